This design comes from an exercise in tuning for small area, a short achievable clock period and few clock cycles on the open sky130 flow, not from production work.
In this exercise RTL edits were held to simulation tests only and were not proved equivalent to the original.
Order is by start time. A run may have started before the one above it ended, and the first run may already hold edits.
The series may have gaps, and a smaller design here may also do less where the tests do not look.

### run.sh
#!/bin/bash
# synth_recipe.tcl (not shown) runs the flow's synth.tcl, then flattens the netlist and writes it again
# the make line also repeats each setting of config.mk as NAME=value (left out here)
make -C /OpenROAD-flow-scripts/flow DESIGN_CONFIG=/design/flow/config.mk WORK_HOME=/design/flow/orfs CLKGATE_MAP_FILE= SYNTH_SCRIPT=/design/flow/synth_recipe.tcl finish
### config.mk
export PLATFORM = sky130hd
export DESIGN_NAME = periodic_can_frame_scheduler_core
export DESIGN_NICKNAME = periodic_can_frame_scheduler_core
export VERILOG_FILES = /design/flow/design.v
export SDC_FILE = /design/flow/constraint.sdc
export NUM_CORES = 4
export LEC_CHECK = 0
export CAP_MARGIN = 20
export CORE_MARGIN = 2
export CORE_UTILIZATION = 45
export SLEW_MARGIN = 20
### constraint.sdc
create_clock -name core_clock -period 6.0 [get_ports {i_clk}]
set_input_delay 1.2000 -clock core_clock [delete_from_list [all_inputs] [get_ports {i_clk}]]
set_output_delay 1.2000 -clock core_clock [all_outputs]
set_load 0.01 [all_outputs]
### design.v
package pcfs_pkg;
    localparam int TIME_W = 32;
    localparam int PER_W  = 14;
    localparam int ID_W   = 29;
    localparam int DATA_W = 64;
    localparam int KIND_W = 2;
    localparam int ENTRY_W = TIME_W + PER_W + 1 + ID_W + DATA_W;
    localparam int RAW_W   = 32;
    localparam int BUS_BIT = 29;
    localparam logic [PER_W-1:0] MIN_PERIOD = PER_W'(10);
    localparam int MAX_RESULTS = 16;
    localparam int HIT_W       = $clog2(MAX_RESULTS + 1);
    localparam int DEF_MAX_MSGS = 16;
    localparam logic [KIND_W-1:0] KIND_TICK  = 2'd0;
    localparam logic [KIND_W-1:0] KIND_ADD   = 2'd1;
    localparam logic [KIND_W-1:0] KIND_CLEAR = 2'd2;
    typedef struct packed {
        logic [TIME_W-1:0] last_sent;
        logic [PER_W-1:0]  period;
        logic              bus;
        logic [ID_W-1:0]   id;
        logic [DATA_W-1:0] data;
    } t_entry;
endpackage
module pcfs_cell (
    input  logic                       i_clk,
    input  logic                       i_rst_n,
    input  logic                       i_shift,
    input  logic [pcfs_pkg::ENTRY_W-1:0] i_shift_in,
    input  logic                       i_wr,
    input  logic [pcfs_pkg::PER_W-1:0] i_wr_period,
    input  logic                       i_wr_bus,
    input  logic [pcfs_pkg::ID_W-1:0]  i_wr_id,
    input  logic [pcfs_pkg::DATA_W-1:0] i_wr_data,
    output logic [pcfs_pkg::ENTRY_W-1:0] o_entry
);
    pcfs_pkg::t_entry            shift_in;
    logic [pcfs_pkg::TIME_W-1:0] r_last_sent;
    logic [pcfs_pkg::PER_W-1:0]  r_period;
    logic                        r_bus;
    logic [pcfs_pkg::ID_W-1:0]   r_id;
    logic [pcfs_pkg::DATA_W-1:0] r_data;
    assign shift_in = i_shift_in;
    always_ff @(posedge i_clk) begin
        if (!i_rst_n) begin
            r_last_sent <= '0;
        end else if (i_shift) begin
            r_last_sent <= shift_in.last_sent;
        end
    end
    always_ff @(posedge i_clk) begin
        if (i_shift) begin
            r_period <= shift_in.period;
            r_bus    <= shift_in.bus;
            r_id     <= shift_in.id;
            r_data   <= shift_in.data;
        end else if (i_wr) begin
            r_period <= i_wr_period;
            r_bus    <= i_wr_bus;
            r_id     <= i_wr_id;
            r_data   <= i_wr_data;
        end
    end
    assign o_entry = {r_last_sent, r_period, r_bus, r_id, r_data};
endmodule
module periodic_can_frame_scheduler_core #(
    parameter int MAX_MSGS = pcfs_pkg::DEF_MAX_MSGS
) (
    input  logic                          i_clk,
    input  logic                          i_rst_n,
    input  logic                          start,
    output logic                          busy,
    input  logic [pcfs_pkg::KIND_W-1:0]   i_kind,
    input  logic [pcfs_pkg::TIME_W-1:0]   i_now_ms,
    input  logic                          i_ignition_on,
    input  logic [pcfs_pkg::RAW_W-1:0]    i_raw_id,
    input  logic [pcfs_pkg::PER_W-1:0]    i_period_ms,
    input  logic [pcfs_pkg::DATA_W-1:0]   i_payload,
    output logic                          o_strobe,
    output logic                          o_bus_select,
    output logic [pcfs_pkg::ID_W-1:0]     o_frame_id,
    output logic [pcfs_pkg::DATA_W-1:0]   o_frame_data,
    output logic                          o_last
);
    localparam int CNT_W = $clog2(MAX_MSGS + 1);
    localparam int IDX_W = (MAX_MSGS > 1) ? $clog2(MAX_MSGS) : 1;
    typedef enum logic [1:0] {
        ST_IDLE,
        ST_SCAN,
        ST_FLUSH
    } t_state;
    t_state                        r_state;
    logic [CNT_W-1:0]              r_count;
    logic [IDX_W-1:0]              r_idx;
    logic [pcfs_pkg::HIT_W-1:0]    r_hits;
    logic [pcfs_pkg::TIME_W-1:0]   r_now;
    logic                          r_pend_v;
    logic                          r_pend_bus;
    logic [pcfs_pkg::ID_W-1:0]     r_pend_id;
    logic [pcfs_pkg::DATA_W-1:0]   r_pend_data;
    logic                          r_strobe;
    logic                          r_bus;
    logic [pcfs_pkg::ID_W-1:0]     r_id;
    logic [pcfs_pkg::DATA_W-1:0]   r_data;
    logic                          r_last;
    logic [pcfs_pkg::ENTRY_W-1:0]  cell_q [MAX_MSGS];
    pcfs_pkg::t_entry              head_q;
    pcfs_pkg::t_entry              head_upd;
    logic [pcfs_pkg::TIME_W-1:0]   elapsed;
    logic                          scan;
    logic                          due;
    logic                          add_acc;
    logic [pcfs_pkg::PER_W-1:0]    wr_period;
    assign busy      = (r_state != ST_IDLE);
    assign scan      = (r_state == ST_SCAN);
    assign add_acc   = start && !busy && (i_kind == pcfs_pkg::KIND_ADD) &&
                       (r_count < CNT_W'(MAX_MSGS));
    assign wr_period = (i_period_ms < pcfs_pkg::MIN_PERIOD) ? pcfs_pkg::MIN_PERIOD
                                                            : i_period_ms;
    assign head_q = cell_q[0];
    always_comb begin
        elapsed  = r_now - head_q.last_sent;
        due      = scan && (CNT_W'(r_idx) < r_count) &&
                   (elapsed > {{(pcfs_pkg::TIME_W - pcfs_pkg::PER_W){1'b0}},
                               head_q.period}) &&
                   (r_hits != pcfs_pkg::HIT_W'(pcfs_pkg::MAX_RESULTS));
        head_upd = head_q;
        if (due) begin
            head_upd.last_sent = r_now;
        end
    end
    for (genvar k = 0; k < MAX_MSGS; k++) begin : g_cell
        logic [pcfs_pkg::ENTRY_W-1:0] shift_in;
        if (k == MAX_MSGS - 1) begin : g_tail
            assign shift_in = head_upd;
        end else begin : g_mid
            assign shift_in = cell_q[k+1];
        end
        pcfs_cell u_cell (
            .i_clk       (i_clk),
            .i_rst_n     (i_rst_n),
            .i_shift     (scan),
            .i_shift_in  (shift_in),
            .i_wr        (add_acc && (r_count == CNT_W'(k))),
            .i_wr_period (wr_period),
            .i_wr_bus    (i_raw_id[pcfs_pkg::BUS_BIT]),
            .i_wr_id     (i_raw_id[pcfs_pkg::ID_W-1:0]),
            .i_wr_data   (i_payload),
            .o_entry     (cell_q[k])
        );
    end
    always_ff @(posedge i_clk) begin
        if (!i_rst_n) begin
            r_state  <= ST_IDLE;
            r_count  <= '0;
            r_idx    <= '0;
            r_hits   <= '0;
            r_pend_v <= 1'b0;
            r_strobe <= 1'b0;
        end else begin
            r_strobe <= 1'b0;
            unique case (r_state)
                ST_IDLE: begin
                    if (start) begin
                        case (i_kind)
                            pcfs_pkg::KIND_ADD: begin
                                if (add_acc) begin
                                    r_count <= r_count + CNT_W'(1);
                                end
                            end
                            pcfs_pkg::KIND_CLEAR: begin
                                r_count <= '0;
                            end
                            pcfs_pkg::KIND_TICK: begin
                                if (i_ignition_on && (r_count != '0)) begin
                                    r_now    <= i_now_ms;
                                    r_idx    <= '0;
                                    r_hits   <= '0;
                                    r_pend_v <= 1'b0;
                                    r_state  <= ST_SCAN;
                                end
                            end
                            default: begin
                            end
                        endcase
                    end
                end
                ST_SCAN: begin
                    if (due) begin
                        r_hits <= r_hits + pcfs_pkg::HIT_W'(1);
                        if (r_pend_v) begin
                            r_strobe <= 1'b1;
                            r_bus    <= r_pend_bus;
                            r_id     <= r_pend_id;
                            r_data   <= r_pend_data;
                            r_last   <= 1'b0;
                        end
                        r_pend_v    <= 1'b1;
                        r_pend_bus  <= head_q.bus;
                        r_pend_id   <= head_q.id;
                        r_pend_data <= head_q.data;
                    end
                    if (r_idx == IDX_W'(MAX_MSGS - 1)) begin
                        r_state <= ST_FLUSH;
                    end else begin
                        r_idx <= r_idx + IDX_W'(1);
                    end
                end
                ST_FLUSH: begin
                    if (r_pend_v) begin
                        r_strobe <= 1'b1;
                        r_bus    <= r_pend_bus;
                        r_id     <= r_pend_id;
                        r_data   <= r_pend_data;
                        r_last   <= 1'b1;
                    end
                    r_pend_v <= 1'b0;
                    r_state  <= ST_IDLE;
                end
                default: begin
                    r_state <= ST_IDLE;
                end
            endcase
        end
    end
    assign o_strobe     = r_strobe;
    assign o_bus_select = r_bus;
    assign o_frame_id   = r_id;
    assign o_frame_data = r_data;
    assign o_last       = r_last;
endmodule
==> summary.txt, run 1 <==
Drt:
- The detailed-route via count is 57,191.
- After detailed routing, the average wire length per cell comes to 18.4 µm.
- The final routed DRC violation total is 0.
- Once detail routing completed, the nets flagged for antenna violations numbered 0.
- The first detailed-routing pass ran for 5 iterations.
- The total length of routed wires is 206 mm.
- In the routed layout, each cell is associated on average with a via count of 5.09.
- The detailed router's first-iteration violation count is 5,098.

GRT:
- The first-pass GRT wire length is 323 mm.
- The via count of the first global-routing pass came to 55,335.
- The total global routing overflow is 0.
- Entering global routing, the biggest net connects 250 pins.
- The initial antenna violation count came to 7.
- In the global route stage, overall resource usage came out at 18.8%.

STA:
- The final period utilization is 88.7%.
- For the finished layout, the period the worst path requires is 5.32 ns.
- The headroom to the max-slew limit is 19.8%.
- The slew at the pin with the worst max-slew slack is 1.20 ns.
- The worst clock skew is 0.0656 ns.
- For the final routed database, the setup TNS stands at 0 ns.
- Timing would allow up to 0.188 GHz.
- The setup violation total in the final timing report is 0.
- The final-report max-slew violation count was 0.
- The final count of hold timing violations is 0.
- Setup repair after global routing left no endpoint under its margin.

Clock tree:
- Clock-pin slew was measured on the worst setup and hold paths at 0.06 ns.
- The CTS tree is done.
- At the later pin of the worst-skew pair, clock insertion delay measures 0.91 ns.
- The clock passes through at most 4 buffers.
- In this run the number of H-tree levels came out at 5.
- The number of post-CTS setup repair buffers is 0.
- Post-CTS repair changed the size of 0 cells.
- The total clock sinks is 2,479.
- Clock tree synthesis inserted a total of 277 buffers.
- Hold repair after CTS inserted 0 buffers.
- The buffer type at the clock tree root is clkbuf_16.

Cells and area:
- The top cell types in the final layout, fill and taps aside, are nand2_1, edfxtp_1, dfxtp_1.
- The synthesis-to-finish area growth is 14.2%.
- Of the cells placed in the final design, the portion with a size suffix greater than 1 is 5.52%.
- The library cell used most frequently in the layout, excluding fill and tap cells, is nand2_1.
- The filler cells instantiated in the layout total 18,473.
- In the final design database the tool counted 8,418 nets.

Die:
- The overall die height is 467 µm.
- The overall die area is 0.218 mm².
- In this run the count of I/O pins placed on the die edge is 245.
- The area inside the core boundary is 0.213 mm².
- The die extent in x is 467 µm.
- The starting utilization of the core area is 45.3%.
- The floorplan row count is 169.

Critical path:
- On the worst path, the slowest cell contributes a delay of 0.83 ns.
- The startpoint of the worst-slack reg-to-reg timing path is r_now[0].
- The nature of the critical path endpoint is a register.
- The family with the most delay on the worst path is simple AND/OR/NAND/NOR gates.
- At the worst endpoint, the required time is 6.56 ns.
- In this run the worst setup path begins at r_now[0].
- In this run the worst path has a maximum fanout of 54.
- The critical path goes through inv_1 -> ha_1 -> fa_1 -> nor2b_1 -> o2111ai_1 -> a21oi_1 -> nor2b_1 -> xnor2_1 -> ha_1 -> nand4_1 -> nor3_1 -> o21ai_0 -> a31oi_1 -> nor4b_2 -> nand4_1 -> or4_4 -> a21oi_4 -> nor2_4 -> buf_12.
- The number of buffers and inverters on the critical path is 2.
- On the critical path, the stage with the largest delay is an instance of nor2_4.
- The critical setup path kind is register to register.
- The launching element type of the critical path is a register.
- Data on the critical path arrives at its endpoint at 5.89 ns.

Synth:
- The most used flip-flop cell after synthesis is edfxtp_1.
- Synthesis produced 8,083 cells.
- The synthesized net count is 8,292.
- After synthesis the netlist holds a flip-flop and latch count of 2,479.
- The Yosys step of the flow raised 3 warnings.
- Summing every instance area after synthesis gives 0.0963 mm².
- The post-synthesis cell type count is 71.
- Of the synthesized area, sequential elements account for 71.8%.
- A synthesized cell averages 11.9 µm².
- The number of enable flip-flop cells after synthesis is 1,949.
- After synthesis, the share of flip-flops with an asynchronous set or reset is 0%.

Placed design:
- Routability-driven placement finished with a final weighted congestion of 0.819.
- The count of input and output buffers is 242.
- The HPWL after detailed placement is 112 mm.

Worst hold path:
- The worst hold-check path type is register to register.
- The critical hold path startpoint is r_pend_data[9].

Run:
- Across the run, the number of max-cap violations was 0.

Run status:
- The flow ran to the end and the layout has no timing, DRC or antenna violations.
-- metrics by stage --
step | std cells | hold WS, ns | instance area, µm² | setup WS, ns | util (%)
finish | 11228 | 0.383 | 110000 | 0.676 | 51.8
global route | 11227 | 0.394 | 110000 | 0.203 | 51.8
CTS | 11225 | 0.381 | 110000 | 0.671 | 51.8
detailed placement | 10751 | 0.405 | 102000 | 0.694 | 47.9
global placement | 10751 | 0.401 | 102000 | 0.675 | 47.9
floorplan | 8083 | 0.400 | 96300 | -1.37 | -
-- sequential cells by signal (all words and copies together) (netlist names), 16 cells and up --
register,count
g_cell.u_cell.r_data,1024
g_cell.u_cell.r_last_sent,512
g_cell.u_cell.r_id,464
g_cell.u_cell.r_period,224
r_data,64
r_pend_data,64
r_now,32
r_id,29
r_pend_id,29
g_cell.u_cell.r_bus,16
-- synthesized netlist by cell type (3+ instances only) --
library cell / count / area [µm²]
a211oi_1: 3 / 22.5
a21o_1: 42 / 315
a21oi_1: 40 / 200
a21oi_2: 4 / 35.0
a311o_1: 32 / 320
a31oi_1: 11 / 68.8
and2_1: 7 / 43.8
and3_1: 35 / 219
buf_1: 59 / 221
buf_2: 6 / 30.0
buf_6: 3 / 33.8
clkbuf_1: 395 / 1480
dfxtp_1: 530 / 10600
edfxtp_1: 1949 / 58500
ha_1: 60 / 751
inv_1: 65 / 244
mux2i_1: 485 / 4850
nand2_1: 3569 / 13400
nand3_1: 9 / 45.0
nand4_1: 18 / 113
nor2_1: 53 / 199
nor2b_1: 478 / 2990
nor3_1: 48 / 240
nor4_1: 6 / 37.5
o2111ai_1: 4 / 35.0
o211ai_1: 11 / 82.6
o21a_1: 11 / 82.6
o21ai_0: 51 / 255
o21ai_1: 6 / 30.0
o22ai_1: 3 / 18.8
o31ai_1: 8 / 60.1
or3_1: 7 / 43.8
or4_1: 4 / 30.0
xnor2_1: 14 / 123
xor2_1: 7 / 61.3
-- kinds of logic after synthesis --
kind of cell / Yosys count / share of synthesized area [%]
simple gates: 4246 / 18.1
flops: 2479 / 71.8
buf+inv: 530 / 2.10
mux: 486 / 5.05
compound gates: 260 / 1.94
fa+ha+maj: 61 / 0.800
xor+xnor: 21 / 0.191
-- cell type report --
| cell class | instances | area (µm²) | share of cell area, % |
|---|---|---|---|
| Antenna cell | 3 | 7.51 | 0.00682 |
| Clock buffer | 374 | 7600 | 6.90 |
| Clock inverter | 100 | 707 | 0.642 |
| Inverter | 65 | 251 | 0.229 |
| Multi-Input combinational cell | 5074 | 25400 | 23.1 |
| Sequential cell | 2479 | 69100 | 62.8 |
| Tap cell | 2821 | 3530 | 3.21 |
| Timing Repair Buffer | 312 | 3420 | 3.11 |
-- routing by layer --
layer | wire length (µm) | up-vias | part of all wire (%) | global-route usage [%]
met1 | 98100 | 27969 | 48 | 28.1
met5 | 26 | - | 0.013 | 0
li1 | - | 27486 | - | -
met2 | 90600 | 1373 | 44 | 28.0
met4 | 4890 | 4 | 2.4 | 5.09
met3 | 12400 | 359 | 6.0 | 3.61
-- worst paths after layout --
| check | end | slack [ns] | depth (start not counted) |
|---|---|---|---|
| setup reg to reg | r_data[55] | 0.68 | 19 |
| hold reg to reg | r_data[9] | 0.38 | 0 |
| setup / recovery | r_data[55] | 0.68 | 19 |
| hold / removal | r_data[9] | 0.38 | 0 |
Testbench counts, summed over its fixed seeds: cycles 85,347.
Power of run 1 is not shown: the default activity estimate is doubtful for this run.
==> run 2: changes to the inputs <==
==> design.v (replaced) <==
package pcfs_pkg;
    localparam int TIME_W = 32;
    localparam int PER_W  = 14;
    localparam int ID_W   = 29;
    localparam int DATA_W = 64;
    localparam int KIND_W = 2;
    localparam int FRAME_W = 1 + ID_W + DATA_W;
    localparam int RAW_W   = 32;
    localparam int BUS_BIT = 29;
    localparam logic [PER_W-1:0] MIN_PERIOD = PER_W'(10);
    localparam int DEF_MAX_MSGS = 16;
    localparam logic [KIND_W-1:0] KIND_TICK  = 2'd0;
    localparam logic [KIND_W-1:0] KIND_ADD   = 2'd1;
    localparam logic [KIND_W-1:0] KIND_CLEAR = 2'd2;
endpackage
module pcfs_cell (
    input  logic                          i_clk,
    input  logic                          i_rst_n,
    input  logic                          i_wr,
    input  logic [pcfs_pkg::PER_W-1:0]    i_wr_period,
    input  logic [pcfs_pkg::FRAME_W-1:0]  i_wr_frame,
    input  logic                          i_send,
    input  logic [pcfs_pkg::TIME_W-1:0]   i_now,
    output logic                          o_due,
    output logic [pcfs_pkg::FRAME_W-1:0]  o_frame
);
    logic [pcfs_pkg::TIME_W-1:0] r_last_sent;
    logic [pcfs_pkg::PER_W-1:0]  r_period;
    logic [pcfs_pkg::FRAME_W-1:0] r_frame;
    logic [pcfs_pkg::TIME_W-1:0] elapsed;
    always_ff @(posedge i_clk) begin
        if (!i_rst_n) begin
            r_last_sent <= '0;
        end else if (i_send) begin
            r_last_sent <= i_now;
        end
    end
    always_ff @(posedge i_clk) begin
        if (i_wr) begin
            r_period <= i_wr_period;
            r_frame  <= i_wr_frame;
        end
    end
    assign elapsed = i_now - r_last_sent;
    assign o_due   = (elapsed > {{(pcfs_pkg::TIME_W - pcfs_pkg::PER_W){1'b0}}, r_period});
    assign o_frame = r_frame;
endmodule
module periodic_can_frame_scheduler_core #(
    parameter int MAX_MSGS = pcfs_pkg::DEF_MAX_MSGS
) (
    input  logic                          i_clk,
    input  logic                          i_rst_n,
    input  logic                          start,
    output logic                          busy,
    input  logic [pcfs_pkg::KIND_W-1:0]   i_kind,
    input  logic [pcfs_pkg::TIME_W-1:0]   i_now_ms,
    input  logic                          i_ignition_on,
    input  logic [pcfs_pkg::RAW_W-1:0]    i_raw_id,
    input  logic [pcfs_pkg::PER_W-1:0]    i_period_ms,
    input  logic [pcfs_pkg::DATA_W-1:0]   i_payload,
    output logic                          o_strobe,
    output logic                          o_bus_select,
    output logic [pcfs_pkg::ID_W-1:0]     o_frame_id,
    output logic [pcfs_pkg::DATA_W-1:0]   o_frame_data,
    output logic                          o_last
);
    localparam int CNT_W = $clog2(MAX_MSGS + 1);
    logic [CNT_W-1:0]             r_count;
    logic [pcfs_pkg::TIME_W-1:0]  r_cmp;
    logic                         r_eval;
    logic                         r_busy;
    logic                         r_strobe;
    logic [MAX_MSGS-1:0]          r_sel;
    logic [MAX_MSGS-1:0]          r_rem;
    logic [MAX_MSGS-1:0]          due;
    logic [MAX_MSGS-1:0]          dmask;
    logic [MAX_MSGS-1:0]          dfirst;
    logic [MAX_MSGS-1:0]          rfirst;
    logic [MAX_MSGS-1:0]          send;
    logic [pcfs_pkg::FRAME_W-1:0] frame_q [MAX_MSGS];
    logic [pcfs_pkg::FRAME_W-1:0] frame_out;
    logic [pcfs_pkg::PER_W-1:0]   wr_period;
    logic                         acc;
    logic                         tick_acc;
    logic                         add_acc;
    logic                         hit;
    logic                         live;
    logic                         resolve;
    assign acc       = start && !r_busy;
    assign tick_acc  = acc && (i_kind == pcfs_pkg::KIND_TICK);
    assign add_acc   = acc && (i_kind == pcfs_pkg::KIND_ADD) &&
                       (r_count < CNT_W'(MAX_MSGS));
    assign hit       = (i_now_ms == r_cmp);
    assign live      = i_ignition_on && (r_count != '0);
    assign resolve   = r_eval || (tick_acc && live && hit);
    assign wr_period = (i_period_ms < pcfs_pkg::MIN_PERIOD) ? pcfs_pkg::MIN_PERIOD
                                                            : i_period_ms;
    always_comb begin
        for (int k = 0; k < MAX_MSGS; k++) begin
            dmask[k] = due[k] && (k < int'(r_count));
        end
    end
    assign dfirst = dmask & (~dmask + MAX_MSGS'(1));
    assign rfirst = r_rem & (~r_rem + MAX_MSGS'(1));
    assign send   = resolve ? dmask : '0;
    for (genvar k = 0; k < MAX_MSGS; k++) begin : g_cell
        pcfs_cell u_cell (
            .i_clk       (i_clk),
            .i_rst_n     (i_rst_n),
            .i_wr        (add_acc && (r_count == CNT_W'(k))),
            .i_wr_period (wr_period),
            .i_wr_frame  ({i_raw_id[pcfs_pkg::BUS_BIT], i_raw_id[pcfs_pkg::ID_W-1:0],
                           i_payload}),
            .i_send      (send[k]),
            .i_now       (r_cmp),
            .o_due       (due[k]),
            .o_frame     (frame_q[k])
        );
    end
    always_ff @(posedge i_clk) begin
        if (!i_rst_n) begin
            r_count  <= '0;
            r_cmp    <= '0;
            r_eval   <= 1'b0;
            r_busy   <= 1'b0;
            r_strobe <= 1'b0;
            r_sel    <= '0;
            r_rem    <= '0;
        end else begin
            r_eval <= 1'b0;
            if (add_acc) begin
                r_count <= r_count + CNT_W'(1);
            end
            if (acc && (i_kind == pcfs_pkg::KIND_CLEAR)) begin
                r_count <= '0;
            end
            if (tick_acc) begin
                r_cmp <= hit ? (r_cmp + pcfs_pkg::TIME_W'(1)) : i_now_ms;
            end else if (r_eval) begin
                r_cmp <= r_cmp + pcfs_pkg::TIME_W'(1);
            end
            if (resolve) begin
                r_sel    <= dfirst;
                r_rem    <= dmask & ~dfirst;
                r_strobe <= (dmask != '0);
                r_busy   <= ((dmask & ~dfirst) != '0);
            end else if (tick_acc && live) begin
                r_eval   <= 1'b1;
                r_sel    <= '0;
                r_rem    <= '0;
                r_strobe <= 1'b0;
                r_busy   <= 1'b1;
            end else begin
                r_sel    <= rfirst;
                r_rem    <= r_rem & ~rfirst;
                r_strobe <= (r_rem != '0);
                r_busy   <= ((r_rem & ~rfirst) != '0);
            end
        end
    end
    always_comb begin
        frame_out = '0;
        for (int k = 0; k < MAX_MSGS; k++) begin
            frame_out = frame_out | (r_sel[k] ? frame_q[k] : '0);
        end
    end
    assign busy         = r_busy;
    assign o_strobe     = r_strobe;
    assign o_last       = !r_busy;
    assign o_bus_select = frame_out[pcfs_pkg::FRAME_W-1];
    assign o_frame_id   = frame_out[pcfs_pkg::DATA_W +: pcfs_pkg::ID_W];
    assign o_frame_data = frame_out[pcfs_pkg::DATA_W-1:0];
endmodule
==> run 2 against run 1 <==
  * Critical path depth increased by 6
  * Maximum frequency decreased by 8.4%
  * Register-to-register slack got worse by 0.49 ns
  * Synthesized area increased by 23%
  * Wire length increased by 92%
  * Setup slack got worse by 0.49 ns
  * Synthesized cell count increased by 32%
  * Non-clock buffer count increased by 453
  * Die area increased by 23%
  * Cell count increased by 33%
  * Core utilization increased by 1.1 points
  * Sequential cell count decreased by 168
  * Critical path type unchanged
  * Critical endpoint is now r_busy
==> summary.txt, run 2 <==
Cells and area:
- The register area came to 0.0637 mm² (was 0.0691 mm²).
- The utilization of the core after routing is 52.8% (was 51.8%).
- The most common cell after layout, fill and taps aside was edfxtp_1 (was nand2_1).
- The total of fill cells in the finished design was 22,825 (was 18,473).
- The count of nets after finishing is 12,101 (was 8,418).
- Leading registers by flop count: g_cell.u_cell.r_frame: 1504 flops, g_cell.u_cell.r_last_sent: 512 flops, g_cell.u_cell.r_period: 224 flops (was g_cell.u_cell.r_data: 1024 flops, g_cell.u_cell.r_last_sent: 512 flops, g_cell.u_cell.r_id: 464 flops).
- The area of combinational cells with multiple inputs is 0.0507 mm² (was 0.0254 mm²).
- The share of final-layout standard cells stronger than drive strength 1 is 10.4% (was 5.52%).
- The largest register by flop count is g_cell.u_cell.r_frame (was g_cell.u_cell.r_data).
- The synthesis-to-finish area growth is 16.8% (was 14.2%).
- The flip-flop count of the largest register after layout is 1,504 (was 1,024).
- Commonest cells after routing, fill and taps aside: edfxtp_1, nor2_1, inv_1 (was nand2_1, edfxtp_1, dfxtp_1).

STA:
- The final period utilization is 96.8% (was 88.7%).
- The highest achievable clock rate is 0.172 GHz (was 0.188 GHz).
- The setup violation total in the final timing report came to 0 (unchanged).
- The worst hold slack after final layout came to 0.453 ns (was 0.383 ns).
- The headroom to the max-slew limit is 20.9% (was 19.8%).
- The final-report max-slew violation count came to 0 (unchanged).
- The final count of hold timing violations is 0 (unchanged).
- The shortest clock period the worst path allows after layout is 5.81 ns (was 5.32 ns).
- The worst clock skew came to 0.0719 ns (was 0.0656 ns).
- RSZ-0062 raised after global routing: yes (was no).
- The slew at the pin with the worst max-slew slack is 1.19 ns (was 1.20 ns).

Run:
- The max-cap check violation count is 0 (unchanged).

Drt:
- The total length of routed wires came to 395 mm (was 206 mm).
- The final routed DRC violation total is 0 (unchanged).
- The average wire per standard cell is 26.4 µm (was 18.4 µm).
- The detailed router's first-iteration violation count is 8,466 (was 5,098).
- The detailed-route vias per instance is 6.08 (was 5.09).
- The antenna violation net count after detailed routing is 0 (unchanged).
- The detailed-route via count came to 90,820 (was 57,191).
- The number of detailed-routing iterations run before antenna repair is 6 (was 5).

GRT:
- The initial antenna violation count is 46 (was 7).
- The via count of the first global-routing pass is 87,052 (was 55,335).
- The first-pass GRT wire length was 576 mm (was 323 mm).
- The largest net degree at the start of global routing is 140 (was 250).
- The overall fraction of global-route tracks in use is 28.8% (was 18.8%).
- The total global routing overflow is 0 (unchanged).

Clock tree:
- The H-tree depth reported by CTS is 5 (unchanged).
- The CTS tree was done (unchanged).
- The source-to-sink clock delay at the later pin of the worst-skew pair is 0.88 ns (was 0.91 ns).
- The buffer type at the clock tree root is clkbuf_16 (unchanged).
- The number of hold-repair buffers added at the cts stage came to 0 (unchanged).
- The number of buffers on the longest clock path came to 4 (unchanged).
- The number of CTS-inserted buffers came to 266 (was 277).
- The clock input transition at the sequential cells of the worst setup and hold paths is 0.06 ns (about the same).
- The total clock sinks is 2,311 (was 2,479).

Critical path:
- The critical setup path kind was register to register (unchanged).
- The maximum fanout along the worst path was 6 (was 54).
- The startpoint of the worst-slack reg-to-reg timing path is r_cmp[6] (was r_now[0]).
- The critical path launch point is r_cmp[6] (was r_now[0]).
- The data required time of the worst path is 6.68 ns (was 6.56 ns).
- The nature of the critical path endpoint is a register (unchanged).
- The data arrival time of the worst path is 6.49 ns (was 5.89 ns).
- The launching element type of the critical path is a register (unchanged).

Synth:
- Biggest area contributors in the synthesized netlist: edfxtp_1, dfxtp_1, ha_1 (was edfxtp_1, nand2_1, dfxtp_1).
- The number of enable flip-flop cells after synthesis was 1,728 (was 1,949).
- The largest area contributor in the synthesized netlist is edfxtp_1 (unchanged).
- The average instance area after synthesis is 11.1 µm² (was 11.9 µm²).
- The proportion of register bits with asynchronous set or reset after synthesis is 0% (unchanged).
- The most used standard cell by instance count after synthesis is edfxtp_1 (was nand2_1).
- Top cell types by occurrence after synthesis: edfxtp_1, nor2_1, inv_1 (was nand2_1, edfxtp_1, dfxtp_1).
- The most frequently used flop master after synthesis is edfxtp_1 (unchanged).
- The post-synthesis cell type count is 99 (was 71).
- The number of register bits inferred by synthesis is 2,311 (was 2,479).
- The post-synthesis cell area is 0.119 mm² (was 0.0963 mm²).
- The fraction of synthesized cell area taken by the top area cell type is 43.8% (was 60.8%).
- The portion of the post-synthesis area used by sequential elements came to 53.6% (was 71.8%).
- The count of warnings emitted by yosys is 3 (unchanged).
- The cell count after synthesis is 10,704 (was 8,083).
- The synthesized net count is 11,592 (was 8,292).

Worst hold path:
- The critical hold path startpoint is g_cell[3].u_cell.r_last_sent[13] (was r_pend_data[9]).
- The worst hold-check path type is register to register (unchanged).

Die:
- The starting utilization of the core area is 45.2% (was 45.3%).
- The overall die height came to 517 µm (was 467 µm).
- The die extent in x is 517 µm (was 467 µm).
- The number of I/O pins was 245 (unchanged).
- The overall die area was 0.267 mm² (was 0.218 mm²).
- The area inside the core boundary is 0.262 mm² (was 0.213 mm²).
- The floorplan row count was 188 (was 169).

Placed design:
- The estimated wirelength of the detail-placed design came to 252 mm (was 112 mm).
- The count of input and output buffers is 242 (unchanged).
- The global placement routability congestion is 0.912 (was 0.819).

Run status:
- Outcome: timing/DRC/antenna clean (unchanged).
[run 2: cell count changes in the layout (fill, tap and decap cells not counted), moves of 221 or more]
cell	before	now
buf_4	32	388
nor2_1	52	928
a21oi_1	40	644
a22o_1	0	382
inv_1	64	855
a221oi_1	2	394
nor2b_1	478	78
o21ai_0	40	340
nand2_1	3568	609
edfxtp_1	1949	1728
ha_1	59	715
[run 2: cell type report]
| cell class | instances | area share [%] |
|---|---|---|
| inverter | 859 | 2.33 |
| timing repair buffer | 765 | 5.75 |
| sequential | 2311 | 46.0 |
| antenna | 12 | 0.0217 |
| clock inverter | 128 | 0.927 |
| clock buffer | 339 | 5.19 |
| tap | 3515 | 3.18 |
| multi-input combinational | 7010 | 36.6 |
[run 2: metrics by stage]
stage	setup slack (ns)	area, µm²	TNS, ns	cells
after detailed placement	-0.312	129000	-3.66	14429
after global placement	-0.468	129000	-5.74	14429
after global routing	-0.0737	138000	-0.115	14934
after floorplan	-1.67	119000	-2682.34	10704
final	0.189	138000	0	14939
after CTS	0.0125	138000	0	14915
[run 2: cells by family after synthesis]
kind of cell	share of synthesized area [%]
AO/OA/AOI/OAI	17.0
XOR/XNOR	2.49
adder cells (fa/ha/maj)	7.94
buffers and inverters	4.44
flip-flops	53.6
multiplexers	4.11
AND/OR/NAND/NOR	10.4
[run 2: worst paths after layout]
| kind | slack, ns | cells past startpoint | to |
|---|---|---|---|
| min reg2reg | 0.45 | 2 | g_cell[3].u_cell.r_last_sent[13] |
| max | 0.19 | 25 | r_busy |
| min | 0.45 | 2 | g_cell[3].u_cell.r_last_sent[13] |
| max reg2reg | 0.19 | 25 | r_busy |
[run 2: routing by layer]
metal	global-route usage [%]	share of wire (%)
met2	46.8	46
met3	4.09	7.2
met1	40.2	44
met5	0	0.071
met4	7.44	2.8
[run 2: worst max-delay path, stage by stage, from the launching register on]
cell and delay, ns:
dfxtp_2 0.38, buf_12 0.17, ha_2 0.31, buf_4 0.16
a21o_1 0.18, or3_1 0.33, o21ai_0 0.29, xnor2_1 0.19
ha_1 0.29, and4_1 0.15, nand4_1 0.11, a21oi_1 0.07
a2111oi_2 0.27, buf_4 0.17, o32a_1 0.16, nand4_1 0.10
a2111o_1 0.40, nor4_4 0.42, buf_12 0.18, o22ai_4 0.09
and4bb_4 0.37, nand4_4 0.12, nand4bb_4 0.24, a211oi_2 0.21
or3_1 0.14, a41oi_2 0.12
[run 2: timing repair]
item                                    in CTS  in global routing
setup buffers                               17                 13
pin swaps                                   29                 96
cloned                                       2                  1
endpoints found under the setup margin      48                221
resized for setup                           61                132
Testbench counts for the RTL of run 2, summed over its fixed seeds: cycles 5,964.
Power of run 2 is not shown: the default activity estimate is doubtful for this run.
==> run 3: changes to the inputs <==
--- a/design.v
+++ b/design.v
@@ -17,3 +17,2 @@
     input  logic                          i_clk,
-    input  logic                          i_rst_n,
     input  logic                          i_wr,
@@ -21,4 +20,6 @@
     input  logic [pcfs_pkg::FRAME_W-1:0]  i_wr_frame,
-    input  logic                          i_send,
-    input  logic [pcfs_pkg::TIME_W-1:0]   i_now,
+    input  logic                          i_ls_wr,
+    input  logic [pcfs_pkg::TIME_W-1:0]   i_ls_data,
+    input  logic [pcfs_pkg::TIME_W-1:0]   i_t,
+    input  logic [pcfs_pkg::TIME_W-pcfs_pkg::PER_W-1:0] i_t_hi_m1,
     output logic                          o_due,
@@ -26,11 +27,9 @@
 );
-    logic [pcfs_pkg::TIME_W-1:0] r_last_sent;
-    logic [pcfs_pkg::PER_W-1:0]  r_period;
+    localparam int LO = pcfs_pkg::PER_W;
+    logic [pcfs_pkg::TIME_W-1:0]  r_last_sent;
+    logic [pcfs_pkg::PER_W-1:0]   r_period;
     logic [pcfs_pkg::FRAME_W-1:0] r_frame;
-    logic [pcfs_pkg::TIME_W-1:0] elapsed;
-    always_ff @(posedge i_clk) begin
-        if (!i_rst_n) begin
-            r_last_sent <= '0;
-        end else if (i_send) begin
-            r_last_sent <= i_now;
+    always_ff @(posedge i_clk) begin
+        if (i_ls_wr) begin
+            r_last_sent <= i_ls_data;
         end
@@ -43,4 +42,25 @@
     end
-    assign elapsed = i_now - r_last_sent;
-    assign o_due   = (elapsed > {{(pcfs_pkg::TIME_W - pcfs_pkg::PER_W){1'b0}}, r_period});
+    logic [LO-1:0] tl, ll, pp, s, cy;
+    logic          borrow, c_lo, w_lo, w_hi;
+    logic          eq0, eq1;
+    always_comb begin
+        tl = i_t[LO-1:0];
+        ll = r_last_sent[LO-1:0];
+        pp = r_period;
+        borrow = 1'b0;
+        for (int i = 0; i < LO; i++) begin
+            borrow = (~tl[i] & ll[i]) | (~(tl[i] ^ ll[i]) & borrow);
+        end
+        s  = tl ^ ~ll ^ ~pp;
+        cy = (tl & ~ll) | (tl & ~pp) | (~ll & ~pp);
+        c_lo = s[0];
+        for (int i = 1; i < LO; i++) begin
+            c_lo = (s[i] & cy[i-1]) | ((s[i] ^ cy[i-1]) & c_lo);
+        end
+        w_lo = cy[LO-1] ^ c_lo;
+        w_hi = cy[LO-1] & c_lo;
+    end
+    assign eq0 = (i_t[pcfs_pkg::TIME_W-1:LO] == r_last_sent[pcfs_pkg::TIME_W-1:LO]);
+    assign eq1 = (i_t_hi_m1 == r_last_sent[pcfs_pkg::TIME_W-1:LO]);
+    assign o_due   = !(borrow ? (eq1 && !w_hi && !w_lo) : (eq0 && !w_hi));
     assign o_frame = r_frame;
@@ -67,5 +87,10 @@
     localparam int CNT_W = $clog2(MAX_MSGS + 1);
+    localparam int TW    = pcfs_pkg::TIME_W;
+    localparam int LO    = pcfs_pkg::PER_W;
     logic [CNT_W-1:0]             r_count;
-    logic [pcfs_pkg::TIME_W-1:0]  r_cmp;
-    logic                         r_eval;
+    logic [TW-1:0]                r_t;
+    logic                         r_dv;
+    logic [MAX_MSGS-1:0]          r_due;
+    logic                         r_ev1;
+    logic                         r_ev2;
     logic                         r_busy;
@@ -75,6 +100,10 @@
     logic [MAX_MSGS-1:0]          due;
-    logic [MAX_MSGS-1:0]          dmask;
+    logic [MAX_MSGS-1:0]          gt;
     logic [MAX_MSGS-1:0]          dfirst;
     logic [MAX_MSGS-1:0]          rfirst;
-    logic [MAX_MSGS-1:0]          send;
+    logic [MAX_MSGS-1:0]          sent;
+    logic [TW-1:0]                t_m1;
+    logic [TW-1:0]                t_exp;
+    logic [TW-1:0]                ls_data;
+    logic [TW-LO-1:0]             t_hi_m1;
     logic [pcfs_pkg::FRAME_W-1:0] frame_q [MAX_MSGS];
@@ -85,3 +114,4 @@
     logic                         add_acc;
-    logic                         hit;
+    logic                         clr_acc;
+    logic                         on_time;
     logic                         live;
@@ -92,15 +122,20 @@
                        (r_count < CNT_W'(MAX_MSGS));
-    assign hit       = (i_now_ms == r_cmp);
+    assign clr_acc   = acc && (i_kind == pcfs_pkg::KIND_CLEAR);
     assign live      = i_ignition_on && (r_count != '0);
-    assign resolve   = r_eval || (tick_acc && live && hit);
     assign wr_period = (i_period_ms < pcfs_pkg::MIN_PERIOD) ? pcfs_pkg::MIN_PERIOD
                                                             : i_period_ms;
+    assign t_m1    = r_t - TW'(1);
+    assign t_exp   = r_dv ? t_m1 : r_t;
+    assign t_hi_m1 = r_t[TW-1:LO] - (TW-LO)'(1);
+    assign on_time = (i_now_ms == t_exp);
+    assign resolve = r_ev2 || (tick_acc && live && r_dv && on_time);
+    assign sent    = resolve ? r_due : '0;
+    assign ls_data = i_rst_n ? t_m1 : '0;
     always_comb begin
         for (int k = 0; k < MAX_MSGS; k++) begin
-            dmask[k] = due[k] && (k < int'(r_count));
-        end
-    end
-    assign dfirst = dmask & (~dmask + MAX_MSGS'(1));
+            gt[k] = due[k] && (k < int'(r_count));
+        end
+    end
+    assign dfirst = r_due & (~r_due + MAX_MSGS'(1));
     assign rfirst = r_rem & (~r_rem + MAX_MSGS'(1));
-    assign send   = resolve ? dmask : '0;
     for (genvar k = 0; k < MAX_MSGS; k++) begin : g_cell
@@ -108,3 +143,2 @@
             .i_clk       (i_clk),
-            .i_rst_n     (i_rst_n),
             .i_wr        (add_acc && (r_count == CNT_W'(k))),
@@ -113,4 +147,6 @@
                            i_payload}),
-            .i_send      (send[k]),
-            .i_now       (r_cmp),
+            .i_ls_wr     (sent[k] || !i_rst_n),
+            .i_ls_data   (ls_data),
+            .i_t         (r_t),
+            .i_t_hi_m1   (t_hi_m1),
             .o_due       (due[k]),
@@ -121,5 +157,40 @@
         if (!i_rst_n) begin
-            r_count  <= '0;
-            r_cmp    <= '0;
-            r_eval   <= 1'b0;
+            r_count <= '0;
+        end else if (clr_acc) begin
+            r_count <= '0;
+        end else if (add_acc) begin
+            r_count <= r_count + CNT_W'(1);
+        end
+    end
+    always_ff @(posedge i_clk) begin
+        if (!i_rst_n) begin
+            r_t   <= '0;
+            r_dv  <= 1'b0;
+            r_due <= '0;
+        end else if (resolve) begin
+            r_due <= gt & ~sent;
+            r_t   <= r_t + TW'(1);
+        end else if (r_ev1 || (tick_acc && !r_dv && on_time)) begin
+            r_due <= gt;
+            r_dv  <= 1'b1;
+            r_t   <= r_t + TW'(1);
+        end else if (tick_acc && !on_time) begin
+            r_t   <= i_now_ms;
+            r_dv  <= 1'b0;
+        end else if (tick_acc) begin
+            r_due <= gt;
+            r_t   <= r_t + TW'(1);
+        end else if (add_acc || clr_acc) begin
+            r_t   <= t_exp;
+            r_dv  <= 1'b0;
+        end else if (!r_dv && !r_busy) begin
+            r_due <= gt;
+            r_dv  <= 1'b1;
+            r_t   <= r_t + TW'(1);
+        end
+    end
+    always_ff @(posedge i_clk) begin
+        if (!i_rst_n) begin
+            r_ev1    <= 1'b0;
+            r_ev2    <= 1'b0;
             r_busy   <= 1'b0;
@@ -129,21 +200,12 @@
         end else begin
-            r_eval <= 1'b0;
-            if (add_acc) begin
-                r_count <= r_count + CNT_W'(1);
-            end
-            if (acc && (i_kind == pcfs_pkg::KIND_CLEAR)) begin
-                r_count <= '0;
-            end
-            if (tick_acc) begin
-                r_cmp <= hit ? (r_cmp + pcfs_pkg::TIME_W'(1)) : i_now_ms;
-            end else if (r_eval) begin
-                r_cmp <= r_cmp + pcfs_pkg::TIME_W'(1);
-            end
+            r_ev1 <= 1'b0;
+            r_ev2 <= 1'b0;
             if (resolve) begin
                 r_sel    <= dfirst;
-                r_rem    <= dmask & ~dfirst;
-                r_strobe <= (dmask != '0);
-                r_busy   <= ((dmask & ~dfirst) != '0);
-            end else if (tick_acc && live) begin
-                r_eval   <= 1'b1;
+                r_rem    <= r_due & ~dfirst;
+                r_strobe <= (r_due != '0);
+                r_busy   <= ((r_due & ~dfirst) != '0);
+            end else if (r_ev1 || (tick_acc && live)) begin
+                r_ev1    <= tick_acc && !on_time;
+                r_ev2    <= r_ev1 || on_time;
                 r_sel    <= '0;
==> run 3 against run 2 <==
  * Register-to-register slack gained 0.22 ns
  * Critical path type unchanged
  * Synthesized area shrank 11%
  * Critical path depth shrank 2
  * Hold slack lost 0.0076 ns
  * Non-clock buffer count shrank 243
  * Setup slack gained 0.22 ns
  * Die area shrank 11%
  * Core utilization shrank 0.93 points
  * Clock-buffer cell count shrank 34
  * Via count shrank 28%
==> summary.txt, run 3 <==
Clock tree:
- The CTS tree is done (unchanged).
- The total clock sinks is 2,329 (was 2,311).
- The post-CTS resize count came to 0 (was 61).
- The clock input transition at the sequential cells of the worst setup and hold paths is 0.06 ns (about the same).
- The H-tree depth reported by CTS is 4 (was 5).
- The buffer type at the clock tree root is clkbuf_16 (unchanged).
- The number of CTS-inserted buffers is 238 (was 266).
- The number of hold-repair buffers added at the cts stage is 0 (unchanged).
- The number of buffers on the longest clock path is 3 (was 4).
- The source-to-sink clock delay at the later pin of the worst-skew pair is 0.91 ns (was 0.88 ns).
- The number of post-CTS setup repair buffers is 0 (was 17).

Synth:
- The most frequently used flop master after synthesis is edfxtp_1 (unchanged).
- The count of warnings emitted by yosys is 3 (unchanged).
- The proportion of register bits with asynchronous set or reset after synthesis is 0% (unchanged).
- The post-synthesis cell area is 0.105 mm² (was 0.119 mm²).
- The number of register bits inferred by synthesis is 2,329 (was 2,311).
- The cell count after synthesis is 6,972 (was 10,704).
- The most used standard cell by instance count after synthesis is edfxtp_1 (unchanged).
- The post-synthesis cell type count is 90 (was 99).
- The largest area contributor in the synthesized netlist is edfxtp_1 (unchanged).
- The average instance area after synthesis is 15.1 µm² (was 11.1 µm²).
- Top cell types by occurrence after synthesis: edfxtp_1, inv_1, ha_1 (was edfxtp_1, nor2_1, inv_1).
- The number of enable flip-flop cells after synthesis was 2,240 (was 1,728).
- The portion of the post-synthesis area used by sequential elements is 65.7% (was 53.6%).
- The synthesized net count is 7,812 (was 11,592).
- Biggest area contributors in the synthesized netlist: edfxtp_1, ha_1, fa_1 (was edfxtp_1, dfxtp_1, ha_1).
- The fraction of synthesized cell area taken by the top area cell type came to 64.0% (was 43.8%).

Drt:
- The final routed DRC violation total is 0 (unchanged).
- The detailed-route vias per instance was 6.13 (was 6.08).
- The detailed-route via count was 65,397 (was 90,820).
- The average wire per standard cell was 30.9 µm (was 26.4 µm).
- The total length of routed wires is 329 mm (was 395 mm).
- The number of detailed-routing iterations run before antenna repair is 6 (unchanged).
- The antenna violation net count after detailed routing is 0 (unchanged).
- The detailed router's first-iteration violation count came to 7,010 (was 8,466).

Cells and area:
- The most common cell after layout, fill and taps aside is edfxtp_1 (unchanged).
- The count of nets after finishing is 8,251 (was 12,101).
- Commonest cells after routing, fill and taps aside: edfxtp_1, inv_1, ha_1 (was edfxtp_1, nor2_1, inv_1).
- The largest register by flop count is g_cell.u_cell.r_frame (unchanged).
- The number of cells in the finished layout apart from fillers is 10,662 (was 14,939).
- The share of final-layout standard cells stronger than drive strength 1 is 9.67% (was 10.4%).
- The total of fill cells in the finished design is 19,240 (was 22,825).
- The flip-flop count of the largest register after layout is 1,504 (unchanged).
- Leading registers by flop count: g_cell.u_cell.r_frame: 1504 flops, g_cell.u_cell.r_last_sent: 512 flops, g_cell.u_cell.r_period: 224 flops (unchanged).
- The synthesis-to-finish area growth is 14.8% (was 16.8%).

Run status:
- Outcome: timing/DRC/antenna clean (unchanged).

STA:
- The final-report max-slew violation count is 0 (unchanged).
- The slew at the pin with the worst max-slew slack is 1.23 ns (was 1.19 ns).
- RSZ-0062 raised after global routing: no (was yes).
- The final count of hold timing violations is 0 (unchanged).
- The headroom to the max-slew limit is 17.3% (was 20.9%).
- The worst clock skew is 0.0863 ns (was 0.0719 ns).
- The shortest clock period the worst path allows after layout is 5.59 ns (was 5.81 ns).
- The final period utilization came to 93.2% (was 96.8%).
- The setup violation total in the final timing report is 0 (unchanged).
- The highest achievable clock rate is 0.179 GHz (was 0.172 GHz).

Die:
- The overall die height is 487 µm (was 517 µm).
- The area inside the core boundary is 0.233 mm² (was 0.262 mm²).
- The overall die area is 0.238 mm² (was 0.267 mm²).
- The number of I/O pins is 245 (unchanged).
- The starting utilization of the core area is 45.2% (about the same).
- The floorplan row count is 177 (was 188).
- The die extent in x is 487 µm (was 517 µm).

Critical path:
- The worst path buffer plus inverter count came to 2 (was 4).
- The launching element type of the critical path is a register (unchanged).
- The data required time of the worst path is 6.74 ns (was 6.68 ns).
- The critical path goes through inv_1 -> fa_1 -> ha_1 -> a21o_1 -> a21o_1 -> a21o_1 -> a21o_1 -> a21o_1 -> a21oi_1 -> nor2b_1 -> o21ai_0 -> a31oi_1 -> or2_2 -> ha_1 -> or4_1 -> a2111oi_0 -> nand4_1 -> nor4_1 -> nand3_1 -> mux2i_1 -> buf_4 -> nor3_1 -> a31o_2.
- The data arrival time of the worst path is 6.34 ns (was 6.49 ns).
- The master of the slowest instance on the critical path is or4_1 (was nor4_4).
- The family with the most delay on the worst path is compound AO/OA/AOI/OAI gates (was simple AND/OR/NAND/NOR gates).
- The maximum fanout along the worst path is 2 (was 6).
- The library cell appearing most often on the critical path is a21o_1.
- The nature of the critical path endpoint is a register (unchanged).
- The critical setup path kind is register to register (unchanged).
- The delay of the slowest critical-path stage is 0.56 ns (was 0.42 ns).

GRT:
- The initial antenna violation count was 38 (was 46).
- The total global routing overflow is 0 (unchanged).
- The largest net degree at the start of global routing was 109 (was 140).
- The via count of the first global-routing pass is 65,140 (was 87,052).
- The overall fraction of global-route tracks in use is 27.4% (was 28.8%).
- The first-pass GRT wire length came to 469 mm (was 576 mm).

Placed design:
- The global placement routability congestion is 0.910 (was 0.912).
- The cell count after placement came to 10,214 (was 14,429).
- The count of input and output buffers is 242 (unchanged).
- The estimated wirelength of the detail-placed design came to 197 mm (was 252 mm).

Worst hold path:
- The worst hold-check path type is register to register (unchanged).

Run:
- The max-cap check violation count is 0 (unchanged).
[run 3: changes by cell type in the layout (fill, tap and decap cells not counted), moves of 211 or more]
cell      change
edfxtp_1    +512
dfxtp_1     -483
a21oi_1     -502
nand2_1     -440
fa_1        +211
nor2_1      -790
inv_1       -377
mux2i_1     -457
ha_1        -247
[run 3: metal layers]
metal	share of wire (%)	up-vias	routed length (µm)	global-route usage, %
met5	0.044	-	144	0
met4	3.5	20	11600	9.78
met3	8.5	600	28000	4.93
met2	46	3127	152000	43.0
met1	42	33763	137000	38.4
li1	-	27887	-	-
[run 3: kinds of logic after synthesis]
| kind of cell | synth area share [%] |
|---|---|
| DFF | 65.7 |
| muxes | 0.164 |
| AOI/OAI and AO/OA | 10.5 |
| buffers and inverters | 2.92 |
| xor gates and xnor gates | 5.43 |
| and+or+nand+nor | 5.39 |
| adders and majority gates | 9.90 |
[run 3: final cells by class]
class                   count  area (µm²)  area share (%)
well taps                3043        3810            3.15
clock buffers             305        6330            5.24
flip-flops and latches   2329       69100            57.3
inverters                 482        1810            1.50
clock inverters           123        1260            1.04
multi-input cells        3838       33200            27.5
repair buffers            522        5080            4.21
diodes                     20        50.0          0.0415
[run 3: final timing paths]
kind / startpoint / end / slack (ns) / depth (start not counted)
setup / recovery: g_cell[10].u_cell.r_last_sent[1] / r_due[10] / 0.41 / 23
hold / removal: r_rem[14] / r_sel[14] / 0.45 / 2
setup reg to reg: g_cell[10].u_cell.r_last_sent[1] / r_due[10] / 0.41 / 23
hold reg to reg: r_rem[14] / r_sel[14] / 0.45 / 2
[run 3: tightest hold or removal path, cell delays in order (launching register included)]
cell,delay (ns)
dfxtp_1,0.34
nand3_1,0.08
a21oi_1,0.05
[run 3: metrics by stage]
stage | util [%] | hold slack [ns] | setup slack, ns | TNS [ns] | area [µm²]
after floorplan | - | 0.470 | -1.07 | -682.85 | 105000
after global placement | 48.6 | 0.476 | 0.365 | 0 | 113000
after detailed placement | 48.6 | 0.489 | 0.432 | 0 | 113000
after CTS | 51.9 | 0.441 | 0.428 | 0 | 121000
after global routing | 51.9 | 0.482 | 0.00303 | 0 | 121000
final | 51.9 | 0.445 | 0.408 | 0 | 121000
Testbench counts for the RTL of run 3, summed over its fixed seeds: cycles 6,117.
Power of run 3 is not shown: the default activity estimate is doubtful for this run.
==> run 4: changes to the inputs <==
--- a/config.mk
+++ b/config.mk
@@ -7,2 +7,3 @@
 export LEC_CHECK = 0
+export ABC_CLOCK_PERIOD_IN_PS = 3500
 export CAP_MARGIN = 20
@@ -10,2 +11,3 @@
 export CORE_UTILIZATION = 45
+export SETUP_SLACK_MARGIN = 2.0
 export SLEW_MARGIN = 20
==> run 4 against run 3 <==
  * Global-route usage up 2.0 points
  * Core utilization up 3.1 points
  * Via count up 4.8%
  * Setup slack better by 0.52 ns
  * First-iteration DRC count up 20%
  * Largest cell class unchanged
==> summary.txt, run 4 <==
GRT:
- The met3 usage is 6.62% (was 4.93%).
- The largest net degree at the start of global routing is 109 (unchanged).
- The met2 demand-to-capacity share in global routing is 45.4% (was 43.0%).
- The overall fraction of global-route tracks in use is 29.4% (was 27.4%).
- The initial antenna violation count is 31 (was 38).
- The via count of the first global-routing pass is 67,300 (was 65,140).
- The most crowded layer after global routing is met2 (unchanged).
- The fraction of met1 tracks used by global routing is 40.7% (was 38.4%).
- The first-pass GRT wire length is 498 mm (was 469 mm).
- The total global routing overflow was 0 (unchanged).

Critical path:
- The delay of the slowest critical-path stage is 0.54 ns (was 0.56 ns).
- The critical path launch point is r_t[1] (was g_cell[10].u_cell.r_last_sent[1]).
- The critical setup path kind is register to register (unchanged).
- The launching element type of the critical path is a register (unchanged).
- The terminus of the critical flop-to-flop path was r_due[2] (was r_due[10]).
- The maximum fanout along the worst path is 5 (was 2).
- The library cell appearing most often on the critical path is a21o_1 (unchanged).
- The master of the slowest instance on the critical path is fa_1 (was or4_1).
- Sequence of cells on the critical path: buf_12 -> buf_12 -> fa_1 -> ha_1 -> a21o_1 -> a21o_1 -> a21o_1 -> a21o_1 -> a21o_1 -> a21oi_2 -> nor2b_1 -> o21ai_2 -> a31oi_1 -> or2_2 -> ha_1 -> nor2_1 -> nand3_1 -> a2111oi_2 -> o211ai_1 -> nor4_1 -> nand4_1 -> mux2i_2 -> a2111oi_0 -> o21a_1 (was inv_1 -> fa_1 -> ha_1 -> a21o_1 -> a21o_1 -> a21o_1 -> a21o_1 -> a21o_1 -> a21oi_1 -> nor2b_1 -> o21ai_0 -> a31oi_1 -> or2_2 -> ha_1 -> or4_1 -> a2111oi_0 -> nand4_1 -> nor4_1 -> nand3_1 -> mux2i_1 -> buf_4 -> nor3_1 -> a31o_2).
- The startpoint of the worst-slack reg-to-reg timing path is r_t[1] (was g_cell[10].u_cell.r_last_sent[1]).
- The data arrival time of the worst path came to 5.86 ns (was 6.34 ns).
- The nature of the critical path endpoint is a register (unchanged).
- The slack of the worst reg-to-reg path is 0.93 ns (was 0.41 ns).
- The data required time of the worst path is 6.79 ns (was 6.74 ns).
- The worst reg-to-reg path cell count was 24 (was 23).

STA:
- The final-layout setup total negative slack was 0 ns (unchanged).
- The final period utilization is 84.6% (was 93.2%).
- The setup violation total in the final timing report is 0 (unchanged).
- The headroom to the max-slew limit is 18.5% (was 17.3%).
- The shortest clock period the worst path allows after layout is 5.07 ns (was 5.59 ns).
- RSZ-0062 raised after global routing: yes (was no).
- The highest achievable clock rate was 0.197 GHz (was 0.179 GHz).
- The slew at the pin with the worst max-slew slack is 1.21 ns (was 1.23 ns).
- The final count of hold timing violations is 0 (unchanged).
- The post-route worst setup slack is 0.926 ns (was 0.408 ns).
- The final-report max-slew violation count is 0 (unchanged).
- The worst clock skew is 0.102 ns (was 0.0863 ns).

Placed design:
- The count of input and output buffers came to 242 (unchanged).
- The cell area reported after detailed placement is 0.113 mm² (about the same).
- The estimated wirelength of the detail-placed design is 198 mm (was 197 mm).
- The pre-CTS worst setup slack is 0.468 ns (was 0.432 ns).
- The cell count after placement is 10,208 (was 10,214).
- The global placement routability congestion is 0.915 (was 0.910).

Die:
- The overall die area is 0.238 mm² (unchanged).
- The starting utilization of the core area is 45.2% (unchanged).
- The area inside the core boundary was 0.233 mm² (unchanged).
- The die extent in x came to 487 µm (unchanged).
- The overall die height came to 487 µm (unchanged).
- The floorplan row count is 177 (unchanged).
- The number of I/O pins is 245 (unchanged).

Synth:
- The most frequently used flop master after synthesis is edfxtp_1 (unchanged).
- The number of enable flip-flop cells after synthesis is 2,240 (unchanged).
- Biggest area contributors in the synthesized netlist: edfxtp_1, ha_1, fa_1 (unchanged).
- The portion of the post-synthesis area used by sequential elements came to 65.7% (unchanged).
- The most used standard cell by instance count after synthesis is edfxtp_1 (unchanged).
- Top cell types by occurrence after synthesis: edfxtp_1, inv_1, ha_1 (unchanged).
- The fraction of synthesized cell area taken by the top area cell type came to 64.0% (unchanged).
- The cell count after synthesis came to 6,972 (unchanged).
- The post-synthesis cell type count is 90 (unchanged).
- The number of register bits inferred by synthesis is 2,329 (unchanged).
- The post-synthesis cell area came to 0.105 mm² (unchanged).
- The synthesized net count was 7,812 (unchanged).
- The proportion of register bits with asynchronous set or reset after synthesis is 0% (unchanged).
- The average instance area after synthesis was 15.1 µm² (unchanged).
- The largest area contributor in the synthesized netlist is edfxtp_1 (unchanged).
- The count of warnings emitted by yosys was 3 (unchanged).

Drt:
- The antenna violation net count after detailed routing is 0 (unchanged).
- The final routed DRC violation total was 0 (unchanged).
- The number of detailed-routing iterations run before antenna repair is 8 (was 6).
- The detailed-route vias per instance is 6.24 (was 6.13).
- The detailed-route via count is 68,559 (was 65,397).
- The detailed router's first-iteration violation count is 8,406 (was 7,010).
- The average wire per standard cell is 32.4 µm (was 30.9 µm).
- The total length of routed wires is 355 mm (was 329 mm).

Cells and area:
- The flip-flop count of the largest register after layout was 1,504 (unchanged).
- The post-route standard cell area excluding fillers is 0.128 mm² (was 0.121 mm²).
- The most common cell after layout, fill and taps aside is edfxtp_1 (unchanged).
- The share of final-layout standard cells stronger than drive strength 1 is 17.0% (was 9.67%).
- Leading registers by flop count: g_cell.u_cell.r_frame: 1504 flops, g_cell.u_cell.r_last_sent: 512 flops, g_cell.u_cell.r_period: 224 flops (unchanged).
- The synthesis-to-finish area growth is 21.6% (was 14.8%).
- The largest register by flop count is g_cell.u_cell.r_frame (unchanged).
- Commonest cells after routing, fill and taps aside: edfxtp_1, inv_1, ha_1 (unchanged).
- The number of cells in the finished layout apart from fillers is 10,980 (was 10,662).
- The count of nets after finishing was 8,570 (was 8,251).

Worst hold path:
- The worst hold-check path type was register to register (unchanged).
- The critical hold path startpoint is r_rem[9] (was r_rem[14]).
- The endpoint of the worst hold path is r_sel[9] (was r_sel[14]).
- The cell depth of the worst hold path is 2 (unchanged).

Clock tree:
- The H-tree depth reported by CTS is 4 (unchanged).
- The buffer type at the clock tree root is clkbuf_16 (unchanged).
- The clock input transition at the sequential cells of the worst setup and hold paths is 0.07 ns (was 0.06 ns).
- The number of CTS-inserted buffers came to 236 (was 238).
- The total clock sinks is 2,329 (unchanged).
- The number of buffers on the longest clock path is 3 (unchanged).
- The CTS tree is done (unchanged).
- The source-to-sink clock delay at the later pin of the worst-skew pair was 0.94 ns (was 0.91 ns).
- The number of hold-repair buffers added at the cts stage is 0 (unchanged).

Run:
- The max-cap check violation count came to 0 (unchanged).

Run status:
- Outcome: timing/DRC/antenna clean (unchanged).
## run 4: critical path: cells and delay by family, from the launching register on
family	cells	cell delay (ns)
buffers and inverters	2	0.26
AOI/OAI and AO/OA	12	2.11
adders and majority gates	3	1.05
and+or+nand+nor	6	0.93
DFF	1	0.36
muxes	1	0.26
## run 4: final cells by class
type                       count  area, µm²
clock buffer                 307       6340
multi-input combinational   3853      35600
antenna                        9       22.5
timing repair buffer         828       9750
fill                       18449     105000
tap                         3043       3810
inverter                     482       1830
clock inverter               129       1330
sequential                  2329      69200
## run 4: stage by stage
step / hold slack, ns / util (%)
floorplan: 0.470 / -
CTS: 0.435 / 54.2
detailed placement: 0.483 / 48.7
global route: 0.461 / 55.0
global placement: 0.484 / 48.7
finish: 0.452 / 55.0
## run 4: cell families (layout without fill, tap and decap cells)
group,count (synthesis),in the layout,synth area share [%]
simple gates,1042,1057,5.39
compound gates,1436,1436,10.5
other cells,0,9,0
fa+ha+maj,699,699,9.90
mux,17,17,0.164
xor+xnor,644,644,5.43
buf+inv,805,1746,2.92
flops,2329,2329,65.7
## run 4: timing repair
| item | CTS | global route |
|---|---|---|
| pin swaps | 273 | 152 |
| setup buffers | 197 | 71 |
| hold endpoints to repair | 0 | 0 |
| cloned | 53 | 5 |
| endpoints found under the setup margin | 762 | 653 |
| resized for setup | 608 | 161 |
## run 4: worst max path at each step
stage,to,cells after the start
floorplan,r_due[10],20
global placement,r_due[9],21
detailed placement,r_due[9],21
CTS,r_due[9],21
global route,r_due[9],21
finish,r_due[2],24
## run 4: per-layer routing
| metal | up-vias | wire [µm] |
|---|---|---|
| met4 | 26 | 14500 |
| met1 | 35251 | 143000 |
| met3 | 770 | 37000 |
| li1 | 28620 | - |
| met2 | 3892 | 161000 |
| met5 | - | 174 |
Power of run 4 is not shown: the default activity estimate is doubtful for this run.
==> run 5: changes to the inputs <==
--- a/design.v
+++ b/design.v
@@ -28,2 +28,3 @@
     localparam int LO = pcfs_pkg::PER_W;
+    localparam int HI = pcfs_pkg::TIME_W - pcfs_pkg::PER_W;
     logic [pcfs_pkg::TIME_W-1:0]  r_last_sent;
@@ -42,5 +43,17 @@
     end
+    function automatic logic carry_tree(input logic [15:0] g_in, input logic [15:0] p_in);
+        logic [15:0] g, p;
+        g = g_in;
+        p = p_in;
+        for (int w = 1; w < 16; w = w * 2) begin
+            for (int i = 0; i + w < 16; i = i + 2 * w) begin
+                g[i] = g[i + w] | (p[i + w] & g[i]);
+                p[i] = p[i + w] & p[i];
+            end
+        end
+        carry_tree = g[0];
+    endfunction
     logic [LO-1:0] tl, ll, pp, s, cy;
-    logic          borrow, c_lo, w_lo, w_hi;
-    logic          eq0, eq1;
+    logic [15:0]   bg, bp, cg, cp;
+    logic          borrow, c_top, eq0, eq1;
     always_comb begin
@@ -49,14 +62,19 @@
         pp = r_period;
-        borrow = 1'b0;
+        bg = '0;
+        bp = '1;
         for (int i = 0; i < LO; i++) begin
-            borrow = (~tl[i] & ll[i]) | (~(tl[i] ^ ll[i]) & borrow);
-        end
+            bg[i] = ~tl[i] & ll[i];
+            bp[i] = ~tl[i] | ll[i];
+        end
+        borrow = carry_tree(bg, bp);
         s  = tl ^ ~ll ^ ~pp;
         cy = (tl & ~ll) | (tl & ~pp) | (~ll & ~pp);
-        c_lo = s[0];
+        cg = '0;
+        cp = '1;
+        cg[0] = s[0];
         for (int i = 1; i < LO; i++) begin
-            c_lo = (s[i] & cy[i-1]) | ((s[i] ^ cy[i-1]) & c_lo);
-        end
-        w_lo = cy[LO-1] ^ c_lo;
-        w_hi = cy[LO-1] & c_lo;
+            cg[i] = s[i] & cy[i-1];
+            cp[i] = s[i] | cy[i-1];
+        end
+        c_top = carry_tree(cg, cp);
     end
@@ -64,3 +82,4 @@
     assign eq1 = (i_t_hi_m1 == r_last_sent[pcfs_pkg::TIME_W-1:LO]);
-    assign o_due   = !(borrow ? (eq1 && !w_hi && !w_lo) : (eq0 && !w_hi));
+    assign o_due   = !(borrow ? (eq1 && !(cy[LO-1] | c_top))
+                              : (eq0 && !(cy[LO-1] & c_top)));
     assign o_frame = r_frame;
@@ -93,2 +112,3 @@
     logic [MAX_MSGS-1:0]          r_due;
+    logic [MAX_MSGS-1:0]          r_pend;
     logic                         r_ev1;
@@ -97,4 +117,4 @@
     logic                         r_strobe;
-    logic [MAX_MSGS-1:0]          r_sel;
     logic [MAX_MSGS-1:0]          r_rem;
+    logic [pcfs_pkg::FRAME_W-1:0] r_frame;
     logic [MAX_MSGS-1:0]          due;
@@ -103,4 +123,6 @@
     logic [MAX_MSGS-1:0]          rfirst;
+    logic [MAX_MSGS-1:0]          nsel;
     logic [MAX_MSGS-1:0]          sent;
     logic [TW-1:0]                t_m1;
+    logic [TW-1:0]                t_m2;
     logic [TW-1:0]                t_exp;
@@ -109,3 +131,3 @@
     logic [pcfs_pkg::FRAME_W-1:0] frame_q [MAX_MSGS];
-    logic [pcfs_pkg::FRAME_W-1:0] frame_out;
+    logic [pcfs_pkg::FRAME_W-1:0] frame_nxt;
     logic [pcfs_pkg::PER_W-1:0]   wr_period;
@@ -118,2 +140,3 @@
     logic                         resolve;
+    logic                         stream;
     assign acc       = start && !r_busy;
@@ -127,2 +150,3 @@
     assign t_m1    = r_t - TW'(1);
+    assign t_m2    = r_t - TW'(2);
     assign t_exp   = r_dv ? t_m1 : r_t;
@@ -132,6 +156,6 @@
     assign sent    = resolve ? r_due : '0;
-    assign ls_data = i_rst_n ? t_m1 : '0;
+    assign ls_data = i_rst_n ? t_m2 : '0;
     always_comb begin
         for (int k = 0; k < MAX_MSGS; k++) begin
-            gt[k] = due[k] && (k < int'(r_count));
+            gt[k] = due[k] && (k < int'(r_count)) && !r_pend[k];
         end
@@ -147,3 +171,3 @@
                            i_payload}),
-            .i_ls_wr     (sent[k] || !i_rst_n),
+            .i_ls_wr     (r_pend[k] || !i_rst_n),
             .i_ls_data   (ls_data),
@@ -166,25 +190,29 @@
         if (!i_rst_n) begin
-            r_t   <= '0;
-            r_dv  <= 1'b0;
-            r_due <= '0;
-        end else if (resolve) begin
-            r_due <= gt & ~sent;
-            r_t   <= r_t + TW'(1);
-        end else if (r_ev1 || (tick_acc && !r_dv && on_time)) begin
-            r_due <= gt;
-            r_dv  <= 1'b1;
-            r_t   <= r_t + TW'(1);
-        end else if (tick_acc && !on_time) begin
-            r_t   <= i_now_ms;
-            r_dv  <= 1'b0;
-        end else if (tick_acc) begin
-            r_due <= gt;
-            r_t   <= r_t + TW'(1);
-        end else if (add_acc || clr_acc) begin
-            r_t   <= t_exp;
-            r_dv  <= 1'b0;
-        end else if (!r_dv && !r_busy) begin
-            r_due <= gt;
-            r_dv  <= 1'b1;
-            r_t   <= r_t + TW'(1);
+            r_t    <= '0;
+            r_dv   <= 1'b0;
+            r_due  <= '0;
+            r_pend <= '0;
+        end else begin
+            r_pend <= sent;
+            if (resolve) begin
+                r_due <= gt & ~sent;
+                r_t   <= r_t + TW'(1);
+            end else if (r_ev1 || (tick_acc && !r_dv && on_time)) begin
+                r_due <= gt;
+                r_dv  <= 1'b1;
+                r_t   <= r_t + TW'(1);
+            end else if (tick_acc && !on_time) begin
+                r_t   <= i_now_ms;
+                r_dv  <= 1'b0;
+            end else if (tick_acc) begin
+                r_due <= gt;
+                r_t   <= r_t + TW'(1);
+            end else if (add_acc || clr_acc) begin
+                r_t   <= t_exp;
+                r_dv  <= 1'b0;
+            end else if (!r_dv && !r_busy) begin
+                r_due <= gt;
+                r_dv  <= 1'b1;
+                r_t   <= r_t + TW'(1);
+            end
         end
@@ -197,3 +225,2 @@
             r_strobe <= 1'b0;
-            r_sel    <= '0;
             r_rem    <= '0;
@@ -203,3 +230,2 @@
             if (resolve) begin
-                r_sel    <= dfirst;
                 r_rem    <= r_due & ~dfirst;
@@ -210,3 +236,2 @@
                 r_ev2    <= r_ev1 || on_time;
-                r_sel    <= '0;
                 r_rem    <= '0;
@@ -215,3 +240,2 @@
             end else begin
-                r_sel    <= rfirst;
                 r_rem    <= r_rem & ~rfirst;
@@ -222,7 +246,12 @@
     end
+    assign stream = r_busy && !r_ev1 && !r_ev2;
+    assign nsel   = stream ? rfirst : dfirst;
     always_comb begin
-        frame_out = '0;
+        frame_nxt = '0;
         for (int k = 0; k < MAX_MSGS; k++) begin
-            frame_out = frame_out | (r_sel[k] ? frame_q[k] : '0);
-        end
+            frame_nxt = frame_nxt | (nsel[k] ? frame_q[k] : '0);
+        end
+    end
+    always_ff @(posedge i_clk) begin
+        r_frame <= frame_nxt;
     end
@@ -231,5 +260,5 @@
     assign o_last       = !r_busy;
-    assign o_bus_select = frame_out[pcfs_pkg::FRAME_W-1];
-    assign o_frame_id   = frame_out[pcfs_pkg::DATA_W +: pcfs_pkg::ID_W];
-    assign o_frame_data = frame_out[pcfs_pkg::DATA_W-1:0];
+    assign o_bus_select = r_frame[pcfs_pkg::FRAME_W-1];
+    assign o_frame_id   = r_frame[pcfs_pkg::DATA_W +: pcfs_pkg::ID_W];
+    assign o_frame_data = r_frame[pcfs_pkg::DATA_W-1:0];
 endmodule
--- a/config.mk
+++ b/config.mk
@@ -7,3 +7,2 @@
 export LEC_CHECK = 0
-export ABC_CLOCK_PERIOD_IN_PS = 3500
 export CAP_MARGIN = 20
@@ -11,3 +10,2 @@
 export CORE_UTILIZATION = 45
-export SETUP_SLACK_MARGIN = 2.0
 export SLEW_MARGIN = 20
==> run 5 against run 4 <==
  * Core utilization shrank 3.3 points
  * Wire length fell by 9.2%
  * Global-route usage decreased by 3.9 points
  * Via count grew 2.2%
  * Synthesized cell count up 17%
  * Cell area decreased by 0.78%
  * First-iteration DRC count is 20% lower
  * Synthesized area grew 5.2%
  * Clock skew down 0.024 ns
==> summary.txt, run 5 <==
Run status:
- Outcome: timing/DRC/antenna clean (unchanged).

Clock tree:
- The clock input transition at the sequential cells of the worst setup and hold paths is 0.06 ns (was 0.07 ns).
- The number of hold-repair buffers added at the cts stage came to 0 (unchanged).
- The CTS tree is done (unchanged).
- The buffer type at the clock tree root is clkbuf_16 (unchanged).
- The post-CTS resize count is 0 (was 608).
- The total clock sinks is 2,423 (was 2,329).
- The number of post-CTS setup repair buffers is 0 (was 197).
- The number of buffers on the longest clock path came to 4 (was 3).
- The number of CTS-inserted buffers was 281 (was 236).
- The H-tree depth reported by CTS is 5 (was 4).
- The source-to-sink clock delay at the later pin of the worst-skew pair is 0.95 ns (was 0.94 ns).

Synth:
- The fraction of synthesized cell area taken by the top area cell type was 60.8% (was 64.0%).
- The count of warnings emitted by yosys was 3 (unchanged).
- The average instance area after synthesis is 13.6 µm² (was 15.1 µm²).
- The number of register bits inferred by synthesis is 2,423 (was 2,329).
- The largest area contributor in the synthesized netlist is edfxtp_1 (unchanged).
- The post-synthesis cell type count is 99 (was 90).
- Biggest area contributors in the synthesized netlist: edfxtp_1, ha_1, fa_1 (unchanged).
- The number of enable flip-flop cells after synthesis is 2,240 (unchanged).
- The cell count after synthesis was 8,154 (was 6,972).
- The most used standard cell by instance count after synthesis was edfxtp_1 (unchanged).
- The portion of the post-synthesis area used by sequential elements is 64.1% (was 65.7%).
- The proportion of register bits with asynchronous set or reset after synthesis came to 0% (unchanged).
- The most frequently used flop master after synthesis is edfxtp_1 (unchanged).
- The synthesized net count was 8,968 (was 7,812).
- Top cell types by occurrence after synthesis: edfxtp_1, nand2_1, inv_1 (was edfxtp_1, inv_1, ha_1).
- The post-synthesis cell area was 0.111 mm² (was 0.105 mm²).

Die:
- The area inside the core boundary is 0.245 mm² (was 0.233 mm²).
- The floorplan row count is 182 (was 177).
- The overall die area came to 0.250 mm² (was 0.238 mm²).
- The die extent in x is 500 µm (was 487 µm).
- The overall die height is 500 µm (was 487 µm).
- The number of I/O pins came to 245 (unchanged).
- The starting utilization of the core area is 45.1% (was 45.2%).

GRT:
- The via count of the first global-routing pass is 70,205 (was 67,300).
- The largest net degree at the start of global routing is 109 (unchanged).
- The initial antenna violation count is 19 (was 31).
- The total global routing overflow is 0 (unchanged).
- The overall fraction of global-route tracks in use is 25.5% (was 29.4%).
- The first-pass GRT wire length is 470 mm (was 498 mm).

Run:
- The max-cap check violation count is 0 (unchanged).

STA:
- The shortest clock period the worst path allows after layout is 5.16 ns (was 5.07 ns).
- The headroom to the max-slew limit is 23.9% (was 18.5%).
- RSZ-0062 raised after global routing: no (was yes).
- The worst hold slack after final layout was 0.444 ns (was 0.452 ns).
- The slew at the pin with the worst max-slew slack is 1.13 ns (was 1.21 ns).
- The highest achievable clock rate is 0.194 GHz (was 0.197 GHz).
- The final-report max-slew violation count is 0 (unchanged).
- The final count of hold timing violations is 0 (unchanged).
- The worst clock skew is 0.0774 ns (was 0.102 ns).
- The setup violation total in the final timing report is 0 (unchanged).
- The final period utilization is 86.0% (was 84.6%).

Critical path:
- The maximum fanout along the worst path came to 13 (was 5).
- The master of the slowest instance on the critical path is nor3b_1 (was fa_1).
- The slack of the worst reg-to-reg path is 0.84 ns (was 0.93 ns).
- The startpoint of the worst-slack reg-to-reg timing path is r_t[1] (unchanged).
- The data required time of the worst path is 6.82 ns (was 6.79 ns).
- Sequence of cells on the critical path: inv_1 -> ha_1 -> nor3b_1 -> a41oi_1 -> or3_1 -> a22o_1 -> nor4_1 -> nand4_1 -> nor3_2 -> buf_4 -> or3_1 -> o21ai_0 -> o31a_1 -> o31ai_1 (was buf_12 -> buf_12 -> fa_1 -> ha_1 -> a21o_1 -> a21o_1 -> a21o_1 -> a21o_1 -> a21o_1 -> a21oi_2 -> nor2b_1 -> o21ai_2 -> a31oi_1 -> or2_2 -> ha_1 -> nor2_1 -> nand3_1 -> a2111oi_2 -> o211ai_1 -> nor4_1 -> nand4_1 -> mux2i_2 -> a2111oi_0 -> o21a_1).
- The critical setup path kind is register to register (unchanged).
- The library cell appearing most often on the critical path is or3_1 (was a21o_1).
- The launching element type of the critical path is a register (unchanged).
- The terminus of the critical flop-to-flop path was r_t[4] (was r_due[2]).
- The critical path launch point is r_t[1] (unchanged).
- The delay of the slowest critical-path stage was 0.57 ns (was 0.54 ns).
- The worst reg-to-reg path cell count is 14 (was 24).
- The data arrival time of the worst path is 5.98 ns (was 5.86 ns).
- The nature of the critical path endpoint is a register (unchanged).
- The timing endpoint of the critical path is r_t[4] (was r_due[2]).

Drt:
- The routed wire length on met3 was 23.8 mm (was 37.0 mm).
- The detailed-route via count is 70,066 (was 68,559).
- The detailed-routed wire length on met2 is 155 mm (was 161 mm).
- The wire length the detailed router placed on met1 is 132 mm (was 143 mm).
- The highest signal layer in the routed design is met5 (unchanged).
- The antenna violation net count after detailed routing is 0 (unchanged).
- The detailed router's first-iteration violation count is 6,715 (was 8,406).
- The total length of routed wires is 323 mm (was 355 mm).
- The final routed DRC violation total is 0 (unchanged).
- The detailed-route vias per instance is 5.85 (was 6.24).
- The number of detailed-routing iterations run before antenna repair is 5 (was 8).
- The average wire per standard cell is 26.9 µm (was 32.4 µm).

Cells and area:
- The flip-flop count of the largest register after layout is 1,504 (unchanged).
- The synthesis-to-finish area growth was 14.7% (was 21.6%).
- The share of final-layout standard cells stronger than drive strength 1 was 8.67% (was 17.0%).
- The count of nets after finishing is 9,375 (was 8,570).
- The utilization of the core after routing is 51.7% (was 55.0%).
- The most common cell after layout, fill and taps aside is edfxtp_1 (unchanged).
- Commonest cells after routing, fill and taps aside: edfxtp_1, nand2_1, inv_1 (was edfxtp_1, inv_1, ha_1).
- The total of fill cells in the finished design is 20,267 (was 18,449).
- The number of cells in the finished layout apart from fillers came to 11,980 (was 10,980).
- The largest register by flop count is g_cell.u_cell.r_frame (unchanged).
- Leading registers by flop count: g_cell.u_cell.r_frame: 1504 flops, g_cell.u_cell.r_last_sent: 512 flops, g_cell.u_cell.r_period: 224 flops (unchanged).

Placed design:
- The global placement routability congestion is 0.924 (was 0.915).
- The estimated wirelength of the detail-placed design was 198 mm (about the same).
- The count of input and output buffers is 242 (unchanged).
- The cell count after placement is 11,496 (was 10,208).

Worst hold path:
- The worst hold-check path type was register to register (unchanged).
- The cell depth of the worst hold path was 2 (unchanged).
run 5: cell types whose count changed after synthesis, moves of 84 or more:
| cell | before | now |
|---|---|---|
| nor2_1 | 149 | 325 |
| inv_1 | 479 | 574 |
| and3_1 | 23 | 133 |
| nand4_1 | 182 | 98 |
| nand2_1 | 170 | 771 |
| dfxtp_1 | 89 | 183 |
| a221oi_1 | 384 | 210 |
| nand3_1 | 97 | 380 |
| a21o_1 | 113 | 9 |
| a221o_1 | 0 | 198 |
| a21oi_1 | 144 | 311 |
| a22o_1 | 376 | 4 |
run 5: layout make-up:
type	instances	area, µm²	share of cell area [%]
clock inverters	106	902	0.711
flip-flops and latches	2423	70900	55.9
well taps	3220	4030	3.18
inverters	578	2170	1.71
diodes	5	12.5	0.00987
multi-input cells	4794	36400	28.7
repair buffers	483	4700	3.70
clock buffers	371	7640	6.02
run 5: logic make-up (layout without fill, tap and decap cells):
family / after synthesis / count (layout) / synth area share [%]
compound gates: 1251 / 1251 / 8.35
xor+xnor: 617 / 617 / 4.92
fa+ha+maj: 718 / 718 / 9.53
buf+inv: 937 / 1538 / 3.30
flops: 2423 / 2423 / 64.1
mux: 22 / 22 / 0.213
other cells: 0 / 5 / 0
simple gates: 2186 / 2186 / 9.56
run 5: routing by layer:
layer	up-vias	track usage, %
met5	-	0
met4	14	8.62
met3	606	4.07
met2	2889	42.5
met1	35746	34.0
li1	30811	-
run 5: through the flow:
step / area, µm² / setup slack, ns / TNS, ns
after floorplan: 111000 / -1.98 / -670.19
after global placement: 118000 / 0.862 / 0
after detailed placement: 118000 / 0.908 / 0
after CTS: 127000 / 1.05 / 0
after global routing: 127000 / 0.717 / 0
final: 127000 / 0.841 / 0
run 5: worst min path at each step:
| stage | start | end |
|---|---|---|
| 6_report | g_cell[15].u_cell.r_frame[56] | r_frame[56] |
| 3_5_place_dp | g_cell[15].u_cell.r_frame[12] | r_frame[12] |
| 5_1_grt | g_cell[14].u_cell.r_frame[4] | r_frame[4] |
| 3_3_place_gp | g_cell[13].u_cell.r_frame[7] | r_frame[7] |
| 2_1_floorplan | g_cell[14].u_cell.r_frame[0] | r_frame[0] |
| 4_1_cts | g_cell[15].u_cell.r_frame[56] | r_frame[56] |
run 5: critical path: cells and delay by family, from the launching register on:
family / cells / cell delay [ns]
and+or+nand+nor: 6 / 2.75
AOI/OAI and AO/OA: 5 / 1.30
buffers and inverters: 2 / 0.42
DFF: 1 / 0.31
adders and majority gates: 1 / 0.26
Testbench counts for the RTL of run 5, summed over its fixed seeds: cycles 6,117.
Power of run 5 is not shown: the default activity estimate is doubtful for this run.
==> run 6: changes to the inputs <==
--- a/config.mk
+++ b/config.mk
@@ -10,2 +10,3 @@
 export CORE_UTILIZATION = 45
+export SETUP_SLACK_MARGIN = 2.5
 export SLEW_MARGIN = 20
==> run 6 against run 5 <==
  * Still clean
  * Cell area is 5.6% higher
  * Setup slack better by 1.4 ns
  * Clock skew is 0.013 ns higher
  * Core utilization is 2.9 points higher
  * Sequential cell count stayed put
  * Critical path type unchanged
==> summary.txt, run 6 <==
Run status:
- Outcome: timing/DRC/antenna clean (unchanged).

Synth:
- The post-synthesis cell type count is 99 (unchanged).
- The post-synthesis cell area was 0.111 mm² (unchanged).
- The count of warnings emitted by yosys is 3 (unchanged).
- Top cell types by occurrence after synthesis: edfxtp_1, nand2_1, inv_1 (unchanged).
- Biggest area contributors in the synthesized netlist: edfxtp_1, ha_1, fa_1 (unchanged).
- The portion of the post-synthesis area used by sequential elements is 64.1% (unchanged).
- The cell count after synthesis was 8,154 (unchanged).
- The largest area contributor in the synthesized netlist is edfxtp_1 (unchanged).
- The proportion of register bits with asynchronous set or reset after synthesis is 0% (unchanged).
- The number of register bits inferred by synthesis is 2,423 (unchanged).
- The synthesized net count was 8,968 (unchanged).
- The number of enable flip-flop cells after synthesis is 2,240 (unchanged).
- The fraction of synthesized cell area taken by the top area cell type was 60.8% (unchanged).
- The most frequently used flop master after synthesis was edfxtp_1 (unchanged).
- The average instance area after synthesis is 13.6 µm² (unchanged).
- The most used standard cell by instance count after synthesis is edfxtp_1 (unchanged).

Die:
- The overall die area is 0.250 mm² (unchanged).
- The number of I/O pins is 245 (unchanged).
- The starting utilization of the core area came to 45.1% (unchanged).
- The area inside the core boundary was 0.245 mm² (unchanged).
- The overall die height is 500 µm (unchanged).
- The floorplan row count came to 182 (unchanged).
- The die extent in x came to 500 µm (unchanged).

GRT:
- The initial antenna violation count came to 18 (was 19).
- The fraction of met1 tracks used by global routing is 35.5% (was 34.0%).
- The largest net degree at the start of global routing was 109 (unchanged).
- The most crowded layer after global routing is met2 (unchanged).
- The met3 usage was 4.84% (was 4.07%).
- The met2 demand-to-capacity share in global routing is 44.6% (was 42.5%).
- The overall fraction of global-route tracks in use was 27.1% (was 25.5%).
- The via count of the first global-routing pass was 72,535 (was 70,205).
- The total global routing overflow was 0 (unchanged).
- The first-pass GRT wire length came to 497 mm (was 470 mm).

Drt:
- The antenna violation net count after detailed routing is 0 (unchanged).
- The detailed-route vias per instance came to 5.91 (was 5.85).
- The detailed-route via count is 72,300 (was 70,066).
- The total length of routed wires is 346 mm (was 323 mm).
- The final routed DRC violation total came to 0 (unchanged).
- The detailed router's first-iteration violation count was 7,023 (was 6,715).
- The number of detailed-routing iterations run before antenna repair is 5 (unchanged).
- The average wire per standard cell is 28.3 µm (was 26.9 µm).

STA:
- The shortest clock period the worst path allows after layout is 3.79 ns (was 5.16 ns).
- The highest achievable clock rate came to 0.264 GHz (was 0.194 GHz).
- The post-route worst setup slack is 2.21 ns (was 0.841 ns).
- The final count of hold timing violations came to 0 (unchanged).
- The setup violation total in the final timing report is 0 (unchanged).
- The final-layout setup total negative slack is 0 ns (unchanged).
- The worst clock skew is 0.0903 ns (was 0.0774 ns).
- The slew at the pin with the worst max-slew slack is 1.23 ns (was 1.13 ns).
- The headroom to the max-slew limit came to 18.0% (was 23.9%).
- RSZ-0062 raised after global routing: yes (was no).
- The final period utilization is 63.1% (was 86.0%).
- The final-report max-slew violation count was 0 (unchanged).
- The worst hold slack after final layout is 0.394 ns (was 0.444 ns).

Clock tree:
- The number of CTS-inserted buffers is 280 (was 281).
- The clock input transition at the sequential cells of the worst setup and hold paths is 0.06 ns (about the same).
- The total clock sinks is 2,423 (unchanged).
- The buffer type at the clock tree root is clkbuf_16 (unchanged).
- The H-tree depth reported by CTS is 5 (unchanged).
- The CTS tree was done (unchanged).
- The source-to-sink clock delay at the later pin of the worst-skew pair is 0.94 ns (was 0.95 ns).
- The number of buffers on the longest clock path came to 4 (unchanged).
- The number of hold-repair buffers added at the cts stage is 0 (unchanged).

Cells and area:
- The count of nets after finishing is 9,625 (was 9,375).
- The synthesis-to-finish area growth came to 21.1% (was 14.7%).
- Leading registers by flop count: g_cell.u_cell.r_frame: 1504 flops, g_cell.u_cell.r_last_sent: 512 flops, g_cell.u_cell.r_period: 224 flops (unchanged).
- The most common cell after layout, fill and taps aside is edfxtp_1 (unchanged).
- The share of final-layout standard cells stronger than drive strength 1 was 16.8% (was 8.67%).
- Commonest cells after routing, fill and taps aside: edfxtp_1, nand2_1, inv_1 (unchanged).
- The largest register by flop count is g_cell.u_cell.r_frame (unchanged).
- The flip-flop count of the largest register after layout is 1,504 (unchanged).

Critical path:
- The data required time of the worst path is 6.76 ns (was 6.82 ns).
- The launching element type of the critical path was a register (unchanged).
- The critical setup path kind is register to register (unchanged).
- The data arrival time of the worst path is 4.55 ns (was 5.98 ns).
- The nature of the critical path endpoint was a register (unchanged).
- The maximum fanout along the worst path is 9 (was 13).

Placed design:
- The global placement routability congestion is 0.938 (was 0.924).
- The count of input and output buffers is 242 (unchanged).
- The pre-CTS worst setup slack was 0.910 ns (was 0.908 ns).
- The estimated wirelength of the detail-placed design was 197 mm (was 198 mm).

Worst hold path:
- The worst hold-check path type is register to register (unchanged).

Run:
- The max-cap check violation count is 0 (unchanged).
## run 6: cell counts after synthesis
Identical to the previous run, type by type.
## run 6: per-layer routing
| metal | wire [µm] | vias to the layer above |
|---|---|---|
| met4 | 15900 | 18 |
| li1 | - | 31396 |
| met3 | 26500 | 768 |
| met1 | 139000 | 37063 |
| met2 | 165000 | 3055 |
| met5 | 117 | - |
## run 6: repair_timing
item,in CTS,in global routing
setup buffers,168,23
gates cloned,50,4
gates resized for setup,753,225
setup endpoints to repair,806,202
pin swaps,269,140
## run 6: cell type report
cell class / instances / area [µm²]
fill: 19845 / 111000
sequential: 2423 / 71000
multi-input combinational: 4811 / 39900
timing repair buffer: 717 / 8260
clock buffer: 360 / 7590
tap: 3220 / 4030
inverter: 578 / 2210
clock inverter: 117 / 927
antenna: 7 / 17.5
## run 6: cell families (layout without fill, tap and decap cells)
family / after synthesis / after routing / share of synthesized area, %
xor gates and xnor gates: 617 / 617 / 4.92
adders and majority gates: 718 / 718 / 9.53
muxes: 22 / 24 / 0.213
buffers and inverters: 937 / 1772 / 3.30
other: 0 / 7 / 0
AOI/OAI and AO/OA: 1251 / 1259 / 8.35
DFF: 2423 / 2423 / 64.1
and+or+nand+nor: 2186 / 2193 / 9.56
## run 6: critical path: stages (launching register included)
cell and delay (ns):
dfxtp_4 0.38, inv_4 0.08, ha_4 0.12, buf_6 0.10
nor3b_4 0.22, buf_6 0.14, buf_6 0.11, nand4_1 0.17
nor2_4 0.26, buf_6 0.14, nor3b_1 0.05, nor4_1 0.30
nand4_1 0.17, nor3_2 0.27, buf_6 0.21, a31oi_4 0.11
buf_12 0.22, o22ai_4 0.15, buf_12 0.16, nor2_1 0.05
o31ai_1 0.23
## run 6: worst paths after layout
check / slack (ns) / start / end / cells past startpoint
max: 2.21 / r_t[1] / r_t[4] / 20
min: 0.39 / g_cell[14].u_cell.r_frame[4] / r_frame[4] / 2
max reg2reg: 2.21 / r_t[1] / r_t[4] / 20
min reg2reg: 0.39 / g_cell[14].u_cell.r_frame[4] / r_frame[4] / 2
## run 6: stage by stage
step / utilization, % / cells / instance area (µm²)
detailed placement: 48.3 / 11504 / 118000
CTS: 54.1 / 12199 / 133000
finish: 54.6 / 12233 / 134000
floorplan: - / 8154 / 111000
global placement: 48.2 / 11501 / 118000
global route: 54.6 / 12227 / 134000
Power of run 6 is not shown: the default activity estimate is doubtful for this run.
==> run 7: changes to the inputs <==
--- a/design.v
+++ b/design.v
@@ -110,2 +110,3 @@
     logic [TW-1:0]                r_t;
+    logic [TW-1:0]                r_exp;
     logic                         r_dv;
@@ -125,5 +126,3 @@
     logic [MAX_MSGS-1:0]          sent;
-    logic [TW-1:0]                t_m1;
-    logic [TW-1:0]                t_m2;
-    logic [TW-1:0]                t_exp;
+    logic [TW-1:0]                t_sent;
     logic [TW-1:0]                ls_data;
@@ -149,10 +148,8 @@
                                                             : i_period_ms;
-    assign t_m1    = r_t - TW'(1);
-    assign t_m2    = r_t - TW'(2);
-    assign t_exp   = r_dv ? t_m1 : r_t;
+    assign t_sent  = r_exp - TW'(1);
     assign t_hi_m1 = r_t[TW-1:LO] - (TW-LO)'(1);
-    assign on_time = (i_now_ms == t_exp);
+    assign on_time = (i_now_ms == r_exp);
     assign resolve = r_ev2 || (tick_acc && live && r_dv && on_time);
     assign sent    = resolve ? r_due : '0;
-    assign ls_data = i_rst_n ? t_m2 : '0;
+    assign ls_data = i_rst_n ? t_sent : '0;
     always_comb begin
@@ -191,2 +188,3 @@
             r_t    <= '0;
+            r_exp  <= '0;
             r_dv   <= 1'b0;
@@ -199,2 +197,3 @@
                 r_t   <= r_t + TW'(1);
+                r_exp <= r_t;
             end else if (r_ev1 || (tick_acc && !r_dv && on_time)) begin
@@ -205,2 +204,3 @@
                 r_t   <= i_now_ms;
+                r_exp <= i_now_ms;
                 r_dv  <= 1'b0;
@@ -209,4 +209,5 @@
                 r_t   <= r_t + TW'(1);
+                r_exp <= r_t;
             end else if (add_acc || clr_acc) begin
-                r_t   <= t_exp;
+                r_t   <= r_exp;
                 r_dv  <= 1'b0;
==> run 7 against run 6 <==
  * Setup slack better by 0.12 ns
  * Clock skew is 0.014 ns lower
  * Global-route usage is 0.19 points lower
  * Largest cell class unchanged
==> summary.txt, run 7 <==
Run status:
- Outcome: timing/DRC/antenna clean (unchanged).

Critical path:
- The master of the slowest instance on the critical path is nand4_1 (was dfxtp_4).
- The launching element type of the critical path is a register (unchanged).
- The slack of the worst reg-to-reg path is 2.34 ns (was 2.21 ns).
- The startpoint of the worst-slack reg-to-reg timing path was r_t[14] (was r_t[1]).
- The nature of the critical path endpoint was a register (unchanged).
- The worst path buffer plus inverter count is 3 (was 8).
- The terminus of the critical flop-to-flop path is r_due[8] (was r_t[4]).
- The data arrival time of the worst path came to 4.46 ns (was 4.55 ns).
- The library cell appearing most often on the critical path is buf_4 (was buf_6).
- The critical setup path kind is register to register (unchanged).
- The worst reg-to-reg path cell count came to 12 (was 20).
- The maximum fanout along the worst path was 11 (was 9).
- The delay of the slowest critical-path stage is 0.53 ns (was 0.38 ns).
- The data required time of the worst path came to 6.79 ns (was 6.76 ns).
- Sequence of cells on the critical path: inv_4 -> ha_4 -> or3b_4 -> buf_4 -> nor3_2 -> buf_4 -> xnor2_1 -> a2111oi_4 -> nand4_1 -> mux2i_2 -> o211ai_1 -> a32o_1 (was inv_4 -> ha_4 -> buf_6 -> nor3b_4 -> buf_6 -> buf_6 -> nand4_1 -> nor2_4 -> buf_6 -> nor3b_1 -> nor4_1 -> nand4_1 -> nor3_2 -> buf_6 -> a31oi_4 -> buf_12 -> o22ai_4 -> buf_12 -> nor2_1 -> o31ai_1).
- The family with the most delay on the worst path is simple AND/OR/NAND/NOR gates (unchanged).

Drt:
- The detailed router's first-iteration violation count is 8,768 (was 7,023).
- The detailed-route vias per instance came to 6.02 (was 5.91).
- The final routed DRC violation total is 0 (unchanged).
- The average wire per standard cell is 29.7 µm (was 28.3 µm).
- The detailed-route via count came to 68,757 (was 72,300).
- The number of detailed-routing iterations run before antenna repair is 8 (was 5).
- The antenna violation net count after detailed routing is 0 (unchanged).
- The total length of routed wires was 339 mm (was 346 mm).

Placed design:
- The pre-CTS worst setup slack is 1.04 ns (was 0.910 ns).
- The count of input and output buffers is 242 (unchanged).
- The estimated wirelength of the detail-placed design is 198 mm (was 197 mm).
- The global placement routability congestion is 0.926 (was 0.938).

Cells and area:
- The flip-flop count of the largest register after layout is 1,504 (unchanged).
- The count of nets after finishing is 8,841 (was 9,625).
- The largest register by flop count is g_cell.u_cell.r_frame (unchanged).
- The most common cell after layout, fill and taps aside is edfxtp_1 (unchanged).
- The synthesis-to-finish area growth is 17.4% (was 21.1%).
- Leading registers by flop count: g_cell.u_cell.r_frame: 1504 flops, g_cell.u_cell.r_last_sent: 512 flops, g_cell.u_cell.r_period: 224 flops (unchanged).
- The share of final-layout standard cells stronger than drive strength 1 came to 12.0% (was 16.8%).
- Commonest cells after routing, fill and taps aside: edfxtp_1, inv_1, ha_1 (was edfxtp_1, nand2_1, inv_1).

Worst hold path:
- The endpoint of the worst hold path is r_frame[44] (was r_frame[4]).
- The cell depth of the worst hold path is 2 (unchanged).
- The critical hold path startpoint was g_cell[13].u_cell.r_frame[44] (was g_cell[14].u_cell.r_frame[4]).
- The worst hold-check path type is register to register (unchanged).

GRT:
- The overall fraction of global-route tracks in use was 26.9% (was 27.1%).
- The initial antenna violation count is 20 (was 18).
- The first-pass GRT wire length is 476 mm (was 497 mm).
- The largest net degree at the start of global routing is 109 (unchanged).
- The total global routing overflow is 0 (unchanged).
- The via count of the first global-routing pass is 67,969 (was 72,535).

Synth:
- The area share of and/or/nand/nor cells after synthesis is 6.29% (was 9.56%).
- The most used standard cell by instance count after synthesis is edfxtp_1 (unchanged).
- The xor-xnor portion of the synthesized cell area is 4.52% (was 4.92%).
- The cell count after synthesis is 7,460 (was 8,154).
- The most frequently used flop master after synthesis is edfxtp_1 (unchanged).
- The synthesized net count is 8,271 (was 8,968).
- Biggest area contributors in the synthesized netlist: edfxtp_1, ha_1, fa_1 (unchanged).
- The number of enable flip-flop cells after synthesis is 2,240 (unchanged).
- The post-synthesis cell area is 0.109 mm² (was 0.111 mm²).
- The count of warnings emitted by yosys is 3 (unchanged).
- The largest family of logic cells by synthesized area is compound AO/OA/AOI/OAI gates (was simple AND/OR/NAND/NOR gates).
- The number of register bits inferred by synthesis is 2,455 (was 2,423).
- The post-synthesis mux area share came to 0.176% (was 0.213%).
- The share of synthesized cell area in full adder, half adder and majority cells is 9.85% (was 9.53%).
- The fraction of synthesized cell area taken by the top area cell type is 62.0% (was 60.8%).
- The largest area contributor in the synthesized netlist is edfxtp_1 (unchanged).
- The portion of the post-synthesis area used by sequential elements is 65.9% (was 64.1%).
- The average instance area after synthesis was 14.6 µm² (was 13.6 µm²).
- The synthesized-area fraction occupied by ao, oa, aoi and oai cells is 10.2% (was 8.35%).
- Top cell types by occurrence after synthesis: edfxtp_1, inv_1, ha_1 (was edfxtp_1, nand2_1, inv_1).
- The post-synthesis cell type count is 96 (was 99).
- The proportion of register bits with asynchronous set or reset after synthesis came to 0% (unchanged).

Die:
- The number of I/O pins was 245 (unchanged).
- The overall die height is 495 µm (was 500 µm).
- The area inside the core boundary was 0.240 mm² (was 0.245 mm²).
- The die extent in x is 495 µm (was 500 µm).
- The floorplan row count is 180 (was 182).
- The starting utilization of the core area came to 45.2% (was 45.1%).
- The overall die area is 0.245 mm² (was 0.250 mm²).

Clock tree:
- The number of CTS-inserted buffers is 281 (was 280).
- The buffer type at the clock tree root is clkbuf_16 (unchanged).
- The CTS tree is done (unchanged).
- The number of hold-repair buffers added at the cts stage is 0 (unchanged).
- The clock input transition at the sequential cells of the worst setup and hold paths came to 0.06 ns (about the same).
- The total clock sinks is 2,455 (was 2,423).
- The number of buffers on the longest clock path was 4 (unchanged).
- The source-to-sink clock delay at the later pin of the worst-skew pair was 0.97 ns (was 0.94 ns).
- The H-tree depth reported by CTS is 5 (unchanged).

STA:
- RSZ-0062 raised after global routing: yes (unchanged).
- The slew at the pin with the worst max-slew slack is 1.18 ns (was 1.23 ns).
- The shortest clock period the worst path allows after layout is 3.66 ns (was 3.79 ns).
- The post-route worst setup slack is 2.34 ns (was 2.21 ns).
- The worst clock skew was 0.0758 ns (was 0.0903 ns).
- The headroom to the max-slew limit came to 21.5% (was 18.0%).
- The setup violation total in the final timing report is 0 (unchanged).
- The final-layout setup total negative slack came to 0 ns (unchanged).
- The final count of hold timing violations was 0 (unchanged).
- The highest achievable clock rate is 0.273 GHz (was 0.264 GHz).
- The final-report max-slew violation count came to 0 (unchanged).
- The final period utilization is 61.0% (was 63.1%).

Run:
- The max-cap check violation count is 0 (unchanged).
run 7: cells by family (layout without fill, tap and decap cells):
logic type	after synthesis	in the layout
compound gates	1473	1478
xor+xnor	560	560
fa+ha+maj	735	735
buf+inv	871	1627
flops	2455	2455
mux	19	19
other cells	0	5
simple gates	1347	1348
run 7: how the worst max path moves through the flow:
stage | start | end | cells after the start
2_1_floorplan | start | g_cell[13].u_cell.r_frame[0] | 5
3_3_place_gp | i_now_ms[10] | r_due[2] | 10
3_5_place_dp | i_now_ms[10] | r_due[2] | 10
4_1_cts | r_t[14] | r_due[8] | 12
5_1_grt | r_t[14] | r_due[8] | 14
6_report | r_t[14] | r_due[8] | 12
run 7: final cells by class:
| type | instances | area [µm²] |
|---|---|---|
| clock buffers | 384 | 7750 |
| well taps | 3185 | 3990 |
| clock inverters | 91 | 806 |
| inverters | 523 | 2020 |
| fillers | 19555 | 113000 |
| diodes | 5 | 12.5 |
| repair buffers | 629 | 6470 |
| flip-flops and latches | 2455 | 71600 |
| multi-input cells | 4140 | 34900 |
run 7: metal layers:
metal  vias up  global-route usage (%)  share of wire (%)
li1      29465                       -                  -
met3       705                    4.73                9.0
met1     35067                    36.4                 40
met4        16                    10.6                4.3
met5         -                       0              0.029
met2      3504                    43.4                 47
run 7: worst reg2reg max path: cells and delay by family (launching register included):
kind,cells,cell delay (ns)
buffers and inverters,3,0.55
AO/OA/AOI/OAI,3,0.74
flip-flops,1,0.38
adder cells (fa/ha/maj),1,0.14
multiplexers,1,0.45
XOR/XNOR,1,0.17
AND/OR/NAND/NOR,3,1.13
run 7: timing repair:
item,CTS,global route
pin swaps,27,44
cloned,12,8
gates resized for setup,170,133
hold endpoints to repair,0,0
endpoints found under the setup margin,525,261
setup buffers,50,76
run 7: per-stage QoR:
step | utilization (%) | std cells | cell area (µm²) | hold WS (ns)
after floorplan | - | 7460 | 109000 | 0.435
after global placement | 48.4 | 10786 | 116000 | 0.447
after detailed placement | 48.4 | 10786 | 116000 | 0.448
after CTS | 52.5 | 11323 | 126000 | 0.460
after global routing | 53.1 | 11408 | 128000 | 0.481
final | 53.1 | 11412 | 128000 | 0.454
Power of run 7 is not shown: the default activity estimate is doubtful for this run.
==> run 8: changes to the inputs <==
--- a/design.v
+++ b/design.v
@@ -111,2 +111,3 @@
     logic [TW-1:0]                r_exp;
+    logic [TW-LO-1:0]             r_t_hi_m1;
     logic                         r_dv;
@@ -128,3 +129,2 @@
     logic [TW-1:0]                ls_data;
-    logic [TW-LO-1:0]             t_hi_m1;
     logic [pcfs_pkg::FRAME_W-1:0] frame_q [MAX_MSGS];
@@ -149,3 +149,2 @@
     assign t_sent  = r_exp - TW'(1);
-    assign t_hi_m1 = r_t[TW-1:LO] - (TW-LO)'(1);
     assign on_time = (i_now_ms == r_exp);
@@ -171,3 +170,3 @@
             .i_t         (r_t),
-            .i_t_hi_m1   (t_hi_m1),
+            .i_t_hi_m1   (r_t_hi_m1),
             .o_due       (due[k]),
@@ -218,2 +217,17 @@
             end
+        end
+    end
+    always_ff @(posedge i_clk) begin
+        if (!i_rst_n) begin
+            r_t_hi_m1 <= '1;
+        end else if (resolve || r_ev1 || (!tick_acc && !add_acc && !clr_acc &&
+                                          !r_dv && !r_busy) ||
+                     (tick_acc && on_time)) begin
+            if (r_t[LO-1:0] == '1) begin
+                r_t_hi_m1 <= r_t[TW-1:LO];
+            end
+        end else if (tick_acc) begin
+            r_t_hi_m1 <= i_now_ms[TW-1:LO] - (TW-LO)'(1);
+        end else if (add_acc || clr_acc) begin
+            r_t_hi_m1 <= r_exp[TW-1:LO] - (TW-LO)'(1);
         end
--- a/config.mk
+++ b/config.mk
@@ -10,3 +10,3 @@
 export CORE_UTILIZATION = 45
-export SETUP_SLACK_MARGIN = 2.5
+export SETUP_SLACK_MARGIN = 3.0
 export SLEW_MARGIN = 20
==> run 8 against run 7 <==
  * Still clean
  * Synthesized cell count up 0.91%
  * Wire length up 4.9%
  * Die area up 0.82%
  * Maximum frequency up 0.37%
  * Cell area up 3.9%
  * Register-to-register slack about the same
  * Global-route usage up 1.0 points
  * Critical path depth unchanged
  * Largest cell class unchanged
==> summary.txt, run 8 <==
Run status:
- Outcome: timing/DRC/antenna clean (unchanged).

Die:
- The overall die area is 0.247 mm² (was 0.245 mm²).
- The die extent in x is 497 µm (was 495 µm).
- The area inside the core boundary is 0.243 mm² (was 0.240 mm²).
- The overall die height is 497 µm (was 495 µm).
- The floorplan row count is 181 (was 180).
- The number of I/O pins is 245 (unchanged).
- The starting utilization of the core area is 45.1% (was 45.2%).

Cells and area:
- The share of final-layout standard cells stronger than drive strength 1 is 15.7% (was 12.0%).
- The utilization of the core after routing is 54.6% (was 53.1%).
- Commonest cells after routing, fill and taps aside: edfxtp_1, inv_1, ha_1 (unchanged).
- Leading registers by flop count: g_cell.u_cell.r_frame: 1504 flops, g_cell.u_cell.r_last_sent: 512 flops, g_cell.u_cell.r_period: 224 flops (unchanged).
- The count of nets after finishing is 9,016 (was 8,841).
- The most common cell after layout, fill and taps aside is edfxtp_1 (unchanged).
- The flip-flop count of the largest register after layout is 1,504 (unchanged).
- The post-route standard cell area excluding fillers came to 0.132 mm² (was 0.128 mm²).
- The synthesis-to-finish area growth is 21.0% (was 17.4%).
- The largest register by flop count is g_cell.u_cell.r_frame (unchanged).

STA:
- The final count of hold timing violations is 0 (unchanged).
- RSZ-0062 raised after global routing: yes (unchanged).
- The setup violation total in the final timing report is 0 (unchanged).
- The final-report max-slew violation count is 0 (unchanged).
- The final-layout setup total negative slack is 0 ns (unchanged).
- The post-route worst setup slack came to 2.35 ns (was 2.34 ns).
- The shortest clock period the worst path allows after layout is 3.65 ns (was 3.66 ns).
- The slew at the pin with the worst max-slew slack is 1.13 ns (was 1.18 ns).
- The highest achievable clock rate was 0.274 GHz (was 0.273 GHz).
- The headroom to the max-slew limit is 24.6% (was 21.5%).
- The final period utilization is 60.8% (was 61.0%).
- The worst clock skew was 0.0684 ns (was 0.0758 ns).

Drt:
- The routed wire length on met3 is 34.8 mm (was 30.5 mm).
- The wire length the detailed router placed on met1 is 138 mm (was 135 mm).
- The antenna violation net count after detailed routing is 0 (unchanged).
- The highest signal layer in the routed design was met5 (unchanged).
- The average wire per standard cell was 30.6 µm (was 29.7 µm).
- The detailed-route vias per instance was 6.06 (was 6.02).
- The final routed DRC violation total is 0 (unchanged).
- The detailed-route via count came to 70,436 (was 68,757).
- The number of detailed-routing iterations run before antenna repair is 9 (was 8).
- The detailed router's first-iteration violation count was 8,849 (was 8,768).
- The total length of routed wires was 356 mm (was 339 mm).
- The detailed-routed wire length on met2 was 166 mm (was 159 mm).

Placed design:
- The global placement routability congestion is 0.920 (was 0.926).
- The estimated wirelength of the detail-placed design is 193 mm (was 198 mm).
- The cell area reported after detailed placement came to 0.117 mm² (was 0.116 mm²).
- The pre-CTS worst setup slack is 1.21 ns (was 1.04 ns).
- The count of input and output buffers was 242 (unchanged).

Critical path:
- The slack of the worst reg-to-reg path is 2.35 ns (was 2.34 ns).
- The launching element type of the critical path is a register (unchanged).
- The worst reg-to-reg path cell count is 12 (unchanged).
- The terminus of the critical flop-to-flop path is r_due[7] (was r_due[8]).
- The maximum fanout along the worst path is 4 (was 11).
- The library cell appearing most often on the critical path was maj3_2 (was buf_4).
- The delay of the slowest critical-path stage is 0.48 ns (was 0.53 ns).
- The critical setup path kind is register to register (unchanged).
- Sequence of cells on the critical path: inv_8 -> buf_4 -> fa_1 -> maj3_2 -> maj3_2 -> maj3_2 -> maj3_2 -> maj3_2 -> o21ai_4 -> a2111oi_4 -> a41oi_4 -> a22o_1 (was inv_4 -> ha_4 -> or3b_4 -> buf_4 -> nor3_2 -> buf_4 -> xnor2_1 -> a2111oi_4 -> nand4_1 -> mux2i_2 -> o211ai_1 -> a32o_1).
- The master of the slowest instance on the critical path is fa_1 (was nand4_1).
- The data required time of the worst path came to 6.87 ns (was 6.79 ns).
- The nature of the critical path endpoint is a register (unchanged).
- The startpoint of the worst-slack reg-to-reg timing path is r_t[0] (was r_t[14]).
- The data arrival time of the worst path came to 4.52 ns (was 4.46 ns).

Clock tree:
- The H-tree depth reported by CTS came to 5 (unchanged).
- The number of buffers on the longest clock path is 4 (unchanged).
- The clock input transition at the sequential cells of the worst setup and hold paths is 0.06 ns (about the same).
- The source-to-sink clock delay at the later pin of the worst-skew pair is 0.94 ns (was 0.97 ns).
- The buffer type at the clock tree root was clkbuf_16 (unchanged).
- The number of hold-repair buffers added at the cts stage is 0 (unchanged).
- The number of CTS-inserted buffers is 285 (was 281).
- The total clock sinks was 2,473 (was 2,455).
- The CTS tree was done (unchanged).

Synth:
- The cell count after synthesis is 7,528 (was 7,460).
- The post-synthesis cell type count came to 80 (was 96).
- Top cell types by occurrence after synthesis: edfxtp_1, inv_1, ha_1 (unchanged).
- The count of warnings emitted by yosys is 3 (unchanged).
- The portion of the post-synthesis area used by sequential elements is 65.7% (was 65.9%).
- The number of register bits inferred by synthesis is 2,473 (was 2,455).
- The proportion of register bits with asynchronous set or reset after synthesis is 0% (unchanged).
- The average instance area after synthesis was 14.5 µm² (was 14.6 µm²).
- The largest area contributor in the synthesized netlist is edfxtp_1 (unchanged).
- The post-synthesis cell area was 0.109 mm² (about the same).
- The synthesized net count came to 8,338 (was 8,271).
- The fraction of synthesized cell area taken by the top area cell type is 61.4% (was 62.0%).
- Biggest area contributors in the synthesized netlist: edfxtp_1, ha_1, dfxtp_1 (was edfxtp_1, ha_1, fa_1).
- The most frequently used flop master after synthesis is edfxtp_1 (unchanged).
- The most used standard cell by instance count after synthesis was edfxtp_1 (unchanged).
- The number of enable flip-flop cells after synthesis is 2,240 (unchanged).

Worst hold path:
- The cell depth of the worst hold path is 1 (was 2).
- The endpoint of the worst hold path is r_frame[39] (was r_frame[44]).
- The worst hold-check path type is register to register (unchanged).
- The critical hold path startpoint was g_cell[14].u_cell.r_frame[39] (was g_cell[13].u_cell.r_frame[44]).

Run:
- The max-cap check violation count is 0 (unchanged).

GRT:
- The via count of the first global-routing pass is 70,334 (was 67,969).
- The first-pass GRT wire length was 501 mm (was 476 mm).
- The initial antenna violation count is 37 (was 20).
- The largest net degree at the start of global routing is 95 (was 109).
- The total global routing overflow is 0 (unchanged).
- The overall fraction of global-route tracks in use is 28.0% (was 26.9%).
[run 8: logic make-up after synthesis]
logic type / share of synthesized area, %
muxes: 0.320
DFF: 65.7
xor gates and xnor gates: 5.19
and+or+nand+nor: 6.08
AOI/OAI and AO/OA: 9.71
adders and majority gates: 9.88
buffers and inverters: 3.11
[run 8: per-stage QoR]
stage          cells  hold slack (ns)
6_report       11629            0.464
5_1_grt        11623            0.482
4_1_cts        11533            0.456
3_5_place_dp   10831            0.454
3_3_place_gp   10825            0.448
2_1_floorplan   7528            0.448
[run 8: worst max-delay path by stage]
stage,from,endpoint,slack [ns],depth (start not counted)
2_1_floorplan,i_kind[1],g_cell[7].u_cell.r_frame[0],0.83,4
3_3_place_gp,i_kind[0],g_cell[15].u_cell.r_period[1],1.24,6
3_5_place_dp,i_kind[0],r_t_hi_m1[16],1.21,11
4_1_cts,r_t[11],r_due[3],2.29,11
5_1_grt,r_t[0],r_due[7],2.31,12
6_report,r_t[0],r_due[7],2.35,12
[run 8: critical path: cells and delay by family (launching register included)]
kind	cells	cell delay (ns)
AO/OA/AOI/OAI	4	0.82
adder cells (fa/ha/maj)	6	2.11
buffers and inverters	2	0.22
flip-flops	1	0.43
[run 8: metal layers]
layer	vias up	track usage (%)
li1	29816	-
met4	30	12.5
met5	-	0
met3	743	5.85
met2	3612	44.6
met1	36235	36.9
[run 8: final cells by class]
| class | count | area (µm²) |
|---|---|---|
| Multi-Input combinational cell | 4177 | 36000 |
| Sequential cell | 2473 | 72000 |
| Antenna cell | 13 | 32.5 |
| Timing Repair Buffer | 758 | 9230 |
| Clock buffer | 374 | 7900 |
| Clock inverter | 121 | 1300 |
| Tap cell | 3202 | 4010 |
| Fill cell | 19224 | 110000 |
| Inverter | 511 | 1970 |
[run 8: repair_timing]
item / 4_1_cts / 5_1_grt
pin swaps: 203 / 146
resized for setup: 642 / 161
cloned: 58 / 10
setup endpoints to repair: 2221 / 472
setup buffers: 149 / 72
Testbench counts for the RTL of run 8, summed over its fixed seeds: cycles 6,117.
Power of run 8 is not shown: the default activity estimate is doubtful for this run.
==> run 9: changes to the inputs <==
--- a/config.mk
+++ b/config.mk
@@ -9,4 +9,4 @@
 export CORE_MARGIN = 2
-export CORE_UTILIZATION = 45
+export CORE_UTILIZATION = 55
 export SETUP_SLACK_MARGIN = 3.0
-export SLEW_MARGIN = 20
+export SLEW_MARGIN = 40
==> run 9 against run 8 <==
  * Via count about the same
  * Still clean
  * Synthesized cell count unchanged
  * Sequential cell count did not move
==> summary.txt, run 9 <==
Clock tree:
- The number of buffers on the longest clock path is 4 (unchanged).
- The number of CTS-inserted buffers was 279 (was 285).
- The clock input transition at the sequential cells of the worst setup and hold paths is 0.07 ns (was 0.06 ns).
- The CTS tree is done (unchanged).
- The buffer type at the clock tree root is clkbuf_16 (unchanged).
- The H-tree depth reported by CTS is 5 (unchanged).
- The number of hold-repair buffers added at the cts stage came to 0 (unchanged).
- The total clock sinks is 2,473 (unchanged).
- The source-to-sink clock delay at the later pin of the worst-skew pair is 0.94 ns (about the same).

Die:
- The overall die area is 0.203 mm² (was 0.247 mm²).
- The number of I/O pins is 245 (unchanged).
- The overall die height was 450 µm (was 497 µm).
- The floorplan row count is 163 (was 181).
- The starting utilization of the core area is 55.4% (was 45.1%).
- The area inside the core boundary is 0.198 mm² (was 0.243 mm²).
- The die extent in x is 450 µm (was 497 µm).

Worst hold path:
- The worst hold-check path type is register to register (unchanged).
- The endpoint of the worst hold path is r_frame[84] (was r_frame[39]).
- The cell depth of the worst hold path is 1 (unchanged).
- The critical hold path startpoint is g_cell[15].u_cell.r_frame[84] (was g_cell[14].u_cell.r_frame[39]).

Synth:
- The post-synthesis mux area share was 0.320% (unchanged).
- The share of synthesized cell area in full adder, half adder and majority cells came to 9.88% (unchanged).
- The portion of the post-synthesis area used by sequential elements came to 65.7% (unchanged).
- The most frequently used flop master after synthesis is edfxtp_1 (unchanged).
- The fraction of synthesized cell area taken by the top area cell type came to 61.4% (unchanged).
- Biggest area contributors in the synthesized netlist: edfxtp_1, ha_1, dfxtp_1 (unchanged).
- The cell count after synthesis is 7,528 (unchanged).
- The count of warnings emitted by yosys is 3 (unchanged).
- The number of register bits inferred by synthesis is 2,473 (unchanged).
- The most used standard cell by instance count after synthesis is edfxtp_1 (unchanged).
- The post-synthesis cell area is 0.109 mm² (unchanged).
- The synthesized net count is 8,338 (unchanged).
- The largest area contributor in the synthesized netlist is edfxtp_1 (unchanged).
- Top cell types by occurrence after synthesis: edfxtp_1, inv_1, ha_1 (unchanged).
- The proportion of register bits with asynchronous set or reset after synthesis is 0% (unchanged).
- The largest family of logic cells by synthesized area was adder cells (unchanged).
- The xor-xnor portion of the synthesized cell area is 5.19% (unchanged).
- The post-synthesis cell type count was 80 (unchanged).
- The area share of and/or/nand/nor cells after synthesis came to 6.08% (unchanged).
- The number of enable flip-flop cells after synthesis is 2,240 (unchanged).
- The synthesized-area fraction occupied by ao, oa, aoi and oai cells was 9.71% (unchanged).
- The average instance area after synthesis is 14.5 µm² (unchanged).

STA:
- RSZ-0062 raised after global routing: yes (unchanged).
- The final-report max-slew violation count is 0 (unchanged).
- The shortest clock period the worst path allows after layout is 3.64 ns (was 3.65 ns).
- The worst clock skew is 0.0638 ns (was 0.0684 ns).
- The setup violation total in the final timing report was 0 (unchanged).
- The slew at the pin with the worst max-slew slack is 0.925 ns (was 1.13 ns).
- The final-layout setup total negative slack was 0 ns (unchanged).
- The headroom to the max-slew limit is 38.3% (was 24.6%).
- The final period utilization is 60.7% (was 60.8%).
- The final count of hold timing violations is 0 (unchanged).
- The highest achievable clock rate is 0.274 GHz (about the same).

Critical path:
- Sequence of cells on the critical path: buf_12 -> buf_4 -> fa_1 -> inv_1 -> maj3_2 -> maj3_2 -> maj3_2 -> maj3_2 -> maj3_2 -> o21ai_4 -> a31oi_4 -> a221oi_2 -> a22o_1 (was inv_8 -> buf_4 -> fa_1 -> maj3_2 -> maj3_2 -> maj3_2 -> maj3_2 -> maj3_2 -> o21ai_4 -> a2111oi_4 -> a41oi_4 -> a22o_1).
- The slack of the worst reg-to-reg path came to 2.36 ns (was 2.35 ns).
- The master of the slowest instance on the critical path is fa_1 (unchanged).
- The nature of the critical path endpoint is a register (unchanged).
- The maximum fanout along the worst path came to 5 (was 4).
- The delay of the slowest critical-path stage is 0.53 ns (was 0.48 ns).
- The terminus of the critical flop-to-flop path is r_due[1] (was r_due[7]).
- The data arrival time of the worst path is 4.50 ns (was 4.52 ns).
- The data required time of the worst path was 6.85 ns (was 6.87 ns).
- The startpoint of the worst-slack reg-to-reg timing path is r_t[1] (was r_t[0]).
- The library cell appearing most often on the critical path is maj3_2 (unchanged).
- The launching element type of the critical path is a register (unchanged).
- The worst reg-to-reg path cell count came to 13 (was 12).
- The critical setup path kind is register to register (unchanged).

Cells and area:
- The number of cells in the finished layout apart from fillers is 11,025 (was 11,629).
- The most common cell after layout, fill and taps aside was edfxtp_1 (unchanged).
- The synthesis-to-finish area growth was 19.9% (was 21.0%).
- The flip-flop count of the largest register after layout is 1,504 (unchanged).
- The share of final-layout standard cells stronger than drive strength 1 is 16.0% (was 15.7%).
- The post-route standard cell area excluding fillers is 0.131 mm² (was 0.132 mm²).
- Leading registers by flop count: g_cell.u_cell.r_frame: 1504 flops, g_cell.u_cell.r_last_sent: 512 flops, g_cell.u_cell.r_period: 224 flops (unchanged).
- The largest register by flop count is g_cell.u_cell.r_frame (unchanged).
- Commonest cells after routing, fill and taps aside: edfxtp_1, inv_1, ha_1 (unchanged).
- The total of fill cells in the finished design is 14,032 (was 19,224).
- The count of nets after finishing is 8,997 (was 9,016).

Drt:
- The antenna violation net count after detailed routing is 0 (unchanged).
- The detailed-route vias per instance was 6.39 (was 6.06).
- The detailed router's first-iteration violation count was 8,888 (was 8,849).
- The final routed DRC violation total came to 0 (unchanged).
- The average wire per standard cell is 32.6 µm (was 30.6 µm).
- The total length of routed wires is 360 mm (was 356 mm).
- The number of detailed-routing iterations run before antenna repair is 6 (was 9).
- The detailed-route via count was 70,446 (was 70,436).

Run:
- The max-cap check violation count is 0 (unchanged).

GRT:
- The first-pass GRT wire length is 498 mm (was 501 mm).
- The total global routing overflow is 0 (unchanged).
- The overall fraction of global-route tracks in use came to 34.3% (was 28.0%).
- The initial antenna violation count came to 23 (was 37).
- The via count of the first global-routing pass is 69,824 (was 70,334).
- The largest net degree at the start of global routing is 109 (was 95).

Placed design:
- The global placement routability congestion is 0.939 (was 0.920).
- The count of input and output buffers came to 242 (unchanged).
- The cell count after placement is 10,273 (was 10,831).
- The estimated wirelength of the detail-placed design is 191 mm (was 193 mm).
- The cell area reported after detailed placement is 0.117 mm² (about the same).

Run status:
- Outcome: timing/DRC/antenna clean (unchanged).
-- run 9: layout make-up --
type                            instances  area [µm²]  area share, %
Sequential cell                      2473       72000           54.9
Multi-Input combinational cell       4171       36300           27.7
Timing Repair Buffer                  751        9010           6.86
Clock buffer                          389        7860           5.99
Tap cell                             2640        3300           2.52
Inverter                              511        2000           1.53
Clock inverter                         85         752          0.573
Antenna cell                            5        12.5        0.00953
-- run 9: what timing repair did --
| action | 4_1_cts | 5_1_grt |
|---|---|---|
| setup buffers | 134 | 68 |
| pin swaps | 230 | 187 |
| gates cloned | 46 | 25 |
| gates resized for setup | 676 | 235 |
| setup endpoints to repair | 2197 | 1046 |
-- run 9: kinds of logic (layout without fill, tap and decap cells) --
kind of cell | after synthesis | after routing
xor+xnor | 649 | 649
fa+ha+maj | 747 | 747
other cells | 0 | 5
buf+inv | 888 | 1736
flops | 2473 | 2473
simple gates | 1348 | 1351
compound gates | 1388 | 1389
mux | 35 | 35
-- run 9: per-layer routing --
| layer | routed length (µm) | share of wire (%) | vias to the layer above | global-route usage [%] |
|---|---|---|---|---|
| met4 | 20900 | 5.8 | 26 | 16.5 |
| met5 | 171 | 0.048 | - | 0 |
| li1 | - | - | 29741 | - |
| met3 | 33100 | 9.2 | 833 | 5.85 |
| met2 | 171000 | 48 | 3752 | 56.5 |
| met1 | 134000 | 37 | 36094 | 44.5 |
-- run 9: worst max-delay path: cells and delay by family (launching register included) --
family	cells	cell delay [ns]
fa+ha+maj	6	2.08
compound gates	4	0.81
flops	1	0.36
buf+inv	3	0.33
-- run 9: worst max path at each step --
stage	startpoint	end	slack, ns	cells after the start
after floorplan	i_kind[1]	g_cell[7].u_cell.r_frame[0]	0.83	4
after global placement	i_now_ms[24]	r_t[14]	1.12	13
after detailed placement	i_now_ms[24]	r_due[12]	1.03	10
after CTS	r_t[1]	r_due[9]	2.36	13
after global routing	r_t[1]	r_due[1]	2.32	13
final	r_t[1]	r_due[1]	2.36	13
-- run 9: through the flow --
| step | hold WS (ns) | util [%] | worst slack, ns |
|---|---|---|---|
| final | 0.463 | 66.4 | 2.36 |
| after global routing | 0.483 | 66.4 | 2.32 |
| after CTS | 0.468 | 65.5 | 2.36 |
| after detailed placement | 0.455 | 59.0 | 1.03 |
| after global placement | 0.446 | 58.8 | 1.12 |
| after floorplan | 0.448 | - | 0.833 |
Power of run 9 is not shown: the default activity estimate is doubtful for this run.
==> run 10: changes to the inputs <==
--- a/design.v
+++ b/design.v
@@ -158,4 +158,24 @@
     end
-    assign dfirst = r_due & (~r_due + MAX_MSGS'(1));
-    assign rfirst = r_rem & (~r_rem + MAX_MSGS'(1));
+    function automatic logic [MAX_MSGS-1:0] first_one(input logic [MAX_MSGS-1:0] v);
+        logic [MAX_MSGS-1:0] below;
+        below = v;
+        for (int w = 1; w < MAX_MSGS; w = w * 2) begin
+            below = below | (below << w);
+        end
+        first_one = v & ~(below << 1);
+    endfunction
+    function automatic logic two_or_more(input logic [MAX_MSGS-1:0] v);
+        logic [MAX_MSGS-1:0] any, two;
+        any = v;
+        two = '0;
+        for (int w = 1; w < MAX_MSGS; w = w * 2) begin
+            for (int i = 0; i + w < MAX_MSGS; i = i + 2 * w) begin
+                two[i] = two[i] | two[i + w] | (any[i] & any[i + w]);
+                any[i] = any[i] | any[i + w];
+            end
+        end
+        two_or_more = two[0];
+    endfunction
+    assign dfirst = first_one(r_due);
+    assign rfirst = first_one(r_rem);
     for (genvar k = 0; k < MAX_MSGS; k++) begin : g_cell
@@ -247,3 +267,3 @@
                 r_strobe <= (r_due != '0);
-                r_busy   <= ((r_due & ~dfirst) != '0);
+                r_busy   <= two_or_more(r_due);
             end else if (r_ev1 || (tick_acc && live)) begin
@@ -257,3 +277,3 @@
                 r_strobe <= (r_rem != '0);
-                r_busy   <= ((r_rem & ~rfirst) != '0);
+                r_busy   <= two_or_more(r_rem);
             end
--- a/config.mk
+++ b/config.mk
@@ -9,4 +9,4 @@
 export CORE_MARGIN = 2
-export CORE_UTILIZATION = 55
-export SETUP_SLACK_MARGIN = 3.0
-export SLEW_MARGIN = 40
+export CORE_UTILIZATION = 45
+export SETUP_SLACK_MARGIN = 2.5
+export SLEW_MARGIN = 20
==> run 10 against run 9 <==
  * Still clean
  * Global-route usage is 7.6 points lower
  * Maximum frequency is 3.2% higher
  * Synthesized area down 0.35%
  * Core utilization down 14 points
  * Non-clock buffer count down 219
  * Wire length down 6.4%
  * Critical endpoint is now r_due[11]
  * Largest cell class unchanged
==> summary.txt, run 10 <==
STA:
- The setup violation total in the final timing report came to 0 (unchanged).
- The final period utilization is 58.8% (was 60.7%).
- The slew at the pin with the worst max-slew slack is 1.17 ns (was 0.925 ns).
- The final-report max-slew violation count was 0 (unchanged).
- The post-route worst setup slack is 2.47 ns (was 2.36 ns).
- The headroom to the max-slew limit is 21.7% (was 38.3%).
- The worst clock skew was 0.0865 ns (was 0.0638 ns).
- The shortest clock period the worst path allows after layout came to 3.53 ns (was 3.64 ns).
- RSZ-0062 raised after global routing: yes (unchanged).
- The final-layout setup total negative slack came to 0 ns (unchanged).
- The final count of hold timing violations was 0 (unchanged).
- The highest achievable clock rate is 0.283 GHz (was 0.274 GHz).

Drt:
- The total length of routed wires is 336 mm (was 360 mm).
- The average wire per standard cell came to 29.8 µm (was 32.6 µm).
- The detailed-route vias per instance came to 6.05 (was 6.39).
- The detailed router's first-iteration violation count is 8,507 (was 8,888).
- The number of detailed-routing iterations run before antenna repair is 9 (was 6).
- The detailed-route via count is 68,168 (was 70,446).
- The antenna violation net count after detailed routing is 0 (unchanged).
- The final routed DRC violation total is 0 (unchanged).

Cells and area:
- The number of cells in the finished layout apart from fillers was 11,274 (was 11,025).
- The count of nets after finishing is 8,688 (was 8,997).
- The total of fill cells in the finished design came to 19,610 (was 14,032).
- The most common cell after layout, fill and taps aside is edfxtp_1 (unchanged).
- Commonest cells after routing, fill and taps aside: edfxtp_1, inv_1, ha_1 (unchanged).
- The largest register by flop count was g_cell.u_cell.r_frame (unchanged).
- Leading registers by flop count: g_cell.u_cell.r_frame: 1504 flops, g_cell.u_cell.r_last_sent: 512 flops, g_cell.u_cell.r_period: 224 flops (unchanged).
- The synthesis-to-finish area growth is 16.4% (was 19.9%).
- The flip-flop count of the largest register after layout is 1,504 (unchanged).
- The post-route standard cell area excluding fillers is 0.127 mm² (was 0.131 mm²).
- The share of final-layout standard cells stronger than drive strength 1 is 11.1% (was 16.0%).

Die:
- The starting utilization of the core area was 45.3% (was 55.4%).
- The floorplan row count came to 180 (was 163).
- The die extent in x is 496 µm (was 450 µm).
- The area inside the core boundary is 0.241 mm² (was 0.198 mm²).
- The overall die height is 496 µm (was 450 µm).
- The number of I/O pins came to 245 (unchanged).
- The overall die area was 0.246 mm² (was 0.203 mm²).

Synth:
- The portion of the post-synthesis area used by sequential elements came to 65.9% (was 65.7%).
- The count of warnings emitted by yosys is 3 (unchanged).
- The fraction of synthesized cell area taken by the top area cell type came to 61.7% (was 61.4%).
- The proportion of register bits with asynchronous set or reset after synthesis is 0% (unchanged).
- Top cell types by occurrence after synthesis: edfxtp_1, inv_1, ha_1 (unchanged).
- The largest area contributor in the synthesized netlist is edfxtp_1 (unchanged).
- The synthesized net count was 8,238 (was 8,338).
- The number of enable flip-flop cells after synthesis is 2,240 (unchanged).
- The average instance area after synthesis is 14.7 µm² (was 14.5 µm²).
- Biggest area contributors in the synthesized netlist: edfxtp_1, ha_1, dfxtp_1 (unchanged).
- The number of register bits inferred by synthesis is 2,473 (unchanged).
- The post-synthesis cell type count is 91 (was 80).
- The cell count after synthesis is 7,428 (was 7,528).
- The most frequently used flop master after synthesis was edfxtp_1 (unchanged).
- The post-synthesis cell area came to 0.109 mm² (about the same).
- The most used standard cell by instance count after synthesis is edfxtp_1 (unchanged).

GRT:
- The total global routing overflow is 0 (unchanged).
- The first-pass GRT wire length was 476 mm (was 498 mm).
- The largest net degree at the start of global routing came to 95 (was 109).
- The initial antenna violation count was 32 (was 23).
- The via count of the first global-routing pass came to 67,902 (was 69,824).
- The overall fraction of global-route tracks in use was 26.8% (was 34.3%).

Run:
- The max-cap check violation count is 0 (unchanged).

Critical path:
- The data required time of the worst path came to 6.82 ns (was 6.85 ns).
- The maximum fanout along the worst path is 17 (was 5).
- The data arrival time of the worst path is 4.35 ns (was 4.50 ns).
- The worst path buffer plus inverter count came to 3 (unchanged).
- Sequence of cells on the critical path: clkdlybuf4s50_1 -> or4b_1 -> buf_4 -> o41ai_4 -> buf_6 -> nor2b_1 -> nor2_4 -> o21ai_0 -> o21a_1 -> a31oi_1 (was buf_12 -> buf_4 -> fa_1 -> inv_1 -> maj3_2 -> maj3_2 -> maj3_2 -> maj3_2 -> maj3_2 -> o21ai_4 -> a31oi_4 -> a221oi_2 -> a22o_1).
- The delay of the slowest critical-path stage came to 0.61 ns (was 0.53 ns).
- The launching element type of the critical path is a primary input (was register).
- The family with the most delay on the worst path was compound AO/OA/AOI/OAI gates (was adder cells).
- The master of the slowest instance on the critical path is clkdlybuf4s50_1 (was fa_1).
- The critical setup path kind is primary input to register (was register to register).
- The nature of the critical path endpoint is a register (unchanged).

Placed design:
- The estimated wirelength of the detail-placed design came to 200 mm (was 191 mm).
- The count of input and output buffers is 242 (unchanged).
- The cell count after placement is 10,717 (was 10,273).
- The pre-CTS worst setup slack is 0.939 ns (was 1.03 ns).
- The cell area reported after detailed placement was 0.117 mm² (about the same).
- The global placement routability congestion is 0.920 (was 0.939).

Clock tree:
- The number of CTS-inserted buffers is 282 (was 279).
- The H-tree depth reported by CTS is 5 (unchanged).
- The total clock sinks is 2,473 (unchanged).
- The buffer type at the clock tree root is clkbuf_16 (unchanged).
- The source-to-sink clock delay at the later pin of the worst-skew pair came to 0.96 ns (was 0.94 ns).
- The CTS tree is done (unchanged).
- The clock input transition at the sequential cells of the worst setup and hold paths came to 0.06 ns (was 0.07 ns).
- The number of buffers on the longest clock path was 4 (unchanged).
- The number of hold-repair buffers added at the cts stage was 0 (unchanged).

Run status:
- Outcome: timing/DRC/antenna clean (unchanged).

Worst hold path:
- The worst hold-check path type is register to register (unchanged).
==> run 10: changes by cell type in the layout (fill, tap and decap cells not counted), sizes merged, moves of 44 or more <==
cell	change
a221oi	+108
nand4	+90
o21ai	-99
a21oi	-143
nand3	-86
buf	-202
clkbuf	-45
clkdlybuf4s50	+118
nor2b	+44
dlygate4sd2	-106
a221o	-187
a22oi	+207
==> run 10: repair_timing <==
action                     in CTS  in global routing
pin swaps                      24                 27
setup buffers                  29                 18
gates cloned                    8                  6
setup endpoints to repair     355                394
resized for setup             171                100
==> run 10: layout make-up <==
cell class / count / area [µm²] / area share (%)
antenna: 11 / 27.5 / 0.0217
clock buffer: 369 / 7630 / 6.01
clock inverter: 115 / 923 / 0.727
inverter: 518 / 2000 / 1.57
multi-input combinational: 4071 / 34900 / 27.5
sequential: 2473 / 72000 / 56.7
tap: 3185 / 3990 / 3.14
timing repair buffer: 532 / 5510 / 4.34
==> run 10: worst paths after layout <==
kind	from	to	slack (ns)	cells past startpoint
min reg2reg	g_cell[14].u_cell.r_frame[11]	r_frame[11]	0.43	2
max	start	r_due[11]	2.47	10
min	g_cell[14].u_cell.r_frame[11]	r_frame[11]	0.43	2
max reg2reg	r_t[13]	r_due[9]	2.50	7
==> run 10: routing by layer <==
layer  vias up  track usage (%)  part of all wire [%]
met1     35005             35.8                    40
met2      3401             43.1                    47
met5         -                0                 0.065
li1      29081                -                     -
met3       649             6.03                   9.5
met4        32             9.15                   3.4
==> run 10: worst min-delay path: cells and delay by family (launching register included) <==
kind | cells | cell delay, ns
DFF | 1 | 0.32
and+or+nand+nor | 2 | 0.12
==> run 10: kinds of logic (layout without fill, tap and decap cells) <==
group                      Yosys count  count (layout)  synth area share (%)
DFF                               2473            2473                  65.9
AOI/OAI and AO/OA                 1275            1277                  9.23
other                                0              11                     0
adders and majority gates          709             709                  9.56
and+or+nand+nor                   1384            1390                  6.53
buffers and inverters              892            1534                  3.11
xor gates and xnor gates           654             654                  5.25
muxes                               41              41                 0.378
==> run 10: stage by stage <==
stage / hold WS (ns) / utilization, %
floorplan: 0.421 / -
global placement: 0.431 / 48.4
detailed placement: 0.434 / 48.5
CTS: 0.439 / 52.4
global route: 0.467 / 52.7
finish: 0.431 / 52.7
Testbench counts for the RTL of run 10, summed over its fixed seeds: cycles 6,117.
Power of run 10 is not shown: the default activity estimate is doubtful for this run.
==> run 11: changes to the inputs <==
--- a/config.mk
+++ b/config.mk
@@ -12 +12,2 @@
 export SLEW_MARGIN = 20
+export SYNTH_HIERARCHICAL = 1
==> run 11 against run 10 <==
  * Still clean
  * Global-route usage decreased by 0.74 points
  * Non-clock buffer count increased by 6
  * Via count increased by 1.7%
  * Synthesized area increased by 3.1%
  * Wire length increased by 1.0%
  * Register-to-register slack got worse by 0.21 ns
  * Clock skew decreased by 0.012 ns
  * Core utilization decreased by 0.063 points
  * Critical path type is now register to register
  * Highest routed layer unchanged
==> summary.txt, run 11 <==
Run status:
- Outcome: timing/DRC/antenna clean (unchanged).

Die:
- The floorplan row count is 183 (was 180).
- The area inside the core boundary was 0.249 mm² (was 0.241 mm²).
- The die extent in x is 504 µm (was 496 µm).
- The starting utilization of the core area is 45.2% (was 45.3%).
- The overall die area is 0.254 mm² (was 0.246 mm²).
- The overall die height is 504 µm (was 496 µm).
- The number of I/O pins is 245 (unchanged).

Critical path:
- The launching element type of the critical path was a register (was primary input).
- The master of the slowest instance on the critical path is dfxtp_4 (was clkdlybuf4s50_1).
- Sequence of cells on the critical path: buf_12 -> fa_1 -> nor2b_4 -> maj3_2 -> nor4_1 -> nand3_1 -> a221oi_1 -> a211oi_2 -> nand2b_1 -> a221oi_1 -> nand2_1 -> a21oi_1 (was clkdlybuf4s50_1 -> or4b_1 -> buf_4 -> o41ai_4 -> buf_6 -> nor2b_1 -> nor2_4 -> o21ai_0 -> o21a_1 -> a31oi_1).
- The maximum fanout along the worst path is 26 (was 17).
- The delay of the slowest critical-path stage came to 0.46 ns (was 0.61 ns).
- The library cell appearing most often on the critical path is a221oi_1.
- The data required time of the worst path is 6.75 ns (was 6.82 ns).
- The family with the most delay on the worst path is simple AND/OR/NAND/NOR gates (was compound AO/OA/AOI/OAI gates).
- The data arrival time of the worst path came to 4.46 ns (was 4.35 ns).
- The nature of the critical path endpoint is a register (unchanged).
- The critical setup path kind is register to register (was primary input to register).
- The worst path buffer plus inverter count came to 1 (was 3).

Clock tree:
- The number of CTS-inserted buffers is 286 (was 282).
- The total clock sinks came to 2,473 (unchanged).
- The number of buffers on the longest clock path is 4 (unchanged).
- The source-to-sink clock delay at the later pin of the worst-skew pair was 0.96 ns (about the same).
- The H-tree depth reported by CTS came to 5 (unchanged).
- The number of hold-repair buffers added at the cts stage is 0 (unchanged).
- The clock input transition at the sequential cells of the worst setup and hold paths was 0.06 ns (about the same).
- The CTS tree is done (unchanged).
- The buffer type at the clock tree root is clkbuf_16 (unchanged).

Cells and area:
- The most common cell after layout, fill and taps aside is edfxtp_1 (unchanged).
- The total of fill cells in the finished design is 20,449 (was 19,610).
- The post-route standard cell area excluding fillers is 0.131 mm² (was 0.127 mm²).
- The register area came to 0.0720 mm² (about the same).
- Commonest cells after routing, fill and taps aside: edfxtp_1, inv_1, ha_1 (unchanged).
- The synthesis-to-finish area growth is 16.4% (about the same).
- The share of final-layout standard cells stronger than drive strength 1 is 13.2% (was 11.1%).
- The largest register by flop count is g_cell.u_cell.r_frame (unchanged).
- The flip-flop count of the largest register after layout was 1,504 (unchanged).
- Leading registers by flop count: g_cell.u_cell.r_frame: 1504 flops, g_cell.u_cell.r_last_sent: 512 flops, g_cell.u_cell.r_period: 224 flops (unchanged).
- The area of combinational cells with multiple inputs is 0.0377 mm² (was 0.0349 mm²).
- The count of nets after finishing is 9,104 (was 8,688).

Synth:
- Biggest area contributors in the synthesized netlist: edfxtp_1, ha_1, dfxtp_1 (unchanged).
- The most used standard cell by instance count after synthesis is edfxtp_1 (unchanged).
- The synthesized net count is 8,549 (was 8,238).
- The cell count after synthesis is 7,739 (was 7,428).
- The most frequently used flop master after synthesis is edfxtp_1 (unchanged).
- The post-synthesis cell type count is 94 (was 91).
- Top cell types by occurrence after synthesis: edfxtp_1, inv_1, ha_1 (unchanged).
- The largest area contributor in the synthesized netlist is edfxtp_1 (unchanged).
- The post-synthesis cell area is 0.113 mm² (was 0.109 mm²).
- The number of enable flip-flop cells after synthesis is 2,240 (unchanged).
- The portion of the post-synthesis area used by sequential elements is 63.9% (was 65.9%).
- The count of warnings emitted by yosys is 9 (was 3).
- The number of register bits inferred by synthesis is 2,473 (unchanged).
- The average instance area after synthesis is 14.5 µm² (was 14.7 µm²).
- The proportion of register bits with asynchronous set or reset after synthesis is 0% (unchanged).
- The fraction of synthesized cell area taken by the top area cell type is 59.8% (was 61.7%).

Worst hold path:
- The worst hold-check path type is register to register (unchanged).

STA:
- The final-report max-slew violation count came to 0 (unchanged).
- The final count of hold timing violations came to 0 (unchanged).
- The headroom to the max-slew limit is 16.8% (was 21.7%).
- The final period utilization is 61.9% (was 58.8%).
- The highest achievable clock rate is 0.269 GHz (was 0.283 GHz).
- The worst clock skew is 0.0741 ns (was 0.0865 ns).
- RSZ-0062 raised after global routing: yes (unchanged).
- The final-layout setup total negative slack is 0 ns (unchanged).
- The slew at the pin with the worst max-slew slack is 1.24 ns (was 1.17 ns).
- The setup violation total in the final timing report came to 0 (unchanged).
- The shortest clock period the worst path allows after layout is 3.71 ns (was 3.53 ns).
- The worst hold slack after final layout is 0.462 ns (was 0.431 ns).

GRT:
- The largest net degree at the start of global routing is 109 (was 95).
- The total global routing overflow is 0 (unchanged).
- The overall fraction of global-route tracks in use is 26.0% (was 26.8%).
- The first-pass GRT wire length was 484 mm (was 476 mm).
- The via count of the first global-routing pass is 69,713 (was 67,902).
- The initial antenna violation count is 37 (was 32).

Drt:
- The detailed-route vias per instance was 5.85 (was 6.05).
- The antenna violation net count after detailed routing was 0 (unchanged).
- The final routed DRC violation total is 0 (unchanged).
- The total length of routed wires is 340 mm (was 336 mm).
- The detailed router's first-iteration violation count is 7,972 (was 8,507).
- The number of detailed-routing iterations run before antenna repair is 9 (unchanged).
- The detailed-route via count is 69,316 (was 68,168).
- The average wire per standard cell is 28.7 µm (was 29.8 µm).

Placed design:
- The cell area reported after detailed placement is 0.120 mm² (was 0.117 mm²).
- The global placement routability congestion is 0.904 (was 0.920).
- The count of input and output buffers was 242 (unchanged).
- The estimated wirelength of the detail-placed design is 197 mm (was 200 mm).

Run:
- The max-cap check violation count is 0 (unchanged).
[run 11: cell count changes in the layout (fill, tap and decap cells not counted), moves of 43 or more]
cell,change
a21oi_1,+52
a221o_1,-105
inv_1,+203
a211oi_1,+53
a222oi_1,-49
xor2_1,-109
a22o_1,+138
maj3_2,+44
and2_1,+57
xnor2_1,+119
a2111oi_2,+58
a221oi_1,-77
a22oi_1,-43
[run 11: worst reg2reg max path, stage by stage, from the launching register on]
cell      delay, ns
dfxtp_4        0.46
buf_12         0.25
fa_1           0.46
nor2b_4        0.14
maj3_2         0.41
nor4_1         0.36
nand3_1        0.41
a221oi_1       0.41
a211oi_2       0.15
nand2b_1       0.25
a221oi_1       0.08
nand2_1        0.12
a21oi_1        0.06
[run 11: per-layer routing]
layer / part of all wire [%] / up-vias / routed length [µm] / global-route usage (%)
li1: - / 30050 / - / -
met1: 40 / 35330 / 136000 / 34.4
met2: 47 / 3217 / 161000 / 42.7
met3: 8.4 / 687 / 28400 / 4.70
met4: 4.0 / 32 / 13700 / 9.84
met5: 0.066 / - / 224 / 0
[run 11: path summary, 6_finish.rpt]
kind / slack, ns / cells past startpoint / to / start
worst max-delay path: 2.29 / 12 / r_due[2] / r_t[12]
worst min register to register: 0.46 / 1 / r_frame[9] / g_cell[15].u_cell.r_frame[9]
worst max register to register: 2.29 / 12 / r_due[2] / r_t[12]
worst min-delay path: 0.46 / 1 / r_frame[9] / g_cell[15].u_cell.r_frame[9]
[run 11: final cells by class]
class / count / area share, %
well taps: 3330 / 3.18
flip-flops and latches: 2473 / 55.0
repair buffers: 538 / 4.09
multi-input cells: 4277 / 28.8
clock inverters: 103 / 0.887
inverters: 718 / 2.06
clock buffers: 392 / 6.02
diodes: 13 / 0.0248
[run 11: cells by family (layout without fill, tap and decap cells)]
kind of cell | count (synthesis) | in the layout | synth area share, %
DFF | 2473 | 2473 | 63.9
and+or+nand+nor | 1549 | 1552 | 7.81
AOI/OAI and AO/OA | 1261 | 1269 | 9.45
buffers and inverters | 1000 | 1751 | 3.58
adders and majority gates | 744 | 744 | 9.64
xor gates and xnor gates | 664 | 664 | 5.17
muxes | 48 | 48 | 0.430
other | 0 | 13 | 0
[run 11: per-module statistics from Yosys (local to each module, per instance)]
module                             flip-flops and latches  cell area [µm²]  cells inside
periodic_can_frame_scheduler_core                     233            20100          2603
pcfs_cell                                             140             5780           321
[run 11: timing repair]
| item | 4_1_cts | 5_1_grt |
|---|---|---|
| gates cloned | 7 | 6 |
| setup buffers | 64 | 54 |
| endpoints found under the setup margin | 272 | 403 |
| gates resized for setup | 87 | 68 |
| pin swaps | 39 | 79 |
[run 11: stage by stage]
| step | std cells | util, % | setup slack (ns) |
|---|---|---|---|
| after floorplan | 7739 | - | 0.958 |
| after global placement | 11205 | 48.2 | 1.37 |
| after detailed placement | 11205 | 48.2 | 1.30 |
| after CTS | 11771 | 52.3 | 2.33 |
| after global routing | 11840 | 52.7 | 2.25 |
| final | 11844 | 52.7 | 2.29 |
Power of run 11 is not shown: the default activity estimate is doubtful for this run.
==> run 12: changes to the inputs <==
--- a/config.mk
+++ b/config.mk
@@ -10,4 +10,3 @@
 export CORE_UTILIZATION = 45
-export SETUP_SLACK_MARGIN = 2.5
+export SETUP_SLACK_MARGIN = 2.75
 export SLEW_MARGIN = 20
-export SYNTH_HIERARCHICAL = 1
==> run 12 against run 11 <==
  * Still clean on timing, DRC and antenna
  * Cell count fell by 3.7%
  * Non-clock buffer count rose by 111
  * Largest cell class unchanged
  * Core utilization rose by 1.0 points
  * Hold slack got worse by 0.036 ns
==> summary.txt, run 12 <==
Cells and area:
- The share of final-layout standard cells stronger than drive strength 1 is 13.8% (was 13.2%).
- The largest register by flop count is g_cell.u_cell.r_frame (unchanged).
- The most common cell after layout, fill and taps aside is edfxtp_1 (unchanged).
- The flip-flop count of the largest register after layout is 1,504 (unchanged).
- The count of nets after finishing was 8,818 (was 9,104).
- Leading registers by flop count: g_cell.u_cell.r_frame: 1504 flops, g_cell.u_cell.r_last_sent: 512 flops, g_cell.u_cell.r_period: 224 flops (unchanged).
- Commonest cells after routing, fill and taps aside: edfxtp_1, inv_1, ha_1 (unchanged).
- The synthesis-to-finish area growth is 18.5% (was 16.4%).

GRT:
- The initial antenna violation count is 34 (was 37).
- The largest net degree at the start of global routing is 95 (was 109).
- The via count of the first global-routing pass is 68,204 (was 69,713).
- The total global routing overflow is 0 (unchanged).
- The overall fraction of global-route tracks in use is 27.1% (was 26.0%).
- The first-pass GRT wire length is 483 mm (was 484 mm).

Synth:
- The largest area contributor in the synthesized netlist is edfxtp_1 (unchanged).
- The cell count after synthesis is 7,428 (was 7,739).
- The average instance area after synthesis is 14.7 µm² (was 14.5 µm²).
- The most used standard cell by instance count after synthesis is edfxtp_1 (unchanged).
- Biggest area contributors in the synthesized netlist: edfxtp_1, ha_1, dfxtp_1 (unchanged).
- The proportion of register bits with asynchronous set or reset after synthesis came to 0% (unchanged).
- The portion of the post-synthesis area used by sequential elements is 65.9% (was 63.9%).
- The most frequently used flop master after synthesis is edfxtp_1 (unchanged).
- The number of enable flip-flop cells after synthesis came to 2,240 (unchanged).
- The number of register bits inferred by synthesis is 2,473 (unchanged).
- The post-synthesis cell type count is 91 (was 94).
- The post-synthesis cell area is 0.109 mm² (was 0.113 mm²).
- The fraction of synthesized cell area taken by the top area cell type is 61.7% (was 59.8%).
- Top cell types by occurrence after synthesis: edfxtp_1, inv_1, ha_1 (unchanged).
- The count of warnings emitted by yosys came to 3 (was 9).
- The synthesized net count was 8,238 (was 8,549).

Critical path:
- The slack of the worst reg-to-reg path was 2.49 ns (was 2.29 ns).
- The maximum fanout along the worst path is 8 (was 26).
- The launching element type of the critical path was a register (unchanged).
- The worst reg-to-reg path cell count is 10 (was 12).
- The data arrival time of the worst path is 4.27 ns (was 4.46 ns).
- The nature of the critical path endpoint is a register (unchanged).
- The data required time of the worst path came to 6.76 ns (was 6.75 ns).
- The terminus of the critical flop-to-flop path is g_cell[8].u_cell.r_last_sent[24] (was r_due[2]).
- The critical setup path kind was register to register (unchanged).
- The startpoint of the worst-slack reg-to-reg timing path is r_exp[6] (was r_t[12]).

Drt:
- The detailed-route vias per instance was 6.09 (was 5.85).
- The final routed DRC violation total is 0 (unchanged).
- The number of detailed-routing iterations run before antenna repair is 11 (was 9).
- The average wire per standard cell was 30.5 µm (was 28.7 µm).
- The detailed-route via count is 69,400 (was 69,316).
- The antenna violation net count after detailed routing came to 0 (unchanged).
- The detailed router's first-iteration violation count is 9,451 (was 7,972).
- The total length of routed wires is 348 mm (was 340 mm).

Run:
- The max-cap check violation count is 0 (unchanged).

Die:
- The floorplan row count is 180 (was 183).
- The number of I/O pins is 245 (unchanged).
- The starting utilization of the core area is 45.3% (was 45.2%).
- The area inside the core boundary is 0.241 mm² (was 0.249 mm²).
- The overall die area is 0.246 mm² (was 0.254 mm²).
- The die extent in x came to 496 µm (was 504 µm).
- The overall die height is 496 µm (was 504 µm).

Clock tree:
- The number of CTS-inserted buffers is 282 (was 286).
- The number of hold-repair buffers added at the cts stage is 0 (unchanged).
- The source-to-sink clock delay at the later pin of the worst-skew pair is 0.96 ns (about the same).
- The number of buffers on the longest clock path came to 4 (unchanged).
- The CTS tree is done (unchanged).
- The total clock sinks is 2,473 (unchanged).
- The clock input transition at the sequential cells of the worst setup and hold paths is 0.06 ns (about the same).
- The buffer type at the clock tree root is clkbuf_16 (unchanged).
- The H-tree depth reported by CTS is 5 (unchanged).

STA:
- The worst clock skew is 0.0969 ns (was 0.0741 ns).
- The final count of hold timing violations came to 0 (unchanged).
- The final period utilization came to 58.5% (was 61.9%).
- The final-layout setup total negative slack is 0 ns (unchanged).
- The worst hold slack after final layout is 0.426 ns (was 0.462 ns).
- The post-route worst setup slack is 2.49 ns (was 2.29 ns).
- The slew at the pin with the worst max-slew slack is 1.17 ns (was 1.24 ns).
- The highest achievable clock rate is 0.285 GHz (was 0.269 GHz).
- The final-report max-slew violation count is 0 (unchanged).
- The headroom to the max-slew limit is 22.2% (was 16.8%).
- RSZ-0062 raised after global routing: yes (unchanged).
- The setup violation total in the final timing report was 0 (unchanged).
- The shortest clock period the worst path allows after layout is 3.51 ns (was 3.71 ns).

Worst hold path:
- The critical hold path startpoint is g_cell[14].u_cell.r_frame[11] (was g_cell[15].u_cell.r_frame[9]).
- The endpoint of the worst hold path is r_frame[11] (was r_frame[9]).
- The cell depth of the worst hold path is 2 (was 1).
- The worst hold-check path type is register to register (unchanged).

Placed design:
- The count of input and output buffers is 242 (unchanged).
- The pre-CTS worst setup slack is 0.939 ns (was 1.30 ns).
- The estimated wirelength of the detail-placed design was 200 mm (was 197 mm).
- The global placement routability congestion is 0.920 (was 0.904).

Run status:
- Outcome: timing/DRC/antenna clean (unchanged).
## run 12: area by class of cell
| cell class | instances | area, µm² |
|---|---|---|
| Fill cell | 19412 | 112000 |
| Sequential cell | 2473 | 72000 |
| Multi-Input combinational cell | 4084 | 35600 |
| Clock buffer | 369 | 7630 |
| Timing Repair Buffer | 649 | 7000 |
| Tap cell | 3185 | 3990 |
| Inverter | 518 | 2030 |
| Clock inverter | 115 | 923 |
| Antenna cell | 8 | 20.0 |
## run 12: through the flow
step	util, %	instance area [µm²]	cells
global route	53.7	129000	11395
global placement	48.4	117000	10715
finish	53.7	129000	11401
CTS	53.0	128000	11296
detailed placement	48.5	117000	10717
floorplan	-	109000	7428
## run 12: timing repair
action	in CTS	in global routing
gates resized for setup	335	195
pin swaps	64	108
setup buffers	78	77
endpoints found under the setup margin	708	930
cloned	17	20
## run 12: cells by family after synthesis
logic type,synth area share [%]
buffers and inverters,3.11
AO/OA/AOI/OAI,9.23
multiplexers,0.378
XOR/XNOR,5.25
adder cells (fa/ha/maj),9.56
AND/OR/NAND/NOR,6.53
flip-flops,65.9
## run 12: worst max path at each step
stage	endpoint	cells past startpoint	start	slack (ns)
6_report	g_cell[8].u_cell.r_last_sent[24]	10	r_exp[6]	2.49
5_1_grt	g_cell[12].u_cell.r_last_sent[20]	10	r_exp[6]	2.46
4_1_cts	r_due[15]	13	r_t[6]	2.50
3_5_place_dp	r_due[7]	11	i_now_ms[16]	0.94
3_3_place_gp	r_due[7]	12	i_now_ms[16]	0.89
2_1_floorplan	g_cell[15].u_cell.r_frame[0]	2	start	0.78
## run 12: worst max-delay path, cell delays in order (launching register included)
cell	delay [ns]
dfxtp_4	0.35
or4_4	0.55
nor3_4	0.15
nand3b_1	0.24
or4_4	0.51
or4_4	0.51
buf_6	0.17
or3_4	0.33
a21boi_4	0.22
buf_12	0.15
buf_16	0.15
## run 12: layer usage
metal	up-vias	track usage, %	part of all wire (%)	wire, µm
met3	652	5.53	9.8	34100
met5	-	0	0.062	216
met1	35616	36.7	39	137000
li1	29384	-	-	-
met2	3716	43.8	47	164000
met4	32	9.12	3.5	12200
Power of run 12 is not shown: the default activity estimate is doubtful for this run.

==> what the ideal ports hide <==
The results above use ideal ports. As a check the final layouts listed here were re-extracted and re-timed, cells and wires unchanged.
Step 1 sets driving cells, clkbuf_16 on the clock port and buf_2 on the other inputs (assumed; they add their load-dependent delay and slew).
Step 2 moves the port delays by t, midway between the first and last clock arrival at a register: inputs arrive t later, outputs are due t later. That takes back most of the time a late clock gives input paths.
Slacks: ideal ports / drivers / drivers and shift; pairs: ideal ports / drivers.
run	t (ns)	slack for setup (ns)	pins driven straight from the clock port
run 1	0.961	0.676 / 0.676 / 0.676	1
run 2	0.950	0.189 / 0.189 / 0.189	1
run 3	0.956	0.408 / 0.408 / 0.408	1
run 4	0.980	0.926 / 0.926 / 0.645	1
run 5	1.006	0.841 / 0.841 / 0.665	1
run 6	0.984	2.214 / 2.214 / 1.365	1
run 7	1.028	2.338 / 2.338 / 1.516	1
run 8	1.018	2.351 / 2.351 / 1.999	1
run 9	1.010	2.357 / 2.357 / 1.884	1
run 10	1.008	2.471 / 2.499 / 1.527	1
run 11	1.008	2.288 / 2.288 / 1.415	1
run 12	1.010	2.491 / 2.491 / 1.589	1
After both steps every run listed still meets setup and hold. For run 10, which loses most, drivers alone change the setup slack by +0.028 ns; drivers and shift together by -0.944 ns.
